Source: an optimization exercise on an open RTL-to-GDS flow (aim: small area, a short achievable clock period and few clock cycles per item). Production flows keep margins and buffers that such runs may drop. RTL that was checked went through simulation tests only; none was proved equivalent to the original. Order is by start time. A run may have started before the one above it ended, and the first run may already hold edits. Not every run is shown, and edits may drop behaviour that the tests do not exercise. Only the layout flow was run in runs 2, 4 to 6, 8, 11, 13 and 15 to 21; the RTL was not checked for function there.

[flow/run.sh]
#!/bin/bash
# synth_recipe.tcl (not shown) runs the flow's synth.tcl, then flattens the netlist and writes it again
# the make line also repeats each setting of config.mk as NAME=value (left out here)
make -C /OpenROAD-flow-scripts/flow DESIGN_CONFIG=/design/flow/config.mk WORK_HOME=/design/flow/orfs CLKGATE_MAP_FILE= SYNTH_SCRIPT=/design/flow/synth_recipe.tcl finish
[flow/config.mk]
export PLATFORM = sky130hd
export DESIGN_NAME = sbox_ddt_row_scanner
export DESIGN_NICKNAME = sbox_ddt_row_scanner
export VERILOG_FILES = /design/flow/design.v
export SDC_FILE = /design/flow/constraint.sdc
export NUM_CORES = 4
export LEC_CHECK = 0
export CAP_MARGIN = 20
export CORE_MARGIN = 2
export CORE_UTILIZATION = 40
export SLEW_MARGIN = 20
[flow/constraint.sdc]
create_clock -name core_clock -period 5.0 [get_ports {clk}]
set_input_delay 1.0000 -clock core_clock [delete_from_list [all_inputs] [get_ports {clk}]]
set_output_delay 1.0000 -clock core_clock [all_outputs]
set_load 0.01 [all_outputs]
[flow/design.v]
module sbox_ddt_row_scanner #(
  parameter int WIDTH = 6,
  parameter int CW    = WIDTH + 1
) (
  input  logic             clk,
  input  logic             rst,
  input  logic             start,
  input  logic [WIDTH-1:0] delta,
  output logic             busy,
  output logic             done,
  output logic [WIDTH-1:0] sbox_x0,
  output logic [WIDTH-1:0] sbox_x1,
  input  logic [WIDTH-1:0] sbox_y0,
  input  logic [WIDTH-1:0] sbox_y1,
  output logic [CW-1:0]    max_count,
  output logic [WIDTH-1:0] max_diff,
  input  logic [WIDTH-1:0] rd_addr,
  output logic [CW-1:0]    rd_count
);
  localparam int               ENTRIES = 1 << WIDTH;
  localparam int               LAST_I  = ENTRIES - 1;
  localparam logic [WIDTH-1:0] LAST    = LAST_I[WIDTH-1:0];
  localparam logic [WIDTH-1:0] ONE_W   = 1;
  localparam logic [CW-1:0]    ENT_C   = ENTRIES[CW-1:0];
  localparam logic [CW-1:0]    ONE_C   = 1;
  typedef enum logic [2:0] {IDLE, SWEEP, DRAIN, SCAN, DONE} state_t;
  state_t                      state_q;
  logic [WIDTH-1:0]            delta_q;
  logic [WIDTH-1:0]            idx_q;
  logic [WIDTH-1:0]            x0_q;
  logic [WIDTH-1:0]            x1_q;
  logic [WIDTH-1:0]            d_q;
  logic                        vld_q;
  logic                        busy_q;
  logic                        done_q;
  logic [ENTRIES-1:0][CW-1:0]  cnt_q;
  logic [CW-1:0]               best_q;
  logic [WIDTH-1:0]            best_idx_q;
  logic [CW-1:0]               max_count_q;
  logic [WIDTH-1:0]            max_diff_q;
  logic [WIDTH-1:0]            idx_d;
  logic [WIDTH-1:0]            diff_d;
  logic [CW-1:0]               scan_cnt;
  logic                        scan_gt;
  function automatic logic [CW-1:0] sat_inc(input logic [CW-1:0] c);
    sat_inc = (c >= ENT_C) ? c : c + ONE_C;
  endfunction
  always_comb begin
    idx_d    = idx_q + ONE_W;
    diff_d   = sbox_y0 ^ sbox_y1;
    scan_cnt = cnt_q[idx_q];
    scan_gt  = scan_cnt > best_q;
  end
  always_ff @(posedge clk or posedge rst) begin
    if (rst) begin
      state_q     <= IDLE;
      delta_q     <= '0;
      idx_q       <= '0;
      x0_q        <= '0;
      x1_q        <= '0;
      d_q         <= '0;
      vld_q       <= 1'b0;
      busy_q      <= 1'b0;
      done_q      <= 1'b0;
      cnt_q       <= '0;
      best_q      <= '0;
      best_idx_q  <= '0;
      max_count_q <= '0;
      max_diff_q  <= '0;
    end else begin
      if (vld_q) cnt_q[d_q] <= sat_inc(cnt_q[d_q]);
      case (state_q)
        IDLE: begin
          if (start) begin
            delta_q     <= delta;
            cnt_q       <= '0;
            idx_q       <= '0;
            x0_q        <= '0;
            x1_q        <= delta;
            busy_q      <= 1'b1;
            max_count_q <= '0;
            max_diff_q  <= '0;
            state_q     <= SWEEP;
          end
        end
        SWEEP: begin
          d_q   <= diff_d;
          vld_q <= 1'b1;
          if (idx_q == LAST) begin
            state_q <= DRAIN;
          end else begin
            idx_q <= idx_d;
            x0_q  <= idx_d;
            x1_q  <= idx_d ^ delta_q;
          end
        end
        DRAIN: begin
          vld_q      <= 1'b0;
          idx_q      <= '0;
          best_q     <= '0;
          best_idx_q <= '0;
          state_q    <= SCAN;
        end
        SCAN: begin
          if (scan_gt) begin
            best_q     <= scan_cnt;
            best_idx_q <= idx_q;
          end
          if (idx_q == LAST) begin
            max_count_q <= scan_gt ? scan_cnt : best_q;
            max_diff_q  <= scan_gt ? idx_q : best_idx_q;
            done_q      <= 1'b1;
            state_q     <= DONE;
          end else begin
            idx_q <= idx_d;
          end
        end
        DONE: begin
          done_q  <= 1'b0;
          busy_q  <= 1'b0;
          state_q <= IDLE;
        end
        default: state_q <= IDLE;
      endcase
    end
  end
  assign busy = busy_q;
  assign done = done_q;
  assign sbox_x0 = x0_q;
  assign sbox_x1 = x1_q;
  assign max_count = max_count_q;
  assign max_diff = max_diff_q;
  assign rd_count = cnt_q[rd_addr];
endmodule
==> impl_metrics.py, run 1 <==
metrics = {
    "worst_setup_path": {
        "crit_path_end_kind": "output port",
        "critPathBufInv": 3,
        "path_delay_family": "multiplexers",
        "crit_required_ps": 4000,
        "cp_slowest_cell": "mux4_2",
        "critPathMaxStageDelay_ps": 570,
        "critPathArrivalTime_ps": 3730,
        "crit_type": "primary input to output port",
        "start_kind": "primary input",
        "path_cells": "buf_6 -> buf_12 -> mux4_2 -> mux4_2 -> mux4_2 -> clkdlybuf4s50_1",
        "crit_fanout": 27,
        "crit_top_cell": "mux4_2",
    },
    "yosys": {
        "synth_cell_types": 66,
        "synthFlopType": "dfrtp_1",
        "yosys_register_bits": 510,
        "synth_cells": 2822,
        "synth_top_cell_by_area": "dfrtp_1",
        "synth_top_area_share_pct": 40.3,
        "syn-cell-area_sq_um": 31700,
        "yosysWarnings": 1,
        "synth_edf_count": 0,
        "async_reset_ff_share_pct": 100,
        "avgSynthCellArea_sq_um": 11.2,
        "synth_area_leaders": "dfrtp_1, mux4_2, nand2_1, a22oi_1, mux2i_1",
        "ys_seq_area_share_pct": 40.3,
    },
    "sta": {
        "setup_viol": 0,
        "max_freq_mhz": 211,
        "period_share_pct": 94.6,
        "max_slew_margin_pct": 27.2,
        "tightestPinTransition_ps": 1090,
        "period_needed_ps": 4730,
        "rsz0062_at_grt": "false",
        "fin_worst_skew_ps": 47.4,
        "maxSlewViolCount": 0,
        "hold_viol_final": 0,
    },
    "min_path": {
        "hp-class": "register to register",
    },
    "finish": {
        "antenna_cells": 0,
        "nNetsFinal": 2956,
        "final_area_sq_um": 36800,
        "syn_to_final_growth_pct": 16.1,
        "drive_above_1_share_pct": 25.1,
    },
    "floorplan": {
        "num_io_pins": 61,
        "row_count": 103,
        "core_sq_um": 78700,
        "die_y_um": 285,
        "start_util_pct": 40.2,
        "die_area_sq_um": 81400,
        "die_w_um": 285,
    },
    "place": {
        "finalWeightedCongestion": 0.957,
        "hpwl_um": 88000,
        "placedInstanceArea_sq_um": 34700,
        "port_buffers": 60,
    },
    "drt": {
        "first_pass_iters": 6,
        "route.vias.total": 26900,
        "viasPerCell": 6.70,
        "ant_nets": 0,
        "drt_iter0_markers": 3754,
        "routed_wirelength_um": 123000,
        "drt-wirelength-per-cell_um": 30.7,
        "drcViolationCount": 0,
    },
    "clock_tree": {
        "cts_max_level": 2,
        "cts-root-buf": "clkbuf_16",
        "cts_resized": 0,
        "numCtsBuffers": 58,
        "cts_num_sinks": 510,
        "cts_tree": "built",
        "clk_latency_ps": 660,
        "cts_buffer_depth": 3,
        "clk_pin_slew_ps": 60,
        "cts_hold_buf": 0,
    },
    "grt": {
        "antenna_found_initial": 4,
        "grt_max_degree": 169,
        "grt_pass1_wl_um": 182000,
        "grt_remaining_overflow": 0,
        "grt_pass1_vias": 26700,
        "globalRouteTotalUtil_pct": 30.2,
    },
    "run": {
        "drv_cap": 0,
    },
    "outcome": {
        "status": "no timing/DRC/antenna violations",
    },
}
-- metal layers --
layer / vias up / track usage [%] / routed length [um]
li1: 10900 / - / -
met1: 13700 / 39.9 / 45900
met2: 1875 / 46.0 / 55500
met3: 375 / 8.13 / 14500
met4: 6 / 15.2 / 7300
met5: - / 0 / 42
-- placed cells by master, fill, tap and decap left out, types with 15 or more instances in the layout --
cell             count
dfrtp_1            503
nand2_1            426
mux4_2             367
nor2_1             246
buf_4              196
a22oi_1            181
a21oi_1            178
o21ai_0            176
mux2i_1            106
nand3_1             58
clkbuf_16           58
a22o_1              56
clkdlybuf4s50_1     56
buf_12              34
a32o_1              32
and2_1              24
clkbuf_8            17
inv_1               15
-- cell usage after synthesis, types with 3 or more instances --
| library cell | n |
|---|---|
| a31oi_1 | 4 |
| ha_1 | 14 |
| buf_6 | 7 |
| o31ai_1 | 12 |
| a211oi_1 | 10 |
| nand4_1 | 5 |
| buf_4 | 8 |
| nand2b_1 | 10 |
| nor2b_1 | 12 |
| clkbuf_1 | 148 |
| a32o_1 | 32 |
| o22ai_1 | 4 |
| nand3_1 | 58 |
| a22oi_1 | 181 |
| xnor2_1 | 10 |
| inv_1 | 16 |
| mux2_2 | 7 |
| a222oi_1 | 3 |
| o211ai_1 | 7 |
| o21ai_0 | 176 |
| mux2i_1 | 107 |
| dfrtp_1 | 510 |
| and3_1 | 12 |
| xor2_1 | 14 |
| a21oi_1 | 178 |
| a22o_1 | 56 |
| buf_1 | 40 |
| nand2_1 | 426 |
| o21ai_1 | 14 |
| mux4_2 | 367 |
| nor2_1 | 249 |
| buf_2 | 51 |
| and2_1 | 23 |
| or3_1 | 3 |
| nor3_1 | 10 |
-- area by class of cell --
type | instances | area, sq um
fillers | 6978 | 42000
multi-input cells | 2037 | 17800
flip-flops and latches | 510 | 12800
repair buffers | 289 | 2730
clock buffers | 84 | 1720
well taps | 1050 | 1310
clock inverters | 24 | 319
inverters | 19 | 77.6
-- registers in the layout (all words and copies together), names as in the netlist --
register     cells
x0_q             6
d_q              6
idx_q            6
done_q           1
cnt_q          448
best_idx_q       6
busy_q           1
max_diff_q       6
best_q           7
delta_q          6
state_q          3
vld_q            1
max_count_q      7
x1_q             6
-- per-stage QoR --
step | TNS, ps | hold WS [ps] | cells | util [%] | setup slack [ps]
2_1_floorplan | -1491420 | 466 | 2822 | - | -2920
4_1_cts | 0 | 483 | 4006 | 46.6 | 285
6_report | 0 | 479 | 4013 | 46.7 | 270
5_1_grt | 0 | 516 | 4013 | 46.7 | 104
3_5_place_dp | 0 | 470 | 3898 | 44.0 | 290
3_3_place_gp | 0 | 465 | 3898 | 44.0 | 306
-- worst paths after layout --
kind	to	cells after the start	from	slack [ps]
max	rd_count[3]	6	rd_addr[0]	270
min	x1_q[2]	2	x1_q[2]	480
max reg2reg	best_q[1]	11	idx_q[1]	390
min reg2reg	x1_q[2]	2	x1_q[2]	480
max in group asynchronous	cnt_q[267]	3	rst	2870
min in group asynchronous	max_count_q[5]	2	rst	900
-- cells by family after synthesis --
group / after synthesis / synth area share, %
compound gates: 692 / 14.0
xor+xnor: 26 / 0.766
fa+ha+maj: 14 / 0.553
buf+inv: 275 / 3.74
flops: 510 / 40.3
mux: 481 / 29.7
simple gates: 824 / 10.9
-- worst reg2reg max path, stage by stage (launching register included) --
cell	delay [ps]
dfrtp_4	790
buf_4	570
mux4_2	450
mux4_2	550
mux4_2	610
ha_1	350
a21oi_1	70
nor2b_1	120
o21ai_0	110
a21o_1	200
a211o_1	470
a22o_1	250
-- repair_timing --
item,in CTS,in global routing
endpoints found under the hold margin,0,0
setup buffers,0,7
setup endpoints to repair,0,18
Testbench counts, summed over its fixed seeds: cycles 201,208, rows 1,536.
Power of run 1 is not shown: the default activity estimate is doubtful for this run.
==> inputs of run 2 (changes only) <==
==> flow/design.v (replaced) <==
module sbox_ddt_row_scanner #(
  parameter int WIDTH = 6,
  parameter int CW    = WIDTH + 1
) (
  input  logic             clk,
  input  logic             rst,
  input  logic             start,
  input  logic [WIDTH-1:0] delta,
  output logic             busy,
  output logic             done,
  output logic [WIDTH-1:0] sbox_x0,
  output logic [WIDTH-1:0] sbox_x1,
  input  logic [WIDTH-1:0] sbox_y0,
  input  logic [WIDTH-1:0] sbox_y1,
  output logic [CW-1:0]    max_count,
  output logic [WIDTH-1:0] max_diff,
  input  logic [WIDTH-1:0] rd_addr,
  output logic [CW-1:0]    rd_count
);
  localparam int NP = 1 << (WIDTH - 1);    
  localparam int NW = WIDTH - 1;           
  localparam logic [NW-1:0] LAST  = NW'(NP - 1);
  localparam logic [NW-1:0] ONE_N = 1;
  logic             busy_q;
  logic             done_q;
  logic [NW-1:0]    n_q;         
  logic [WIDTH-1:0] delta_q;
  logic [WIDTH-1:0] ent_q [NP];  
  logic [NW-1:0]    best_q;      
  logic [WIDTH-1:0] best_idx_q;
  logic             sweep;
  logic             accept;
  logic [WIDTH-1:0] diff_d;
  logic [WIDTH-1:0] key;
  logic [NP-1:0]    hit;
  logic [WIDTH-1:0] hits;
  logic [NW-1:0]    seen;
  logic             upd;
  logic [WIDTH-1:0] low;
  logic [WIDTH-1:0] below;
  logic [WIDTH-1:0] above;
  logic [WIDTH-1:0] idx_w;
  logic [WIDTH-1:0] x0;
  always_comb begin
    sweep  = |n_q;
    accept = start & ~busy_q;
    diff_d = sbox_y0 ^ sbox_y1;
    key    = sweep ? diff_d : rd_addr;
    for (int j = 0; j < NP; j++)
      hit[j] = (ent_q[j] == key) & (~sweep | (NW'(j) < n_q));
    hits = '0;
    for (int j = 0; j < NP; j++) hits = hits + {{(WIDTH-1){1'b0}}, hit[j]};
    seen = hits[NW-1:0];
    upd  = (seen > best_q) | ((seen == best_q) & (diff_d < best_idx_q));
    low   = delta_q & (~delta_q + 1'b1);
    below = low - 1'b1;
    above = ~(below | low);
    idx_w = {1'b0, n_q};
    x0    = (below & idx_w) | (above & {n_q, 1'b0});
  end
  always_ff @(posedge clk or posedge rst) begin
    if (rst) begin
      busy_q <= 1'b0;
      done_q <= 1'b0;
      n_q    <= '0;
    end else begin
      done_q <= sweep & (n_q == LAST);
      if (accept) begin
        busy_q <= 1'b1;
        n_q    <= ONE_N;
      end else begin
        if (done_q) busy_q <= 1'b0;
        if (sweep) n_q <= n_q + ONE_N;
      end
    end
  end
  always_ff @(posedge clk) begin
    ent_q[0] <= (accept | sweep) ? diff_d : ent_q[NP-1];
    for (int j = 1; j < NP; j++) ent_q[j] <= ent_q[j-1];
    if (accept) begin
      delta_q    <= delta;
      best_q     <= '0;
      best_idx_q <= diff_d;
    end else if (sweep & upd) begin
      best_q     <= seen;
      best_idx_q <= diff_d;
    end
  end
  assign busy      = busy_q;
  assign done      = done_q;
  assign sbox_x0   = x0;
  assign sbox_x1   = x0 ^ (sweep ? delta_q : delta);
  assign max_count = {{1'b0, best_q} + 1'b1, 1'b0};
  assign max_diff  = best_idx_q;
  assign rd_count  = {hits, 1'b0};
endmodule
==> impl_metrics.py, run 2 <==
metrics = {
    "outcome": {
        "status": "finished with violations",
        "violations": "setup timing",
    },
    "yosys": {
        "ys_top_cells_by_count": "dfxtp_1, xnor2_1, xor2_1",
        "yosys_register_bits": 216,
        "synth_area_leaders": "dfxtp_1, xnor2_1, xor2_1, fa_1, edfxtp_1",
        "ys_seq_area_share_pct": 49.6,
        "yosysWarnings": 2,
        "synth_comb_area_leader": "XOR/XNOR gates",
        "synth_edf_count": 12,
        "synthFlopType": "dfxtp_1",
        "synthAdderAreaFrac_pct": 8.65,
        "synthMuxAreaShare_pct": 2.41,
        "synth_top_area_share_pct": 43.7,
        "synth-xor-area-share_pct": 20.2,
        "synth_cells": 781,
        "avgSynthCellArea_sq_um": 11.6,
        "synth_cell_types": 61,
        "synth_top_cell_by_area": "dfxtp_1",
        "synthMostInstantiatedCell": "dfxtp_1",
        "yosys.area_share.simple_pct": 8.05,
        "async_reset_ff_share_pct": 3.24,
        "syn-cell-area_sq_um": 9030,
        "synth_compound_area_share_pct": 6.18,
    },
    "sta": {
        "period_share_pct": 164,
        "setup_slack_ps": -3210,
        "max_slew_margin_pct": 60.2,
        "fin_worst_skew_ps": 15.7,
        "max_freq_mhz": 122,
        "hold_slack_ps": 358,
        "rsz0062_at_grt": "true",
        "period_needed_ps": 8210,
        "hold_viol_final": 0,
        "tightestPinTransition_ps": 593,
        "setup_viol": 17,
        "maxSlewViolCount": 0,
    },
    "grt": {
        "globalRouteTotalUtil_pct": 19.9,
        "grt_pass1_vias": 6629,
        "antenna_found_initial": 1,
        "grt_pass1_wl_um": 36700,
        "grt_remaining_overflow": 0,
        "grt_max_degree": 24,
    },
    "worst_setup_path": {
        "start_kind": "register",
        "critPathArrivalTime_ps": 7210,
        "crit_type": "register to output port",
        "reg2reg_depth": 31,
        "crit_fanout": 8,
        "crit_path_end_kind": "output port",
        "startpoint": "n_q[1]",
        "worstReg2RegStart": "n_q[1]",
        "crit_required_ps": 4000,
        "r2r_slack_ps": -2990,
    },
    "finish": {
        "drive_above_1_share_pct": 28.4,
        "largest_register_ffs": 192,
        "nNetsFinal": 1091,
        "largest_register": "ent_q",
        "reg.largest.list": "ent_q (192), best_idx_q (6), delta_q (6)",
        "final_cell_mix": "dfxtp_1, buf_4, xnor2_1, xor2_1, clkdlybuf4s50_1",
        "syn_to_final_growth_pct": 37.6,
        "antenna_cells": 0,
        "fin_cells": 1309,
        "final_area_sq_um": 12400,
        "layout_commonest_cell": "dfxtp_1",
    },
    "min_path": {
        "whs_path_depth": 0,
        "hp-start": "ent_q[23][4]",
        "hp-class": "register to register",
    },
    "floorplan": {
        "die_area_sq_um": 23800,
        "die_w_um": 154,
        "row_count": 54,
        "die_y_um": 154,
        "core_sq_um": 22000,
        "start_util_pct": 41.1,
        "num_io_pins": 61,
    },
    "place": {
        "finalWeightedCongestion": 0.861,
        "placedInstanceArea_sq_um": 11000,
        "hpwl_um": 17000,
        "dp_cells": 1233,
        "port_buffers": 58,
    },
    "drt": {
        "viasPerCell": 4.86,
        "routed_wirelength_um": 23500,
        "first_pass_iters": 4,
        "ant_nets": 0,
        "drt_iter0_markers": 310,
        "drcViolationCount": 0,
        "route.vias.total": 6358,
        "drt-wirelength-per-cell_um": 17.9,
    },
    "clock_tree": {
        "cts-root-buf": "clkbuf_16",
        "cts_max_level": 1,
        "clk_pin_slew_ps": 60,
        "cts_buffer_depth": 3,
        "numCtsBuffers": 23,
        "clk_latency_ps": 500,
        "cts_tree": "built",
        "cts_num_sinks": 216,
    },
    "run": {
        "drv_cap": 0,
    },
}
run 2: layout make-up:
class / count / area (sq um)
tap: 280 / 350
clock inverter: 8 / 96.3
inverter: 43 / 164
fill: 1805 / 9540
timing repair buffer: 245 / 2240
multi-input combinational: 487 / 4440
sequential: 216 / 4480
clock buffer: 30 / 652
run 2: cell families (layout without fill, tap and decap cells):
family | after synthesis | after routing
adders and majority gates | 48 | 48
muxes | 15 | 15
other | 1 | 2
and+or+nand+nor | 133 | 133
AOI/OAI and AO/OA | 81 | 81
xor gates and xnor gates | 208 | 208
buffers and inverters | 79 | 326
DFF | 216 | 216
run 2: critical path, cell delays in order (launching register included):
cell and delay (ps):
dfrtp_1 400, inv_4 70, ha_4 120, or4b_4 570, buf_12 190, mux2i_4 230, buf_12 170, buf_4 110
xor2_1 160, o2111ai_1 150, nor4_2 250, fa_1 480, inv_1 90, fa_1 420, fa_1 580, fa_2 470
fa_2 570, inv_2 40, fa_2 460, ha_4 180, fa_2 340, a21o_1 200, a21oi_2 160, xnor2_2 130
buf_2 160
run 2: worst paths after layout:
kind / endpoint
worst min register to register: ent_q[24][4]
worst min-delay path: ent_q[24][4]
min in group asynchronous: busy_q
worst max-delay path: rd_count[5]
max in group asynchronous: n_q[3]
worst max register to register: best_q[2]
run 2: layer usage:
metal  track usage (%)  share of wire, %
met3              3.47               4.9
met2              33.5                47
met4              5.96               2.6
met5                 0             0.055
met1              26.3                45
run 2: what timing repair did:
item / CTS / global route
hold endpoints to repair: 0 / 0
resized for setup: 73 / 29
gates cloned: 3 / 0
endpoints found under the setup margin: 17 / 17
pin swaps: 12 / 29
setup buffers: 21 / 14
hold buffers: 0 / 0
run 2: through the flow:
step	util, %	worst slack [ps]	setup TNS (ps)
after floorplan	-	-2790	-44060
after global placement	49.9	-3570	-57380
after detailed placement	49.9	-3830	-61770
after CTS	55.5	-3180	-49140
after global routing	56.6	-3490	-54840
final	56.6	-3210	-49820
Power of run 2 is not shown: the default activity estimate is doubtful for this run.
==> inputs of run 3 (changes only) <==
==> flow/design.v (replaced) <==
module sbox_ddt_row_scanner #(
  parameter int WIDTH = 6,
  parameter int CW    = WIDTH + 1
) (
  input  logic             clk,
  input  logic             rst,
  input  logic             start,
  input  logic [WIDTH-1:0] delta,
  output logic             busy,
  output logic             done,
  output logic [WIDTH-1:0] sbox_x0,
  output logic [WIDTH-1:0] sbox_x1,
  input  logic [WIDTH-1:0] sbox_y0,
  input  logic [WIDTH-1:0] sbox_y1,
  output logic [CW-1:0]    max_count,
  output logic [WIDTH-1:0] max_diff,
  input  logic [WIDTH-1:0] rd_addr,
  output logic [CW-1:0]    rd_count
);
  localparam int ENTRIES = 1 << WIDTH;
  localparam int NW      = WIDTH - 1;         
  localparam int NSLOT   = 8;                 
  localparam int HW      = CW - 3;            
  logic             busy_q;
  logic             done_q;
  logic             act_q;                    
  logic [NW-1:0]    n_q;                      
  logic [WIDTH-1:0] delta_q;
  logic [WIDTH-1:0] d_q;                      
  logic [1:0]       lo_q   [ENTRIES];
  logic [WIDTH-1:0] sidx_q [NSLOT];
  logic [HW-1:0]    shi_q  [NSLOT];
  logic [2:0]       ptr_q;                    
  logic [NW-1:0]    best_q;                   
  logic [WIDTH-1:0] best_idx_q;
  logic             accept;
  logic [WIDTH-1:0] key;
  logic [1:0]       lo_rd;
  logic [NSLOT-1:0] hit;
  logic [HW-1:0]    hi_rd;
  logic             hi_any;
  logic [NW-1:0]    seen;
  logic             upd;
  logic             wrap;
  logic [HW-1:0]    hi_inc;
  logic [WIDTH-1:0] low;
  logic [WIDTH-1:0] below;
  logic [WIDTH-1:0] above;
  logic [WIDTH-1:0] x0;
  always_comb begin
    accept = start & ~busy_q;
    key    = act_q ? d_q : rd_addr;
    lo_rd  = lo_q[key];
    hi_rd  = '0;
    for (int k = 0; k < NSLOT; k++) begin
      hit[k] = (sidx_q[k] == key) & (|shi_q[k]);
      hi_rd  = hi_rd | (shi_q[k] & {HW{hit[k]}});
    end
    hi_any = |hit;
    hi_inc = hi_rd + 1'b1;
    seen   = {hi_rd[2:0], lo_rd};
    wrap   = act_q & (&lo_rd);
    upd    = (seen > best_q) | ((seen == best_q) & (d_q < best_idx_q));
    low    = delta_q & (~delta_q + 1'b1);
    below  = low - 1'b1;
    above  = ~(below | low);
    x0     = (below & {1'b0, n_q}) | (above & {n_q, 1'b0});
  end
  always_ff @(posedge clk or posedge rst) begin
    if (rst) begin
      busy_q <= 1'b0;
      done_q <= 1'b0;
      act_q  <= 1'b0;
      n_q    <= '0;
    end else begin
      done_q <= act_q & ~(|n_q);
      if (accept) begin
        busy_q <= 1'b1;
        act_q  <= 1'b1;
        n_q    <= 1;
      end else begin
        if (done_q) busy_q <= 1'b0;
        if (~(|n_q)) act_q <= 1'b0;
        if (|n_q) n_q <= n_q + 1'b1;
      end
    end
  end
  always_ff @(posedge clk) begin
    d_q <= sbox_y0 ^ sbox_y1;
    if (accept) begin
      delta_q    <= delta;
      best_q     <= '0;
      best_idx_q <= '1;
      ptr_q      <= '0;
      for (int i = 0; i < ENTRIES; i++) lo_q[i] <= '0;
      for (int k = 0; k < NSLOT; k++) shi_q[k] <= '0;
    end else if (act_q) begin
      if (upd) begin
        best_q     <= seen;
        best_idx_q <= d_q;
      end
      lo_q[d_q] <= lo_rd + 1'b1;
      if (wrap) begin
        if (!hi_any) ptr_q <= ptr_q + 1'b1;
        for (int k = 0; k < NSLOT; k++)
          if (hit[k] | (~hi_any & (ptr_q == 3'(k)))) begin
            sidx_q[k] <= d_q;
            shi_q[k]  <= hi_inc;
          end
      end
    end
  end
  assign busy      = busy_q;
  assign done      = done_q;
  assign sbox_x0   = x0;
  assign sbox_x1   = x0 ^ (busy_q ? delta_q : delta);
  assign max_count = {{1'b0, best_q} + 1'b1, 1'b0};
  assign max_diff  = best_idx_q;
  assign rd_count  = {hi_rd, lo_rd, 1'b0};
endmodule
==> impl_metrics.py, run 3 <==
metrics = {
    "outcome": {
        "status": "no timing/DRC/antenna violations",
    },
    "sta": {
        "fin_worst_skew_ps": 13.4,
        "hold_viol_final": 0,
        "setup_viol": 0,
        "tightestPinTransition_ps": 942,
        "maxSlewViolCount": 0,
        "period_share_pct": 97.9,
        "max_freq_mhz": 204,
        "period_needed_ps": 4890,
        "rsz0062_at_grt": "true",
        "max_slew_margin_pct": 36.3,
    },
    "yosys": {
        "synth_cells": 1021,
        "yosysWarnings": 3,
        "synth_top_area_share_pct": 44.9,
        "async_reset_ff_share_pct": 3.31,
        "synth_edf_count": 182,
        "synth_top_cell_by_area": "edfxtp_1",
        "ys_seq_area_share_pct": 55.1,
        "ys_top_cells_by_count": "edfxtp_1, nand2_1, nor2_1",
        "syn-cell-area_sq_um": 12200,
        "synthMostInstantiatedCell": "edfxtp_1",
        "yosys_register_bits": 242,
        "synthFlopType": "edfxtp_1",
        "synth_area_leaders": "edfxtp_1, dfxtp_1, mux4_2, nand2_1, mux2i_1",
        "avgSynthCellArea_sq_um": 11.9,
        "synth_cell_types": 59,
    },
    "worst_setup_path": {
        "crit_path_end_kind": "output port",
        "path_cells": "clkdlybuf4s50_1 -> mux2i_4 -> buf_12 -> buf_4 -> mux4_2 -> mux2i_1 -> a21oi_1 -> mux2i_1 -> mux2i_1 -> buf_4 -> clkdlybuf4s50_1",
        "critPathMaxStageDelay_ps": 520,
        "cp_slowest_cell": "mux4_2",
        "start_kind": "primary input",
        "path_delay_family": "buffers and inverters",
        "critPathArrivalTime_ps": 3890,
        "crit_required_ps": 4000,
        "crit_fanout": 23,
        "critPathBufInv": 5,
        "crit_top_cell": "mux2i_1",
        "crit_type": "primary input to output port",
    },
    "grt": {
        "grt_pass1_vias": 8029,
        "antenna_found_initial": 0,
        "grt_pass1_wl_um": 44700,
        "grt_remaining_overflow": 0,
        "globalRouteTotalUtil_pct": 18.2,
        "grt_max_degree": 65,
    },
    "finish": {
        "fillers": 2612,
        "antenna_cells": 0,
        "drive_above_1_share_pct": 16.2,
        "largest_register": "lo_q",
        "reg.largest.list": "lo_q (128), sidx_q (48), shi_q (32)",
        "largest_register_ffs": 128,
        "syn_to_final_growth_pct": 18.7,
        "layout_commonest_cell": "edfxtp_1",
        "final_cell_mix": "edfxtp_1, nand2_1, nor2_1, and3_1, buf_4",
        "final_area_sq_um": 14500,
        "nNetsFinal": 1163,
    },
    "floorplan": {
        "die_area_sq_um": 31900,
        "num_io_pins": 61,
        "row_count": 63,
        "start_util_pct": 40.9,
        "die_y_um": 178,
        "core_sq_um": 29800,
        "die_w_um": 178,
    },
    "clock_tree": {
        "cts_setup_buffers": 0,
        "cts_buffer_depth": 3,
        "clk_latency_ps": 540,
        "cts_tree": "built",
        "numCtsBuffers": 28,
        "cts-root-buf": "clkbuf_16",
        "cts_max_level": 1,
        "clk_pin_slew_ps": 50,
        "cts_num_sinks": 242,
    },
    "drt": {
        "route.vias.total": 8066,
        "drt_iter0_markers": 528,
        "first_pass_iters": 5,
        "routed_wirelength_um": 28300,
        "drt-wirelength-per-cell_um": 18.6,
        "viasPerCell": 5.30,
        "drcViolationCount": 0,
        "ant_nets": 0,
    },
    "place": {
        "placedInstanceArea_sq_um": 13600,
        "hpwl_um": 19000,
        "finalWeightedCongestion": 0.811,
        "port_buffers": 58,
    },
    "min_path": {
        "hp-class": "register to register",
    },
    "run": {
        "drv_cap": 0,
    },
}
-- run 3: cell types whose count changed after synthesis, sizes merged, moves of 24 or more --
cell,change
edfxtp,+170
dfxtp,-145
nand2,+125
nor2,+94
and3,+73
xnor2,-71
xor2,-69
mux2i,+49
clkbuf,+37
mux4,+32
fa,-24
-- run 3: layout make-up --
| type | count | area (sq um) | area share (%) |
|---|---|---|---|
| clock buffers | 39 | 783 | 5.42 |
| clock inverters | 12 | 83.8 | 0.580 |
| inverters | 28 | 105 | 0.727 |
| multi-input cells | 674 | 5020 | 34.7 |
| flip-flops and latches | 242 | 6710 | 46.4 |
| well taps | 390 | 488 | 3.37 |
| repair buffers | 138 | 1270 | 8.77 |
-- run 3: worst paths after layout --
path	from	end	slack, ps	depth (start not counted)
worst max-delay path	rd_addr[0]	rd_count[2]	110	11
worst min-delay path	done_q	busy_q	440	1
worst max register to register	act_q	shi_q[2][2]	790	17
worst min register to register	done_q	busy_q	440	1
max in group asynchronous	rst	busy_q	4040	2
min in group asynchronous	rst	n_q[2]	730	2
-- run 3: per-stage QoR --
stage	setup WS (ps)	setup TNS [ps]	hold WS (ps)	std cells	util, %
2_1_floorplan	132	0	457	1022	-
3_3_place_gp	16.1	0	437	1472	45.6
3_5_place_dp	73.5	0	442	1472	45.6
4_1_cts	62.0	0	449	1523	48.5
5_1_grt	-15.9	-30.2	497	1523	48.5
6_report	107	0	443	1523	48.5
-- run 3: logic make-up (layout without fill, tap and decap cells) --
family                     count (synthesis)  in the layout  share of synthesized area, %
adders and majority gates                 24             24                          2.47
other                                      1              2                        0.0308
AOI/OAI and AO/OA                         75             75                          5.35
muxes                                     93             93                          11.5
buffers and inverters                    106            217                          4.00
DFF                                      242            242                          55.1
xor gates and xnor gates                  68             68                          5.07
and+or+nand+nor                          412            412                          16.6
-- run 3: metal layers --
layer  vias up  share of wire, %  global-route usage [%]
li1       3846                 -                       -
met1      3986                44                    24.1
met2       180                49                    31.0
met3        54               4.3                    2.56
met4         0               2.6                    5.52
met5         -                 0                       0
-- run 3: what timing repair did --
action                     4_1_cts  5_1_grt
hold buffers                     0        0
hold endpoints to repair         0        0
setup endpoints to repair        0        2
gates resized for setup          0        2
-- run 3: worst reg2reg max path, cell delays in order, from the launching register on --
cell and delay (ps):
dfrtp_1 340, buf_4 290, mux2i_4 320, buf_12 240
buf_4 200, mux4_2 500, a211oi_1 240, a21oi_1 60
mux2i_1 230, mux2i_4 160, ha_1 250, and2_1 180
and4b_4 240, buf_12 150, a32oi_4 240, buf_4 180
mux2i_1 180, nor2_1 60
Testbench counts for the RTL of run 3, summed over its fixed seeds: cycles 52,216, rows 1,536.
Power of run 3 is not shown: the default activity estimate is doubtful for this run.
==> inputs of run 4 (changes only) <==
--- a/flow/design.v
+++ b/flow/design.v
@@ -23,10 +23,8 @@
   localparam int HW      = CW - 3;            
   logic             busy_q;
   logic             done_q;
-  logic             act_q;                    
   logic [NW-1:0]    n_q;                      
   logic [WIDTH-1:0] delta_q;
-  logic [WIDTH-1:0] d_q;                      
   logic [1:0]       lo_q   [ENTRIES];
   logic [WIDTH-1:0] sidx_q [NSLOT];
   logic [HW-1:0]    shi_q  [NSLOT];
@@ -34,6 +32,9 @@
   logic [NW-1:0]    best_q;                   
   logic [WIDTH-1:0] best_idx_q;
   logic             accept;
+  logic             act;
+  logic [WIDTH-1:0] diff_d;
+  logic [ENTRIES-1:0] dec;
   logic [WIDTH-1:0] key;
   logic [1:0]       lo_rd;
   logic [NSLOT-1:0] hit;
@@ -49,7 +50,10 @@
   logic [WIDTH-1:0] x0;
   always_comb begin
     accept = start & ~busy_q;
-    key    = act_q ? d_q : rd_addr;
+    act    = |n_q;
+    diff_d = sbox_y0 ^ sbox_y1;
+    key    = act ? diff_d : rd_addr;
+    for (int i = 0; i < ENTRIES; i++) dec[i] = (diff_d == WIDTH'(i));
     lo_rd  = lo_q[key];
     hi_rd  = '0;
     for (int k = 0; k < NSLOT; k++) begin
@@ -59,8 +63,8 @@
     hi_any = |hit;
     hi_inc = hi_rd + 1'b1;
     seen   = {hi_rd[2:0], lo_rd};
-    wrap   = act_q & (&lo_rd);
-    upd    = (seen > best_q) | ((seen == best_q) & (d_q < best_idx_q));
+    wrap   = act & (&lo_rd);
+    upd    = (seen > best_q) | ((seen == best_q) & (diff_d < best_idx_q));
     low    = delta_q & (~delta_q + 1'b1);
     below  = low - 1'b1;
     above  = ~(below | low);
@@ -70,41 +74,37 @@
     if (rst) begin
       busy_q <= 1'b0;
       done_q <= 1'b0;
-      act_q  <= 1'b0;
       n_q    <= '0;
     end else begin
-      done_q <= act_q & ~(|n_q);
+      done_q <= &n_q;
       if (accept) begin
         busy_q <= 1'b1;
-        act_q  <= 1'b1;
         n_q    <= 1;
       end else begin
         if (done_q) busy_q <= 1'b0;
-        if (~(|n_q)) act_q <= 1'b0;
-        if (|n_q) n_q <= n_q + 1'b1;
+        if (act) n_q <= n_q + 1'b1;
       end
     end
   end
   always_ff @(posedge clk) begin
-    d_q <= sbox_y0 ^ sbox_y1;
     if (accept) begin
       delta_q    <= delta;
       best_q     <= '0;
-      best_idx_q <= '1;
+      best_idx_q <= diff_d;
       ptr_q      <= '0;
-      for (int i = 0; i < ENTRIES; i++) lo_q[i] <= '0;
+      for (int i = 0; i < ENTRIES; i++) lo_q[i] <= {1'b0, dec[i]};
       for (int k = 0; k < NSLOT; k++) shi_q[k] <= '0;
-    end else if (act_q) begin
+    end else if (act) begin
       if (upd) begin
         best_q     <= seen;
-        best_idx_q <= d_q;
+        best_idx_q <= diff_d;
       end
-      lo_q[d_q] <= lo_rd + 1'b1;
+      lo_q[diff_d] <= lo_rd + 1'b1;
       if (wrap) begin
         if (!hi_any) ptr_q <= ptr_q + 1'b1;
         for (int k = 0; k < NSLOT; k++)
           if (hit[k] | (~hi_any & (ptr_q == 3'(k)))) begin
-            sidx_q[k] <= d_q;
+            sidx_q[k] <= diff_d;
             shi_q[k]  <= hi_inc;
           end
       end
==> impl_metrics.py, run 4 <==
metrics = {
    "drt": {
        "routed_wirelength_um": 34600,
        "drt-wirelength-per-cell_um": 20.6,
        "first_pass_iters": 6,
        "ant_nets": 0,
        "viasPerCell": 5.55,
        "route.vias.total": 9347,
        "drt_iter0_markers": 933,
        "drcViolationCount": 0,
    },
    "sta": {
        "max_freq_mhz": 206,
        "hold_viol_final": 0,
        "period_needed_ps": 4860,
        "rsz0062_at_grt": "true",
        "fin_worst_skew_ps": 18.8,
        "max_slew_margin_pct": 33.1,
        "period_share_pct": 97.3,
        "setup_viol": 0,
        "setup-tns-final_ps": 0,
        "maxSlewViolCount": 0,
        "tightestPinTransition_ps": 1000,
    },
    "floorplan": {
        "die_area_sq_um": 31000,
        "die_y_um": 176,
        "row_count": 62,
        "die_w_um": 176,
        "start_util_pct": 40.9,
        "core_sq_um": 28900,
        "num_io_pins": 61,
    },
    "outcome": {
        "status": "no timing/DRC/antenna violations",
    },
    "min_path": {
        "whs_path_depth": 1,
        "hp-start": "done_q",
        "min_to": "busy_q",
        "hp-class": "register to register",
    },
    "finish": {
        "drive_above_1_share_pct": 18.9,
        "multi_input_area_sq_um": 4970,
        "largest_register_ffs": 128,
        "reg.largest.list": "lo_q (128), sidx_q (48), shi_q (32)",
        "final_cell_mix": "edfxtp_1, nand2_1, nor2_1, buf_4, nand3_1",
        "nNetsFinal": 1330,
        "syn_to_final_growth_pct": 25.9,
        "largest_register": "lo_q",
        "final_area_sq_um": 14900,
        "fillers": 2574,
        "seqCellArea_sq_um": 6620,
        "antenna_cells": 0,
        "layout_commonest_cell": "edfxtp_1",
    },
    "clock_tree": {
        "cts_max_level": 1,
        "cts_num_sinks": 235,
        "cts_hold_buf": 0,
        "clk_pin_slew_ps": 60,
        "cts_tree": "built",
        "cts_buffer_depth": 3,
        "cts-root-buf": "clkbuf_16",
        "clk_latency_ps": 550,
        "numCtsBuffers": 28,
    },
    "run": {
        "drv_cap": 0,
    },
    "worst_setup_path": {
        "r2r_slack_ps": 280,
        "crit_required_ps": 4000,
        "crit_path_end_kind": "output port",
        "path_delay_family": "buffers and inverters",
        "crit_fanout": 12,
        "start_kind": "register",
        "crit_top_cell": "buf_4",
        "cp_slowest_cell": "or4b_4",
        "reg2reg_depth": 20,
        "worstReg2RegStart": "n_q[1]",
        "crit_type": "register to output port",
        "path_cells": "inv_2 -> ha_2 -> or4b_4 -> buf_12 -> mux2_4 -> buf_4 -> buf_12 -> buf_4 -> buf_4 -> nand2_1 -> nand3_1 -> nand4_1 -> nand4_1 -> a21oi_2 -> inv_2 -> buf_4 -> clkbuf_2",
        "critPathArrivalTime_ps": 3860,
        "timing.rr.end": "best_idx_q[3]",
        "critPathBufInv": 9,
        "critPathMaxStageDelay_ps": 510,
    },
    "grt": {
        "globalRouteTotalUtil_pct": 22.3,
        "grt_max_degree": 75,
        "antenna_found_initial": 0,
        "grt_pass1_wl_um": 53200,
        "grt_remaining_overflow": 0,
        "grt_pass1_vias": 9112,
    },
    "place": {
        "port_buffers": 58,
        "placedInstanceArea_sq_um": 13700,
        "hpwl_um": 24200,
        "finalWeightedCongestion": 0.855,
    },
    "yosys": {
        "avgSynthCellArea_sq_um": 10.6,
        "yosysWarnings": 3,
        "yosys_register_bits": 235,
        "synth_top_cell_by_area": "edfxtp_1",
        "synth_cells": 1113,
        "synthMostInstantiatedCell": "edfxtp_1",
        "synthFlopType": "edfxtp_1",
        "async_reset_ff_share_pct": 2.98,
        "synth_area_leaders": "edfxtp_1, dfxtp_1, nand2_1, nor2_1, mux2i_1",
        "synth_top_area_share_pct": 47.7,
        "syn-cell-area_sq_um": 11800,
        "synth_edf_count": 188,
        "ys_seq_area_share_pct": 56.0,
        "ys_top_cells_by_count": "edfxtp_1, nand2_1, nor2_1",
        "synth_cell_types": 59,
    },
}
## run 4: cell count changes after synthesis, sizes merged, moves of 10 or more
cell,previous run,this run
nand4,1,29
dfxtp,52,40
xor2,25,35
mux4,32,0
a211oi,13,2
nand2,148,168
o21ai,4,66
mux2i,60,46
nor3,8,25
xnor2,43,32
a31oi,0,19
nor2,114,168
and3,77,3
nand3,17,74
## run 4: how the worst max path moves through the flow
stage	startpoint	endpoint	slack, ps	cells past startpoint
final	n_q[1]	rd_count[1]	140	17
after detailed placement	sbox_y1[4]	best_idx_q[3]	-290	16
after global routing	n_q[0]	rd_count[5]	-30	14
after CTS	n_q[0]	rd_count[3]	-100	15
after global placement	sbox_y1[5]	best_idx_q[1]	-180	17
after floorplan	sbox_y1[1]	sidx_q[7][0]	10	19
## run 4: final cells by class
cell class / count / area share (%)
clock buffer: 34 / 5.00
clock inverter: 17 / 0.949
inverter: 29 / 0.731
multi-input combinational: 786 / 33.4
sequential: 235 / 44.5
tap: 384 / 3.23
timing repair buffer: 198 / 12.3
## run 4: cell families (layout without fill, tap and decap cells)
group / count (synthesis) / after routing / synth area share (%)
xor+xnor: 67 / 67 / 5.03
simple gates: 499 / 499 / 19.1
flops: 235 / 235 / 56.0
fa+ha+maj: 25 / 25 / 2.64
other cells: 1 / 2 / 0.0317
mux: 47 / 47 / 4.55
buf+inv: 93 / 278 / 3.55
compound gates: 146 / 146 / 9.06
## run 4: worst register-to-register path, stage by stage, from the launching register on
cell and delay [ps]:
dfrtp_1 390, inv_2 80, ha_2 170, or4b_4 510, buf_12 170, buf_4 140, mux2i_4 180, buf_4 160
buf_4 140, xor2_1 150, nand2_1 110, nor3_2 60, a2111oi_2 370, and4_1 310, inv_2 70, ha_1 290
a21o_1 160, a21o_1 160, a221oi_1 330, a311oi_2 90, or2_2 420
## run 4: through the flow
stage                     util (%)  hold WS [ps]  cells  setup WS, ps
after global placement        47.3           437   1612          -183
after CTS                     51.1           475   1675         -96.9
after detailed placement      47.3           468   1612          -291
final                         51.5           477   1683           136
after global routing          51.5           510   1683         -28.1
after floorplan                  -           458   1114          14.7
## run 4: what timing repair did
action                                  4_1_cts  5_1_grt
pin swaps                                     7       12
gates cloned                                  1        0
endpoints found under the setup margin        6        5
resized for setup                            26       18
setup buffers                                11        8
## run 4: layer usage
layer	GRT usage, %	wire length, um	up-vias
li1	-	-	4332
met1	31.6	15200	4519
met2	35.4	15600	428
met3	3.94	3040	68
met4	6.37	837	0
met5	0	0	-
Power of run 4 is not shown: the default activity estimate is doubtful for this run.
==> inputs of run 5 (changes only) <==
--- a/flow/config.mk
+++ b/flow/config.mk
@@ -8,4 +8,5 @@
 export CAP_MARGIN = 20
 export CORE_MARGIN = 2
 export CORE_UTILIZATION = 40
+export SETUP_SLACK_MARGIN = 1.5
 export SLEW_MARGIN = 20
==> impl_metrics.py, run 5 <==
metrics = {
    "sta": {
        "max_slew_margin_pct": 26.6,
        "tightestPinTransition_ps": 1100,
        "max_freq_mhz": 215,
        "hold_viol_final": 0,
        "hold_slack_ps": 457,
        "setup_viol": 0,
        "period_share_pct": 93.0,
        "period_needed_ps": 4650,
        "fin_worst_skew_ps": 24.3,
        "rsz0062_at_grt": "true",
        "maxSlewViolCount": 0,
    },
    "grt": {
        "globalRouteTotalUtil_pct": 23.0,
        "grt_pass1_vias": 9249,
        "antenna_found_initial": 0,
        "grt_pass1_wl_um": 54400,
        "grt_max_degree": 74,
        "grt_remaining_overflow": 0,
    },
    "yosys": {
        "synth_compound_area_share_pct": 9.06,
        "synthFlopType": "edfxtp_1",
        "synth_edf_count": 188,
        "synth_cells": 1113,
        "avgSynthCellArea_sq_um": 10.6,
        "yosys_register_bits": 235,
        "synth-xor-area-share_pct": 5.03,
        "synth_cell_types": 59,
        "yosysWarnings": 3,
        "ys_top_cells_by_count": "edfxtp_1, nand2_1, nor2_1",
        "synthAdderAreaFrac_pct": 2.64,
        "ys_seq_area_share_pct": 56.0,
        "synth_top_cell_by_area": "edfxtp_1",
        "async_reset_ff_share_pct": 2.98,
        "synth_top_area_share_pct": 47.7,
        "synthMostInstantiatedCell": "edfxtp_1",
        "yosys.area_share.simple_pct": 19.1,
        "synth_comb_area_leader": "simple AND/OR/NAND/NOR gates",
        "synthMuxAreaShare_pct": 4.55,
        "syn-cell-area_sq_um": 11800,
        "synth_area_leaders": "edfxtp_1, dfxtp_1, nand2_1, nor2_1, mux2i_1",
    },
    "min_path": {
        "hp-start": "done_q",
        "hp-class": "register to register",
        "whs_path_depth": 1,
        "min_to": "busy_q",
    },
    "floorplan": {
        "die_y_um": 176,
        "die_w_um": 176,
        "row_count": 62,
        "die_area_sq_um": 31000,
        "num_io_pins": 61,
        "start_util_pct": 40.9,
        "core_sq_um": 28900,
    },
    "clock_tree": {
        "cts_tree": "built",
        "cts_num_sinks": 235,
        "cts_max_level": 1,
        "numCtsBuffers": 27,
        "cts_buffer_depth": 3,
        "clk_pin_slew_ps": 60,
        "cts-root-buf": "clkbuf_16",
        "clk_latency_ps": 550,
    },
    "drt": {
        "ant_nets": 0,
        "drt_iter0_markers": 1027,
        "viasPerCell": 5.63,
        "route.vias.total": 9727,
        "drt-wirelength-per-cell_um": 21.7,
        "drcViolationCount": 0,
        "first_pass_iters": 6,
        "routed_wirelength_um": 37400,
    },
    "worst_setup_path": {
        "crit_fanout": 7,
        "crit_required_ps": 4000,
        "timing.rr.end": "shi_q[4][2]",
        "reg2reg_depth": 25,
        "worstReg2RegStart": "n_q[1]",
        "crit_path_end_kind": "output port",
        "r2r_slack_ps": 370,
        "start_kind": "register",
        "critPathArrivalTime_ps": 3650,
        "crit_type": "register to output port",
    },
    "finish": {
        "final_area_sq_um": 17200,
        "drive_above_1_share_pct": 37.5,
        "layout_commonest_cell": "edfxtp_1",
        "nNetsFinal": 1375,
        "largest_register": "lo_q",
        "final_cell_mix": "edfxtp_1, nand2_1, buf_4, nor2_1, o21ai_0",
        "syn_to_final_growth_pct": 45.5,
        "antenna_cells": 0,
        "reg.largest.list": "lo_q (128), sidx_q (48), shi_q (32)",
        "largest_register_ffs": 128,
    },
    "place": {
        "port_buffers": 58,
        "hpwl_um": 23400,
        "finalWeightedCongestion": 0.868,
        "placedInstanceArea_sq_um": 13800,
    },
    "outcome": {
        "status": "no timing/DRC/antenna violations",
    },
    "run": {
        "drv_cap": 0,
    },
}
[run 5: cell counts after synthesis]
Identical to the previous run, type by type.
[run 5: per-stage QoR]
stage,TNS [ps],cells,util [%],setup WS (ps)
6_report,0,1727,59.5,351
5_1_grt,0,1727,59.5,299
4_1_cts,0,1685,53.7,412
3_5_place_dp,-12.1,1585,47.8,-12.1
3_3_place_gp,-12.1,1585,47.8,-12.1
2_1_floorplan,0,1114,-,590
[run 5: cell type report]
| type | instances | area, sq um |
|---|---|---|
| Multi-Input combinational cell | 787 | 6410 |
| Clock buffer | 39 | 792 |
| Clock inverter | 10 | 50.0 |
| Fill cell | 2283 | 11700 |
| Inverter | 29 | 116 |
| Sequential cell | 235 | 6620 |
| Tap cell | 384 | 480 |
| Timing Repair Buffer | 243 | 2730 |
[run 5: worst max path at each step]
stage                     from  depth (start not counted)  slack, ps      endpoint
floorplan               n_q[0]                         21        590  sidx_q[1][0]
global placement    sbox_y1[1]                         13        -10   rd_count[2]
detailed placement  sbox_y1[1]                         13        -10   rd_count[2]
CTS                     n_q[0]                         17        410   rd_count[1]
global route            n_q[1]                         17        300   rd_count[1]
finish                  n_q[1]                         17        350   rd_count[1]
[run 5: per-layer routing]
| layer | wire (um) | up-vias | GRT usage, % |
|---|---|---|---|
| met5 | 0 | - | 0 |
| met3 | 2950 | 94 | 3.70 |
| met2 | 17700 | 458 | 37.8 |
| met1 | 15300 | 4742 | 31.4 |
| met4 | 1410 | 0 | 6.82 |
| li1 | - | 4433 | - |
[run 5: cells by family after synthesis]
kind of cell    Yosys count
mux                      47
buf+inv                  93
other cells               1
fa+ha+maj                25
simple gates            499
compound gates          146
flops                   235
xor+xnor                 67
[run 5: worst max-delay path: stages, from the launching register on]
cell	delay, ps
dfrtp_2	410
inv_2	80
ha_4	130
or4b_4	590
buf_6	180
mux2i_4	180
buf_12	150
buf_12	140
buf_12	140
buf_12	140
nand2_2	80
nand3_2	90
nand4_1	100
a41oi_2	140
a21oi_2	240
inv_2	80
buf_6	130
buf_6	110
[run 5: timing repair]
item / CTS / global route
endpoints found under the setup margin: 232 / 238
setup buffers: 45 / 36
hold buffers: 0 / 0
gates resized for setup: 96 / 312
endpoints found under the hold margin: 0 / 0
pin swaps: 36 / 74
cloned: 6 / 6
Power of run 5 is not shown: the default activity estimate is doubtful for this run.
==> inputs of run 6 (changes only) <==
--- a/flow/config.mk
+++ b/flow/config.mk
@@ -8,5 +8,7 @@
 export CAP_MARGIN = 20
 export CORE_MARGIN = 2
 export CORE_UTILIZATION = 40
-export SETUP_SLACK_MARGIN = 1.5
+export CTS_BUF_LIST = sky130_fd_sc_hd__clkbuf_8
+export CTS_CLUSTER_SIZE = 30
+export SETUP_SLACK_MARGIN = 0.8
 export SLEW_MARGIN = 20
==> impl_metrics.py, run 6 <==
metrics = {
    "outcome": {
        "status": "no timing/DRC/antenna violations",
    },
    "yosys": {
        "ys_top_cells_by_count": "edfxtp_1, nand2_1, nor2_1",
        "yosys.area_share.simple_pct": 19.1,
        "synth_cells": 1113,
        "synthFlopType": "edfxtp_1",
        "syn-cell-area_sq_um": 11800,
        "yosys_register_bits": 235,
        "synth-xor-area-share_pct": 5.03,
        "synthMuxAreaShare_pct": 4.55,
        "synth_comb_area_leader": "simple AND/OR/NAND/NOR gates",
        "synth_edf_count": 188,
        "synthAdderAreaFrac_pct": 2.64,
        "async_reset_ff_share_pct": 2.98,
        "avgSynthCellArea_sq_um": 10.6,
        "yosysWarnings": 3,
        "synth_top_area_share_pct": 47.7,
        "synth_top_cell_by_area": "edfxtp_1",
        "synth_cell_types": 59,
        "ys_seq_area_share_pct": 56.0,
        "synth_area_leaders": "edfxtp_1, dfxtp_1, nand2_1, nor2_1, mux2i_1",
        "synthMostInstantiatedCell": "edfxtp_1",
        "synth_compound_area_share_pct": 9.06,
    },
    "clock_tree": {
        "cts_hold_buf": 0,
        "clk_pin_slew_ps": 60,
        "cts_num_sinks": 235,
        "cts-root-buf": "clkbuf_8",
        "clk_latency_ps": 560,
        "cts_tree": "built",
        "cts_buffer_depth": 3,
        "cts_max_level": 2,
        "numCtsBuffers": 42,
    },
    "worst_setup_path": {
        "critPathArrivalTime_ps": 3630,
        "path_cells": "inv_2 -> ha_4 -> or4b_4 -> buf_12 -> mux2_4 -> buf_6 -> xnor2_4 -> o41ai_4 -> nor4_4 -> buf_4 -> nand2_2 -> and4_4 -> clkinv_4 -> buf_6",
        "timing.rr.end": "best_idx_q[4]",
        "crit_top_cell": "buf_6",
        "path_delay_family": "simple AND/OR/NAND/NOR gates",
        "crit_path_end_kind": "output port",
        "worstReg2RegStart": "n_q[1]",
        "critPathMaxStageDelay_ps": 510,
        "critPathBufInv": 6,
        "start_kind": "register",
        "r2r_slack_ps": 400,
        "crit_fanout": 6,
        "reg2reg_depth": 20,
        "cp_slowest_cell": "or4b_4",
        "crit_required_ps": 4000,
        "crit_type": "register to output port",
    },
    "place": {
        "dp_cells": 1580,
        "port_buffers": 58,
        "finalWeightedCongestion": 0.875,
        "hpwl_um": 23200,
        "placedInstanceArea_sq_um": 13700,
    },
    "min_path": {
        "hp-start": "done_q",
        "hp-class": "register to register",
        "min_to": "busy_q",
        "whs_path_depth": 1,
    },
    "sta": {
        "rsz0062_at_grt": "true",
        "hold_viol_final": 0,
        "max_slew_margin_pct": 45.3,
        "setup_viol": 0,
        "maxSlewViolCount": 0,
        "period_needed_ps": 4630,
        "period_share_pct": 92.7,
        "fin_worst_skew_ps": 39.2,
        "max_freq_mhz": 216,
        "tightestPinTransition_ps": 820,
    },
    "drt": {
        "routed_wirelength_um": 34600,
        "viasPerCell": 5.54,
        "route.vias.total": 9469,
        "drt_iter0_markers": 1036,
        "first_pass_iters": 6,
        "drcViolationCount": 0,
        "ant_nets": 0,
        "drt-wirelength-per-cell_um": 20.2,
    },
    "floorplan": {
        "start_util_pct": 40.9,
        "core_sq_um": 28900,
        "num_io_pins": 61,
        "row_count": 62,
        "die_y_um": 176,
        "die_area_sq_um": 31000,
        "die_w_um": 176,
    },
    "grt": {
        "met2_usage_pct": 35.0,
        "grt_max_degree": 74,
        "antenna_found_initial": 0,
        "use_met3_pct": 3.88,
        "globalRouteTotalUtil_pct": 22.1,
        "grt_pass1_vias": 9356,
        "grt_use_met1_pct": 31.1,
        "grt_remaining_overflow": 0,
        "grt_pass1_wl_um": 52900,
        "top_usage_layer": "met2",
    },
    "finish": {
        "largest_register_ffs": 128,
        "layout_commonest_cell": "edfxtp_1",
        "fin_cells": 1709,
        "largest_register": "lo_q",
        "final_cell_mix": "edfxtp_1, nor2_1, nand2_1, buf_4, o21ai_0",
        "antenna_cells": 0,
        "drive_above_1_share_pct": 26.0,
        "nNetsFinal": 1345,
        "reg.largest.list": "lo_q (128), sidx_q (48), shi_q (32)",
        "final_area_sq_um": 15600,
        "syn_to_final_growth_pct": 32.3,
    },
    "run": {
        "drv_cap": 0,
    },
}
==> run 6: cell counts after synthesis <==
No cell type changed its count.
==> run 6: logic make-up (layout without fill, tap and decap cells) <==
group,Yosys count,in the layout
flip-flops,235,235
other,1,2
buffers and inverters,93,304
AO/OA/AOI/OAI,146,146
adder cells (fa/ha/maj),25,25
XOR/XNOR,67,67
AND/OR/NAND/NOR,499,499
multiplexers,47,47
==> run 6: how the worst max path moves through the flow <==
stage / start / to / slack, ps / cells after the start
detailed placement: sbox_y1[1] / best_idx_q[2] / -90 / 17
global placement: sbox_y1[1] / best_idx_q[5] / -100 / 17
finish: n_q[1] / rd_count[3] / 370 / 14
global route: n_q[1] / best_idx_q[4] / 250 / 21
CTS: n_q[0] / rd_count[3] / 400 / 15
floorplan: n_q[0] / shi_q[0][2] / 590 / 23
==> run 6: through the flow <==
step	setup slack (ps)	setup TNS, ps	hold slack (ps)	utilization, %
CTS	405	0	471	51.8
global placement	-97.8	-1340	434	47.3
floorplan	586	0	458	-
global route	252	0	517	54.1
finish	366	0	470	54.1
detailed placement	-90.7	-1670	457	47.3
==> run 6: worst reg2reg max path: cells and delay by family, from the launching register on <==
family / cells / cell delay (ps)
simple gates: 5 / 1430
compound gates: 5 / 860
buf+inv: 6 / 740
flops: 1 / 410
mux: 1 / 360
fa+ha+maj: 2 / 320
xor+xnor: 1 / 230
==> run 6: layout make-up <==
cell class / count / area, sq um
fill: 2486 / 13300
sequential: 235 / 6620
multi-input combinational: 786 / 5580
timing repair buffer: 199 / 2040
clock buffer: 50 / 688
tap: 384 / 480
inverter: 29 / 119
clock inverter: 26 / 116
==> run 6: what timing repair did <==
action / CTS / global route
pin swaps: 27 / 45
resized for setup: 73 / 82
setup buffers: 27 / 22
cloned: 1 / 3
endpoints found under the setup margin: 177 / 215
==> run 6: routing by layer <==
| metal | vias up | part of all wire (%) |
|---|---|---|
| li1 | 4359 | - |
| met1 | 4622 | 44 |
| met2 | 421 | 46 |
| met3 | 67 | 7.7 |
| met4 | 0 | 2.6 |
| met5 | - | 0 |
Power of run 6 is not shown: the default activity estimate is doubtful for this run.
==> inputs of run 7 (changes only) <==
==> flow/design.v: back to that of run 3 <==
--- a/flow/config.mk
+++ b/flow/config.mk
@@ -8,7 +8,5 @@
 export CAP_MARGIN = 20
 export CORE_MARGIN = 2
 export CORE_UTILIZATION = 40
-export CTS_BUF_LIST = sky130_fd_sc_hd__clkbuf_8
-export CTS_CLUSTER_SIZE = 30
 export SETUP_SLACK_MARGIN = 0.8
 export SLEW_MARGIN = 20
==> impl_metrics.py, run 7 <==
metrics = {
    "yosys": {
        "synth_top_cell_by_area": "edfxtp_1",
        "synth_compound_area_share_pct": 5.35,
        "synth_cell_types": 59,
        "synthAdderAreaFrac_pct": 2.47,
        "synthFlopType": "edfxtp_1",
        "syn-cell-area_sq_um": 12200,
        "synth-xor-area-share_pct": 5.07,
        "synthMuxAreaShare_pct": 11.5,
        "yosysWarnings": 3,
        "async_reset_ff_share_pct": 3.31,
        "avgSynthCellArea_sq_um": 11.9,
        "yosys_register_bits": 242,
        "synth_cells": 1021,
        "synth_area_leaders": "edfxtp_1, dfxtp_1, mux4_2, nand2_1, mux2i_1",
        "synthMostInstantiatedCell": "edfxtp_1",
        "synth_edf_count": 182,
        "ys_top_cells_by_count": "edfxtp_1, nand2_1, nor2_1",
        "ys_seq_area_share_pct": 55.1,
        "yosys.area_share.simple_pct": 16.6,
        "synth_top_area_share_pct": 44.9,
        "synth_comb_area_leader": "simple AND/OR/NAND/NOR gates",
    },
    "place": {
        "hpwl_um": 19300,
        "port_buffers": 58,
        "pre_cts_ws_ps": -102,
        "finalWeightedCongestion": 0.802,
    },
    "sta": {
        "rsz0062_at_grt": "true",
        "tightestPinTransition_ps": 1040,
        "period_needed_ps": 4170,
        "max_freq_mhz": 240,
        "setup_slack_ps": 829,
        "hold_slack_ps": 458,
        "setup_viol": 0,
        "fin_worst_skew_ps": 15.9,
        "period_share_pct": 83.4,
        "hold_viol_final": 0,
        "max_slew_margin_pct": 30.6,
        "maxSlewViolCount": 0,
    },
    "finish": {
        "nNetsFinal": 1194,
        "drive_above_1_share_pct": 24.1,
        "reg.largest.list": "lo_q (128), sidx_q (48), shi_q (32)",
        "multi_input_area_sq_um": 5440,
        "layout_commonest_cell": "edfxtp_1",
        "fillers": 2513,
        "antenna_cells": 0,
        "seqCellArea_sq_um": 6710,
        "largest_register": "lo_q",
        "final_cell_mix": "edfxtp_1, nand2_1, nor2_1, buf_4, and3_1",
        "utilization_pct": 51.7,
        "syn_to_final_growth_pct": 26.6,
        "largest_register_ffs": 128,
    },
    "floorplan": {
        "die_area_sq_um": 31900,
        "die_w_um": 178,
        "row_count": 63,
        "core_sq_um": 29800,
        "die_y_um": 178,
        "start_util_pct": 40.9,
        "num_io_pins": 61,
    },
    "worst_setup_path": {
        "crit_type": "register to output port",
        "crit_required_ps": 4000,
        "path_cells": "buf_4 -> mux2i_4 -> buf_6 -> buf_16 -> xnor2_1 -> nor4_1 -> and2_1 -> a22oi_1 -> and4_1 -> inv_2 -> clkdlybuf4s15_2",
        "critPathArrivalTime_ps": 3170,
        "worstReg2RegStart": "act_q",
        "crit_fanout": 4,
        "cp_slowest_cell": "dfrtp_2",
        "start_kind": "register",
        "startpoint": "act_q",
        "crit_path_end_kind": "output port",
        "critPathMaxStageDelay_ps": 470,
    },
    "grt": {
        "antenna_found_initial": 0,
        "globalRouteTotalUtil_pct": 19.1,
        "grt_pass1_wl_um": 46700,
        "grt_max_degree": 65,
        "grt_pass1_vias": 8188,
        "grt_remaining_overflow": 0,
    },
    "clock_tree": {
        "cts_hold_buf": 0,
        "clk_latency_ps": 540,
        "cts_tree": "built",
        "cts_max_level": 1,
        "cts-root-buf": "clkbuf_16",
        "numCtsBuffers": 28,
        "cts_buffer_depth": 3,
        "cts_num_sinks": 242,
        "clk_pin_slew_ps": 60,
    },
    "drt": {
        "drt_iter0_markers": 608,
        "ant_nets": 0,
        "drcViolationCount": 0,
        "routed_wirelength_um": 30300,
        "route.vias.total": 8299,
        "viasPerCell": 5.34,
        "first_pass_iters": 5,
        "drt-wirelength-per-cell_um": 19.5,
    },
    "min_path": {
        "hp-class": "register to register",
        "hp-start": "done_q",
    },
    "run": {
        "drv_cap": 0,
    },
    "outcome": {
        "status": "no timing/DRC/antenna violations",
    },
}
run 7: changes by cell type in the layout (fill, tap and decap cells not counted), sizes merged, moves of 19 or more:
cell	before	now
nor2	168	114
nand4	29	1
mux4	0	32
nand2	168	148
clkbuf	53	34
buf	144	115
a31oi	19	0
o21ai	66	4
nand3	74	17
and3	3	77
run 7: layout make-up:
| class | count | share of cell area [%] |
|---|---|---|
| multi-input cells | 674 | 35.3 |
| clock inverters | 19 | 1.30 |
| well taps | 390 | 3.16 |
| repair buffers | 169 | 11.1 |
| inverters | 28 | 0.714 |
| flip-flops and latches | 242 | 43.5 |
| clock buffers | 33 | 4.87 |
run 7: timing repair:
item,in CTS,in global routing
pin swaps,16,17
setup endpoints to repair,83,64
gates resized for setup,76,33
setup buffers,35,20
gates cloned,3,0
run 7: metal layers:
metal | vias up | wire length [um] | global-route usage, %
met4 | 0 | 534 | 4.78
li1 | 3907 | - | -
met3 | 41 | 1350 | 2.39
met2 | 191 | 15100 | 32.7
met1 | 4160 | 13300 | 25.8
met5 | - | 0 | 0
run 7: logic make-up (layout without fill, tap and decap cells):
kind of cell	Yosys count	after routing
and+or+nand+nor	412	412
DFF	242	242
buffers and inverters	106	249
muxes	93	93
AOI/OAI and AO/OA	75	75
xor gates and xnor gates	68	68
adders and majority gates	24	24
other	1	2
run 7: path summary, 6_finish.rpt:
kind                            endpoint  slack (ps)  cells past startpoint
max reg2reg                best_idx_q[5]         880                     21
max                          rd_count[6]         830                     11
min                               busy_q         460                      1
min reg2reg                       busy_q         460                      1
min in group asynchronous         n_q[3]         700                      2
max in group asynchronous          act_q        4040                      2
run 7: per-stage QoR:
stage	cells	TNS, ps	instance area (sq um)
after global placement	1443	-41.3	13500
after detailed placement	1443	-756	13500
after CTS	1533	0	15000
after global routing	1555	0	15400
after floorplan	1022	0	12400
final	1555	0	15400
run 7: critical path, delay by kind of cell (launching register included):
family          cells  cell delay [ps]
simple gates        3              890
buf+inv             5              780
flops               1              470
mux                 1              330
compound gates      1               90
xor+xnor            1               60
Testbench counts for the RTL of run 7, summed over its fixed seeds: cycles 52,216, rows 1,536.
Power of run 7 is not shown: the default activity estimate is doubtful for this run.
==> inputs of run 8 (changes only) <==
--- a/flow/design.v
+++ b/flow/design.v
@@ -23,10 +23,9 @@
   localparam int HW      = CW - 3;            
   logic             busy_q;
   logic             done_q;
+  logic [NW-1:0]    n_q;                      
   logic             act_q;                    
-  logic [NW-1:0]    n_q;                      
   logic [WIDTH-1:0] delta_q;
-  logic [WIDTH-1:0] d_q;                      
   logic [1:0]       lo_q   [ENTRIES];
   logic [WIDTH-1:0] sidx_q [NSLOT];
   logic [HW-1:0]    shi_q  [NSLOT];
@@ -34,6 +33,8 @@
   logic [NW-1:0]    best_q;                   
   logic [WIDTH-1:0] best_idx_q;
   logic             accept;
+  logic [WIDTH-1:0] diff_d;
+  logic [ENTRIES-1:0] dec;
   logic [WIDTH-1:0] key;
   logic [1:0]       lo_rd;
   logic [NSLOT-1:0] hit;
@@ -49,7 +50,9 @@
   logic [WIDTH-1:0] x0;
   always_comb begin
     accept = start & ~busy_q;
-    key    = act_q ? d_q : rd_addr;
+    diff_d = sbox_y0 ^ sbox_y1;
+    key    = act_q ? diff_d : rd_addr;
+    for (int i = 0; i < ENTRIES; i++) dec[i] = (diff_d == WIDTH'(i));
     lo_rd  = lo_q[key];
     hi_rd  = '0;
     for (int k = 0; k < NSLOT; k++) begin
@@ -60,7 +63,7 @@
     hi_inc = hi_rd + 1'b1;
     seen   = {hi_rd[2:0], lo_rd};
     wrap   = act_q & (&lo_rd);
-    upd    = (seen > best_q) | ((seen == best_q) & (d_q < best_idx_q));
+    upd    = (seen > best_q) | ((seen == best_q) & (diff_d < best_idx_q));
     low    = delta_q & (~delta_q + 1'b1);
     below  = low - 1'b1;
     above  = ~(below | low);
@@ -70,41 +73,40 @@
     if (rst) begin
       busy_q <= 1'b0;
       done_q <= 1'b0;
+      n_q    <= '0;
       act_q  <= 1'b0;
-      n_q    <= '0;
     end else begin
-      done_q <= act_q & ~(|n_q);
+      done_q <= &n_q;
       if (accept) begin
         busy_q <= 1'b1;
         act_q  <= 1'b1;
         n_q    <= 1;
       end else begin
         if (done_q) busy_q <= 1'b0;
-        if (~(|n_q)) act_q <= 1'b0;
-        if (|n_q) n_q <= n_q + 1'b1;
+        if (&n_q) act_q <= 1'b0;
+        if (act_q) n_q <= n_q + 1'b1;
       end
     end
   end
   always_ff @(posedge clk) begin
-    d_q <= sbox_y0 ^ sbox_y1;
     if (accept) begin
       delta_q    <= delta;
       best_q     <= '0;
-      best_idx_q <= '1;
+      best_idx_q <= diff_d;
       ptr_q      <= '0;
-      for (int i = 0; i < ENTRIES; i++) lo_q[i] <= '0;
+      for (int i = 0; i < ENTRIES; i++) lo_q[i] <= {1'b0, dec[i]};
       for (int k = 0; k < NSLOT; k++) shi_q[k] <= '0;
     end else if (act_q) begin
       if (upd) begin
         best_q     <= seen;
-        best_idx_q <= d_q;
+        best_idx_q <= diff_d;
       end
-      lo_q[d_q] <= lo_rd + 1'b1;
+      lo_q[diff_d] <= lo_rd + 1'b1;
       if (wrap) begin
         if (!hi_any) ptr_q <= ptr_q + 1'b1;
         for (int k = 0; k < NSLOT; k++)
           if (hit[k] | (~hi_any & (ptr_q == 3'(k)))) begin
-            sidx_q[k] <= d_q;
+            sidx_q[k] <= diff_d;
             shi_q[k]  <= hi_inc;
           end
       end
==> impl_metrics.py, run 8 <==
metrics = {
    "outcome": {
        "status": "no timing/DRC/antenna violations",
    },
    "finish": {
        "syn_to_final_growth_pct": 31.9,
        "fin_cells": 1756,
        "utilization_pct": 53.8,
        "antenna_cells": 0,
        "reg.largest.list": "lo_q (128), sidx_q (48), shi_q (32)",
        "layout_commonest_cell": "edfxtp_1",
        "final_cell_mix": "edfxtp_1, buf_4, nor2_1, inv_1, mux2i_1",
        "largest_register": "lo_q",
        "largest_register_ffs": 128,
        "nNetsFinal": 1383,
        "drive_above_1_share_pct": 33.8,
    },
    "clock_tree": {
        "cts_buffer_depth": 3,
        "cts_tree": "built",
        "cts_num_sinks": 236,
        "clk_pin_slew_ps": 60,
        "cts_max_level": 1,
        "cts-root-buf": "clkbuf_16",
        "clk_latency_ps": 560,
        "numCtsBuffers": 28,
    },
    "sta": {
        "setup_viol": 0,
        "hold_viol_final": 0,
        "setup-tns-final_ps": 0,
        "max_slew_margin_pct": 36.0,
        "period_share_pct": 85.6,
        "max_freq_mhz": 234,
        "rsz0062_at_grt": "true",
        "maxSlewViolCount": 0,
        "fin_worst_skew_ps": 14.8,
        "tightestPinTransition_ps": 954,
        "period_needed_ps": 4280,
    },
    "grt": {
        "grt_remaining_overflow": 0,
        "grt_max_degree": 79,
        "antenna_found_initial": 0,
        "grt_pass1_wl_um": 60100,
        "grt_pass1_vias": 10000,
        "globalRouteTotalUtil_pct": 23.4,
    },
    "yosys": {
        "ys_seq_area_share_pct": 51.5,
        "synthMostInstantiatedCell": "edfxtp_1",
        "synthFlopType": "edfxtp_1",
        "synth_cells": 1118,
        "ys_top_cells_by_count": "edfxtp_1, nor2_1, inv_1, mux2i_1, a211oi_1",
        "synth_edf_count": 188,
        "yosysWarnings": 3,
        "synth_top_cell_by_area": "edfxtp_1",
        "avgSynthCellArea_sq_um": 11.5,
        "synth_cell_types": 71,
        "async_reset_ff_share_pct": 3.39,
        "syn-cell-area_sq_um": 12900,
        "synth_area_leaders": "edfxtp_1, mux2i_1, dfxtp_1, nor3_2, a211oi_1",
        "synth_top_area_share_pct": 43.8,
        "yosys_register_bits": 236,
    },
    "drt": {
        "drcViolationCount": 0,
        "drt-wirelength-per-cell_um": 22.3,
        "viasPerCell": 5.71,
        "route.vias.total": 10000,
        "drt_iter0_markers": 852,
        "first_pass_iters": 5,
        "ant_nets": 0,
        "routed_wirelength_um": 39100,
    },
    "place": {
        "finalWeightedCongestion": 0.864,
        "hpwl_um": 25900,
        "dp_cells": 1625,
        "port_buffers": 58,
    },
    "run": {
        "drv_cap": 0,
    },
    "floorplan": {
        "die_y_um": 184,
        "die_w_um": 184,
        "row_count": 65,
        "num_io_pins": 61,
        "die_area_sq_um": 33700,
        "core_sq_um": 31600,
        "start_util_pct": 40.8,
    },
    "worst_setup_path": {
        "crit_required_ps": 4000,
        "crit_fanout": 6,
        "critPathArrivalTime_ps": 3280,
        "crit_type": "primary input to output port",
        "crit_path_end_kind": "output port",
        "path_delay_family": "compound AO/OA/AOI/OAI gates",
        "path_cells": "dlygate4sd2_1 -> nor2b_1 -> buf_4 -> a21oi_4 -> o221a_2 -> buf_4 -> nand2_2 -> nor2_1 -> a22o_1 -> a2111o_2 -> buf_2",
        "cp_slowest_cell": "a2111o_2",
        "critPathBufInv": 4,
        "start_kind": "primary input",
        "crit_top_cell": "buf_4",
        "critPathMaxStageDelay_ps": 440,
    },
    "min_path": {
        "hp-class": "register to register",
    },
}
-- run 8: cell count changes after synthesis, moves of 20 or more --
cell | previous run | this run
nand2_1 | 148 | 22
and3_1 | 77 | 2
o21ai_0 | 3 | 74
a211oi_1 | 12 | 80
nor3_2 | 1 | 61
inv_1 | 28 | 84
mux2i_1 | 55 | 84
nor2_1 | 114 | 134
-- run 8: worst paths after layout --
check	startpoint	end	slack, ps	cells after the start
max in group asynchronous	rst	act_q	4040	2
max reg2reg	act_q	best_q[1]	840	23
min in group asynchronous	rst	n_q[4]	700	2
min	shi_q[4][3]	shi_q[4][3]	500	2
max	rd_addr[5]	rd_count[6]	720	11
min reg2reg	shi_q[4][3]	shi_q[4][3]	500	2
-- run 8: repair_timing --
action | CTS | global route
endpoints found under the setup margin | 136 | 49
pin swaps | 45 | 25
gates resized for setup | 155 | 42
setup buffers | 61 | 11
cloned | 6 | 1
hold buffers | 0 | 0
-- run 8: final cells by class --
cell class	instances	area (sq um)
Multi-Input combinational cell	715	6070
Inverter	89	347
Sequential cell	236	6650
Fill cell	2662	14600
Timing Repair inverter	1	7.51
Tap cell	402	503
Clock inverter	17	126
Timing Repair Buffer	261	2570
Clock buffer	35	748
-- run 8: worst register-to-register path: cells and delay by family, from the launching register on --
family / cells / cell delay [ps]
buffers and inverters: 7 / 990
AOI/OAI and AO/OA: 7 / 950
and+or+nand+nor: 4 / 750
muxes: 4 / 580
DFF: 1 / 540
adders and majority gates: 1 / 260
-- run 8: logic make-up (layout without fill, tap and decap cells) --
family | after synthesis | in the layout | share of synthesized area (%)
DFF | 236 | 236 | 51.5
xor gates and xnor gates | 32 | 32 | 2.73
adders and majority gates | 24 | 24 | 2.33
AOI/OAI and AO/OA | 243 | 243 | 14.0
other | 1 | 2 | 0.0291
buffers and inverters | 168 | 403 | 5.97
and+or+nand+nor | 313 | 313 | 14.0
muxes | 101 | 101 | 9.40
-- run 8: routing by layer --
metal  vias up  global-route usage [%]  part of all wire, %
met5         -                       0                    0
met2       377                    39.2                   48
met1      4954                    30.9                   42
li1       4602                       -                    -
met3        94                    3.98                  6.3
met4         0                    7.39                  3.2
-- run 8: through the flow --
step | hold WS, ps | setup slack (ps) | cell area (sq um)
detailed placement | 484 | -236 | 14800
floorplan | 446 | 787 | 13100
CTS | 492 | 768 | 16700
global placement | 455 | -125 | 14800
finish | 495 | 719 | 17000
global route | 511 | 589 | 17000
Power of run 8 is not shown: the default activity estimate is doubtful for this run.
==> inputs of run 9 (changes only) <==
==> flow/design.v: back to that of run 3 <==
--- a/flow/config.mk
+++ b/flow/config.mk
@@ -5,6 +5,7 @@
 export SDC_FILE = /design/flow/constraint.sdc
 export NUM_CORES = 4
 export LEC_CHECK = 0
+export ABC_AREA = 1
 export CAP_MARGIN = 20
 export CORE_MARGIN = 2
 export CORE_UTILIZATION = 40
==> impl_metrics.py, run 9 <==
metrics = {
    "yosys": {
        "ys_top_cells_by_count": "nand2_1, nor2_1, edfxtp_1",
        "yosysWarnings": 3,
        "avgSynthCellArea_sq_um": 8.39,
        "yosys_register_bits": 242,
        "synthFlopType": "edfxtp_1",
        "synth_top_area_share_pct": 42.1,
        "ys_seq_area_share_pct": 51.6,
        "synth_edf_count": 182,
        "synthMostInstantiatedCell": "nand2_1",
        "synth_area_leaders": "edfxtp_1, nand2_1, dfxtp_1, nor2_1, inv_1",
        "synth_top_cell_by_area": "edfxtp_1",
        "async_reset_ff_share_pct": 3.31,
        "synth_cells": 1548,
        "synth_cell_types": 42,
        "syn-cell-area_sq_um": 13000,
    },
    "finish": {
        "fillers": 3000,
        "layout_commonest_cell": "nand2_1",
        "largest_register_ffs": 128,
        "reg.largest.list": "lo_q (128), sidx_q (48), shi_q (32)",
        "nNetsFinal": 1673,
        "antenna_cells": 0,
        "final_cell_mix": "nand2_1, nor2_1, edfxtp_1, inv_1, o21ai_0",
        "syn_to_final_growth_pct": 18.0,
        "drive_above_1_share_pct": 13.7,
        "largest_register": "lo_q",
    },
    "drt": {
        "routed_wirelength_um": 35700,
        "drt-wirelength-per-cell_um": 17.2,
        "ant_nets": 0,
        "first_pass_iters": 5,
        "route.vias.total": 10700,
        "viasPerCell": 5.15,
        "drcViolationCount": 0,
        "drt_iter0_markers": 845,
    },
    "clock_tree": {
        "clk_pin_slew_ps": 60,
        "cts_tree": "built",
        "cts_num_sinks": 242,
        "clk_latency_ps": 550,
        "cts-root-buf": "clkbuf_16",
        "cts_buffer_depth": 3,
        "cts_max_level": 1,
        "numCtsBuffers": 28,
    },
    "floorplan": {
        "die_y_um": 184,
        "die_area_sq_um": 33900,
        "row_count": 65,
        "num_io_pins": 61,
        "die_w_um": 184,
        "start_util_pct": 40.9,
        "core_sq_um": 31800,
    },
    "sta": {
        "maxSlewViolCount": 0,
        "hold_slack_ps": 467,
        "max_freq_mhz": 248,
        "hold_viol_final": 0,
        "tightestPinTransition_ps": 1030,
        "max_slew_margin_pct": 31.1,
        "period_needed_ps": 4040,
        "setup_viol": 0,
        "period_share_pct": 80.7,
        "setup-tns-final_ps": 0,
        "rsz0062_at_grt": "false",
        "fin_worst_skew_ps": 15.1,
    },
    "outcome": {
        "status": "no timing/DRC/antenna violations",
    },
    "min_path": {
        "hp-class": "register to register",
    },
    "grt": {
        "grt_pass1_vias": 10400,
        "grt_pass1_wl_um": 56400,
        "antenna_found_initial": 0,
        "grt_max_degree": 65,
        "globalRouteTotalUtil_pct": 21.4,
        "grt_remaining_overflow": 0,
    },
    "worst_setup_path": {
        "path_cells": "clkdlybuf4s50_1 -> nand2_2 -> nand2_8 -> nand2_1 -> nand2_1 -> nor2_1 -> nand2_1 -> nor2_4 -> buf_4 -> nand2_1 -> nand2_1 -> inv_1 -> nand2_1 -> nor2_2 -> inv_1 -> dlygate4sd2_1",
        "critPathArrivalTime_ps": 3040,
        "crit_fanout": 16,
        "crit_type": "primary input to output port",
        "crit_path_end_kind": "output port",
        "crit_top_cell": "nand2_1",
        "critPathMaxStageDelay_ps": 460,
        "critPathBufInv": 5,
        "crit_required_ps": 4000,
        "cp_slowest_cell": "clkdlybuf4s50_1",
        "start_kind": "primary input",
        "path_delay_family": "buffers and inverters",
    },
    "place": {
        "hpwl_um": 24300,
        "port_buffers": 58,
        "finalWeightedCongestion": 0.861,
    },
    "run": {
        "drv_cap": 0,
    },
}
==> run 9: changes by cell type in the layout (fill, tap and decap cells not counted), moves of 66 or more <==
| cell | before | now |
|---|---|---|
| buf_4 | 154 | 41 |
| mux2i_1 | 78 | 1 |
| nand2_1 | 18 | 359 |
| nand3_1 | 31 | 97 |
| nor2_1 | 116 | 255 |
==> run 9: cells by family (layout without fill, tap and decap cells) <==
group	after synthesis	in the layout	synth area share (%)
AO/OA/AOI/OAI	183	183	7.96
XOR/XNOR	24	24	1.82
adder cells (fa/ha/maj)	24	24	2.31
buffers and inverters	222	314	7.60
flip-flops	242	242	51.6
multiplexers	1	1	0.0771
other	1	2	0.0289
AND/OR/NAND/NOR	851	851	28.6
==> run 9: worst paths after layout <==
kind	from	to	slack, ps	cells past startpoint
max in group asynchronous	rst	act_q	4050	2
worst max register to register	d_q[1]	sidx_q[5][4]	1360	18
worst max-delay path	rd_addr[3]	rd_count[6]	960	16
worst min register to register	done_q	busy_q	470	1
min in group asynchronous	rst	n_q[4]	690	2
worst min-delay path	done_q	busy_q	470	1
==> run 9: cell type report <==
| class | instances | area, sq um | area share (%) |
|---|---|---|---|
| multi-input combinational | 1085 | 5490 | 35.8 |
| tap | 435 | 544 | 3.55 |
| clock inverter | 18 | 176 | 1.15 |
| clock buffer | 31 | 722 | 4.71 |
| timing repair buffer | 109 | 1100 | 7.15 |
| inverter | 156 | 591 | 3.85 |
| sequential | 242 | 6710 | 43.8 |
==> run 9: layer usage <==
| layer | global-route usage, % | part of all wire (%) | up-vias |
|---|---|---|---|
| li1 | - | - | 5217 |
| met1 | 27.4 | 43 | 5111 |
| met2 | 37.4 | 49 | 293 |
| met3 | 2.87 | 5.0 | 68 |
| met4 | 6.88 | 3.1 | 0 |
| met5 | 0 | 0 | - |
==> run 9: metrics by stage <==
| stage | setup slack (ps) | area (sq um) | std cells | utilization, % |
|---|---|---|---|---|
| 2_1_floorplan | 1240 | 13000 | 1549 | - |
| 3_3_place_gp | 379 | 14100 | 2017 | 44.4 |
| 3_5_place_dp | 346 | 14100 | 2017 | 44.4 |
| 4_1_cts | 803 | 15300 | 2073 | 48.0 |
| 5_1_grt | 804 | 15300 | 2076 | 48.2 |
| 6_report | 963 | 15300 | 2076 | 48.2 |
==> run 9: repair_timing <==
| item | 4_1_cts | 5_1_grt |
|---|---|---|
| gates resized for setup | 41 | 11 |
| cloned | 2 | 0 |
| endpoints found under the hold margin | 0 | 0 |
| hold buffers | 0 | 0 |
| setup buffers | 5 | 2 |
| pin swaps | 5 | 8 |
| endpoints found under the setup margin | 6 | 11 |
Testbench counts for the RTL of run 9, summed over its fixed seeds: cycles 52,216, rows 1,536.
Power of run 9 is not shown: the default activity estimate is doubtful for this run.
==> inputs of run 10 (changes only) <==
--- a/flow/config.mk
+++ b/flow/config.mk
@@ -5,9 +5,9 @@
 export SDC_FILE = /design/flow/constraint.sdc
 export NUM_CORES = 4
 export LEC_CHECK = 0
-export ABC_AREA = 1
 export CAP_MARGIN = 20
 export CORE_MARGIN = 2
 export CORE_UTILIZATION = 40
+export CTS_BUF_LIST = sky130_fd_sc_hd__clkbuf_8
 export SETUP_SLACK_MARGIN = 0.8
 export SLEW_MARGIN = 20
==> impl_metrics.py, run 10 <==
metrics = {
    "clock_tree": {
        "clk_latency_ps": 550,
        "cts_tree": "built",
        "cts_buffer_depth": 3,
        "cts_max_level": 2,
        "cts_num_sinks": 242,
        "cts_hold_buf": 0,
        "cts-root-buf": "clkbuf_8",
        "numCtsBuffers": 44,
        "clk_pin_slew_ps": 60,
    },
    "sta": {
        "maxSlewViolCount": 0,
        "period_share_pct": 84.3,
        "max_slew_margin_pct": 30.5,
        "period_needed_ps": 4220,
        "max_freq_mhz": 237,
        "fin_worst_skew_ps": 23.7,
        "tightestPinTransition_ps": 1040,
        "hold_viol_final": 0,
        "setup_viol": 0,
        "rsz0062_at_grt": "true",
    },
    "drt": {
        "drt-wirelength-per-cell_um": 19.5,
        "ant_nets": 0,
        "drcViolationCount": 0,
        "routed_wirelength_um": 30700,
        "route.vias.total": 8373,
        "first_pass_iters": 5,
        "drt_iter0_markers": 565,
        "viasPerCell": 5.32,
    },
    "finish": {
        "syn_to_final_growth_pct": 25.3,
        "reg.largest.list": "lo_q (128), sidx_q (48), shi_q (32)",
        "drive_above_1_share_pct": 23.2,
        "largest_register": "lo_q",
        "fillers": 2568,
        "utilization_pct": 51.2,
        "seqCellArea_sq_um": 6710,
        "multi_input_area_sq_um": 5390,
        "layout_commonest_cell": "edfxtp_1",
        "antenna_cells": 0,
        "nNetsFinal": 1200,
        "largest_register_ffs": 128,
        "final_cell_mix": "edfxtp_1, nand2_1, nor2_1, and3_1, buf_4",
        "fin_cells": 1574,
    },
    "grt": {
        "met2_usage_pct": 33.4,
        "globalRouteTotalUtil_pct": 19.5,
        "top_usage_layer": "met2",
        "antenna_found_initial": 0,
        "grt_use_met1_pct": 25.6,
        "grt_pass1_vias": 8364,
        "grt_remaining_overflow": 0,
        "grt_pass1_wl_um": 47400,
        "use_met3_pct": 3.39,
        "grt_max_degree": 65,
    },
    "place": {
        "dp_cells": 1443,
        "finalWeightedCongestion": 0.802,
        "hpwl_um": 19300,
        "port_buffers": 58,
    },
    "worst_setup_path": {
        "critPathArrivalTime_ps": 3220,
        "crit_path_end_kind": "output port",
        "start_kind": "register",
        "crit_required_ps": 4000,
        "r2r_slack_ps": 880,
        "crit_fanout": 5,
        "crit_type": "register to output port",
    },
    "yosys": {
        "synthFlopType": "edfxtp_1",
        "ys_top_cells_by_count": "edfxtp_1, nand2_1, nor2_1",
        "async_reset_ff_share_pct": 3.31,
        "ys_seq_area_share_pct": 55.1,
        "synth_cells": 1021,
        "synth_area_leaders": "edfxtp_1, dfxtp_1, mux4_2, nand2_1, mux2i_1",
        "synth_cell_types": 59,
        "synth_top_cell_by_area": "edfxtp_1",
        "yosys_register_bits": 242,
        "syn-cell-area_sq_um": 12200,
        "synthMostInstantiatedCell": "edfxtp_1",
        "yosysWarnings": 3,
        "synth_edf_count": 182,
        "synth_top_area_share_pct": 44.9,
        "avgSynthCellArea_sq_um": 11.9,
    },
    "floorplan": {
        "die_y_um": 178,
        "die_w_um": 178,
        "die_area_sq_um": 31900,
        "core_sq_um": 29800,
        "row_count": 63,
        "start_util_pct": 40.9,
        "num_io_pins": 61,
    },
    "run": {
        "drv_cap": 0,
    },
    "outcome": {
        "status": "no timing/DRC/antenna violations",
    },
    "min_path": {
        "hp-class": "register to register",
    },
}
==> run 10: cell types whose count changed after synthesis, moves of 15 or more <==
cell	delta
o211ai_1	-38
mux4_2	+32
a21oi_1	-15
clkbuf_1	+17
nand2_2	-28
nor2_2	-50
nand3_1	-83
o21ai_0	-98
nor2_1	-146
mux2i_1	+54
xnor2_1	+42
inv_1	-112
and3_1	+77
nand2_1	-218
==> run 10: repair_timing <==
item / CTS / global route
pin swaps: 16 / 11
setup buffers: 30 / 13
setup endpoints to repair: 83 / 55
hold endpoints to repair: 0 / 0
cloned: 6 / 0
gates resized for setup: 73 / 28
==> run 10: worst paths after layout <==
check                            start       endpoint  cells after the start
worst max-delay path             act_q    rd_count[2]                     11
worst min register to register  done_q         busy_q                      1
worst max register to register   act_q  best_idx_q[4]                     19
worst min-delay path            done_q         busy_q                      1
min in group asynchronous          rst         n_q[3]                      2
max in group asynchronous          rst          act_q                      2
==> run 10: layer usage <==
layer	routed length [um]	share of wire [%]	up-vias
met5	0	0	-
met4	544	1.8	0
met3	1550	5.0	42
met2	15200	50	227
met1	13400	44	4174
li1	-	-	3930
==> run 10: critical path, cell delays in order (launching register included) <==
cell and delay (ps):
dfrtp_2 480, mux2i_4 280, buf_12 150, buf_12 160, buf_12 110, mux4_2 500
nor2b_4 140, a211oi_2 160, a21oi_1 70, mux2i_1 270, mux2i_4 150, buf_2 170
==> run 10: final cells by class <==
| class | instances | share of cell area (%) |
|---|---|---|
| tap | 390 | 3.20 |
| clock buffer | 48 | 4.33 |
| multi-input combinational | 674 | 35.3 |
| clock inverter | 33 | 1.21 |
| sequential | 242 | 43.9 |
| timing repair buffer | 159 | 11.3 |
| inverter | 28 | 0.721 |
==> run 10: through the flow <==
stage	hold WS, ps	cell area (sq um)	setup TNS (ps)	setup WS (ps)
6_report	453	15300	0	783
5_1_grt	485	15300	0	669
4_1_cts	464	15000	0	752
3_5_place_dp	456	13500	-756	-102
3_3_place_gp	440	13500	-41.3	-41.3
2_1_floorplan	454	12400	0	543
==> run 10: kinds of logic (layout without fill, tap and decap cells) <==
kind of cell | count (synthesis) | after routing | synth area share, %
buffers and inverters | 106 | 268 | 4.00
AOI/OAI and AO/OA | 75 | 75 | 5.35
other | 1 | 2 | 0.0308
adders and majority gates | 24 | 24 | 2.47
xor gates and xnor gates | 68 | 68 | 5.07
DFF | 242 | 242 | 55.1
and+or+nand+nor | 412 | 412 | 16.6
muxes | 93 | 93 | 11.5
Power of run 10 is not shown: the default activity estimate is doubtful for this run.
==> inputs of run 11 (changes only) <==
--- a/flow/design.v
+++ b/flow/design.v
@@ -33,6 +33,9 @@
   logic [2:0]       ptr_q;                    
   logic [NW-1:0]    best_q;                   
   logic [WIDTH-1:0] best_idx_q;
+  logic             cand_vld_q;               
+  logic [NW-1:0]    cand_q;                   
+  logic [WIDTH-1:0] cand_idx_q;
   logic             accept;
   logic [WIDTH-1:0] key;
   logic [1:0]       lo_rd;
@@ -41,6 +44,8 @@
   logic             hi_any;
   logic [NW-1:0]    seen;
   logic             upd;
+  logic [NW-1:0]    res_cnt;
+  logic [WIDTH-1:0] res_idx;
   logic             wrap;
   logic [HW-1:0]    hi_inc;
   logic [WIDTH-1:0] low;
@@ -60,7 +65,10 @@
     hi_inc = hi_rd + 1'b1;
     seen   = {hi_rd[2:0], lo_rd};
     wrap   = act_q & (&lo_rd);
-    upd    = (seen > best_q) | ((seen == best_q) & (d_q < best_idx_q));
+    upd    = cand_vld_q &
+             ((cand_q > best_q) | ((cand_q == best_q) & (cand_idx_q < best_idx_q)));
+    res_cnt = upd ? cand_q : best_q;
+    res_idx = upd ? cand_idx_q : best_idx_q;
     low    = delta_q & (~delta_q + 1'b1);
     below  = low - 1'b1;
     above  = ~(below | low);
@@ -72,7 +80,9 @@
       done_q <= 1'b0;
       act_q  <= 1'b0;
       n_q    <= '0;
+      cand_vld_q <= 1'b0;
     end else begin
+      cand_vld_q <= act_q;
       done_q <= act_q & ~(|n_q);
       if (accept) begin
         busy_q <= 1'b1;
@@ -94,11 +104,13 @@
       ptr_q      <= '0;
       for (int i = 0; i < ENTRIES; i++) lo_q[i] <= '0;
       for (int k = 0; k < NSLOT; k++) shi_q[k] <= '0;
-    end else if (act_q) begin
-      if (upd) begin
-        best_q     <= seen;
-        best_idx_q <= d_q;
-      end
+    end else begin
+      best_q     <= res_cnt;
+      best_idx_q <= res_idx;
+    end
+    if (act_q) begin
+      cand_q     <= seen;
+      cand_idx_q <= d_q;
       lo_q[d_q] <= lo_rd + 1'b1;
       if (wrap) begin
         if (!hi_any) ptr_q <= ptr_q + 1'b1;
@@ -114,7 +126,7 @@
   assign done      = done_q;
   assign sbox_x0   = x0;
   assign sbox_x1   = x0 ^ (busy_q ? delta_q : delta);
-  assign max_count = {{1'b0, best_q} + 1'b1, 1'b0};
-  assign max_diff  = best_idx_q;
+  assign max_count = {{1'b0, res_cnt} + 1'b1, 1'b0};
+  assign max_diff  = res_idx;
   assign rd_count  = {hi_rd, lo_rd, 1'b0};
 endmodule
--- a/flow/config.mk
+++ b/flow/config.mk
@@ -5,9 +5,9 @@
 export SDC_FILE = /design/flow/constraint.sdc
 export NUM_CORES = 4
 export LEC_CHECK = 0
+export ABC_AREA = 1
 export CAP_MARGIN = 20
 export CORE_MARGIN = 2
 export CORE_UTILIZATION = 40
-export CTS_BUF_LIST = sky130_fd_sc_hd__clkbuf_8
 export SETUP_SLACK_MARGIN = 0.8
 export SLEW_MARGIN = 20
==> impl_metrics.py, run 11 <==
metrics = {
    "drt": {
        "ant_nets": 0,
        "viasPerCell": 5.35,
        "routed_wirelength_um": 35300,
        "route.vias.total": 10600,
        "drt-wirelength-per-cell_um": 17.8,
        "drcViolationCount": 0,
        "drt_iter0_markers": 1107,
        "first_pass_iters": 6,
    },
    "sta": {
        "maxSlewViolCount": 0,
        "setup_viol": 0,
        "rsz0062_at_grt": "true",
        "setup-tns-final_ps": 0,
        "max_freq_mhz": 242,
        "period_needed_ps": 4140,
        "max_slew_margin_pct": 23.8,
        "hold_viol_final": 0,
        "fin_worst_skew_ps": 16.6,
        "period_share_pct": 82.8,
        "tightestPinTransition_ps": 1140,
    },
    "place": {
        "finalWeightedCongestion": 0.864,
        "hpwl_um": 22300,
        "port_buffers": 58,
    },
    "worst_setup_path": {
        "crit_required_ps": 4000,
        "path_cells": "clkdlybuf4s50_1 -> nand2_4 -> nand2_8 -> inv_6 -> o21ai_0 -> o221ai_1 -> o211ai_1 -> nand3_1 -> nand3_1 -> nand2_2 -> dlygate4sd2_1",
        "critPathArrivalTime_ps": 3140,
        "crit_type": "primary input to output port",
        "start_kind": "primary input",
        "crit_top_cell": "nand3_1",
        "crit_path_end_kind": "output port",
        "r2r_slack_ps": 1240,
        "crit_fanout": 27,
        "path_delay_family": "buffers and inverters",
        "critPathBufInv": 3,
        "cp_slowest_cell": "clkdlybuf4s50_1",
        "critPathMaxStageDelay_ps": 440,
    },
    "clock_tree": {
        "cts_max_level": 1,
        "cts_tree": "built",
        "cts_buffer_depth": 3,
        "cts_hold_buf": 0,
        "cts-root-buf": "clkbuf_16",
        "clk_pin_slew_ps": 60,
        "cts_num_sinks": 254,
        "clk_latency_ps": 550,
        "numCtsBuffers": 29,
    },
    "grt": {
        "grt_max_degree": 65,
        "grt_pass1_wl_um": 54400,
        "grt_pass1_vias": 10000,
        "antenna_found_initial": 0,
        "globalRouteTotalUtil_pct": 20.6,
        "grt_remaining_overflow": 0,
    },
    "finish": {
        "largest_register": "lo_q",
        "drive_above_1_share_pct": 11.6,
        "layout_commonest_cell": "nand2_1",
        "syn_to_final_growth_pct": 19.8,
        "final_cell_mix": "nand2_1, nor2_1, edfxtp_1, nand3_1, inv_1",
        "antenna_cells": 0,
        "reg.largest.list": "lo_q (128), sidx_q (48), shi_q (32)",
        "largest_register_ffs": 128,
        "nNetsFinal": 1604,
    },
    "floorplan": {
        "row_count": 65,
        "die_area_sq_um": 33700,
        "num_io_pins": 61,
        "die_y_um": 184,
        "start_util_pct": 40.8,
        "die_w_um": 184,
        "core_sq_um": 31600,
    },
    "yosys": {
        "syn-cell-area_sq_um": 12900,
        "synthMostInstantiatedCell": "nand2_1",
        "yosysWarnings": 3,
        "synth_cell_types": 45,
        "synth_edf_count": 193,
        "synth_top_area_share_pct": 44.9,
        "synth_cells": 1475,
        "avgSynthCellArea_sq_um": 8.74,
        "ys_seq_area_share_pct": 54.8,
        "synthFlopType": "edfxtp_1",
        "synth_top_cell_by_area": "edfxtp_1",
        "yosys_register_bits": 254,
        "async_reset_ff_share_pct": 3.54,
        "synth_area_leaders": "edfxtp_1, nand2_1, dfxtp_1, nor2_1, nand3_1",
        "ys_top_cells_by_count": "nand2_1, nor2_1, edfxtp_1",
    },
    "run": {
        "drv_cap": 0,
    },
    "min_path": {
        "hp-class": "register to register",
    },
    "outcome": {
        "status": "no timing/DRC/antenna violations",
    },
}
==> run 11: cell families (layout without fill, tap and decap cells) <==
kind of cell    count (synthesis)  after routing  share of synthesized area (%)
compound gates                176            176                           8.19
xor+xnor                       18             18                           1.37
fa+ha+maj                      24             24                           2.33
buf+inv                       174            272                           6.19
flops                         254            254                           54.8
mux                             1              1                         0.0776
other cells                     1              2                         0.0291
simple gates                  827            828                           27.1
==> run 11: tightest hold or removal path: stages (launching register included) <==
cell and delay [ps]:
dfxtp_1 320, nand3_1 80, nand2_1 40
==> run 11: layer usage <==
| metal | GRT usage, % | routed length [um] |
|---|---|---|
| met1 | 29.1 | 15500 |
| met2 | 33.6 | 16400 |
| met3 | 2.60 | 2680 |
| met4 | 5.47 | 690 |
| met5 | 0 | 0 |
==> run 11: cell type report <==
type                       instances  area (sq um)
sequential                       254          7060
clock buffer                      35           801
multi-input combinational       1049          5300
tap                              402           503
inverter                         111           433
timing repair buffer             108          1170
clock inverter                    18           190
fill                            2906         16200
==> run 11: worst paths after layout <==
path                              from            to  depth (start not counted)
hold / removal             shi_q[3][1]   shi_q[3][1]                          2
max in group asynchronous          rst    cand_vld_q                          2
min in group asynchronous          rst        busy_q                          2
hold reg to reg            shi_q[3][1]   shi_q[3][1]                          2
setup reg to reg                 act_q  sidx_q[5][0]                         15
setup / recovery            rd_addr[1]   rd_count[2]                         11
==> run 11: repair_timing <==
action,in CTS,in global routing
setup buffers,7,16
setup endpoints to repair,11,53
pin swaps,8,20
cloned,5,3
gates resized for setup,53,41
==> run 11: per-stage QoR <==
step	cells	utilization, %	hold WS (ps)	area, sq um	setup WS (ps)
6_report	1977	48.8	489	15500	862
3_5_place_dp	1893	43.7	479	13800	314
4_1_cts	1958	47.9	487	15100	677
2_1_floorplan	1476	-	458	12900	1320
3_3_place_gp	1893	43.6	477	13800	335
5_1_grt	1977	48.8	509	15500	763
Power of run 11 is not shown: the default activity estimate is doubtful for this run.
==> inputs of run 12 (changes only) <==
--- a/flow/design.v
+++ b/flow/design.v
@@ -33,9 +33,6 @@
   logic [2:0]       ptr_q;                    
   logic [NW-1:0]    best_q;                   
   logic [WIDTH-1:0] best_idx_q;
-  logic             cand_vld_q;               
-  logic [NW-1:0]    cand_q;                   
-  logic [WIDTH-1:0] cand_idx_q;
   logic             accept;
   logic [WIDTH-1:0] key;
   logic [1:0]       lo_rd;
@@ -44,8 +41,6 @@
   logic             hi_any;
   logic [NW-1:0]    seen;
   logic             upd;
-  logic [NW-1:0]    res_cnt;
-  logic [WIDTH-1:0] res_idx;
   logic             wrap;
   logic [HW-1:0]    hi_inc;
   logic [WIDTH-1:0] low;
@@ -65,10 +60,7 @@
     hi_inc = hi_rd + 1'b1;
     seen   = {hi_rd[2:0], lo_rd};
     wrap   = act_q & (&lo_rd);
-    upd    = cand_vld_q &
-             ((cand_q > best_q) | ((cand_q == best_q) & (cand_idx_q < best_idx_q)));
-    res_cnt = upd ? cand_q : best_q;
-    res_idx = upd ? cand_idx_q : best_idx_q;
+    upd    = (seen > best_q) | ((seen == best_q) & (d_q < best_idx_q));
     low    = delta_q & (~delta_q + 1'b1);
     below  = low - 1'b1;
     above  = ~(below | low);
@@ -80,9 +72,7 @@
       done_q <= 1'b0;
       act_q  <= 1'b0;
       n_q    <= '0;
-      cand_vld_q <= 1'b0;
     end else begin
-      cand_vld_q <= act_q;
       done_q <= act_q & ~(|n_q);
       if (accept) begin
         busy_q <= 1'b1;
@@ -104,13 +94,11 @@
       ptr_q      <= '0;
       for (int i = 0; i < ENTRIES; i++) lo_q[i] <= '0;
       for (int k = 0; k < NSLOT; k++) shi_q[k] <= '0;
-    end else begin
-      best_q     <= res_cnt;
-      best_idx_q <= res_idx;
-    end
-    if (act_q) begin
-      cand_q     <= seen;
-      cand_idx_q <= d_q;
+    end else if (act_q) begin
+      if (upd) begin
+        best_q     <= seen;
+        best_idx_q <= d_q;
+      end
       lo_q[d_q] <= lo_rd + 1'b1;
       if (wrap) begin
         if (!hi_any) ptr_q <= ptr_q + 1'b1;
@@ -126,7 +114,7 @@
   assign done      = done_q;
   assign sbox_x0   = x0;
   assign sbox_x1   = x0 ^ (busy_q ? delta_q : delta);
-  assign max_count = {{1'b0, res_cnt} + 1'b1, 1'b0};
-  assign max_diff  = res_idx;
+  assign max_count = {{1'b0, best_q} + 1'b1, 1'b0};
+  assign max_diff  = best_idx_q;
   assign rd_count  = {hi_rd, lo_rd, 1'b0};
 endmodule
--- a/flow/config.mk
+++ b/flow/config.mk
@@ -9,5 +9,5 @@
 export CAP_MARGIN = 20
 export CORE_MARGIN = 2
 export CORE_UTILIZATION = 40
-export SETUP_SLACK_MARGIN = 0.8
+export SETUP_SLACK_MARGIN = 1.7
 export SLEW_MARGIN = 20
==> impl_metrics.py, run 12 <==
metrics = {
    "drt": {
        "drcViolationCount": 0,
        "routed_wirelength_um": 40100,
        "route.vias.total": 11400,
        "ant_nets": 0,
        "drt_iter0_markers": 991,
        "drt-wirelength-per-cell_um": 18.6,
        "first_pass_iters": 7,
        "viasPerCell": 5.29,
    },
    "place": {
        "port_buffers": 58,
        "placedInstanceArea_sq_um": 14200,
        "finalWeightedCongestion": 0.879,
        "hpwl_um": 24400,
        "pre_cts_ws_ps": 308,
        "dp_cells": 2006,
    },
    "yosys": {
        "avgSynthCellArea_sq_um": 8.39,
        "synth_top_area_share_pct": 42.1,
        "synthFlopType": "edfxtp_1",
        "syn-cell-area_sq_um": 13000,
        "synth_cells": 1548,
        "synth_cell_types": 42,
        "ys_top_cells_by_count": "nand2_1, nor2_1, edfxtp_1",
        "async_reset_ff_share_pct": 3.31,
        "yosysWarnings": 3,
        "yosys_register_bits": 242,
        "synth_top_cell_by_area": "edfxtp_1",
        "synth_area_leaders": "edfxtp_1, nand2_1, dfxtp_1, nor2_1, inv_1",
        "ys_seq_area_share_pct": 51.6,
        "synthMostInstantiatedCell": "nand2_1",
        "synth_edf_count": 182,
    },
    "floorplan": {
        "start_util_pct": 40.9,
        "die_area_sq_um": 33900,
        "die_y_um": 184,
        "row_count": 65,
        "core_sq_um": 31800,
        "num_io_pins": 61,
        "die_w_um": 184,
    },
    "sta": {
        "max_slew_margin_pct": 39.0,
        "period_needed_ps": 3600,
        "rsz0062_at_grt": "true",
        "setup-tns-final_ps": 0,
        "setup_slack_ps": 1400,
        "period_share_pct": 72.1,
        "hold_viol_final": 0,
        "maxSlewViolCount": 0,
        "fin_worst_skew_ps": 17.0,
        "setup_viol": 0,
        "tightestPinTransition_ps": 916,
        "max_freq_mhz": 277,
    },
    "clock_tree": {
        "cts-root-buf": "clkbuf_16",
        "clk_latency_ps": 550,
        "cts_max_level": 1,
        "cts_num_sinks": 242,
        "numCtsBuffers": 27,
        "cts_tree": "built",
        "cts_buffer_depth": 3,
        "clk_pin_slew_ps": 60,
    },
    "grt": {
        "grt_remaining_overflow": 0,
        "grt_pass1_wl_um": 59900,
        "globalRouteTotalUtil_pct": 23.1,
        "grt_pass1_vias": 11000,
        "grt_max_degree": 73,
        "antenna_found_initial": 0,
    },
    "finish": {
        "final_cell_mix": "nand2_1, nor2_1, edfxtp_1, inv_1, nand3_1",
        "largest_register": "lo_q",
        "nNetsFinal": 1752,
        "layout_commonest_cell": "nand2_1",
        "fin_cells": 2155,
        "drive_above_1_share_pct": 25.1,
        "antenna_cells": 0,
        "fillers": 2770,
        "final_area_sq_um": 17300,
        "syn_to_final_growth_pct": 33.4,
        "reg.largest.list": "lo_q (128), sidx_q (48), shi_q (32)",
        "largest_register_ffs": 128,
    },
    "min_path": {
        "hp-class": "register to register",
    },
    "worst_setup_path": {
        "crit_required_ps": 4000,
        "critPathArrivalTime_ps": 2600,
        "crit_fanout": 5,
        "crit_path_end_kind": "output port",
        "start_kind": "register",
        "crit_type": "register to output port",
    },
    "run": {
        "drv_cap": 0,
    },
    "outcome": {
        "status": "no timing/DRC/antenna violations",
    },
}
==> run 12: layout make-up <==
| class | count | area [sq um] | area share [%] |
|---|---|---|---|
| clock buffer | 31 | 691 | 3.99 |
| clock inverter | 17 | 97.6 | 0.563 |
| inverter | 156 | 642 | 3.70 |
| multi-input combinational | 1093 | 6580 | 37.9 |
| sequential | 242 | 6720 | 38.8 |
| tap | 435 | 544 | 3.14 |
| timing repair buffer | 180 | 2060 | 11.9 |
| timing repair inverter | 1 | 6.26 | 0.0361 |
==> run 12: cells by family (layout without fill, tap and decap cells) <==
group,Yosys count,count (layout),share of synthesized area (%)
muxes,1,1,0.0771
AOI/OAI and AO/OA,183,183,7.96
DFF,242,242,51.6
xor gates and xnor gates,24,24,1.82
and+or+nand+nor,851,859,28.6
adders and majority gates,24,24,2.31
buffers and inverters,222,385,7.60
other,1,2,0.0289
==> run 12: final timing paths <==
check / start / end / cells after the start / slack [ps]
max in group asynchronous: rst / act_q / 2 / 4010
min in group asynchronous: rst / n_q[1] / 2 / 730
max reg2reg: act_q / sidx_q[7][0] / 23 / 1470
max: act_q / rd_count[1] / 13 / 1400
min reg2reg: done_q / busy_q / 1 / 480
min: done_q / busy_q / 1 / 480
==> run 12: worst max-delay path, stage by stage, from the launching register on <==
cell	delay [ps]
dfrtp_2	500
buf_6	170
nand2_8	110
nand2_8	100
buf_12	140
buf_8	120
nor2_2	70
o21ai_1	80
o211ai_1	100
o211ai_1	140
nand3_1	120
nand3_2	160
nand2_4	150
buf_6	110
==> run 12: stage by stage <==
| stage | hold WS, ps | utilization, % |
|---|---|---|
| 6_report | 482 | 54.5 |
| 5_1_grt | 509 | 54.5 |
| 4_1_cts | 482 | 51.1 |
| 3_5_place_dp | 476 | 44.6 |
| 3_3_place_gp | 468 | 44.6 |
| 2_1_floorplan | 453 | - |
==> run 12: timing repair <==
item                       in CTS  in global routing
setup endpoints to repair     278                222
resized for setup             200                171
setup buffers                  55                 27
hold endpoints to repair        0                  0
pin swaps                      67                 78
cloned                         11                  8
hold buffers                    0                  0
==> run 12: layer usage <==
| metal | wire length (um) | GRT usage [%] | share of wire, % |
|---|---|---|---|
| met1 | 16700 | 29.6 | 42 |
| met2 | 19100 | 39.2 | 48 |
| met3 | 2590 | 3.52 | 6.5 |
| met4 | 1760 | 9.31 | 4.4 |
| met5 | 0 | 0 | 0 |
Testbench counts for the RTL of run 12, summed over its fixed seeds: cycles 52,216, rows 1,536.
Power of run 12 is not shown: the default activity estimate is doubtful for this run.
==> inputs of run 13 (changes only) <==
--- a/flow/design.v
+++ b/flow/design.v
@@ -33,6 +33,9 @@
   logic [2:0]       ptr_q;                    
   logic [NW-1:0]    best_q;                   
   logic [WIDTH-1:0] best_idx_q;
+  logic             cand_vld_q;               
+  logic [NW-1:0]    cand_q;                   
+  logic [WIDTH-1:0] cand_idx_q;
   logic             accept;
   logic [WIDTH-1:0] key;
   logic [1:0]       lo_rd;
@@ -41,6 +44,8 @@
   logic             hi_any;
   logic [NW-1:0]    seen;
   logic             upd;
+  logic [NW-1:0]    res_cnt;
+  logic [WIDTH-1:0] res_idx;
   logic             wrap;
   logic [HW-1:0]    hi_inc;
   logic [WIDTH-1:0] low;
@@ -60,7 +65,10 @@
     hi_inc = hi_rd + 1'b1;
     seen   = {hi_rd[2:0], lo_rd};
     wrap   = act_q & (&lo_rd);
-    upd    = (seen > best_q) | ((seen == best_q) & (d_q < best_idx_q));
+    upd    = cand_vld_q &
+             ((cand_q > best_q) | ((cand_q == best_q) & (cand_idx_q < best_idx_q)));
+    res_cnt = upd ? cand_q : best_q;
+    res_idx = upd ? cand_idx_q : best_idx_q;
     low    = delta_q & (~delta_q + 1'b1);
     below  = low - 1'b1;
     above  = ~(below | low);
@@ -72,7 +80,9 @@
       done_q <= 1'b0;
       act_q  <= 1'b0;
       n_q    <= '0;
+      cand_vld_q <= 1'b0;
     end else begin
+      cand_vld_q <= act_q;
       done_q <= act_q & ~(|n_q);
       if (accept) begin
         busy_q <= 1'b1;
@@ -94,11 +104,13 @@
       ptr_q      <= '0;
       for (int i = 0; i < ENTRIES; i++) lo_q[i] <= '0;
       for (int k = 0; k < NSLOT; k++) shi_q[k] <= '0;
-    end else if (act_q) begin
-      if (upd) begin
-        best_q     <= seen;
-        best_idx_q <= d_q;
-      end
+    end else begin
+      best_q     <= res_cnt;
+      best_idx_q <= res_idx;
+    end
+    if (act_q) begin
+      cand_q     <= seen;
+      cand_idx_q <= d_q;
       lo_q[d_q] <= lo_rd + 1'b1;
       if (wrap) begin
         if (!hi_any) ptr_q <= ptr_q + 1'b1;
@@ -114,7 +126,7 @@
   assign done      = done_q;
   assign sbox_x0   = x0;
   assign sbox_x1   = x0 ^ (busy_q ? delta_q : delta);
-  assign max_count = {{1'b0, best_q} + 1'b1, 1'b0};
-  assign max_diff  = best_idx_q;
+  assign max_count = {{1'b0, res_cnt} + 1'b1, 1'b0};
+  assign max_diff  = res_idx;
   assign rd_count  = {hi_rd, lo_rd, 1'b0};
 endmodule
==> impl_metrics.py, run 13 <==
metrics = {
    "grt": {
        "top_usage_layer": "met2",
        "grt_pass1_wl_um": 59500,
        "antenna_found_initial": 0,
        "met2_usage_pct": 37.5,
        "grt_pass1_vias": 11000,
        "use_met3_pct": 3.19,
        "globalRouteTotalUtil_pct": 22.7,
        "grt_max_degree": 65,
        "grt_remaining_overflow": 0,
        "grt_use_met1_pct": 30.7,
    },
    "clock_tree": {
        "cts-root-buf": "clkbuf_16",
        "clk_pin_slew_ps": 60,
        "clk_latency_ps": 570,
        "numCtsBuffers": 29,
        "cts_buffer_depth": 3,
        "cts_hold_buf": 0,
        "cts_tree": "built",
        "cts_max_level": 1,
        "cts_num_sinks": 254,
    },
    "finish": {
        "seqCellArea_sq_um": 7070,
        "utilization_pct": 56.3,
        "reg.largest.list": "lo_q (128), sidx_q (48), shi_q (32)",
        "layout_commonest_cell": "nand2_1",
        "syn_to_final_growth_pct": 38.0,
        "drive_above_1_share_pct": 27.2,
        "largest_register_ffs": 128,
        "antenna_cells": 0,
        "largest_register": "lo_q",
        "nNetsFinal": 1713,
        "multi_input_area_sq_um": 6550,
        "fillers": 2631,
        "final_cell_mix": "nand2_1, nor2_1, edfxtp_1, inv_1, buf_4",
    },
    "yosys": {
        "synth_top_area_share_pct": 44.9,
        "synthAdderAreaFrac_pct": 2.33,
        "syn-cell-area_sq_um": 12900,
        "synth_cell_types": 45,
        "synth_top_cell_by_area": "edfxtp_1",
        "synthFlopType": "edfxtp_1",
        "synth-xor-area-share_pct": 1.37,
        "yosys_register_bits": 254,
        "synth_cells": 1475,
        "yosys.area_share.simple_pct": 27.1,
        "ys_top_cells_by_count": "nand2_1, nor2_1, edfxtp_1",
        "synthMuxAreaShare_pct": 0.0776,
        "synthMostInstantiatedCell": "nand2_1",
        "yosysWarnings": 3,
        "synth_compound_area_share_pct": 8.19,
        "synth_area_leaders": "edfxtp_1, nand2_1, dfxtp_1, nor2_1, nand3_1",
        "synth_comb_area_leader": "simple AND/OR/NAND/NOR gates",
        "ys_seq_area_share_pct": 54.8,
        "async_reset_ff_share_pct": 3.54,
        "avgSynthCellArea_sq_um": 8.74,
        "synth_edf_count": 193,
    },
    "place": {
        "pre_cts_ws_ps": 265,
        "port_buffers": 58,
        "hpwl_um": 22100,
        "finalWeightedCongestion": 0.847,
    },
    "worst_setup_path": {
        "crit_top_cell": "nand3_2",
        "r2r_slack_ps": 1610,
        "crit_path_end_kind": "output port",
        "cp_slowest_cell": "edfxtp_1",
        "critPathMaxStageDelay_ps": 440,
        "critPathBufInv": 1,
        "crit_required_ps": 4000,
        "timing.rr.end": "shi_q[5][1]",
        "crit_fanout": 6,
        "worstReg2RegStart": "act_q",
        "reg2reg_depth": 21,
        "startpoint": "cand_idx_q[5]",
        "crit_type": "register to output port",
        "start_kind": "register",
        "path_delay_family": "simple AND/OR/NAND/NOR gates",
        "path_cells": "ha_1 -> nand2_1 -> nor2_1 -> o21ai_1 -> o211ai_1 -> nand3_2 -> nand2_4 -> nor2_4 -> a21oi_4 -> ha_4 -> nand3_2 -> xor2_1 -> buf_2",
        "critPathArrivalTime_ps": 2850,
    },
    "sta": {
        "hold_viol_final": 0,
        "rsz0062_at_grt": "true",
        "period_needed_ps": 3850,
        "maxSlewViolCount": 0,
        "max_freq_mhz": 260,
        "max_slew_margin_pct": 23.4,
        "setup-tns-final_ps": 0,
        "tightestPinTransition_ps": 1140,
        "setup_viol": 0,
        "setup_slack_ps": 1150,
        "fin_worst_skew_ps": 24.0,
        "period_share_pct": 77.1,
    },
    "floorplan": {
        "die_y_um": 184,
        "start_util_pct": 40.8,
        "row_count": 65,
        "die_w_um": 184,
        "core_sq_um": 31600,
        "die_area_sq_um": 33700,
        "num_io_pins": 61,
    },
    "drt": {
        "route.vias.total": 11600,
        "viasPerCell": 5.56,
        "routed_wirelength_um": 41500,
        "ant_nets": 0,
        "drcViolationCount": 0,
        "first_pass_iters": 5,
        "drt_iter0_markers": 1190,
        "drt-wirelength-per-cell_um": 19.9,
    },
    "min_path": {
        "hp-start": "shi_q[3][1]",
        "hp-class": "register to register",
        "whs_path_depth": 2,
        "min_to": "shi_q[3][1]",
    },
    "outcome": {
        "status": "no timing/DRC/antenna violations",
    },
    "run": {
        "drv_cap": 0,
    },
}
-- run 13: per-layer routing --
layer | part of all wire [%] | routed length, um | vias up
li1 | - | - | 5336
met1 | 40 | 16600 | 5534
met2 | 47 | 19600 | 585
met3 | 8.5 | 3530 | 140
met4 | 4.2 | 1760 | 0
met5 | 0 | 0 | -
-- run 13: repair_timing --
action | 4_1_cts | 5_1_grt
pin swaps | 97 | 111
endpoints found under the setup margin | 233 | 173
setup buffers | 73 | 31
gates resized for setup | 316 | 178
cloned | 21 | 13
-- run 13: how the worst max path moves through the flow --
stage                   endpoint  slack [ps]  cells after the start
floorplan           sidx_q[0][0]        1700                     16
global placement     rd_count[1]         320                     11
detailed placement   rd_count[1]         270                     11
CTS                 max_count[5]        1220                     12
global route        max_count[5]        1000                     13
finish              max_count[5]        1150                     13
-- run 13: cell families (layout without fill, tap and decap cells) --
kind of cell    after synthesis  after routing
xor+xnor                     18             18
compound gates              176            176
mux                           1              1
fa+ha+maj                    24             24
simple gates                827            841
flops                       254            254
other cells                   1              2
buf+inv                     174            369
-- run 13: area by class of cell --
class                      instances  area share (%)
clock buffer                      37            4.53
clock inverter                    17           0.745
inverter                         111            2.61
multi-input combinational       1062            36.8
sequential                       254            39.7
tap                              402            2.83
timing repair buffer             200            12.5
timing repair inverter             4           0.232
-- run 13: worst reg2reg max path: stages, from the launching register on --
cell and delay (ps):
dfrtp_2 410, clkinvlp_4 130, buf_12 170, nand2_8 90
nand2_8 90, buf_12 170, o21ai_0 230, o22ai_1 120
o211ai_1 250, nand3_1 210, nand3_2 130, nand2_4 80
buf_6 140, ha_4 160, nand2_4 90, clkinvlp_4 100
buf_6 160, buf_6 130, nand3_4 100, nand2_8 90
buf_4 140, o21ai_1 120
-- run 13: metrics by stage --
step	std cells	hold WS (ps)	area [sq um]
2_1_floorplan	1476	458	13000
3_3_place_gp	1893	474	13800
3_5_place_dp	1894	474	13800
4_1_cts	2042	480	16600
5_1_grt	2087	519	17800
6_report	2087	480	17800
Power of run 13 is not shown: the default activity estimate is doubtful for this run.
==> inputs of run 14 (changes only) <==
--- a/flow/design.v
+++ b/flow/design.v
@@ -33,9 +33,6 @@
   logic [2:0]       ptr_q;                    
   logic [NW-1:0]    best_q;                   
   logic [WIDTH-1:0] best_idx_q;
-  logic             cand_vld_q;               
-  logic [NW-1:0]    cand_q;                   
-  logic [WIDTH-1:0] cand_idx_q;
   logic             accept;
   logic [WIDTH-1:0] key;
   logic [1:0]       lo_rd;
@@ -44,8 +41,6 @@
   logic             hi_any;
   logic [NW-1:0]    seen;
   logic             upd;
-  logic [NW-1:0]    res_cnt;
-  logic [WIDTH-1:0] res_idx;
   logic             wrap;
   logic [HW-1:0]    hi_inc;
   logic [WIDTH-1:0] low;
@@ -65,10 +60,7 @@
     hi_inc = hi_rd + 1'b1;
     seen   = {hi_rd[2:0], lo_rd};
     wrap   = act_q & (&lo_rd);
-    upd    = cand_vld_q &
-             ((cand_q > best_q) | ((cand_q == best_q) & (cand_idx_q < best_idx_q)));
-    res_cnt = upd ? cand_q : best_q;
-    res_idx = upd ? cand_idx_q : best_idx_q;
+    upd    = (seen > best_q) | ((seen == best_q) & (d_q < best_idx_q));
     low    = delta_q & (~delta_q + 1'b1);
     below  = low - 1'b1;
     above  = ~(below | low);
@@ -80,9 +72,7 @@
       done_q <= 1'b0;
       act_q  <= 1'b0;
       n_q    <= '0;
-      cand_vld_q <= 1'b0;
     end else begin
-      cand_vld_q <= act_q;
       done_q <= act_q & ~(|n_q);
       if (accept) begin
         busy_q <= 1'b1;
@@ -104,13 +94,11 @@
       ptr_q      <= '0;
       for (int i = 0; i < ENTRIES; i++) lo_q[i] <= '0;
       for (int k = 0; k < NSLOT; k++) shi_q[k] <= '0;
-    end else begin
-      best_q     <= res_cnt;
-      best_idx_q <= res_idx;
-    end
-    if (act_q) begin
-      cand_q     <= seen;
-      cand_idx_q <= d_q;
+    end else if (act_q) begin
+      if (upd) begin
+        best_q     <= seen;
+        best_idx_q <= d_q;
+      end
       lo_q[d_q] <= lo_rd + 1'b1;
       if (wrap) begin
         if (!hi_any) ptr_q <= ptr_q + 1'b1;
@@ -126,7 +114,7 @@
   assign done      = done_q;
   assign sbox_x0   = x0;
   assign sbox_x1   = x0 ^ (busy_q ? delta_q : delta);
-  assign max_count = {{1'b0, res_cnt} + 1'b1, 1'b0};
-  assign max_diff  = res_idx;
+  assign max_count = {{1'b0, best_q} + 1'b1, 1'b0};
+  assign max_diff  = best_idx_q;
   assign rd_count  = {hi_rd, lo_rd, 1'b0};
 endmodule
--- a/flow/config.mk
+++ b/flow/config.mk
@@ -9,5 +9,5 @@
 export CAP_MARGIN = 20
 export CORE_MARGIN = 2
 export CORE_UTILIZATION = 40
-export SETUP_SLACK_MARGIN = 1.7
+export SETUP_SLACK_MARGIN = 1.2
 export SLEW_MARGIN = 20
==> impl_metrics.py, run 14 <==
metrics = {
    "outcome": {
        "status": "no timing/DRC/antenna violations",
    },
    "worst_setup_path": {
        "start_kind": "register",
        "reg2reg_depth": 22,
        "cp_slowest_cell": "dfrtp_2",
        "crit_top_cell": "nand2_4",
        "crit_path_end_kind": "output port",
        "crit_required_ps": 4000,
        "worstReg2RegStart": "act_q",
        "startpoint": "act_q",
        "crit_fanout": 16,
        "critPathArrivalTime_ps": 2690,
        "path_cells": "buf_4 -> nand2_4 -> nand2_4 -> buf_12 -> clkbuf_16 -> nor2_2 -> o21ai_1 -> o211ai_1 -> o211ai_1 -> nand3_1 -> nand3_2 -> nand2_4 -> clkdlybuf4s15_2",
        "r2r_slack_ps": 1440,
        "timing.rr.end": "sidx_q[7][1]",
        "cp-endpoint": "rd_count[1]",
        "critPathMaxStageDelay_ps": 490,
        "crit_type": "register to output port",
    },
    "finish": {
        "antenna_cells": 0,
        "reg.largest.list": "lo_q (128), sidx_q (48), shi_q (32)",
        "drive_above_1_share_pct": 17.1,
        "multi_input_area_sq_um": 5600,
        "final_cell_mix": "nand2_1, nor2_1, edfxtp_1, inv_1, o21ai_0",
        "nNetsFinal": 1708,
        "layout_commonest_cell": "nand2_1",
        "seqCellArea_sq_um": 6710,
        "syn_to_final_growth_pct": 21.6,
        "largest_register": "lo_q",
        "fillers": 2974,
        "largest_register_ffs": 128,
    },
    "yosys": {
        "async_reset_ff_share_pct": 3.31,
        "syn-cell-area_sq_um": 13000,
        "ys_top_cells_by_count": "nand2_1, nor2_1, edfxtp_1",
        "yosys_register_bits": 242,
        "synth_cells": 1548,
        "ys_seq_area_share_pct": 51.6,
        "synth_cell_types": 42,
        "synth_top_area_share_pct": 42.1,
        "avgSynthCellArea_sq_um": 8.39,
        "synth_edf_count": 182,
        "synth_top_cell_by_area": "edfxtp_1",
        "yosysWarnings": 3,
        "synthMostInstantiatedCell": "nand2_1",
        "synthFlopType": "edfxtp_1",
        "synth_area_leaders": "edfxtp_1, nand2_1, dfxtp_1, nor2_1, inv_1",
    },
    "grt": {
        "grt_pass1_vias": 10500,
        "grt_pass1_wl_um": 57100,
        "globalRouteTotalUtil_pct": 21.7,
        "grt_remaining_overflow": 0,
        "grt_max_degree": 65,
        "antenna_found_initial": 0,
    },
    "floorplan": {
        "die_area_sq_um": 33900,
        "die_w_um": 184,
        "num_io_pins": 61,
        "die_y_um": 184,
        "start_util_pct": 40.9,
        "core_sq_um": 31800,
        "row_count": 65,
    },
    "sta": {
        "max_freq_mhz": 271,
        "tightestPinTransition_ps": 1040,
        "hold_slack_ps": 468,
        "maxSlewViolCount": 0,
        "rsz0062_at_grt": "true",
        "period_share_pct": 73.9,
        "period_needed_ps": 3690,
        "max_slew_margin_pct": 30.5,
        "hold_viol_final": 0,
        "setup_viol": 0,
        "fin_worst_skew_ps": 18.8,
        "setup-tns-final_ps": 0,
    },
    "place": {
        "port_buffers": 58,
        "finalWeightedCongestion": 0.861,
        "hpwl_um": 24300,
    },
    "drt": {
        "route.vias.total": 10800,
        "ant_nets": 0,
        "drt_iter0_markers": 911,
        "first_pass_iters": 5,
        "drt-wirelength-per-cell_um": 17.4,
        "viasPerCell": 5.12,
        "routed_wirelength_um": 36700,
        "drcViolationCount": 0,
    },
    "clock_tree": {
        "cts-root-buf": "clkbuf_16",
        "cts_num_sinks": 242,
        "cts_max_level": 1,
        "cts_hold_buf": 0,
        "cts_tree": "built",
        "cts_buffer_depth": 3,
        "clk_latency_ps": 550,
        "clk_pin_slew_ps": 60,
        "numCtsBuffers": 28,
    },
    "min_path": {
        "hp-class": "register to register",
    },
    "run": {
        "drv_cap": 0,
    },
}
run 14: cell count changes in the layout (fill, tap and decap cells not counted), moves of 16 or more:
cell / delta
a21oi_1: +24
o21ai_2: -25
o211ai_1: +18
inv_1: +41
nand3_1: +37
nand2_8: -17
nand3_4: -16
clkdlybuf4s50_1: +21
buf_6: -36
nand2_4: -16
nand3_2: -29
nor2_1: +19
o21ai_0: +46
nor2_2: +33
run 14: routing by layer:
| layer | track usage [%] | wire, um |
|---|---|---|
| met5 | 0 | 0 |
| met4 | 7.33 | 1330 |
| met3 | 3.06 | 2030 |
| met2 | 37.8 | 17800 |
| met1 | 27.9 | 15600 |
run 14: worst max-delay path, delay by kind of cell (launching register included):
kind	cells	cell delay, ps
buffers and inverters	4	710
AND/OR/NAND/NOR	6	690
flip-flops	1	490
AO/OA/AOI/OAI	3	260
run 14: cell families after synthesis:
logic type | synth area share, %
AOI/OAI and AO/OA | 7.96
xor gates and xnor gates | 1.82
adders and majority gates | 2.31
buffers and inverters | 7.60
DFF | 51.6
muxes | 0.0771
other | 0.0289
and+or+nand+nor | 28.6
run 14: how the worst min path moves through the flow:
| stage | start | end | slack (ps) | cells past startpoint |
|---|---|---|---|---|
| 2_1_floorplan | shi_q[4][0] | shi_q[4][0] | 450 | 2 |
| 3_3_place_gp | done_q | busy_q | 470 | 1 |
| 3_5_place_dp | shi_q[2][0] | shi_q[2][0] | 470 | 2 |
| 4_1_cts | shi_q[2][0] | shi_q[2][0] | 480 | 2 |
| 5_1_grt | done_q | busy_q | 500 | 1 |
| 6_report | done_q | busy_q | 470 | 1 |
run 14: area by class of cell:
cell class / count / share of cell area [%]
flip-flops and latches: 242 / 42.5
clock inverters: 18 / 1.12
repair buffers: 144 / 9.14
inverters: 156 / 3.79
well taps: 435 / 3.45
multi-input cells: 1085 / 35.4
clock buffers: 31 / 4.57
run 14: what timing repair did:
action                     4_1_cts  5_1_grt
setup buffers                   22       17
setup endpoints to repair       68       59
gates resized for setup         81       39
pin swaps                       17       25
gates cloned                     3        2
run 14: per-stage QoR:
step	instances	utilization [%]	area, sq um	setup WS [ps]
floorplan	1549	-	13000	1240
global placement	2017	44.4	14100	379
detailed placement	2017	44.4	14100	346
CTS	2091	48.9	15500	1160
global route	2111	49.7	15800	1150
finish	2111	49.7	15800	1310
Testbench counts for the RTL of run 14, summed over its fixed seeds: cycles 52,216, rows 1,536.
Power of run 14 is not shown: the default activity estimate is doubtful for this run.
==> inputs of run 15 (changes only) <==
--- a/flow/design.v
+++ b/flow/design.v
@@ -24,7 +24,8 @@
   logic             busy_q;
   logic             done_q;
   logic             act_q;                    
-  logic [NW-1:0]    n_q;                      
+  logic [WIDTH-1:0] x0_q;                     
+  logic [WIDTH-1:0] x1_q;                     
   logic [WIDTH-1:0] delta_q;
   logic [WIDTH-1:0] d_q;                      
   logic [1:0]       lo_q   [ENTRIES];
@@ -43,10 +44,11 @@
   logic             upd;
   logic             wrap;
   logic [HW-1:0]    hi_inc;
+  logic [WIDTH-1:0] low_in;
   logic [WIDTH-1:0] low;
-  logic [WIDTH-1:0] below;
-  logic [WIDTH-1:0] above;
-  logic [WIDTH-1:0] x0;
+  logic [WIDTH-1:0] x0_first;
+  logic [WIDTH-1:0] x0_next;
+  logic             x0_last;
   always_comb begin
     accept = start & ~busy_q;
     key    = act_q ? d_q : rd_addr;
@@ -61,32 +63,34 @@
     seen   = {hi_rd[2:0], lo_rd};
     wrap   = act_q & (&lo_rd);
     upd    = (seen > best_q) | ((seen == best_q) & (d_q < best_idx_q));
-    low    = delta_q & (~delta_q + 1'b1);
-    below  = low - 1'b1;
-    above  = ~(below | low);
-    x0     = (below & {1'b0, n_q}) | (above & {n_q, 1'b0});
+    low_in   = (delta & (~delta + 1'b1)) | {~(|delta), {(WIDTH-1){1'b0}}};
+    low      = (delta_q & (~delta_q + 1'b1)) | {~(|delta_q), {(WIDTH-1){1'b0}}};
+    x0_first = (low_in + 1'b1) & ~low_in;
+    x0_next  = ((x0_q | low) + 1'b1) & ~low;
+    x0_last  = &(x0_q | low);
   end
   always_ff @(posedge clk or posedge rst) begin
     if (rst) begin
       busy_q <= 1'b0;
       done_q <= 1'b0;
       act_q  <= 1'b0;
-      n_q    <= '0;
+      x0_q   <= '0;
     end else begin
-      done_q <= act_q & ~(|n_q);
+      done_q <= act_q & ~(|x0_q);
       if (accept) begin
         busy_q <= 1'b1;
         act_q  <= 1'b1;
-        n_q    <= 1;
+        x0_q   <= x0_first;
       end else begin
         if (done_q) busy_q <= 1'b0;
-        if (~(|n_q)) act_q <= 1'b0;
-        if (|n_q) n_q <= n_q + 1'b1;
+        if (~(|x0_q)) act_q <= 1'b0;
+        if (|x0_q) x0_q <= x0_last ? '0 : x0_next;
       end
     end
   end
   always_ff @(posedge clk) begin
     d_q <= sbox_y0 ^ sbox_y1;
+    x1_q <= accept ? (x0_first ^ delta) : (x0_next ^ delta_q);
     if (accept) begin
       delta_q    <= delta;
       best_q     <= '0;
@@ -112,8 +116,8 @@
   end
   assign busy      = busy_q;
   assign done      = done_q;
-  assign sbox_x0   = x0;
-  assign sbox_x1   = x0 ^ (busy_q ? delta_q : delta);
+  assign sbox_x0   = x0_q;
+  assign sbox_x1   = busy_q ? x1_q : delta;
   assign max_count = {{1'b0, best_q} + 1'b1, 1'b0};
   assign max_diff  = best_idx_q;
   assign rd_count  = {hi_rd, lo_rd, 1'b0};
==> impl_metrics.py, run 15 <==
metrics = {
    "grt": {
        "globalRouteTotalUtil_pct": 23.0,
        "grt_remaining_overflow": 0,
        "grt_max_degree": 85,
        "antenna_found_initial": 0,
        "grt_pass1_vias": 10800,
        "grt_pass1_wl_um": 60100,
    },
    "worst_setup_path": {
        "r2r_slack_ps": 1340,
        "critPathArrivalTime_ps": 2750,
        "crit_fanout": 13,
        "crit_required_ps": 4000,
        "crit_top_cell": "nand2_4",
        "critPathMaxStageDelay_ps": 410,
        "path_cells": "buf_12 -> clkinv_16 -> nand2_4 -> nand2_4 -> buf_4 -> bufbuf_16 -> nor2_1 -> o21ai_0 -> o21ai_0 -> o211ai_1 -> nand3_1 -> nand3_2 -> nand2_4 -> buf_6",
        "cp_slowest_cell": "dfrtp_2",
        "crit_path_end_kind": "output port",
        "start_kind": "register",
        "crit_type": "register to output port",
    },
    "clock_tree": {
        "cts_num_sinks": 249,
        "cts_hold_buf": 0,
        "numCtsBuffers": 29,
        "cts-root-buf": "clkbuf_16",
        "clk_pin_slew_ps": 60,
        "cts_max_level": 1,
        "clk_latency_ps": 580,
        "cts_tree": "built",
        "cts_buffer_depth": 3,
    },
    "drt": {
        "drt-wirelength-per-cell_um": 18.5,
        "routed_wirelength_um": 40200,
        "viasPerCell": 5.33,
        "drt_iter0_markers": 1137,
        "ant_nets": 0,
        "route.vias.total": 11600,
        "first_pass_iters": 7,
        "drcViolationCount": 0,
    },
    "yosys": {
        "ys_top_cells_by_count": "nand2_1, nor2_1, edfxtp_1",
        "synthMostInstantiatedCell": "nand2_1",
        "yosys_register_bits": 249,
        "yosysWarnings": 3,
        "syn-cell-area_sq_um": 13200,
        "synthFlopType": "edfxtp_1",
        "synth_cell_types": 50,
        "synth_area_leaders": "edfxtp_1, nand2_1, dfxtp_1, nor2_1, nand3_1",
        "synth_top_area_share_pct": 41.5,
        "synth_edf_count": 182,
        "avgSynthCellArea_sq_um": 8.32,
        "async_reset_ff_share_pct": 3.61,
        "synth_top_cell_by_area": "edfxtp_1",
        "synth_cells": 1585,
        "ys_seq_area_share_pct": 52.0,
    },
    "floorplan": {
        "num_io_pins": 61,
        "die_w_um": 186,
        "row_count": 66,
        "die_y_um": 186,
        "core_sq_um": 32500,
        "die_area_sq_um": 34400,
        "start_util_pct": 40.6,
    },
    "place": {
        "finalWeightedCongestion": 0.883,
        "hpwl_um": 25600,
        "port_buffers": 58,
        "pre_cts_ws_ps": 274,
    },
    "sta": {
        "setup_slack_ps": 1250,
        "rsz0062_at_grt": "true",
        "max_slew_margin_pct": 22.0,
        "setup-tns-final_ps": 0,
        "setup_viol": 0,
        "tightestPinTransition_ps": 1160,
        "maxSlewViolCount": 0,
        "max_freq_mhz": 266,
        "period_share_pct": 75.1,
        "fin_worst_skew_ps": 28.9,
        "period_needed_ps": 3750,
        "hold_viol_final": 0,
    },
    "finish": {
        "antenna_cells": 0,
        "fillers": 3057,
        "nNetsFinal": 1758,
        "drive_above_1_share_pct": 15.8,
        "largest_register_ffs": 128,
        "largest_register": "lo_q",
        "syn_to_final_growth_pct": 23.6,
        "final_cell_mix": "nand2_1, nor2_1, edfxtp_1, inv_1, o21ai_0",
        "utilization_pct": 50.2,
        "reg.largest.list": "lo_q (128), sidx_q (48), shi_q (32)",
        "layout_commonest_cell": "nand2_1",
    },
    "run": {
        "drv_cap": 0,
    },
    "outcome": {
        "status": "no timing/DRC/antenna violations",
    },
    "min_path": {
        "hp-class": "register to register",
    },
}
==> run 15: per-layer routing <==
| layer | vias up | part of all wire [%] | global-route usage, % | wire [um] |
|---|---|---|---|---|
| met5 | - | 0 | 0 | 0 |
| li1 | 5482 | - | - | - |
| met4 | 0 | 2.9 | 7.46 | 1170 |
| met3 | 77 | 7.9 | 3.82 | 3190 |
| met1 | 5557 | 44 | 32.1 | 17600 |
| met2 | 471 | 45 | 36.7 | 18200 |
==> run 15: kinds of logic after synthesis <==
logic type               after synthesis  share of synthesized area (%)
adder cells (fa/ha/maj)               22                           2.09
AND/OR/NAND/NOR                      884                           28.5
other                                  1                         0.0285
buffers and inverters                223                           7.55
XOR/XNOR                              19                           1.75
AO/OA/AOI/OAI                        187                           8.06
flip-flops                           249                           52.0
==> run 15: cell type report <==
type | count | area (sq um) | area share [%]
timing repair buffer | 158 | 1550 | 9.50
inverter | 154 | 608 | 3.73
multi-input combinational | 1117 | 5740 | 35.2
sequential | 249 | 6860 | 42.1
clock inverter | 17 | 181 | 1.11
tap | 442 | 553 | 3.40
clock buffer | 37 | 797 | 4.89
==> run 15: worst max-delay path, delay by kind of cell (launching register included) <==
family / cells / cell delay (ps)
buffers and inverters: 5 / 750
AOI/OAI and AO/OA: 3 / 410
and+or+nand+nor: 6 / 590
DFF: 1 / 410
==> run 15: stage by stage <==
step                std cells  hold slack, ps  area, sq um
floorplan                1586             453        13200
global placement         2070             463        14400
detailed placement       2070             474        14400
CTS                      2157             481        16000
global route             2174             484        16300
finish                   2174             480        16300
==> run 15: what timing repair did <==
action                                  in CTS  in global routing
cloned                                       7                  2
gates resized for setup                     95                 54
setup buffers                               26                 15
pin swaps                                   19                 26
endpoints found under the setup margin      97                 98
==> run 15: worst paths after layout <==
kind,cells past startpoint,start,end
worst min-delay path,1,done_q,busy_q
max in group asynchronous,2,rst,act_q
worst max register to register,20,act_q,sidx_q[7][4]
min in group asynchronous,2,rst,x0_q[1]
worst max-delay path,14,act_q,rd_count[2]
worst min register to register,1,done_q,busy_q
Power of run 15 is not shown: the default activity estimate is doubtful for this run.
==> inputs of run 16 (changes only) <==
==> flow/design.v (replaced) <==
module sbox_ddt_row_scanner #(
  parameter int WIDTH = 6,
  parameter int CW    = WIDTH + 1
) (
  input  logic             clk,
  input  logic             rst,
  input  logic             start,
  input  logic [WIDTH-1:0] delta,
  output logic             busy,
  output logic             done,
  output logic [WIDTH-1:0] sbox_x0,
  output logic [WIDTH-1:0] sbox_x1,
  input  logic [WIDTH-1:0] sbox_y0,
  input  logic [WIDTH-1:0] sbox_y1,
  output logic [CW-1:0]    max_count,
  output logic [WIDTH-1:0] max_diff,
  input  logic [WIDTH-1:0] rd_addr,
  output logic [CW-1:0]    rd_count
);
  localparam int ENTRIES = 1 << WIDTH;
  localparam int NW      = WIDTH - 1;         
  localparam int NSLOT   = 8;                 
  localparam int HW      = CW - 3;            
  logic             busy_q;
  logic             done_q;
  logic [NW-1:0]    n_q;                      
  logic             act_q;                    
  logic [WIDTH-1:0] delta_q;
  logic [1:0]       lo_q   [ENTRIES];
  logic [WIDTH-1:0] sidx_q [NSLOT];
  logic [HW-1:0]    shi_q  [NSLOT];
  logic [2:0]       ptr_q;                    
  logic [NW-1:0]    best_q;                   
  logic [WIDTH-1:0] best_idx_q;
  logic             cand_vld_q;               
  logic [NW-1:0]    cand_q;                   
  logic [WIDTH-1:0] cand_idx_q;
  logic             accept;
  logic [WIDTH-1:0] diff_d;
  logic [ENTRIES-1:0] dec;
  logic [WIDTH-1:0] key;
  logic [1:0]       lo_rd;
  logic [NSLOT-1:0] hit;
  logic [HW-1:0]    hi_rd;
  logic             hi_any;
  logic [NW-1:0]    seen;
  logic             upd;
  logic [NW-1:0]    res_cnt;
  logic [WIDTH-1:0] res_idx;
  logic             wrap;
  logic [HW-1:0]    hi_inc;
  logic [WIDTH-1:0] low;
  logic [WIDTH-1:0] below;
  logic [WIDTH-1:0] above;
  logic [WIDTH-1:0] x0;
  always_comb begin
    accept = start & ~busy_q;
    diff_d = sbox_y0 ^ sbox_y1;
    key    = act_q ? diff_d : rd_addr;
    for (int i = 0; i < ENTRIES; i++) dec[i] = (diff_d == WIDTH'(i));
    lo_rd  = lo_q[key];
    hi_rd  = '0;
    for (int k = 0; k < NSLOT; k++) begin
      hit[k] = (sidx_q[k] == key) & (|shi_q[k]);
      hi_rd  = hi_rd | (shi_q[k] & {HW{hit[k]}});
    end
    hi_any = |hit;
    hi_inc = hi_rd + 1'b1;
    seen   = {hi_rd[2:0], lo_rd};
    wrap   = act_q & (&lo_rd);
    upd    = cand_vld_q &
             ((cand_q > best_q) | ((cand_q == best_q) & (cand_idx_q < best_idx_q)));
    res_cnt = upd ? cand_q : best_q;
    res_idx = upd ? cand_idx_q : best_idx_q;
    low    = delta_q & (~delta_q + 1'b1);
    below  = low - 1'b1;
    above  = ~(below | low);
    x0     = (below & {1'b0, n_q}) | (above & {n_q, 1'b0});
  end
  always_ff @(posedge clk or posedge rst) begin
    if (rst) begin
      busy_q <= 1'b0;
      done_q <= 1'b0;
      n_q    <= '0;
      act_q  <= 1'b0;
      cand_vld_q <= 1'b0;
    end else begin
      cand_vld_q <= act_q;
      done_q <= &n_q;
      if (accept) begin
        busy_q <= 1'b1;
        act_q  <= 1'b1;
        n_q    <= 1;
      end else begin
        if (done_q) busy_q <= 1'b0;
        if (&n_q) act_q <= 1'b0;
        if (act_q) n_q <= n_q + 1'b1;
      end
    end
  end
  always_ff @(posedge clk) begin
    if (accept) begin
      delta_q    <= delta;
      best_q     <= '0;
      best_idx_q <= diff_d;
      ptr_q      <= '0;
      for (int i = 0; i < ENTRIES; i++) lo_q[i] <= {1'b0, dec[i]};
      for (int k = 0; k < NSLOT; k++) shi_q[k] <= '0;
    end else begin
      best_q     <= res_cnt;
      best_idx_q <= res_idx;
    end
    if (act_q) begin
      cand_q     <= seen;
      cand_idx_q <= diff_d;
      lo_q[diff_d] <= lo_rd + 1'b1;
      if (wrap) begin
        if (!hi_any) ptr_q <= ptr_q + 1'b1;
        for (int k = 0; k < NSLOT; k++)
          if (hit[k] | (~hi_any & (ptr_q == 3'(k)))) begin
            sidx_q[k] <= diff_d;
            shi_q[k]  <= hi_inc;
          end
      end
    end
  end
  assign busy      = busy_q;
  assign done      = done_q;
  assign sbox_x0   = x0;
  assign sbox_x1   = x0 ^ (busy_q ? delta_q : delta);
  assign max_count = {{1'b0, res_cnt} + 1'b1, 1'b0};
  assign max_diff  = res_idx;
  assign rd_count  = {hi_rd, lo_rd, 1'b0};
endmodule
==> impl_metrics.py, run 16 <==
metrics = {
    "clock_tree": {
        "cts_num_sinks": 248,
        "cts_tree": "built",
        "clk_latency_ps": 550,
        "cts_max_level": 1,
        "numCtsBuffers": 28,
        "cts_buffer_depth": 3,
        "clk_pin_slew_ps": 60,
        "cts-root-buf": "clkbuf_16",
    },
    "finish": {
        "nNetsFinal": 1811,
        "drive_above_1_share_pct": 18.5,
        "layout_commonest_cell": "nand2_1",
        "largest_register_ffs": 128,
        "final_cell_mix": "nand2_1, nor2_1, edfxtp_1, inv_1, nand3_1",
        "syn_to_final_growth_pct": 29.0,
        "largest_register": "lo_q",
        "reg.largest.list": "lo_q (128), sidx_q (48), shi_q (32)",
    },
    "drt": {
        "routed_wirelength_um": 41900,
        "first_pass_iters": 5,
        "top_layer": "met4",
        "viasPerCell": 5.35,
        "drt-wirelength-per-cell_um": 18.8,
        "ant_nets": 0,
        "wl_met1_um": 17500,
        "dr_wl_met3_um": 2950,
        "drcViolationCount": 0,
        "route.vias.total": 11900,
        "wl_met2_um": 19700,
        "drt_iter0_markers": 1035,
    },
    "place": {
        "port_buffers": 58,
        "hpwl_um": 26000,
        "pre_cts_ws_ps": 236,
        "finalWeightedCongestion": 0.878,
    },
    "worst_setup_path": {
        "critPathArrivalTime_ps": 2840,
        "crit_fanout": 7,
        "crit_path_end_kind": "output port",
        "start_kind": "register",
        "crit_type": "register to output port",
        "crit_required_ps": 4000,
    },
    "yosys": {
        "yosys_register_bits": 248,
        "synthFlopType": "edfxtp_1",
        "syn-cell-area_sq_um": 13200,
        "synth_top_cell_by_area": "edfxtp_1",
        "synth_cells": 1607,
        "avgSynthCellArea_sq_um": 8.19,
        "synth_area_leaders": "edfxtp_1, nand2_1, dfxtp_1, nor2_1, nand3_1",
        "async_reset_ff_share_pct": 3.63,
        "synth_edf_count": 193,
        "ys_seq_area_share_pct": 52.8,
        "synthMostInstantiatedCell": "nand2_1",
        "synth_cell_types": 46,
        "ys_top_cells_by_count": "nand2_1, nor2_1, edfxtp_1",
        "yosysWarnings": 3,
        "synth_top_area_share_pct": 44.1,
    },
    "grt": {
        "globalRouteTotalUtil_pct": 24.1,
        "grt_max_degree": 80,
        "grt_pass1_wl_um": 63500,
        "antenna_found_initial": 0,
        "grt_remaining_overflow": 0,
        "grt_pass1_vias": 11500,
    },
    "floorplan": {
        "die_y_um": 185,
        "row_count": 66,
        "core_sq_um": 32500,
        "die_w_um": 185,
        "num_io_pins": 61,
        "start_util_pct": 40.5,
        "die_area_sq_um": 34400,
    },
    "sta": {
        "hold_viol_final": 0,
        "fin_worst_skew_ps": 11.3,
        "period_share_pct": 76.7,
        "max_freq_mhz": 261,
        "maxSlewViolCount": 0,
        "period_needed_ps": 3840,
        "setup_slack_ps": 1160,
        "tightestPinTransition_ps": 1020,
        "max_slew_margin_pct": 31.7,
        "rsz0062_at_grt": "true",
        "setup-tns-final_ps": 0,
        "setup_viol": 0,
    },
    "run": {
        "drv_cap": 0,
    },
    "min_path": {
        "hp-class": "register to register",
    },
    "outcome": {
        "status": "no timing/DRC/antenna violations",
    },
}
==> run 16: cell families after synthesis <==
| family | after synthesis | synth area share, % |
|---|---|---|
| AO/OA/AOI/OAI | 153 | 6.64 |
| other | 1 | 0.0285 |
| buffers and inverters | 200 | 6.26 |
| XOR/XNOR | 15 | 1.14 |
| adder cells (fa/ha/maj) | 24 | 2.28 |
| multiplexers | 1 | 0.0761 |
| AND/OR/NAND/NOR | 965 | 30.8 |
| flip-flops | 248 | 52.8 |
==> run 16: path summary, 6_finish.rpt <==
check / start / end / slack [ps] / cells past startpoint
setup / recovery: act_q / rd_count[2] / 1160 / 13
hold / removal: shi_q[7][2] / shi_q[7][2] / 490 / 2
setup reg to reg: act_q / sidx_q[0][1] / 1400 / 20
hold reg to reg: shi_q[7][2] / shi_q[7][2] / 490 / 2
max in group asynchronous: rst / act_q / 3970 / 2
min in group asynchronous: rst / n_q[2] / 730 / 2
==> run 16: through the flow <==
stage	utilization (%)	cell area [sq um]	instances	hold slack [ps]
2_1_floorplan	-	13200	1608	458
3_3_place_gp	44.5	14500	2089	474
3_5_place_dp	44.5	14500	2089	477
4_1_cts	51.1	16600	2202	489
5_1_grt	52.3	17000	2224	510
6_report	52.3	17000	2225	488
==> run 16: critical path: stages (launching register included) <==
cell and delay (ps):
dfrtp_2 470, buf_12 160, buf_16 130, nand3_4 120, nand2_8 140, buf_16 180
o21ai_0 160, o22ai_1 90, o211ai_1 270, nand3_1 150, nand3_2 100, nand2_2 70
buf_6 130, buf_6 110
==> run 16: layout make-up <==
cell class	count	area [sq um]
Sequential cell	248	6940
Antenna cell	1	2.50
Timing Repair Buffer	181	1990
Tap cell	442	553
Clock inverter	15	106
Multi-Input combinational cell	1165	6050
Inverter	136	522
Fill cell	2911	15500
Clock buffer	37	808
==> run 16: metal layers <==
metal  track usage, %  vias up
met4             10.5        0
met3             3.22      106
met5                0        -
li1                 -     5615
met1             31.9     5671
met2             39.7      520
==> run 16: timing repair <==
action	4_1_cts	5_1_grt
hold buffers	0	0
pin swaps	52	59
setup endpoints to repair	101	93
setup buffers	47	18
gates resized for setup	206	92
gates cloned	14	4
Power of run 16 is not shown: the default activity estimate is doubtful for this run.
==> inputs of run 17 (changes only) <==
--- a/flow/design.v
+++ b/flow/design.v
@@ -32,9 +32,6 @@
   logic [2:0]       ptr_q;                    
   logic [NW-1:0]    best_q;                   
   logic [WIDTH-1:0] best_idx_q;
-  logic             cand_vld_q;               
-  logic [NW-1:0]    cand_q;                   
-  logic [WIDTH-1:0] cand_idx_q;
   logic             accept;
   logic [WIDTH-1:0] diff_d;
   logic [ENTRIES-1:0] dec;
@@ -45,8 +42,6 @@
   logic             hi_any;
   logic [NW-1:0]    seen;
   logic             upd;
-  logic [NW-1:0]    res_cnt;
-  logic [WIDTH-1:0] res_idx;
   logic             wrap;
   logic [HW-1:0]    hi_inc;
   logic [WIDTH-1:0] low;
@@ -68,10 +63,7 @@
     hi_inc = hi_rd + 1'b1;
     seen   = {hi_rd[2:0], lo_rd};
     wrap   = act_q & (&lo_rd);
-    upd    = cand_vld_q &
-             ((cand_q > best_q) | ((cand_q == best_q) & (cand_idx_q < best_idx_q)));
-    res_cnt = upd ? cand_q : best_q;
-    res_idx = upd ? cand_idx_q : best_idx_q;
+    upd    = (seen > best_q) | ((seen == best_q) & (diff_d < best_idx_q));
     low    = delta_q & (~delta_q + 1'b1);
     below  = low - 1'b1;
     above  = ~(below | low);
@@ -83,9 +75,7 @@
       done_q <= 1'b0;
       n_q    <= '0;
       act_q  <= 1'b0;
-      cand_vld_q <= 1'b0;
     end else begin
-      cand_vld_q <= act_q;
       done_q <= &n_q;
       if (accept) begin
         busy_q <= 1'b1;
@@ -106,13 +96,11 @@
       ptr_q      <= '0;
       for (int i = 0; i < ENTRIES; i++) lo_q[i] <= {1'b0, dec[i]};
       for (int k = 0; k < NSLOT; k++) shi_q[k] <= '0;
-    end else begin
-      best_q     <= res_cnt;
-      best_idx_q <= res_idx;
-    end
-    if (act_q) begin
-      cand_q     <= seen;
-      cand_idx_q <= diff_d;
+    end else if (act_q) begin
+      if (upd) begin
+        best_q     <= seen;
+        best_idx_q <= diff_d;
+      end
       lo_q[diff_d] <= lo_rd + 1'b1;
       if (wrap) begin
         if (!hi_any) ptr_q <= ptr_q + 1'b1;
@@ -128,7 +116,7 @@
   assign done      = done_q;
   assign sbox_x0   = x0;
   assign sbox_x1   = x0 ^ (busy_q ? delta_q : delta);
-  assign max_count = {{1'b0, res_cnt} + 1'b1, 1'b0};
-  assign max_diff  = res_idx;
+  assign max_count = {{1'b0, best_q} + 1'b1, 1'b0};
+  assign max_diff  = best_idx_q;
   assign rd_count  = {hi_rd, lo_rd, 1'b0};
 endmodule
==> impl_metrics.py, run 17 <==
metrics = {
    "outcome": {
        "status": "no timing/DRC/antenna violations",
    },
    "floorplan": {
        "die_area_sq_um": 34300,
        "num_io_pins": 61,
        "start_util_pct": 40.5,
        "die_w_um": 185,
        "core_sq_um": 32500,
        "row_count": 66,
        "die_y_um": 185,
    },
    "yosys": {
        "avgSynthCellArea_sq_um": 8.26,
        "syn-cell-area_sq_um": 13200,
        "ys_top_cells_by_count": "nand2_1, nor2_1, edfxtp_1",
        "synth_area_leaders": "edfxtp_1, nand2_1, nor2_1, dfxtp_1, inv_1",
        "synth_top_cell_by_area": "edfxtp_1",
        "async_reset_ff_share_pct": 3.39,
        "synth_top_area_share_pct": 42.9,
        "synth_cell_types": 45,
        "synthMostInstantiatedCell": "nand2_1",
        "yosys_register_bits": 236,
        "synth_edf_count": 188,
        "yosysWarnings": 3,
        "synthFlopType": "edfxtp_1",
        "ys_seq_area_share_pct": 50.5,
        "synth_cells": 1592,
    },
    "drt": {
        "drcViolationCount": 0,
        "viasPerCell": 5.23,
        "drt-wirelength-per-cell_um": 19.0,
        "drt_iter0_markers": 1046,
        "first_pass_iters": 5,
        "routed_wirelength_um": 41400,
        "route.vias.total": 11400,
        "ant_nets": 0,
    },
    "worst_setup_path": {
        "crit_required_ps": 4000,
        "worstReg2RegStart": "act_q",
        "crit_fanout": 7,
        "start_kind": "primary input",
        "cp-endpoint": "rd_count[2]",
        "timing.rr.end": "best_idx_q[0]",
        "critPathArrivalTime_ps": 2720,
        "startpoint": "sbox_y1[0]",
        "crit_type": "primary input to output port",
        "r2r_slack_ps": 1400,
        "crit_path_end_kind": "output port",
        "reg2reg_depth": 20,
    },
    "finish": {
        "utilization_pct": 50.4,
        "largest_register_ffs": 128,
        "nNetsFinal": 1771,
        "layout_commonest_cell": "nand2_1",
        "final_cell_mix": "nand2_1, nor2_1, edfxtp_1, inv_1, nand3_1",
        "reg.largest.list": "lo_q (128), sidx_q (48), shi_q (32)",
        "syn_to_final_growth_pct": 24.4,
        "antenna_cells": 0,
        "largest_register": "lo_q",
        "drive_above_1_share_pct": 17.8,
    },
    "clock_tree": {
        "cts_buffer_depth": 3,
        "clk_latency_ps": 530,
        "cts-root-buf": "clkbuf_16",
        "cts_hold_buf": 0,
        "numCtsBuffers": 26,
        "clk_pin_slew_ps": 60,
        "cts_max_level": 1,
        "cts_num_sinks": 236,
        "cts_tree": "built",
    },
    "sta": {
        "max_freq_mhz": 269,
        "hold_viol_final": 0,
        "setup_viol": 0,
        "rsz0062_at_grt": "true",
        "max_slew_margin_pct": 22.1,
        "period_needed_ps": 3720,
        "tightestPinTransition_ps": 1170,
        "setup_slack_ps": 1280,
        "fin_worst_skew_ps": 13.2,
        "setup-tns-final_ps": 0,
        "maxSlewViolCount": 0,
        "period_share_pct": 74.5,
    },
    "min_path": {
        "hp-start": "shi_q[2][0]",
        "hp-class": "register to register",
    },
    "grt": {
        "grt_remaining_overflow": 0,
        "grt_pass1_vias": 11100,
        "grt_pass1_wl_um": 62000,
        "grt_max_degree": 97,
        "globalRouteTotalUtil_pct": 23.8,
        "antenna_found_initial": 0,
    },
    "place": {
        "hpwl_um": 26900,
        "pre_cts_ws_ps": 272,
        "finalWeightedCongestion": 0.873,
        "port_buffers": 58,
    },
    "run": {
        "drv_cap": 0,
    },
}
run 17: changes by cell type after synthesis, moves of 12 or more:
| cell | before | now |
|---|---|---|
| nand2_1 | 512 | 414 |
| inv_1 | 132 | 166 |
| nand3_1 | 133 | 121 |
| inv_2 | 3 | 18 |
| nand2_4 | 2 | 14 |
| o211ai_1 | 16 | 37 |
run 17: layout make-up:
type                            count  area [sq um]
Fill cell                        3083         16100
Multi-Input combinational cell   1113          5900
Timing Repair Buffer              156          1670
Clock inverter                     17           175
Sequential cell                   236          6650
Clock buffer                       31           691
Tap cell                          442           553
Inverter                          187           728
run 17: logic make-up (layout without fill, tap and decap cells):
family,Yosys count,count (layout),synth area share (%)
other cells,1,2,0.0285
xor+xnor,14,14,1.13
buf+inv,248,391,7.96
simple gates,905,909,30.9
flops,236,236,50.5
compound gates,163,163,7.10
mux,1,1,0.0761
fa+ha+maj,24,24,2.28
run 17: timing repair:
item	4_1_cts	5_1_grt
endpoints found under the hold margin	0	0
cloned	8	5
setup buffers	38	11
setup endpoints to repair	86	71
gates resized for setup	136	62
pin swaps	40	46
run 17: worst min-delay path by stage:
stage                  end  slack (ps)  cells after the start
2_1_floorplan  shi_q[2][0]         450                      2
3_3_place_gp   shi_q[0][0]         470                      2
3_5_place_dp   shi_q[2][0]         480                      2
4_1_cts        shi_q[2][0]         490                      2
5_1_grt             busy_q         520                      1
6_report       shi_q[2][0]         490                      2
run 17: routing by layer:
layer  vias to the layer above  share of wire, %  track usage [%]
li1                       5451                 -                -
met1                      5458                41             30.6
met2                       421                49             41.7
met3                        89               6.5             2.60
met4                         0               3.6             7.59
met5                         -                 0                0
run 17: worst max-delay path: stages:
cell and delay (ps):
buf_8 100, inv_4 50, nand2_4 50, nand3_4 100, nand2_8 110, buf_12 150, buf_16 130, or2_4 240
o211ai_1 90, o211ai_1 130, o211ai_1 110, nand3_1 140, nand3_4 120, nand2_4 60, buf_6 120
run 17: through the flow:
stage / std cells / hold WS (ps) / cell area, sq um
global placement: 2072 / 466 / 14400
floorplan: 1593 / 452 / 13200
detailed placement: 2072 / 478 / 14400
global route: 2182 / 518 / 16400
finish: 2182 / 485 / 16400
CTS: 2166 / 488 / 16000
Power of run 17 is not shown: the default activity estimate is doubtful for this run.
==> inputs of run 18 (changes only) <==
==> flow/design.v (replaced) <==
module sbox_ddt_row_scanner #(
  parameter int WIDTH = 6,
  parameter int CW    = WIDTH + 1
) (
  input  logic             clk,
  input  logic             rst,
  input  logic             start,
  input  logic [WIDTH-1:0] delta,
  output logic             busy,
  output logic             done,
  output logic [WIDTH-1:0] sbox_x0,
  output logic [WIDTH-1:0] sbox_x1,
  input  logic [WIDTH-1:0] sbox_y0,
  input  logic [WIDTH-1:0] sbox_y1,
  output logic [CW-1:0]    max_count,
  output logic [WIDTH-1:0] max_diff,
  input  logic [WIDTH-1:0] rd_addr,
  output logic [CW-1:0]    rd_count
);
  localparam int ENTRIES = 1 << WIDTH;
  localparam int NW      = WIDTH - 1;         
  localparam int NSLOT   = 8;                 
  localparam int HW      = CW - 4;            
  logic             busy_q;
  logic             done_q;
  logic             act_q;                    
  logic [NW-1:0]    n_q;                      
  logic [WIDTH-1:0] delta_q;
  logic [WIDTH-1:0] d_q;                      
  logic [1:0]       lo_q   [ENTRIES];
  logic [WIDTH-1:0] sidx_q [NSLOT];
  logic [HW-1:0]    shi_q  [NSLOT];
  logic [2:0]       ptr_q;                    
  logic             full_q;                   
  logic [NW-1:0]    best_q;                   
  logic [WIDTH-1:0] best_idx_q;
  logic             accept;
  logic [WIDTH-1:0] key;
  logic [1:0]       lo_rd;
  logic [NSLOT-1:0] hit;
  logic [HW-1:0]    hi_rd;
  logic             hi_any;
  logic [NW-1:0]    seen;
  logic             upd;
  logic             wrap;
  logic [HW-1:0]    hi_inc;
  logic [WIDTH-1:0] low;
  logic [WIDTH-1:0] below;
  logic [WIDTH-1:0] above;
  logic [WIDTH-1:0] x0;
  always_comb begin
    accept = start & ~busy_q;
    key    = act_q ? d_q : rd_addr;
    lo_rd  = lo_q[key];
    hi_rd  = '0;
    for (int k = 0; k < NSLOT; k++) begin
      hit[k] = (sidx_q[k] == key);
      hi_rd  = hi_rd | (shi_q[k] & {HW{hit[k]}});
    end
    hi_any = |hi_rd;
    hi_inc = hi_rd + 1'b1;
    seen   = {hi_rd, lo_rd};
    wrap   = act_q & (&lo_rd);
    upd    = (seen > best_q) | ((seen == best_q) & (d_q < best_idx_q));
    low    = delta_q & (~delta_q + 1'b1);
    below  = low - 1'b1;
    above  = ~(below | low);
    x0     = (below & {1'b0, n_q}) | (above & {n_q, 1'b0});
  end
  always_ff @(posedge clk or posedge rst) begin
    if (rst) begin
      busy_q <= 1'b0;
      done_q <= 1'b0;
      act_q  <= 1'b0;
      n_q    <= '0;
    end else begin
      done_q <= act_q & ~(|n_q);
      if (accept) begin
        busy_q <= 1'b1;
        act_q  <= 1'b1;
        n_q    <= 1;
      end else begin
        if (done_q) busy_q <= 1'b0;
        if (~(|n_q)) act_q <= 1'b0;
        if (|n_q) n_q <= n_q + 1'b1;
      end
    end
  end
  always_ff @(posedge clk) begin
    d_q <= sbox_y0 ^ sbox_y1;
    if (accept) begin
      delta_q    <= delta;
      best_q     <= '0;
      best_idx_q <= '1;
      ptr_q      <= '0;
      full_q     <= 1'b0;
      for (int i = 0; i < ENTRIES; i++) lo_q[i] <= '0;
      for (int k = 0; k < NSLOT; k++) shi_q[k] <= '0;
    end else if (act_q) begin
      if (upd) begin
        best_q     <= seen;
        best_idx_q <= d_q;
      end
      lo_q[d_q] <= lo_rd + 1'b1;
      if (wrap) begin
        if (!hi_any) ptr_q <= ptr_q + 1'b1;
        if (&hi_rd) full_q <= 1'b1;
        for (int k = 0; k < NSLOT; k++)
          if (hit[k] | (~hi_any & (ptr_q == 3'(k)))) begin
            sidx_q[k] <= d_q;
            shi_q[k]  <= hi_inc;
          end
      end
    end
  end
  assign busy      = busy_q;
  assign done      = done_q;
  assign sbox_x0   = x0;
  assign sbox_x1   = x0 ^ (busy_q ? delta_q : delta);
  assign max_count = {{1'b0, best_q} + 1'b1, 1'b0};
  assign max_diff  = best_idx_q;
  assign rd_count  = {full_q & (sidx_q[0] == key), hi_rd, lo_rd, 1'b0};
endmodule
==> impl_metrics.py, run 18 <==
metrics = {
    "min_path": {
        "hp-class": "register to register",
    },
    "finish": {
        "final_cell_mix": "nand2_1, nor2_1, edfxtp_1, inv_1, o21ai_0",
        "fillers": 2853,
        "drive_above_1_share_pct": 17.3,
        "final_area_sq_um": 15300,
        "layout_commonest_cell": "nand2_1",
        "largest_register": "lo_q",
        "antenna_cells": 0,
        "reg.largest.list": "lo_q (128), sidx_q (48), shi_q (24)",
        "syn_to_final_growth_pct": 23.0,
        "largest_register_ffs": 128,
        "nNetsFinal": 1569,
    },
    "sta": {
        "maxSlewViolCount": 0,
        "setup-tns-final_ps": 0,
        "tightestPinTransition_ps": 1120,
        "rsz0062_at_grt": "true",
        "max_freq_mhz": 268,
        "max_slew_margin_pct": 24.9,
        "fin_worst_skew_ps": 27.1,
        "setup_viol": 0,
        "hold_viol_final": 0,
        "period_share_pct": 74.8,
        "period_needed_ps": 3740,
    },
    "grt": {
        "antenna_found_initial": 0,
        "grt_remaining_overflow": 0,
        "grt_pass1_wl_um": 55400,
        "grt_pass1_vias": 9892,
        "grt_max_degree": 72,
        "globalRouteTotalUtil_pct": 21.6,
    },
    "floorplan": {
        "core_sq_um": 30600,
        "start_util_pct": 40.7,
        "die_w_um": 180,
        "row_count": 64,
        "die_y_um": 180,
        "die_area_sq_um": 32600,
        "num_io_pins": 61,
    },
    "yosys": {
        "synth_area_leaders": "edfxtp_1, nand2_1, nor2_1, dfxtp_1, nand3_1",
        "avgSynthCellArea_sq_um": 8.75,
        "yosys.area_share.simple_pct": 28.9,
        "synth-xor-area-share_pct": 2.09,
        "async_reset_ff_share_pct": 3.40,
        "synthFlopType": "edfxtp_1",
        "synth_cells": 1423,
        "yosysWarnings": 3,
        "yosys_register_bits": 235,
        "synth_compound_area_share_pct": 7.19,
        "syn-cell-area_sq_um": 12500,
        "synth_edf_count": 182,
        "ys_top_cells_by_count": "nand2_1, nor2_1, edfxtp_1",
        "ys_seq_area_share_pct": 52.7,
        "synthMuxAreaShare_pct": 0.0804,
        "synthMostInstantiatedCell": "nand2_1",
        "synth_top_cell_by_area": "edfxtp_1",
        "synth_top_area_share_pct": 43.9,
        "synth_comb_area_leader": "simple AND/OR/NAND/NOR gates",
        "synth_cell_types": 42,
        "synthAdderAreaFrac_pct": 2.51,
    },
    "worst_setup_path": {
        "reg2reg_depth": 17,
        "crit_path_end_kind": "output port",
        "worstReg2RegStart": "act_q",
        "start_kind": "primary input",
        "crit_required_ps": 4000,
        "r2r_slack_ps": 1400,
        "critPathArrivalTime_ps": 2740,
        "crit_type": "primary input to output port",
        "cp-endpoint": "rd_count[2]",
        "crit_fanout": 12,
        "startpoint": "rd_addr[1]",
        "timing.rr.end": "sidx_q[2][2]",
    },
    "drt": {
        "top_layer": "met4",
        "wl_met1_um": 15500,
        "dr_wl_met3_um": 2110,
        "route.vias.total": 10100,
        "wl_met2_um": 16700,
        "viasPerCell": 5.24,
        "drt-wirelength-per-cell_um": 18.3,
        "ant_nets": 0,
        "first_pass_iters": 5,
        "routed_wirelength_um": 35400,
        "drcViolationCount": 0,
        "drt_iter0_markers": 887,
    },
    "place": {
        "hpwl_um": 22300,
        "port_buffers": 58,
        "finalWeightedCongestion": 0.833,
        "placedInstanceArea_sq_um": 13500,
    },
    "clock_tree": {
        "clk_latency_ps": 550,
        "numCtsBuffers": 28,
        "cts_max_level": 1,
        "cts_hold_buf": 0,
        "clk_pin_slew_ps": 50,
        "cts-root-buf": "clkbuf_16",
        "cts_tree": "built",
        "cts_buffer_depth": 3,
        "cts_num_sinks": 235,
    },
    "outcome": {
        "status": "no timing/DRC/antenna violations",
    },
    "run": {
        "drv_cap": 0,
    },
}
run 18: cells by family (layout without fill, tap and decap cells):
family / Yosys count / after routing
XOR/XNOR: 28 / 28
AND/OR/NAND/NOR: 810 / 817
adder cells (fa/ha/maj): 25 / 25
multiplexers: 1 / 1
buffers and inverters: 166 / 274
flip-flops: 235 / 235
AO/OA/AOI/OAI: 157 / 157
other: 1 / 2
run 18: cell type report:
| cell class | instances | area (sq um) | share of cell area, % |
|---|---|---|---|
| multi-input combinational | 1030 | 5580 | 36.4 |
| clock inverter | 18 | 238 | 1.55 |
| tap | 396 | 495 | 3.23 |
| inverter | 97 | 377 | 2.46 |
| clock buffer | 34 | 754 | 4.92 |
| sequential | 235 | 6570 | 42.9 |
| timing repair buffer | 125 | 1310 | 8.52 |
run 18: metal layers:
layer	vias up	global-route usage, %
li1	4914	-
met2	342	35.6
met5	-	0
met3	72	2.89
met4	0	6.81
met1	4816	29.6
run 18: how the worst min path moves through the flow:
| stage | to | slack (ps) | start | cells past startpoint |
|---|---|---|---|---|
| finish | full_q | 480 | full_q | 2 |
| floorplan | full_q | 440 | full_q | 2 |
| detailed placement | shi_q[1][2] | 470 | shi_q[1][2] | 2 |
| global placement | full_q | 460 | full_q | 2 |
| global route | shi_q[1][2] | 500 | shi_q[1][2] | 2 |
| CTS | shi_q[1][2] | 480 | shi_q[1][2] | 2 |
run 18: repair_timing:
action | in CTS | in global routing
pin swaps | 25 | 23
cloned | 9 | 0
endpoints found under the setup margin | 76 | 68
setup buffers | 28 | 3
resized for setup | 90 | 48
run 18: metrics by stage:
step	setup WS [ps]	instances	hold WS, ps	utilization, %
after global placement	355	1843	464	44.0
after CTS	1190	1932	484	49.4
after global routing	1160	1935	503	50.1
after detailed placement	293	1843	473	44.0
after floorplan	1260	1424	440	-
final	1260	1935	482	50.1
run 18: critical path, cell delays in order:
cell and delay, ps:
dlygate4sd2_1 260, nand2_2 100, nand2_4 120, buf_6 150, buf_12 150, o21ai_0 90, o211ai_1 240, nand3_2 170
nand3_2 120, nand3_2 120, nand2_4 120, buf_6 110
Power of run 18 is not shown: the default activity estimate is doubtful for this run.
==> inputs of run 19 (changes only) <==
--- a/flow/config.mk
+++ b/flow/config.mk
@@ -9,5 +9,5 @@
 export CAP_MARGIN = 20
 export CORE_MARGIN = 2
 export CORE_UTILIZATION = 40
-export SETUP_SLACK_MARGIN = 1.2
+export SETUP_SLACK_MARGIN = 1.0
 export SLEW_MARGIN = 20
==> impl_metrics.py, run 19 <==
metrics = {
    "outcome": {
        "status": "no timing/DRC/antenna violations",
    },
    "finish": {
        "nNetsFinal": 1562,
        "utilization_pct": 48.8,
        "multi_input_area_sq_um": 5340,
        "seqCellArea_sq_um": 6570,
        "final_cell_mix": "nand2_1, nor2_1, edfxtp_1, inv_1, o21ai_0",
        "largest_register_ffs": 128,
        "drive_above_1_share_pct": 14.9,
        "layout_commonest_cell": "nand2_1",
        "reg.largest.list": "lo_q (128), sidx_q (48), shi_q (24)",
        "antenna_cells": 0,
        "fillers": 2861,
        "largest_register": "lo_q",
        "syn_to_final_growth_pct": 19.8,
    },
    "clock_tree": {
        "cts_max_level": 1,
        "cts_tree": "built",
        "numCtsBuffers": 28,
        "clk_latency_ps": 550,
        "clk_pin_slew_ps": 60,
        "cts_buffer_depth": 3,
        "cts-root-buf": "clkbuf_16",
        "cts_hold_buf": 0,
        "cts_num_sinks": 235,
    },
    "yosys": {
        "synth_cells": 1423,
        "yosysWarnings": 3,
        "synth_area_leaders": "edfxtp_1, nand2_1, nor2_1, dfxtp_1, nand3_1",
        "synth_cell_types": 42,
        "avgSynthCellArea_sq_um": 8.75,
        "synth_edf_count": 182,
        "ys_top_cells_by_count": "nand2_1, nor2_1, edfxtp_1",
        "synthMostInstantiatedCell": "nand2_1",
        "async_reset_ff_share_pct": 3.40,
        "ys_seq_area_share_pct": 52.7,
        "synth_top_cell_by_area": "edfxtp_1",
        "syn-cell-area_sq_um": 12500,
        "synthFlopType": "edfxtp_1",
        "synth_top_area_share_pct": 43.9,
        "yosys_register_bits": 235,
    },
    "worst_setup_path": {
        "path_cells": "clkdlybuf4s50_1 -> nand2_2 -> nand2_4 -> clkinvlp_4 -> nand2_1 -> nand2_1 -> nor2_1 -> nand3_1 -> nand2_1 -> nor2_4 -> nand2_4 -> clkdlybuf4s15_2",
        "path_delay_family": "simple AND/OR/NAND/NOR gates",
        "crit_top_cell": "nand2_1",
        "crit_required_ps": 4000,
        "worstReg2RegStart": "act_q",
        "critPathBufInv": 3,
        "critPathArrivalTime_ps": 2890,
        "r2r_slack_ps": 1310,
        "start_kind": "primary input",
        "crit_fanout": 8,
        "crit_path_end_kind": "output port",
        "reg2reg_depth": 21,
        "critical_path_depth": 12,
        "crit_type": "primary input to output port",
        "timing.rr.end": "sidx_q[0][4]",
        "critPathMaxStageDelay_ps": 470,
        "cp_slowest_cell": "clkdlybuf4s50_1",
    },
    "sta": {
        "setup_viol": 0,
        "setup-tns-final_ps": 0,
        "max_slew_margin_pct": 29.8,
        "max_freq_mhz": 257,
        "rsz0062_at_grt": "false",
        "fin_worst_skew_ps": 31.4,
        "period_share_pct": 77.8,
        "tightestPinTransition_ps": 1040,
        "hold_viol_final": 0,
        "period_needed_ps": 3890,
        "maxSlewViolCount": 0,
    },
    "min_path": {
        "min_to": "shi_q[3][0]",
        "whs_path_depth": 2,
        "hp-class": "register to register",
        "hp-start": "shi_q[3][0]",
    },
    "drt": {
        "drt-wirelength-per-cell_um": 17.8,
        "route.vias.total": 10100,
        "first_pass_iters": 5,
        "drcViolationCount": 0,
        "viasPerCell": 5.26,
        "routed_wirelength_um": 34200,
        "ant_nets": 0,
        "drt_iter0_markers": 807,
    },
    "place": {
        "port_buffers": 58,
        "hpwl_um": 22100,
        "finalWeightedCongestion": 0.811,
    },
    "grt": {
        "antenna_found_initial": 0,
        "grt_remaining_overflow": 0,
        "grt_pass1_wl_um": 53000,
        "grt_pass1_vias": 9660,
        "grt_max_degree": 65,
        "globalRouteTotalUtil_pct": 20.6,
    },
    "floorplan": {
        "row_count": 64,
        "core_sq_um": 30600,
        "die_area_sq_um": 32600,
        "num_io_pins": 61,
        "start_util_pct": 40.7,
        "die_w_um": 180,
        "die_y_um": 180,
    },
    "run": {
        "drv_cap": 0,
    },
}
==> run 19: cell counts after synthesis <==
Identical to the previous run, type by type.
==> run 19: per-stage QoR <==
step                      hold WS [ps]  worst slack, ps  cells  cell area [sq um]
after floorplan                    440              922   1424              12500
after global placement             467              361   1854              13500
after detailed placement           475              361   1854              13500
after CTS                          486              941   1917              14800
after global routing               507              971   1924              14900
final                              488             1110   1924              14900
==> run 19: final cells by class <==
cell class | instances | share of cell area, %
tap | 396 | 3.32
multi-input combinational | 1025 | 35.7
timing repair buffer | 123 | 8.24
sequential | 235 | 44.0
inverter | 97 | 2.49
clock inverter | 10 | 0.696
clock buffer | 38 | 5.50
==> run 19: kinds of logic after synthesis <==
| group | count (synthesis) | share of synthesized area [%] |
|---|---|---|
| AO/OA/AOI/OAI | 157 | 7.19 |
| XOR/XNOR | 28 | 2.09 |
| adder cells (fa/ha/maj) | 25 | 2.51 |
| buffers and inverters | 166 | 6.48 |
| flip-flops | 235 | 52.7 |
| multiplexers | 1 | 0.0804 |
| other | 1 | 0.0301 |
| AND/OR/NAND/NOR | 810 | 28.9 |
==> run 19: routing by layer <==
| metal | up-vias | GRT usage (%) | share of wire, % | wire, um |
|---|---|---|---|---|
| met5 | - | 0 | 0 | 0 |
| met4 | 0 | 5.90 | 2.4 | 805 |
| met3 | 54 | 3.86 | 7.9 | 2700 |
| met2 | 359 | 33.0 | 45 | 15500 |
| met1 | 4818 | 28.5 | 44 | 15100 |
| li1 | 4881 | - | - | - |
==> run 19: worst max-delay path by stage <==
stage / from / end / slack (ps)
after global routing: rd_addr[1] / rd_count[1] / 970
after detailed placement: rd_addr[0] / rd_count[2] / 360
final: rd_addr[5] / rd_count[5] / 1110
after floorplan: rd_addr[1] / sidx_q[2][0] / 920
after global placement: rd_addr[0] / rd_count[2] / 360
after CTS: rd_addr[0] / rd_count[2] / 940
==> run 19: worst min-delay path, delay by kind of cell (launching register included) <==
family	cells	cell delay, ps
DFF	1	310
and+or+nand+nor	2	140
==> run 19: repair_timing <==
action,CTS,global route
setup buffers,11,6
gates cloned,4,1
pin swaps,7,13
gates resized for setup,56,28
setup endpoints to repair,28,64
Power of run 19 is not shown: the default activity estimate is doubtful for this run.
==> inputs of run 20 (changes only) <==
--- a/flow/config.mk
+++ b/flow/config.mk
@@ -9,5 +9,7 @@
 export CAP_MARGIN = 20
 export CORE_MARGIN = 2
 export CORE_UTILIZATION = 40
-export SETUP_SLACK_MARGIN = 1.0
+export CTS_BUF_LIST = sky130_fd_sc_hd__clkbuf_8
+export CTS_CLUSTER_SIZE = 24
+export SETUP_SLACK_MARGIN = 1.2
 export SLEW_MARGIN = 20
==> impl_metrics.py, run 20 <==
metrics = {
    "drt": {
        "drcViolationCount": 0,
        "routed_wirelength_um": 36000,
        "ant_nets": 0,
        "drt-wirelength-per-cell_um": 18.3,
        "drt_iter0_markers": 899,
        "first_pass_iters": 5,
        "route.vias.total": 10200,
        "viasPerCell": 5.20,
    },
    "run": {
        "drv_cap": 0,
    },
    "min_path": {
        "whs_path_depth": 2,
        "hp-class": "register to register",
    },
    "floorplan": {
        "core_sq_um": 30600,
        "row_count": 64,
        "num_io_pins": 61,
        "start_util_pct": 40.7,
        "die_y_um": 180,
        "die_w_um": 180,
        "die_area_sq_um": 32600,
    },
    "yosys": {
        "avgSynthCellArea_sq_um": 8.75,
        "yosys_register_bits": 235,
        "synth_top_area_share_pct": 43.9,
        "async_reset_ff_share_pct": 3.40,
        "ys_seq_area_share_pct": 52.7,
        "synthMostInstantiatedCell": "nand2_1",
        "synth_cells": 1423,
        "synth_area_leaders": "edfxtp_1, nand2_1, nor2_1, dfxtp_1, nand3_1",
        "yosysWarnings": 3,
        "ys_top_cells_by_count": "nand2_1, nor2_1, edfxtp_1",
        "synthFlopType": "edfxtp_1",
        "synth_edf_count": 182,
        "synth_top_cell_by_area": "edfxtp_1",
        "syn-cell-area_sq_um": 12500,
        "synth_cell_types": 42,
    },
    "worst_setup_path": {
        "crit_fanout": 6,
        "path_cells": "clkdlybuf4s15_1 -> inv_2 -> nand2_4 -> nand2_8 -> buf_4 -> nor2_1 -> nor2_1 -> o21ai_0 -> o211ai_1 -> nand3_1 -> nand3_1 -> nand3_2 -> nand2_2 -> buf_4",
        "path_delay_family": "simple AND/OR/NAND/NOR gates",
        "crit_required_ps": 4000,
        "crit_path_end_kind": "output port",
        "critical_path_depth": 14,
        "crit_type": "primary input to output port",
        "critPathArrivalTime_ps": 2720,
        "start_kind": "primary input",
        "cp_slowest_cell": "clkdlybuf4s15_1",
        "critPathMaxStageDelay_ps": 250,
        "reg2reg_depth": 21,
        "critPathBufInv": 4,
    },
    "finish": {
        "utilization_pct": 49.9,
        "fillers": 2873,
        "largest_register_ffs": 128,
        "fin_cells": 1971,
        "drive_above_1_share_pct": 18.9,
        "final_cell_mix": "nand2_1, nor2_1, edfxtp_1, inv_1, o21ai_0",
        "antenna_cells": 0,
        "largest_register": "lo_q",
        "nNetsFinal": 1595,
        "reg.largest.list": "lo_q (128), sidx_q (48), shi_q (24)",
        "syn_to_final_growth_pct": 22.6,
        "layout_commonest_cell": "nand2_1",
    },
    "grt": {
        "grt_pass1_wl_um": 55300,
        "globalRouteTotalUtil_pct": 21.6,
        "grt_pass1_vias": 9911,
        "antenna_found_initial": 0,
        "grt_max_degree": 72,
        "grt_remaining_overflow": 0,
    },
    "place": {
        "dp_cells": 1843,
        "port_buffers": 58,
        "hpwl_um": 22300,
        "pre_cts_ws_ps": 293,
        "finalWeightedCongestion": 0.833,
    },
    "clock_tree": {
        "numCtsBuffers": 42,
        "cts_buffer_depth": 3,
        "cts_max_level": 2,
        "cts-root-buf": "clkbuf_8",
        "clk_pin_slew_ps": 50,
        "clk_latency_ps": 550,
        "cts_num_sinks": 235,
        "cts_hold_buf": 0,
        "cts_tree": "built",
    },
    "sta": {
        "max_freq_mhz": 268,
        "max_slew_margin_pct": 24.8,
        "period_share_pct": 74.5,
        "fin_worst_skew_ps": 33.3,
        "period_needed_ps": 3720,
        "setup_slack_ps": 1280,
        "maxSlewViolCount": 0,
        "tightestPinTransition_ps": 1120,
        "setup-tns-final_ps": 0,
        "setup_viol": 0,
        "hold_viol_final": 0,
        "rsz0062_at_grt": "false",
    },
    "outcome": {
        "status": "no timing/DRC/antenna violations",
    },
}
==> run 20: cell counts after synthesis <==
No cell type changed its count.
==> run 20: stage by stage <==
step / hold slack [ps] / instance area, sq um
2_1_floorplan: 440 / 12500
6_report: 483 / 15300
5_1_grt: 504 / 15300
4_1_cts: 484 / 14900
3_5_place_dp: 473 / 13500
3_3_place_gp: 464 / 13500
==> run 20: routing by layer <==
metal  vias up  wire length, um  GRT usage (%)
li1       4954                -              -
met1      4840            15800           29.2
met2       382            16800           35.2
met3        68             2380           3.54
met4         0             1060           7.23
met5         -                0              0
==> run 20: logic make-up after synthesis <==
kind of cell               count (synthesis)  share of synthesized area [%]
AOI/OAI and AO/OA                        157                           7.19
xor gates and xnor gates                  28                           2.09
adders and majority gates                 25                           2.51
buffers and inverters                    166                           6.48
DFF                                      235                           52.7
muxes                                      1                         0.0804
other                                      1                         0.0301
and+or+nand+nor                          810                           28.9
==> run 20: final timing paths <==
path                             start           end  slack, ps
max                         rd_addr[0]   rd_count[2]       1280
min                        shi_q[1][0]   shi_q[1][0]        480
max reg2reg                      act_q  sidx_q[1][5]       1320
min reg2reg                shi_q[1][0]   shi_q[1][0]        480
max in group asynchronous          rst         act_q       4020
min in group asynchronous          rst        busy_q        720
==> run 20: timing repair <==
action	4_1_cts	5_1_grt
setup buffers	24	18
endpoints found under the setup margin	67	72
gates cloned	8	2
pin swaps	23	25
gates resized for setup	90	64
==> run 20: final cells by class <==
class,instances,area (sq um),share of cell area (%)
well taps,396,495,3.24
inverters,97,388,2.54
repair buffers,137,1370,8.99
flip-flops and latches,235,6570,43.0
clock inverters,27,138,0.901
clock buffers,49,674,4.41
multi-input cells,1030,5640,36.9
==> run 20: worst reg2reg max path, cell delays in order (launching register included) <==
cell	delay (ps)
dfrtp_2	480
clkinv_8	140
nand2_2	150
nand2_4	90
buf_6	140
bufbuf_16	280
nor2_1	120
o21ai_1	90
o211ai_1	110
nand3_2	150
nand3_2	120
nand3_4	100
nand2_4	110
buf_4	110
buf_4	130
ha_4	140
nand2_4	60
nor2_4	120
buf_12	140
buf_8	130
nand4_4	140
a21oi_4	310
Power of run 20 is not shown: the default activity estimate is doubtful for this run.
==> inputs of run 21 (changes only) <==
--- a/flow/config.mk
+++ b/flow/config.mk
@@ -9,7 +9,5 @@
 export CAP_MARGIN = 20
 export CORE_MARGIN = 2
 export CORE_UTILIZATION = 40
-export CTS_BUF_LIST = sky130_fd_sc_hd__clkbuf_8
-export CTS_CLUSTER_SIZE = 24
-export SETUP_SLACK_MARGIN = 1.2
+export SETUP_SLACK_MARGIN = 1.4
 export SLEW_MARGIN = 20
==> impl_metrics.py, run 21 <==
metrics = {
    "worst_setup_path": {
        "critPathArrivalTime_ps": 3860,
        "crit_required_ps": 5230,
        "crit_type": "primary input to register",
        "crit_path_end_kind": "register",
        "critPathMaxStageDelay_ps": 820,
        "path_cells": "clkdlybuf4s50_1 -> nand2_4 -> inv_1 -> nor2_1 -> inv_2 -> nor4_2 -> nand2_1 -> nand2_1",
        "crit_top_cell": "nand2_1",
        "start_kind": "primary input",
        "crit_fanout": 25,
        "cp_slowest_cell": "nor4_2",
    },
    "finish": {
        "reg.largest.list": "lo_q (128), sidx_q (48), shi_q (24)",
        "final_cell_mix": "nand2_1, nor2_1, edfxtp_1, inv_1, buf_4",
        "utilization_pct": 52.8,
        "antenna_cells": 0,
        "layout_commonest_cell": "nand2_1",
        "fillers": 2758,
        "drive_above_1_share_pct": 22.0,
        "largest_register": "lo_q",
        "syn_to_final_growth_pct": 29.6,
        "nNetsFinal": 1630,
        "largest_register_ffs": 128,
    },
    "yosys": {
        "synthMostInstantiatedCell": "nand2_1",
        "avgSynthCellArea_sq_um": 8.75,
        "ys_top_cells_by_count": "nand2_1, nor2_1, edfxtp_1",
        "synth_cell_types": 42,
        "synthFlopType": "edfxtp_1",
        "syn-cell-area_sq_um": 12500,
        "ys_seq_area_share_pct": 52.7,
        "yosysWarnings": 3,
        "synth_top_area_share_pct": 43.9,
        "async_reset_ff_share_pct": 3.40,
        "synth_edf_count": 182,
        "synth_top_cell_by_area": "edfxtp_1",
        "yosys_register_bits": 235,
        "synth_cells": 1423,
        "synth_area_leaders": "edfxtp_1, nand2_1, nor2_1, dfxtp_1, nand3_1",
    },
    "floorplan": {
        "row_count": 64,
        "core_sq_um": 30600,
        "die_area_sq_um": 32600,
        "die_y_um": 180,
        "die_w_um": 180,
        "num_io_pins": 61,
        "start_util_pct": 40.7,
    },
    "clock_tree": {
        "cts_max_level": 1,
        "cts_buffer_depth": 3,
        "cts_hold_buf": 0,
        "cts-root-buf": "clkbuf_16",
        "clk_pin_slew_ps": 60,
        "numCtsBuffers": 27,
        "clk_latency_ps": 540,
        "cts_num_sinks": 235,
        "cts_tree": "built",
    },
    "min_path": {
        "hp-class": "register to register",
    },
    "sta": {
        "max_slew_margin_pct": 22.9,
        "hold_viol_final": 0,
        "tightestPinTransition_ps": 1150,
        "hold_slack_ps": 476,
        "setup_viol": 0,
        "maxSlewViolCount": 0,
        "setup-tns-final_ps": 0,
        "period_share_pct": 72.5,
        "rsz0062_at_grt": "true",
        "fin_worst_skew_ps": 12.1,
        "period_needed_ps": 3620,
        "max_freq_mhz": 276,
    },
    "drt": {
        "drcViolationCount": 0,
        "routed_wirelength_um": 37100,
        "first_pass_iters": 5,
        "drt-wirelength-per-cell_um": 18.6,
        "viasPerCell": 5.31,
        "drt_iter0_markers": 1056,
        "route.vias.total": 10600,
        "ant_nets": 0,
    },
    "grt": {
        "grt_pass1_wl_um": 56400,
        "grt_max_degree": 78,
        "grt_pass1_vias": 10300,
        "antenna_found_initial": 1,
        "grt_remaining_overflow": 0,
        "globalRouteTotalUtil_pct": 22.0,
    },
    "outcome": {
        "status": "no timing/DRC/antenna violations",
    },
    "place": {
        "port_buffers": 58,
        "hpwl_um": 22200,
        "finalWeightedCongestion": 0.827,
    },
    "run": {
        "drv_cap": 0,
    },
}
==> run 21: cell types whose count changed in the layout (fill, tap and decap cells not counted), moves of 13 or more <==
cell / before / now
inv_1: 100 / 82
buf_6: 6 / 30
clkbuf_16: 1 / 29
buf_4: 60 / 76
nand2_1: 344 / 331
clkbuf_8: 49 / 3
==> run 21: worst paths after layout <==
check	start	to	slack, ps	depth (start not counted)
min in group asynchronous	rst	busy_q	750	2
worst max register to register	act_q	sidx_q[2][5]	1410	23
worst min-delay path	full_q	full_q	480	2
worst max-delay path	start	lo_q[28][1]	1380	8
max in group asynchronous	rst	act_q	3970	2
worst min register to register	full_q	full_q	480	2
==> run 21: per-layer routing <==
layer | part of all wire, % | track usage, %
met5 | 0.035 | 0
met4 | 2.5 | 6.03
met3 | 7.8 | 3.68
met2 | 46 | 36.3
met1 | 43 | 30.1
==> run 21: final cells by class <==
cell class / instances / area, sq um / share of cell area, %
multi-input combinational: 1028 / 5790 / 35.9
timing repair buffer: 189 / 2070 / 12.8
sequential: 235 / 6570 / 40.7
tap: 396 / 495 / 3.07
clock inverter: 12 / 73.8 / 0.457
inverter: 97 / 398 / 2.46
clock buffer: 37 / 743 / 4.60
==> run 21: cell families after synthesis <==
family / count (synthesis) / synth area share, %
multiplexers: 1 / 0.0804
other: 1 / 0.0301
adder cells (fa/ha/maj): 25 / 2.51
AND/OR/NAND/NOR: 810 / 28.9
flip-flops: 235 / 52.7
buffers and inverters: 166 / 6.48
XOR/XNOR: 28 / 2.09
AO/OA/AOI/OAI: 157 / 7.19
==> run 21: timing repair <==
action                     CTS  global route
setup endpoints to repair  102           134
setup buffers               43            43
gates resized for setup    148           101
gates cloned                10             3
pin swaps                   46            48
==> run 21: worst max-delay path: cells and delay by family <==
family / cells / cell delay (ps)
simple gates: 5 / 1890
buf+inv: 3 / 960
==> run 21: through the flow <==
stage,worst slack (ps),std cells,area [sq um]
floorplan,1410,1424,12500
global placement,287,1846,13500
detailed placement,234,1846,13500
CTS,1340,1948,15300
global route,1200,1994,16100
finish,1380,1994,16100
Power of run 21 is not shown: the default activity estimate is doubtful for this run.
==> inputs of run 22 (changes only) <==
--- a/flow/design.v
+++ b/flow/design.v
@@ -37,6 +37,9 @@
   logic             accept;
   logic [WIDTH-1:0] key;
   logic [1:0]       lo_rd;
+  logic [7:0]       key_hi;                   
+  logic [7:0]       key_lo;                   
+  logic [ENTRIES-1:0] sel;                    
   logic [NSLOT-1:0] hit;
   logic [HW-1:0]    hi_rd;
   logic             hi_any;
@@ -51,7 +54,15 @@
   always_comb begin
     accept = start & ~busy_q;
     key    = act_q ? d_q : rd_addr;
-    lo_rd  = lo_q[key];
+    for (int r = 0; r < 8; r++) begin
+      key_hi[r] = (key[5:3] == 3'(r));
+      key_lo[r] = (key[2:0] == 3'(r));
+    end
+    lo_rd = '0;
+    for (int i = 0; i < ENTRIES; i++) begin
+      sel[i] = key_hi[i / 8] & key_lo[i % 8];
+      lo_rd  = lo_rd | (lo_q[i] & {2{sel[i]}});
+    end
     hi_rd  = '0;
     for (int k = 0; k < NSLOT; k++) begin
       hit[k] = (sidx_q[k] == key);
@@ -101,7 +112,7 @@
         best_q     <= seen;
         best_idx_q <= d_q;
       end
-      lo_q[d_q] <= lo_rd + 1'b1;
+      for (int i = 0; i < ENTRIES; i++) if (sel[i]) lo_q[i] <= lo_rd + 1'b1;
       if (wrap) begin
         if (!hi_any) ptr_q <= ptr_q + 1'b1;
         if (&hi_rd) full_q <= 1'b1;
--- a/flow/config.mk
+++ b/flow/config.mk
@@ -5,9 +5,8 @@
 export SDC_FILE = /design/flow/constraint.sdc
 export NUM_CORES = 4
 export LEC_CHECK = 0
-export ABC_AREA = 1
 export CAP_MARGIN = 20
 export CORE_MARGIN = 2
 export CORE_UTILIZATION = 40
-export SETUP_SLACK_MARGIN = 1.4
+export SETUP_SLACK_MARGIN = 1.2
 export SLEW_MARGIN = 20
==> impl_metrics.py, run 22 <==
metrics = {
    "clock_tree": {
        "clk_latency_ps": 550,
        "cts_num_sinks": 235,
        "cts_max_level": 1,
        "clk_pin_slew_ps": 60,
        "cts_tree": "built",
        "cts_buffer_depth": 3,
        "cts-root-buf": "clkbuf_16",
        "numCtsBuffers": 28,
    },
    "yosys": {
        "yosysWarnings": 4,
        "synth_cell_types": 69,
        "yosys_register_bits": 235,
        "ys_top_cells_by_count": "o21ai_0, dfxtp_1, nand2_1",
        "avgSynthCellArea_sq_um": 8.54,
        "ys_seq_area_share_pct": 44.0,
        "synth_top_area_share_pct": 28.9,
        "synth_area_leaders": "dfxtp_1, edfxtp_1, o21ai_0, a21oi_1, nand2_1",
        "async_reset_ff_share_pct": 3.40,
        "synthFlopType": "dfxtp_1",
        "synth_cells": 1405,
        "synth_edf_count": 54,
        "synth_top_cell_by_area": "dfxtp_1",
        "synthMostInstantiatedCell": "o21ai_0",
        "syn-cell-area_sq_um": 12000,
    },
    "floorplan": {
        "die_area_sq_um": 31400,
        "num_io_pins": 61,
        "core_sq_um": 29600,
        "start_util_pct": 40.6,
        "row_count": 63,
        "die_y_um": 177,
        "die_w_um": 177,
    },
    "worst_setup_path": {
        "r2r_slack_ps": 960,
        "startpoint": "act_q",
        "crit_type": "register to output port",
        "critPathMaxStageDelay_ps": 570,
        "crit_path_end_kind": "output port",
        "path_cells": "buf_12 -> mux2i_4 -> buf_12 -> buf_4 -> buf_6 -> o21ai_4 -> nor2_2 -> a2111oi_4 -> o2111ai_2 -> nor4b_4 -> buf_4 -> inv_4 -> buf_6",
        "start_kind": "register",
        "crit_fanout": 8,
        "critPathArrivalTime_ps": 3340,
        "timing.rr.end": "best_q[2]",
        "critPathBufInv": 7,
        "crit_required_ps": 4000,
        "critical_path_depth": 13,
        "worstReg2RegStart": "act_q",
        "cp-endpoint": "rd_count[1]",
        "path_delay_family": "buffers and inverters",
        "cp_slowest_cell": "dfrtp_4",
        "reg2reg_depth": 16,
    },
    "finish": {
        "fillers": 2684,
        "syn_to_final_growth_pct": 35.3,
        "multi_input_area_sq_um": 7060,
        "largest_register": "lo_q",
        "seqCellArea_sq_um": 5290,
        "reg.largest.list": "lo_q (128), sidx_q (48), shi_q (24)",
        "layout_commonest_cell": "dfxtp_1",
        "largest_register_ffs": 128,
        "final_cell_mix": "dfxtp_1, o21ai_0, a21oi_1, buf_4, nand2_1",
        "drive_above_1_share_pct": 25.2,
        "nNetsFinal": 1632,
    },
    "grt": {
        "grt_remaining_overflow": 0,
        "grt_pass1_vias": 10500,
        "antenna_found_initial": 1,
        "grt_max_degree": 60,
        "grt_pass1_wl_um": 61100,
        "globalRouteTotalUtil_pct": 25.1,
    },
    "sta": {
        "period_share_pct": 86.8,
        "fin_worst_skew_ps": 19.0,
        "setup-tns-final_ps": 0,
        "maxSlewViolCount": 0,
        "hold_slack_ps": 466,
        "setup_viol": 0,
        "hold_viol_final": 0,
        "max_slew_margin_pct": 36.7,
        "tightestPinTransition_ps": 936,
        "rsz0062_at_grt": "true",
        "max_freq_mhz": 230,
        "period_needed_ps": 4340,
    },
    "drt": {
        "ant_nets": 0,
        "drt-wirelength-per-cell_um": 20.5,
        "viasPerCell": 5.72,
        "first_pass_iters": 7,
        "route.vias.total": 11400,
        "drt_iter0_markers": 1123,
        "drcViolationCount": 0,
        "routed_wirelength_um": 40800,
    },
    "run": {
        "drv_cap": 0,
    },
    "outcome": {
        "status": "no timing/DRC/antenna violations",
    },
    "place": {
        "finalWeightedCongestion": 0.959,
        "port_buffers": 58,
        "hpwl_um": 27200,
    },
    "min_path": {
        "hp-class": "register to register",
        "whs_path_depth": 2,
    },
}
## run 22: area by class of cell
class,count,share of cell area (%)
tap,390,3.01
antenna,1,0.0154
timing repair buffer,255,14.6
clock inverter,10,0.517
inverter,27,0.671
multi-input combinational,1033,43.5
sequential,235,32.6
clock buffer,42,5.08
## run 22: worst min path at each step
stage | start | end | slack (ps)
global placement | shi_q[7][1] | shi_q[7][1] | 450
detailed placement | shi_q[7][1] | shi_q[7][1] | 450
CTS | shi_q[7][1] | shi_q[7][1] | 460
floorplan | full_q | full_q | 430
finish | shi_q[7][1] | shi_q[7][1] | 470
global route | shi_q[7][0] | shi_q[7][0] | 500
## run 22: per-stage QoR
stage | setup slack (ps) | util [%] | std cells | cell area (sq um)
floorplan | 881 | - | 1406 | 12500
global placement | -203 | 47.2 | 1865 | 14000
detailed placement | -232 | 47.2 | 1865 | 14000
CTS | 668 | 52.8 | 1949 | 15600
global route | 572 | 54.9 | 1993 | 16200
finish | 660 | 54.9 | 1993 | 16200
## run 22: cells by family (layout without fill, tap and decap cells)
logic type,count (synthesis),count (layout),share of synthesized area (%)
fa+ha+maj,25,25,2.61
buf+inv,141,334,5.12
flops,235,235,44.0
other cells,1,3,0.0313
xor+xnor,67,67,4.89
compound gates,499,500,24.6
simple gates,393,395,14.8
mux,44,44,3.88
## run 22: timing repair
action | in CTS | in global routing
cloned | 1 | 4
setup endpoints to repair | 159 | 152
hold buffers | 0 | 0
pin swaps | 27 | 28
resized for setup | 120 | 73
setup buffers | 31 | 39
## run 22: metal layers
metal / vias to the layer above / part of all wire [%] / global-route usage, %
met3: 74 / 8.9 / 6.08
met1: 5447 / 43 / 34.2
met4: 0 / 2.4 / 7.23
li1: 5425 / - / -
met2: 453 / 46 / 39.2
met5: - / 0 / 0
## run 22: worst reg2reg max path, cell delays in order, from the launching register on
cell,delay (ps)
dfrtp_4,570
buf_12,190
mux2_4,370
o21ai_2,100
buf_4,140
buf_8,120
nor3_1,70
nor4_2,390
nand4_1,160
or4_4,490
buf_4,180
ha_4,220
nor2b_1,120
o21ai_1,130
nand2_2,110
and3_4,230
o311a_1,320
Testbench counts for the RTL of run 22, summed over its fixed seeds: cycles 52,216, rows 1,536.
Power of run 22 is not shown: the default activity estimate is doubtful for this run.
==> inputs of run 23 (changes only) <==
--- a/flow/config.mk
+++ b/flow/config.mk
@@ -5,6 +5,7 @@
 export SDC_FILE = /design/flow/constraint.sdc
 export NUM_CORES = 4
 export LEC_CHECK = 0
+export ABC_AREA = 1
 export CAP_MARGIN = 20
 export CORE_MARGIN = 2
 export CORE_UTILIZATION = 40
==> impl_metrics.py, run 23 <==
metrics = {
    "outcome": {
        "status": "no timing/DRC/antenna violations",
    },
    "sta": {
        "hold_slack_ps": 458,
        "max_slew_margin_pct": 44.3,
        "tightestPinTransition_ps": 835,
        "rsz0062_at_grt": "true",
        "period_needed_ps": 3800,
        "hold_viol_final": 0,
        "max_freq_mhz": 263,
        "maxSlewViolCount": 0,
        "setup-tns-final_ps": 0,
        "fin_worst_skew_ps": 14.3,
        "setup_viol": 0,
        "period_share_pct": 76.0,
    },
    "grt": {
        "grt_max_degree": 141,
        "globalRouteTotalUtil_pct": 21.4,
        "grt_pass1_vias": 10300,
        "grt_pass1_wl_um": 53500,
        "antenna_found_initial": 0,
        "grt_remaining_overflow": 0,
    },
    "yosys": {
        "synth_cell_types": 35,
        "synthFlopType": "dfxtp_1",
        "avgSynthCellArea_sq_um": 6.87,
        "synth_area_leaders": "dfxtp_1, nand2_1, edfxtp_1, nor2_1, o21ai_0",
        "syn-cell-area_sq_um": 11900,
        "async_reset_ff_share_pct": 3.40,
        "synthMostInstantiatedCell": "nand2_1",
        "synth_top_cell_by_area": "dfxtp_1",
        "ys_seq_area_share_pct": 44.2,
        "yosys_register_bits": 235,
        "synth_top_area_share_pct": 29.0,
        "yosysWarnings": 4,
        "ys_top_cells_by_count": "nand2_1, nor2_1, dfxtp_1",
        "synth_edf_count": 54,
        "synth_cells": 1738,
    },
    "min_path": {
        "hp-start": "lo_q[1][1]",
        "min_to": "lo_q[1][1]",
        "hp-class": "register to register",
        "whs_path_depth": 2,
    },
    "finish": {
        "largest_register_ffs": 128,
        "reg.largest.list": "lo_q (128), sidx_q (48), shi_q (24)",
        "nNetsFinal": 1903,
        "antenna_cells": 0,
        "final_cell_mix": "nand2_1, nor2_1, inv_1, dfxtp_1, o21ai_0",
        "drive_above_1_share_pct": 13.7,
        "largest_register": "lo_q",
        "layout_commonest_cell": "nand2_1",
        "syn_to_final_growth_pct": 24.3,
    },
    "run": {
        "drv_cap": 0,
    },
    "worst_setup_path": {
        "crit_required_ps": 4000,
        "r2r_slack_ps": 1390,
        "critPathMaxStageDelay_ps": 570,
        "path_cells": "buf_8 -> nand2_1 -> nand2_4 -> nand3_4 -> buf_4 -> nor2_2 -> nand2_1 -> nand2_1 -> nor2_2 -> nand4_1 -> nor2_2 -> nand2_2 -> nor2_4 -> inv_2 -> buf_4",
        "critPathBufInv": 4,
        "reg2reg_depth": 22,
        "timing.rr.end": "best_q[2]",
        "cp_slowest_cell": "dfrtp_4",
        "start_kind": "register",
        "worstReg2RegStart": "act_q",
        "crit_fanout": 8,
        "crit_path_end_kind": "output port",
        "path_delay_family": "simple AND/OR/NAND/NOR gates",
        "crit_type": "register to output port",
        "critPathArrivalTime_ps": 2800,
    },
    "clock_tree": {
        "cts_max_level": 1,
        "numCtsBuffers": 27,
        "clk_latency_ps": 530,
        "clk_pin_slew_ps": 60,
        "cts-root-buf": "clkbuf_16",
        "cts_num_sinks": 235,
        "cts_hold_buf": 0,
        "cts_tree": "built",
        "cts_buffer_depth": 3,
    },
    "drt": {
        "drcViolationCount": 0,
        "drt-wirelength-per-cell_um": 14.7,
        "viasPerCell": 4.87,
        "route.vias.total": 11000,
        "first_pass_iters": 5,
        "routed_wirelength_um": 33300,
        "ant_nets": 0,
        "drt_iter0_markers": 800,
    },
    "floorplan": {
        "die_y_um": 177,
        "num_io_pins": 61,
        "core_sq_um": 29600,
        "die_w_um": 177,
        "die_area_sq_um": 31300,
        "row_count": 63,
        "start_util_pct": 40.4,
    },
    "place": {
        "finalWeightedCongestion": 0.829,
        "hpwl_um": 22600,
        "port_buffers": 58,
    },
}
-- run 23: cell count changes after synthesis, moves of 45 or more --
cell / delta
clkbuf_1: -50
nand2_1: +349
nor2_1: +288
o21ai_0: -45
xnor2_1: -56
inv_1: +143
a21oi_1: -127
-- run 23: how the worst max path moves through the flow --
stage | from | endpoint | slack [ps] | cells past startpoint
after CTS | rd_addr[2] | rd_count[2] | 1200 | 16
after global routing | act_q | rd_count[2] | 1060 | 16
after detailed placement | rd_addr[3] | sidx_q[5][3] | 220 | 20
after global placement | rd_addr[3] | sidx_q[5][2] | 270 | 21
after floorplan | rd_addr[0] | sidx_q[3][0] | 1220 | 21
final | act_q | rd_count[1] | 1200 | 15
-- run 23: layout make-up --
type / count / area (sq um)
clock inverters: 7 / 37.5
repair buffers: 141 / 1380
fillers: 2929 / 14700
flip-flops and latches: 235 / 5300
well taps: 390 / 488
multi-input cells: 1273 / 6200
clock buffers: 42 / 792
inverters: 173 / 657
-- run 23: per-stage QoR --
stage | area, sq um | util (%) | cells | setup WS (ps)
floorplan | 12000 | - | 1739 | 1220
global placement | 13100 | 44.2 | 2168 | 275
detailed placement | 13100 | 44.2 | 2168 | 224
CTS | 14600 | 49.4 | 2246 | 1200
global route | 14900 | 50.2 | 2261 | 1060
finish | 14900 | 50.2 | 2261 | 1200
-- run 23: timing repair --
item	in CTS	in global routing
pin swaps	42	46
setup buffers	29	14
endpoints found under the setup margin	82	66
gates resized for setup	143	42
-- run 23: tightest hold or removal path, stage by stage, from the launching register on --
cell     delay [ps]
dfxtp_1         300
inv_1            60
a21oi_1          50
-- run 23: logic make-up after synthesis --
group                      after synthesis  share of synthesized area (%)
buffers and inverters                  231                           7.87
and+or+nand+nor                       1034                           35.1
other                                    1                         0.0314
DFF                                    235                           44.2
AOI/OAI and AO/OA                      183                           7.97
xor gates and xnor gates                28                           2.05
muxes                                    1                         0.0838
adders and majority gates               25                           2.62
-- run 23: per-layer routing --
layer / global-route usage, % / vias to the layer above / share of wire (%)
met5: 0 / - / 0
met4: 7.20 / 0 / 3.1
met3: 2.45 / 59 / 4.2
met2: 36.8 / 193 / 48
met1: 27.8 / 5089 / 44
li1: - / 5666 / -
Power of run 23 is not shown: the default activity estimate is doubtful for this run.
==> inputs of run 24 (changes only) <==
--- a/flow/config.mk
+++ b/flow/config.mk
@@ -9,5 +9,5 @@
 export CAP_MARGIN = 20
 export CORE_MARGIN = 2
 export CORE_UTILIZATION = 40
-export SETUP_SLACK_MARGIN = 1.2
+export SETUP_SLACK_MARGIN = 1.0
 export SLEW_MARGIN = 20
==> impl_metrics.py, run 24 <==
metrics = {
    "sta": {
        "max_slew_margin_pct": 28.6,
        "period_needed_ps": 3880,
        "hold_viol_final": 0,
        "period_share_pct": 77.7,
        "tightestPinTransition_ps": 1070,
        "maxSlewViolCount": 0,
        "setup_viol": 0,
        "max_freq_mhz": 257,
        "fin_worst_skew_ps": 14.7,
        "setup-tns-final_ps": 0,
        "rsz0062_at_grt": "false",
    },
    "place": {
        "port_buffers": 58,
        "finalWeightedCongestion": 0.863,
        "hpwl_um": 22700,
        "placedInstanceArea_sq_um": 13000,
    },
    "drt": {
        "viasPerCell": 4.89,
        "routed_wirelength_um": 34000,
        "drt_iter0_markers": 711,
        "drcViolationCount": 0,
        "drt-wirelength-per-cell_um": 15.1,
        "first_pass_iters": 5,
        "route.vias.total": 11000,
        "ant_nets": 0,
    },
    "worst_setup_path": {
        "path_cells": "inv_4 -> nand2_1 -> nand2_2 -> buf_6 -> nand3_4 -> nor2_2 -> nand2_1 -> nand2_1 -> inv_1 -> nand4_1 -> nor2_1 -> nand2_1 -> nor2_4 -> inv_2 -> buf_4",
        "path_delay_family": "simple AND/OR/NAND/NOR gates",
        "critPathBufInv": 5,
        "crit_top_cell": "nand2_1",
        "crit_fanout": 15,
        "cp_slowest_cell": "dfrtp_2",
        "critPathArrivalTime_ps": 2880,
        "crit_path_end_kind": "output port",
        "crit_required_ps": 4000,
        "critPathMaxStageDelay_ps": 490,
        "crit_type": "register to output port",
        "start_kind": "register",
    },
    "yosys": {
        "ys_top_cells_by_count": "nand2_1, nor2_1, dfxtp_1",
        "async_reset_ff_share_pct": 3.40,
        "synth_edf_count": 54,
        "synth_cell_types": 35,
        "synthFlopType": "dfxtp_1",
        "synth_cells": 1738,
        "synthMostInstantiatedCell": "nand2_1",
        "yosysWarnings": 4,
        "syn-cell-area_sq_um": 11900,
        "synth_top_cell_by_area": "dfxtp_1",
        "yosys_register_bits": 235,
        "avgSynthCellArea_sq_um": 6.87,
        "synth_area_leaders": "dfxtp_1, nand2_1, edfxtp_1, nor2_1, o21ai_0",
        "synth_top_area_share_pct": 29.0,
        "ys_seq_area_share_pct": 44.2,
    },
    "clock_tree": {
        "cts_buffer_depth": 3,
        "cts_max_level": 1,
        "clk_latency_ps": 530,
        "clk_pin_slew_ps": 60,
        "cts-root-buf": "clkbuf_16",
        "numCtsBuffers": 27,
        "cts_hold_buf": 0,
        "cts_num_sinks": 235,
        "cts_tree": "built",
    },
    "floorplan": {
        "core_sq_um": 29600,
        "num_io_pins": 61,
        "die_y_um": 177,
        "start_util_pct": 40.4,
        "die_w_um": 177,
        "die_area_sq_um": 31300,
        "row_count": 63,
    },
    "finish": {
        "layout_commonest_cell": "nand2_1",
        "drive_above_1_share_pct": 13.1,
        "largest_register": "lo_q",
        "syn_to_final_growth_pct": 24.3,
        "fillers": 2854,
        "seqCellArea_sq_um": 5290,
        "multi_input_area_sq_um": 6250,
        "nNetsFinal": 1893,
        "reg.largest.list": "lo_q (128), sidx_q (48), shi_q (24)",
        "final_area_sq_um": 14800,
        "largest_register_ffs": 128,
        "antenna_cells": 0,
        "final_cell_mix": "nand2_1, nor2_1, dfxtp_1, inv_1, o21ai_0",
    },
    "grt": {
        "grt_remaining_overflow": 0,
        "globalRouteTotalUtil_pct": 21.7,
        "grt_max_degree": 94,
        "grt_pass1_vias": 10400,
        "antenna_found_initial": 0,
        "grt_pass1_wl_um": 54400,
    },
    "run": {
        "drv_cap": 0,
    },
    "min_path": {
        "hp-class": "register to register",
    },
    "outcome": {
        "status": "no timing/DRC/antenna violations",
    },
}
-- run 24: cells by family after synthesis --
| family | synth area share (%) |
|---|---|
| xor+xnor | 2.05 |
| flops | 44.2 |
| buf+inv | 7.87 |
| fa+ha+maj | 2.62 |
| simple gates | 35.1 |
| compound gates | 7.97 |
| other cells | 0.0314 |
| mux | 0.0838 |
-- run 24: final timing paths --
| path | start | endpoint | slack [ps] | cells after the start |
|---|---|---|---|---|
| setup / recovery | act_q | rd_count[2] | 1120 | 15 |
| max in group asynchronous | rst | act_q | 4010 | 2 |
| min in group asynchronous | rst | done_q | 730 | 2 |
| hold reg to reg | lo_q[20][1] | lo_q[20][1] | 470 | 2 |
| setup reg to reg | act_q | sidx_q[6][0] | 1230 | 21 |
| hold / removal | lo_q[20][1] | lo_q[20][1] | 470 | 2 |
-- run 24: stage by stage --
stage               instances  worst slack [ps]  hold slack, ps  utilization (%)
finish                   2251              1120             465             50.2
global route             2251               997             485             50.2
CTS                      2242               991             467             49.6
detailed placement       2167               139             450             44.1
global placement         2167              93.2             447             44.1
floorplan                1739              1120             424                -
-- run 24: final cells by class --
| cell class | count | area share [%] |
|---|---|---|
| multi-input cells | 1273 | 42.1 |
| flip-flops and latches | 235 | 35.6 |
| repair buffers | 131 | 8.70 |
| clock buffers | 35 | 5.10 |
| inverters | 173 | 4.39 |
| well taps | 390 | 3.29 |
| clock inverters | 14 | 0.767 |
-- run 24: worst min-delay path: stages (launching register included) --
cell,delay (ps)
dfxtp_1,310
nand2_1,60
a21oi_1,50
-- run 24: what timing repair did --
item / in CTS / in global routing
endpoints found under the setup margin: 65 / 65
pin swaps: 20 / 30
setup buffers: 26 / 9
resized for setup: 147 / 41
-- run 24: per-layer routing --
layer | vias to the layer above | wire length (um) | part of all wire [%] | global-route usage, %
met1 | 5048 | 15300 | 45 | 28.8
li1 | 5643 | - | - | -
met2 | 255 | 16400 | 48 | 37.2
met3 | 54 | 1620 | 4.8 | 2.96
met4 | 0 | 653 | 1.9 | 5.51
met5 | - | 0 | 0 | 0
Power of run 24 is not shown: the default activity estimate is doubtful for this run.
==> inputs of run 25 (changes only) <==
--- a/flow/design.v
+++ b/flow/design.v
@@ -47,9 +47,8 @@
   logic             upd;
   logic             wrap;
   logic [HW-1:0]    hi_inc;
-  logic [WIDTH-1:0] low;
-  logic [WIDTH-1:0] below;
-  logic [WIDTH-1:0] above;
+  logic [WIDTH-1:0] below;                    
+  logic [WIDTH-1:0] above;                    
   logic [WIDTH-1:0] x0;
   always_comb begin
     accept = start & ~busy_q;
@@ -73,9 +72,9 @@
     seen   = {hi_rd, lo_rd};
     wrap   = act_q & (&lo_rd);
     upd    = (seen > best_q) | ((seen == best_q) & (d_q < best_idx_q));
-    low    = delta_q & (~delta_q + 1'b1);
-    below  = low - 1'b1;
-    above  = ~(below | low);
+    above[0] = 1'b0;
+    for (int b = 1; b < WIDTH; b++) above[b] = above[b-1] | delta_q[b-1];
+    for (int b = 0; b < WIDTH; b++) below[b] = ~(above[b] | delta_q[b]);
     x0     = (below & {1'b0, n_q}) | (above & {n_q, 1'b0});
   end
   always_ff @(posedge clk or posedge rst) begin
@@ -116,12 +115,14 @@
       if (wrap) begin
         if (!hi_any) ptr_q <= ptr_q + 1'b1;
         if (&hi_rd) full_q <= 1'b1;
-        for (int k = 0; k < NSLOT; k++)
-          if (hit[k] | (~hi_any & (ptr_q == 3'(k)))) begin
-            sidx_q[k] <= d_q;
-            shi_q[k]  <= hi_inc;
-          end
       end
+      for (int k = 0; k < NSLOT; k++)
+        if (ptr_q == 3'(k)) begin
+          sidx_q[k] <= d_q;
+          shi_q[k]  <= wrap ? hi_inc : '0;
+        end else if (wrap & hit[k]) begin
+          shi_q[k]  <= hi_inc;
+        end
     end
   end
   assign busy      = busy_q;
==> flow/flow/run.sh (new file) <==
#!/bin/bash
# The standard layout (standard.sh: its synthesis and ORFS steps), with
#  - every port buffered by a plain buf_2 instead of the default buffer cell,
#  - a clock tree of clkbuf_16 over clusters of up to 30 sinks, no dummy loads.
# Each stage's full output goes to its own log here; ORFS also keeps per-step
# logs under orfs/logs.
set -euo pipefail
export BUFFER_PORTS_ARGS="-buffer_cell sky130_fd_sc_hd__buf_2"
export CTS_ARGS="-sink_clustering_enable -repair_clock_nets -dont_use_dummy_load -sink_clustering_size 30 -sink_clustering_max_diameter 80 -buf_list {sky130_fd_sc_hd__clkbuf_16}"
for step in synth floorplan place cts route finish; do
  bash standard.sh "$step" > "flow_${step}.log" 2>&1
done
==> flow/standard.sh (new file) <==
#!/bin/bash
# synth_recipe.tcl (not shown) runs the flow's synth.tcl, then flattens the netlist and writes it again
# the make line also repeats each setting of config.mk as NAME=value (left out here)
make -C /OpenROAD-flow-scripts/flow DESIGN_CONFIG=/design/flow/config.mk WORK_HOME=/design/flow/orfs CLKGATE_MAP_FILE= SYNTH_SCRIPT=/design/flow/synth_recipe.tcl "${@:-finish}"
--- a/flow/config.mk
+++ b/flow/config.mk
@@ -9,5 +9,5 @@
 export CAP_MARGIN = 20
 export CORE_MARGIN = 2
 export CORE_UTILIZATION = 40
-export SETUP_SLACK_MARGIN = 1.0
+export SETUP_SLACK_MARGIN = 1.2
 export SLEW_MARGIN = 20
removed: flow/run.sh
==> impl_metrics.py, run 25 <==
metrics = {
    "grt": {
        "grt_max_degree": 119,
        "globalRouteTotalUtil_pct": 21.0,
        "grt_pass1_vias": 9808,
        "grt_remaining_overflow": 0,
        "grt_pass1_wl_um": 51900,
        "antenna_found_initial": 0,
    },
    "yosys": {
        "synth_area_leaders": "dfxtp_1, nand2_1, edfxtp_1, nor2_1, o21ai_0",
        "synth_cells": 1730,
        "syn-cell-area_sq_um": 11800,
        "ys_top_cells_by_count": "nand2_1, nor2_1, dfxtp_1",
        "ys_seq_area_share_pct": 44.9,
        "synth_top_area_share_pct": 29.4,
        "synth_edf_count": 54,
        "yosys_register_bits": 235,
        "synthMostInstantiatedCell": "nand2_1",
        "avgSynthCellArea_sq_um": 6.81,
        "async_reset_ff_share_pct": 3.40,
        "synth_cell_types": 31,
        "yosysWarnings": 4,
        "synthFlopType": "dfxtp_1",
        "synth_top_cell_by_area": "dfxtp_1",
    },
    "sta": {
        "setup-tns-final_ps": 0,
        "max_slew_margin_pct": 30.9,
        "maxSlewViolCount": 0,
        "period_needed_ps": 3770,
        "period_share_pct": 75.4,
        "fin_worst_skew_ps": 55.6,
        "setup_viol": 0,
        "tightestPinTransition_ps": 1040,
        "hold_viol_final": 0,
        "max_freq_mhz": 265,
        "rsz0062_at_grt": "true",
    },
    "floorplan": {
        "start_util_pct": 40.8,
        "row_count": 62,
        "die_w_um": 176,
        "core_sq_um": 28900,
        "num_io_pins": 61,
        "die_area_sq_um": 30800,
        "die_y_um": 176,
    },
    "clock_tree": {
        "clk_pin_slew_ps": 100,
        "clk_latency_ps": 500,
        "cts_buffer_depth": 3,
        "cts_num_sinks": 235,
        "cts_hold_buf": 0,
        "cts_tree": "built",
        "numCtsBuffers": 15,
        "cts_max_level": 1,
        "cts-root-buf": "clkbuf_16",
    },
    "worst_setup_path": {
        "crit_type": "register to output port",
        "crit_path_end_kind": "output port",
        "reg2reg_depth": 22,
        "r2r_slack_ps": 1390,
        "cp-endpoint": "rd_count[2]",
        "worstReg2RegStart": "act_q",
        "crit_required_ps": 4000,
        "critPathArrivalTime_ps": 2770,
        "startpoint": "act_q",
        "crit_fanout": 10,
        "start_kind": "register",
        "timing.rr.end": "best_q[0]",
    },
    "drt": {
        "drt-wirelength-per-cell_um": 15.0,
        "drt_iter0_markers": 1011,
        "viasPerCell": 4.92,
        "first_pass_iters": 6,
        "drcViolationCount": 0,
        "routed_wirelength_um": 32600,
        "route.vias.total": 10700,
        "ant_nets": 0,
    },
    "finish": {
        "antenna_cells": 0,
        "reg.largest.list": "lo_q (128), sidx_q (48), shi_q (24)",
        "final_cell_mix": "nand2_1, nor2_1, dfxtp_1, inv_1, o21ai_0",
        "largest_register_ffs": 128,
        "nNetsFinal": 1848,
        "largest_register": "lo_q",
        "drive_above_1_share_pct": 12.2,
        "syn_to_final_growth_pct": 15.6,
        "fillers": 2899,
        "layout_commonest_cell": "nand2_1",
    },
    "run": {
        "drv_cap": 0,
    },
    "place": {
        "finalWeightedCongestion": 0.847,
        "hpwl_um": 22300,
        "port_buffers": 58,
    },
    "min_path": {
        "hp-class": "primary input to asynchronous set/reset pin",
    },
    "outcome": {
        "status": "no timing/DRC/antenna violations",
    },
}
==> run 25: changes by cell type after synthesis, sizes merged, moves of 3 or more <==
cell,change
and3,-9
buf,-6
clkbuf,+5
a22o,-3
o22ai,+5
a21oi,+25
nor2,-18
nand3b,-6
ha,-3
inv,-13
and2,-10
nand2,+34
nand4,-20
nand3,+12
==> run 25: how the worst min path moves through the flow <==
stage | startpoint | to | depth (start not counted)
3_3_place_gp | done_q | busy_q | 1
4_1_cts | rst | n_q[1] | 2
6_report | rst | n_q[1] | 2
5_1_grt | rst | n_q[1] | 2
2_1_floorplan | shi_q[0][1] | shi_q[0][1] | 2
3_5_place_dp | shi_q[6][1] | shi_q[6][1] | 2
==> run 25: what timing repair did <==
item | in CTS | in global routing
setup endpoints to repair | 109 | 16
setup buffers | 15 | 12
gates resized for setup | 74 | 53
gates cloned | 4 | 2
pin swaps | 20 | 18
==> run 25: metrics by stage <==
stage	setup WS, ps	hold slack (ps)	cells	area [sq um]	utilization, %
floorplan	1340	439	1731	11800	-
global placement	261	443	2133	12400	43.1
detailed placement	222	451	2133	12400	43.1
CTS	1210	425	2167	13300	46.1
global route	1080	446	2181	13600	47.2
finish	1230	436	2181	13600	47.2
==> run 25: logic make-up after synthesis <==
group | after synthesis | share of synthesized area [%]
other | 1 | 0.0318
AND/OR/NAND/NOR | 1021 | 34.3
AO/OA/AOI/OAI | 207 | 9.02
adder cells (fa/ha/maj) | 22 | 2.34
buffers and inverters | 216 | 7.35
XOR/XNOR | 27 | 2.01
multiplexers | 1 | 0.0850
flip-flops | 235 | 44.9
==> run 25: per-layer routing <==
metal	routed length, um	global-route usage (%)	share of wire (%)	vias up
li1	-	-	-	5541
met1	15300	29.7	47	4870
met2	14700	33.7	45	267
met3	1910	2.40	5.9	54
met4	774	6.23	2.4	0
met5	0	0	0	-
==> run 25: worst max-delay path: stages (launching register included) <==
cell,delay (ps)
dfrtp_4,550
buf_12,180
nand2_2,110
nand2_4,130
nand3_4,200
nor2_1,110
nand2_1,70
nand2_1,50
nor2_1,140
nand2_1,90
nor2_2,140
nand2_1,110
nor2_4,130
inv_1,90
buf_2,150
==> run 25: final cells by class <==
class | count | area (sq um) | share of cell area (%)
clock buffer | 15 | 375 | 2.76
inverter | 159 | 609 | 4.47
multi-input combinational | 1285 | 6140 | 45.1
sequential | 235 | 5290 | 38.8
tap | 384 | 480 | 3.53
timing repair buffer | 103 | 724 | 5.32
Testbench counts for the RTL of run 25, summed over its fixed seeds: cycles 52,216, rows 1,536.
Power of run 25 is not shown: the default activity estimate is doubtful for this run.
==> inputs of run 26 (changes only) <==
--- a/flow/config.mk
+++ b/flow/config.mk
@@ -9,5 +9,6 @@
 export CAP_MARGIN = 20
 export CORE_MARGIN = 2
 export CORE_UTILIZATION = 40
-export SETUP_SLACK_MARGIN = 1.2
+export SETUP_SLACK_MARGIN = 1.6
 export SLEW_MARGIN = 20
+export TNS_END_PERCENT = 10
==> impl_metrics.py, run 26 <==
metrics = {
    "outcome": {
        "status": "no timing/DRC/antenna violations",
    },
    "sta": {
        "period_needed_ps": 3730,
        "fin_worst_skew_ps": 47.5,
        "tightestPinTransition_ps": 903,
        "setup-tns-final_ps": 0,
        "maxSlewViolCount": 0,
        "setup_viol": 0,
        "max_slew_margin_pct": 39.8,
        "max_freq_mhz": 268,
        "hold_viol_final": 0,
        "period_share_pct": 74.5,
        "rsz0062_at_grt": "true",
    },
    "worst_setup_path": {
        "crit_fanout": 13,
        "timing.rr.end": "best_idx_q[5]",
        "crit_path_end_kind": "output port",
        "critPathArrivalTime_ps": 2730,
        "r2r_slack_ps": 1550,
        "start_kind": "register",
        "critPathMaxStageDelay_ps": 490,
        "reg2reg_depth": 22,
        "worstReg2RegStart": "act_q",
        "crit_required_ps": 4000,
        "crit_type": "register to output port",
        "cp_slowest_cell": "dfrtp_2",
        "path_cells": "buf_12 -> nand2_1 -> nand2_4 -> nand3_4 -> nor2_1 -> nand2_1 -> nand2_1 -> nor2_1 -> nand2_1 -> nor2_1 -> nand2_1 -> nor2_4 -> inv_2 -> buf_2",
        "crit_top_cell": "nand2_1",
    },
    "yosys": {
        "yosys_register_bits": 235,
        "ys_seq_area_share_pct": 44.9,
        "syn-cell-area_sq_um": 11800,
        "synth_cell_types": 31,
        "synth_area_leaders": "dfxtp_1, nand2_1, edfxtp_1, nor2_1, o21ai_0",
        "synthMuxAreaShare_pct": 0.0850,
        "synth_top_area_share_pct": 29.4,
        "synth-xor-area-share_pct": 2.01,
        "synth_top_cell_by_area": "dfxtp_1",
        "synth_compound_area_share_pct": 9.02,
        "synthMostInstantiatedCell": "nand2_1",
        "avgSynthCellArea_sq_um": 6.81,
        "synthFlopType": "dfxtp_1",
        "yosysWarnings": 4,
        "synthAdderAreaFrac_pct": 2.34,
        "yosys.area_share.simple_pct": 34.3,
        "synth_comb_area_leader": "simple AND/OR/NAND/NOR gates",
        "synth_cells": 1730,
        "ys_top_cells_by_count": "nand2_1, nor2_1, dfxtp_1",
        "async_reset_ff_share_pct": 3.40,
        "synth_edf_count": 54,
    },
    "drt": {
        "drcViolationCount": 0,
        "routed_wirelength_um": 31800,
        "route.vias.total": 10700,
        "ant_nets": 0,
        "drt_iter0_markers": 768,
        "drt-wirelength-per-cell_um": 14.7,
        "first_pass_iters": 5,
        "viasPerCell": 4.92,
    },
    "finish": {
        "final_cell_mix": "nand2_1, nor2_1, dfxtp_1, inv_1, o21ai_0",
        "fillers": 2922,
        "largest_register_ffs": 128,
        "drive_above_1_share_pct": 10.9,
        "largest_register": "lo_q",
        "nNetsFinal": 1835,
        "syn_to_final_growth_pct": 13.8,
        "layout_commonest_cell": "nand2_1",
        "antenna_cells": 0,
        "reg.largest.list": "lo_q (128), sidx_q (48), shi_q (24)",
    },
    "floorplan": {
        "die_w_um": 176,
        "core_sq_um": 28900,
        "start_util_pct": 40.8,
        "die_area_sq_um": 30800,
        "die_y_um": 176,
        "num_io_pins": 61,
        "row_count": 62,
    },
    "place": {
        "finalWeightedCongestion": 0.867,
        "port_buffers": 58,
        "hpwl_um": 22100,
    },
    "grt": {
        "grt_pass1_vias": 9791,
        "grt_remaining_overflow": 0,
        "grt_max_degree": 97,
        "globalRouteTotalUtil_pct": 20.6,
        "antenna_found_initial": 0,
        "grt_pass1_wl_um": 51000,
    },
    "clock_tree": {
        "cts_tree": "built",
        "clk_latency_ps": 510,
        "cts-root-buf": "clkbuf_16",
        "numCtsBuffers": 15,
        "cts_num_sinks": 235,
        "cts_buffer_depth": 3,
        "clk_pin_slew_ps": 110,
        "cts_hold_buf": 0,
        "cts_max_level": 1,
    },
    "min_path": {
        "hp-class": "primary input to asynchronous set/reset pin",
    },
    "run": {
        "drv_cap": 0,
    },
}
==> run 26: cells by family after synthesis <==
logic type,Yosys count
simple gates,1021
other cells,1
xor+xnor,27
mux,1
fa+ha+maj,22
buf+inv,216
compound gates,207
flops,235
==> run 26: worst max-delay path by stage <==
stage                          start  slack, ps     endpoint  cells past startpoint
final                          act_q       1270  rd_count[2]                     14
after global routing           act_q       1160  rd_count[1]                     15
after floorplan           rd_addr[3]       1600  lo_q[10][1]                     19
after CTS                      act_q       1300  rd_count[2]                     15
after detailed placement  rd_addr[3]        500    best_q[0]                     22
after global placement    rd_addr[3]        460    best_q[0]                     22
==> run 26: through the flow <==
stage	area [sq um]	std cells	hold slack, ps	utilization [%]	setup WS, ps
6_report	13400	2168	420	46.5	1270
5_1_grt	13400	2168	427	46.5	1160
4_1_cts	13400	2167	418	46.3	1300
3_5_place_dp	12500	2134	454	43.2	499
3_3_place_gp	12500	2134	448	43.2	463
2_1_floorplan	11800	1731	439	-	1600
==> run 26: cell type report <==
cell class	instances	area, sq um	area share, %
multi-input combinational	1280	6050	45.1
clock buffer	15	375	2.80
inverter	159	604	4.51
timing repair buffer	95	609	4.54
tap	384	480	3.58
sequential	235	5290	39.4
==> run 26: metal layers <==
metal / global-route usage, % / vias up / routed length, um
met5: 0 / - / 0
met4: 4.06 / 0 / 636
met3: 2.14 / 40 / 1540
met2: 35.0 / 276 / 14600
met1: 28.5 / 4864 / 15000
li1: - / 5494 / -
==> run 26: worst max-delay path: cells and delay by family, from the launching register on <==
family	cells	cell delay, ps
flip-flops	1	490
buffers and inverters	3	390
AND/OR/NAND/NOR	11	1310
==> run 26: what timing repair did <==
item                                    4_1_cts  5_1_grt
gates resized for setup                      89       13
setup buffers                                18        1
pin swaps                                    18       10
endpoints found under the setup margin      170       46
Power of run 26 is not shown: the default activity estimate is doubtful for this run.
==> inputs of run 27 (changes only) <==
--- a/flow/config.mk
+++ b/flow/config.mk
@@ -9,6 +9,6 @@
 export CAP_MARGIN = 20
 export CORE_MARGIN = 2
 export CORE_UTILIZATION = 40
-export SETUP_SLACK_MARGIN = 1.6
+export SETUP_SLACK_MARGIN = 2.0
 export SLEW_MARGIN = 20
-export TNS_END_PERCENT = 10
+export TNS_END_PERCENT = 0
==> impl_metrics.py, run 27 <==
metrics = {
    "outcome": {
        "status": "no timing/DRC/antenna violations",
    },
    "place": {
        "port_buffers": 58,
        "hpwl_um": 21700,
        "finalWeightedCongestion": 0.847,
    },
    "grt": {
        "grt_pass1_wl_um": 50500,
        "grt_remaining_overflow": 0,
        "antenna_found_initial": 0,
        "grt_pass1_vias": 9629,
        "globalRouteTotalUtil_pct": 20.3,
        "grt_max_degree": 84,
    },
    "worst_setup_path": {
        "crit_type": "primary input to output port",
        "start_kind": "primary input",
        "crit_path_end_kind": "output port",
        "crit_fanout": 8,
        "r2r_slack_ps": 1570,
        "critPathArrivalTime_ps": 2690,
        "crit_required_ps": 4000,
    },
    "run": {
        "drv_cap": 0,
    },
    "yosys": {
        "synth_area_leaders": "dfxtp_1, nand2_1, edfxtp_1, nor2_1, o21ai_0",
        "syn-cell-area_sq_um": 11800,
        "synth_cell_types": 31,
        "synthFlopType": "dfxtp_1",
        "async_reset_ff_share_pct": 3.40,
        "yosysWarnings": 4,
        "synth_cells": 1730,
        "avgSynthCellArea_sq_um": 6.81,
        "synthMostInstantiatedCell": "nand2_1",
        "ys_top_cells_by_count": "nand2_1, nor2_1, dfxtp_1",
        "yosys_register_bits": 235,
        "synth_top_cell_by_area": "dfxtp_1",
        "ys_seq_area_share_pct": 44.9,
        "synth_top_area_share_pct": 29.4,
        "synth_edf_count": 54,
    },
    "clock_tree": {
        "cts_max_level": 1,
        "cts-root-buf": "clkbuf_16",
        "cts_buffer_depth": 3,
        "clk_latency_ps": 500,
        "cts_tree": "built",
        "clk_pin_slew_ps": 90,
        "cts_hold_buf": 0,
        "cts_num_sinks": 235,
        "numCtsBuffers": 15,
    },
    "sta": {
        "tightestPinTransition_ps": 895,
        "period_share_pct": 73.8,
        "hold_viol_final": 0,
        "fin_worst_skew_ps": 45.4,
        "setup-tns-final_ps": 0,
        "period_needed_ps": 3690,
        "max_slew_margin_pct": 40.4,
        "maxSlewViolCount": 0,
        "max_freq_mhz": 271,
        "rsz0062_at_grt": "true",
        "hold_slack_ps": 450,
        "setup_viol": 0,
    },
    "floorplan": {
        "num_io_pins": 61,
        "row_count": 62,
        "start_util_pct": 40.8,
        "core_sq_um": 28900,
        "die_area_sq_um": 30800,
        "die_y_um": 176,
        "die_w_um": 176,
    },
    "drt": {
        "drt-wirelength-per-cell_um": 14.7,
        "ant_nets": 0,
        "first_pass_iters": 6,
        "drt_iter0_markers": 929,
        "viasPerCell": 4.88,
        "route.vias.total": 10600,
        "routed_wirelength_um": 31800,
        "drcViolationCount": 0,
    },
    "finish": {
        "fillers": 2965,
        "nNetsFinal": 1828,
        "largest_register": "lo_q",
        "layout_commonest_cell": "nand2_1",
        "reg.largest.list": "lo_q (128), sidx_q (48), shi_q (24)",
        "antenna_cells": 0,
        "syn_to_final_growth_pct": 13.2,
        "final_cell_mix": "nand2_1, nor2_1, dfxtp_1, inv_1, o21ai_0",
        "drive_above_1_share_pct": 10.9,
        "largest_register_ffs": 128,
    },
    "min_path": {
        "hp-class": "primary input to asynchronous set/reset pin",
    },
}
==> run 27: cell types whose count changed in the layout (fill, tap and decap cells not counted), sizes merged <==
cell   change
buf        -8
nand2      +1
==> run 27: kinds of logic (layout without fill, tap and decap cells) <==
family	count (synthesis)	in the layout	synth area share (%)
AND/OR/NAND/NOR	1021	1022	34.3
flip-flops	235	235	44.9
buffers and inverters	216	261	7.35
AO/OA/AOI/OAI	207	207	9.02
XOR/XNOR	27	27	2.01
adder cells (fa/ha/maj)	22	22	2.34
other	1	2	0.0318
multiplexers	1	1	0.0850
==> run 27: final cells by class <==
cell class                      count  area (sq um)  share of cell area [%]
Sequential cell                   235          5290                    39.7
Clock buffer                       15           375                    2.82
Tap cell                          384           480                    3.60
Timing Repair Buffer               87           546                    4.09
Multi-Input combinational cell   1281          6030                    45.2
Inverter                          159           604                    4.53
==> run 27: metrics by stage <==
step                cell area [sq um]  util [%]  setup WS (ps)  std cells
finish                          13300      46.2           1310       2161
global route                    13300      46.2           1180       2161
CTS                             13300      45.9           1310       2158
detailed placement              12500      43.3            621       2123
global placement                12500      43.3            652       2123
floorplan                       12000         -           1740       1731
==> run 27: path summary, 6_finish.rpt <==
path,start,depth (start not counted),endpoint
setup reg to reg,act_q,21,best_q[0]
setup / recovery,rd_addr[3],15,rd_count[1]
hold reg to reg,shi_q[6][1],2,shi_q[6][1]
hold / removal,rst,2,act_q
max in group asynchronous,rst,2,act_q
min in group core_clock,shi_q[6][1],2,shi_q[6][1]
==> run 27: timing repair <==
action,CTS,global route
pin swaps,23,10
gates cloned,0,1
endpoints found under the setup margin,178,179
setup buffers,20,2
gates resized for setup,61,14
==> run 27: layer usage <==
| metal | share of wire (%) | wire length (um) | global-route usage (%) | vias up |
|---|---|---|---|---|
| met2 | 45 | 14500 | 33.9 | 237 |
| met3 | 5.3 | 1680 | 2.27 | 20 |
| met1 | 48 | 15300 | 28.5 | 4804 |
| met4 | 1.2 | 372 | 4.37 | 0 |
| met5 | 0 | 0 | 0 | - |
| li1 | - | - | - | 5490 |
==> run 27: worst max-delay path: stages <==
cell and delay, ps:
buf_2 120, inv_1 50, nand2_2 90, nand2_4 120, nand3_4 220, nor2_1 110, nand2_1 70, nand2_1 70
nor2_1 180, nand2_1 80, nor2_1 90, nand2_1 90, nor2_4 190, inv_2 50, buf_2 150
Power of run 27 is not shown: the default activity estimate is doubtful for this run.

## separate check: timing with driven ports
In the flow no input, the clock included, has a driving cell. The finished layouts below were timed again as built, in two steps. Step 1 assumes that a clkbuf_16 drives the clock port and a buf_2 every other input. Step 2 also shifts input and output timing later by t, the mid clock arrival at the registers, as if the neighbouring blocks saw the same clock. Slacks: ideal / step 1 / step 2; pairs: ideal / step 1.
run | t, ns | slack for setup (ns) | cell pins on the clock port's net
run 1 | 0.700 | 0.270 / 0.231 / 0.231 | 1
run 2 | 0.538 | -3.207 / -3.251 / -3.473 | 1
run 3 | 0.584 | 0.107 / 0.082 / 0.082 | 1
run 4 | 0.589 | 0.136 / 0.088 / -0.068 | 1
run 5 | 0.585 | 0.351 / 0.305 / -0.066 | 1
run 6 | 0.583 | 0.366 / 0.322 / -0.082 | 1
run 7 | 0.588 | 0.829 / 0.778 / 0.360 | 1
run 8 | 0.603 | 0.719 / 0.683 / 0.200 | 1
run 9 | 0.595 | 0.963 / 0.940 / 0.716 | 1
run 10 | 0.589 | 0.783 / 0.734 / 0.342 | 1
run 11 | 0.593 | 0.862 / 0.820 / 0.652 | 1
run 12 | 0.592 | 1.395 / 1.341 / 0.946 | 1
run 13 | 0.605 | 1.147 / 1.099 / 1.045 | 1
run 14 | 0.592 | 1.307 / 1.256 / 0.886 | 1
run 15 | 0.609 | 1.246 / 1.199 / 0.790 | 1
run 16 | 0.591 | 1.164 / 1.113 / 0.852 | 1
run 17 | 0.579 | 1.276 / 1.234 / 0.798 | 1
run 18 | 0.587 | 1.262 / 1.220 / 0.773 | 1
run 19 | 0.585 | 1.112 / 1.085 / 0.718 | 1
run 20 | 0.583 | 1.275 / 1.234 / 0.812 | 1
run 21 | 0.583 | 1.376 / 1.333 / 0.823 | 1
run 22 | 0.597 | 0.660 / 0.606 / 0.358 | 1
run 23 | 0.571 | 1.199 / 1.151 / 0.837 | 1
run 24 | 0.581 | 1.115 / 1.062 / 0.653 | 1
run 25 | 0.526 | 1.230 / 1.179 / 0.944 | 1
run 26 | 0.539 | 1.273 / 1.222 / 1.099 | 1
run 27 | 0.532 | 1.308 / 1.256 / 1.062 | 1
With both steps, setup timing fails in run 4, run 5 and run 6, where it was met with ideal ports. The setup slack of run 21, which loses most, moves by -0.043 ns with the drivers and by -0.553 ns with both steps.
